Background: an optimization exercise with open tools, aiming at small area and a short achievable clock period. Do not read the settings as production practice.
Where RTL was checked, it was by simulation tests only, not by an equivalence proof against the original.
The runs stand in the order in which they began. Some may have run side by side, so a run need not build on the results above it, and the first need not be the original design.
Not every run is shown, and edits may drop behaviour that the tests do not exercise.
For runs 2 to 4, 11, 13 and 19 to 21, only the layout was checked, not whether the RTL still works.

`flow/run.sh`:
```
#!/bin/bash
# synth_recipe.tcl (not shown) runs the flow's synth.tcl, then flattens the netlist and writes it again
# the make line also repeats each setting of config.mk as NAME=value (left out here)
make -C /OpenROAD-flow-scripts/flow DESIGN_CONFIG=/design/flow/config.mk WORK_HOME=/design/flow/orfs CLKGATE_MAP_FILE= SYNTH_SCRIPT=/design/flow/synth_recipe.tcl finish
```
`flow/config.mk`:
```
export PLATFORM = sky130hd
export DESIGN_NAME = stepper_speed_ramp_controller
export DESIGN_NICKNAME = stepper_speed_ramp_controller
export VERILOG_FILES = /design/flow/design.v
export SDC_FILE = /design/flow/constraint.sdc
export NUM_CORES = 4
export LEC_CHECK = 0
export CAP_MARGIN = 20
export CORE_MARGIN = 2
export CORE_UTILIZATION = 40
export SLEW_MARGIN = 20
```
`flow/constraint.sdc`:
```
create_clock -name core_clock -period 7.5 [get_ports {clk}]
set_input_delay 1.5000 -clock core_clock [delete_from_list [all_inputs] [get_ports {clk}]]
set_output_delay 1.5000 -clock core_clock [all_outputs]
set_load 0.01 [all_outputs]
```
`flow/design.v`:
```
`default_nettype none
package ssrc_pkg;
	localparam int LEVELS    = 14;
	localparam int POSITIONS = 64;
	localparam int LVL_W     = $clog2(LEVELS);
	localparam int POS_W     = $clog2(POSITIONS);
	localparam int LEVEL_FW  = 4;
	localparam int PHASE_W   = 3;
	localparam int WORD_W    = 16;
	localparam int OVER_W    = 17;
	localparam int PULSE_W   = 8;
	localparam int OP_W      = 3;
	localparam int ADDR_W    = 4;
	localparam int DATA_W    = 32;
	localparam logic [OP_W-1:0] OP_TICK   = 3'd0;
	localparam logic [OP_W-1:0] OP_START  = 3'd1;
	localparam logic [OP_W-1:0] OP_DECEL  = 3'd2;
	localparam logic [OP_W-1:0] OP_STOP   = 3'd3;
	localparam logic [OP_W-1:0] OP_PULSE  = 3'd4;
	localparam logic [OP_W-1:0] OP_GOAL   = 3'd5;
	localparam logic [OP_W-1:0] OP_ZERO   = 3'd6;
	localparam logic [OP_W-1:0] OP_LOAD   = 3'd7;
	localparam logic [PHASE_W-1:0] PH_IDLE  = 3'd0;
	localparam logic [PHASE_W-1:0] PH_ACCEL = 3'd1;
	localparam logic [PHASE_W-1:0] PH_DECEL = 3'd2;
	localparam logic [PHASE_W-1:0] PH_STOP  = 3'd3;
	localparam logic [PHASE_W-1:0] PH_OVER  = 3'd4;
	localparam logic [1:0] REG_TARGET  = 2'd0;
	localparam logic [1:0] REG_DIR     = 2'd1;
	localparam logic [1:0] REG_OVERRUN = 2'd2;
endpackage
`default_nettype wire
`default_nettype none
import ssrc_pkg::*;
module stepper_speed_ramp_controller (
	input  wire logic                clk,
	input  wire logic                arst_n,
	input  wire logic                psel,
	input  wire logic                penable,
	input  wire logic                pwrite,
	input  wire logic [ADDR_W-1:0]   paddr,
	input  wire logic [DATA_W-1:0]   pwdata,
	output logic      [DATA_W-1:0]   prdata,
	output logic                     pready,
	input  wire logic                in_valid,
	output logic                     in_ready,
	input  wire logic [OP_W-1:0]     op,
	input  wire logic [PULSE_W-1:0]  count_value,
	input  wire logic [LEVEL_FW-1:0] level_index,
	input  wire logic [WORD_W-1:0]   level_reload,
	input  wire logic [WORD_W-1:0]   level_dwell,
	output logic                     out_valid,
	input  wire logic                out_ready,
	output logic      [WORD_W-1:0]   reload_out,
	output logic      [LEVEL_FW-1:0] speed_level,
	output logic      [PHASE_W-1:0]  ramp_state,
	output logic                     running,
	output logic      [POS_W-1:0]    position,
	output logic                     on_position
);
	function automatic logic [LVL_W-1:0] lvl_clamp(input logic [LEVEL_FW-1:0] v);
		logic [LVL_W-1:0] r;
		if (v >= LEVEL_FW'(LEVELS)) r = LVL_W'(LEVELS - 1);
		else r = LVL_W'(v);
		lvl_clamp = r;
	endfunction
	logic [LEVEL_FW-1:0] target_q;
	logic                dir_q;
	logic [WORD_W-1:0]   overrun_q;
	logic [PHASE_W-1:0]  phase_q,  phase_d;
	logic [LEVEL_FW-1:0] level_q,  level_d;
	logic [WORD_W-1:0]   dwell_q,  dwell_d;
	logic [OVER_W-1:0]   over_q,   over_d;
	logic                timer_q,  timer_d;
	logic [POS_W-1:0]    place_q,  place_d;
	logic [PULSE_W-1:0]  pcount_q, pcount_d;
	logic [PULSE_W-1:0]  pgoal_q,  pgoal_d;
	logic [WORD_W-1:0]   reload_tab_q [LEVELS];
	logic [WORD_W-1:0]   dwell_tab_q  [LEVELS];
	logic                out_valid_q;
	logic [WORD_W-1:0]   reload_out_q;
	logic [LEVEL_FW-1:0] level_out_q;
	logic [PHASE_W-1:0]  phase_out_q;
	logic                timer_out_q;
	logic [POS_W-1:0]    place_out_q;
	logic                onpos_out_q;
	logic                accept;
	logic                cfg_wr;
	logic                do_tick;
	logic [PHASE_W-1:0]  phase_run;
	logic [LVL_W-1:0]    lvl_sel;
	logic [LVL_W-1:0]    lvl_out;
	logic [LEVEL_FW-1:0] tgt_eff;
	logic [WORD_W-1:0]   dwell_inc;
	logic                dwell_done;
	logic [LEVEL_FW:0]   level_inc;
	logic [LEVEL_FW-1:0] level_dec;
	logic [WORD_W-1:0]   dwell_after_dec;
	logic [OVER_W-1:0]   over_inc1;
	logic [OVER_W-1:0]   over_inc2;
	logic [POS_W:0]      place_inc;
	logic [WORD_W-1:0]   reload_sel;
	assign accept   = in_valid && in_ready;
	assign in_ready = !out_valid_q || out_ready;
	assign cfg_wr   = psel && penable && pwrite;
	assign pready   = 1'b1;
	always_ff @(posedge clk or negedge arst_n) begin
		if (!arst_n) begin
			target_q  <= '0;
			dir_q     <= 1'b0;
			overrun_q <= '0;
		end else if (cfg_wr) begin
			case (paddr[3:2])
				REG_TARGET:  target_q  <= pwdata[LEVEL_FW-1:0];
				REG_DIR:     dir_q     <= pwdata[0];
				REG_OVERRUN: overrun_q <= pwdata[WORD_W-1:0];
				default: ;
			endcase
		end
	end
	always_comb begin
		prdata = '0;
		case (paddr[3:2])
			REG_TARGET:  prdata = DATA_W'(target_q);
			REG_DIR:     prdata = DATA_W'(dir_q);
			REG_OVERRUN: prdata = DATA_W'(overrun_q);
			default:     prdata = '0;
		endcase
	end
	assign lvl_sel    = lvl_clamp(level_q);
	assign tgt_eff    = LEVEL_FW'(lvl_clamp(target_q));
	assign dwell_inc  = dwell_q + WORD_W'(1);
	assign dwell_done = dwell_inc >= dwell_tab_q[lvl_sel];
	assign level_inc  = {1'b0, level_q} + (LEVEL_FW+1)'(dwell_done);
	assign level_dec  = (dwell_done && level_q != '0) ? level_q - LEVEL_FW'(1) : level_q;
	assign dwell_after_dec = (dwell_done || level_dec == '0) ? '0 : dwell_inc;
	assign over_inc1  = over_q + OVER_W'(1);
	assign over_inc2  = over_q + OVER_W'(2);
	assign place_inc  = {1'b0, place_q} + (POS_W+1)'(1);
	assign do_tick    = (op == OP_TICK && timer_q) || op == OP_STOP;
	assign phase_run  = (op == OP_STOP) ? PH_STOP : phase_q;
	always_comb begin
		phase_d  = phase_q;
		level_d  = level_q;
		dwell_d  = dwell_q;
		over_d   = over_q;
		timer_d  = timer_q;
		place_d  = place_q;
		pcount_d = pcount_q;
		pgoal_d  = pgoal_q;
		if (do_tick) begin
			case (phase_run)
				PH_ACCEL: begin
					dwell_d = dwell_done ? '0 : dwell_inc;
					if (level_inc >= {1'b0, tgt_eff}) begin
						level_d = tgt_eff;
						phase_d = PH_IDLE;
					end else begin
						level_d = level_inc[LEVEL_FW-1:0];
					end
				end
				PH_DECEL: begin
					level_d = level_dec;
					dwell_d = dwell_after_dec;
					if (level_dec == '0) phase_d = PH_IDLE;
				end
				PH_STOP: begin
					level_d = level_dec;
					dwell_d = dwell_after_dec;
					phase_d = PH_OVER;
				end
				PH_OVER: begin
					if (over_inc1 >= {1'b0, overrun_q}) begin
						level_d = '0;
						phase_d = PH_IDLE;
						timer_d = 1'b0;
						over_d  = '0;
						dwell_d = '0;
					end else begin
						over_d  = over_inc2;
						level_d = level_dec;
						dwell_d = dwell_after_dec;
					end
				end
				default: ;
			endcase
		end
		case (op)
			OP_START: begin
				phase_d = PH_ACCEL;
				level_d = '0;
				timer_d = 1'b1;
			end
			OP_DECEL: phase_d = PH_DECEL;
			OP_PULSE: begin
				pcount_d = pcount_q + PULSE_W'(1);
				if (!dir_q) begin
					if (place_inc >= (POS_W+1)'(POSITIONS)) place_d = '0;
					else place_d = place_inc[POS_W-1:0];
				end else begin
					if (place_q == '0 || {1'b0, place_q} >= (POS_W+1)'(POSITIONS))
						place_d = POS_W'(POSITIONS - 1);
					else
						place_d = place_q - POS_W'(1);
				end
			end
			OP_GOAL: begin
				pcount_d = '0;
				pgoal_d  = count_value;
			end
			OP_ZERO: place_d = '0;
			default: ;
		endcase
	end
	assign lvl_out = lvl_clamp(level_d);
	always_comb begin
		if (op == OP_LOAD && level_index == LEVEL_FW'(lvl_out))
			reload_sel = level_reload;
		else
			reload_sel = reload_tab_q[lvl_out];
	end
	always_ff @(posedge clk or negedge arst_n) begin
		if (!arst_n) begin
			phase_q  <= PH_IDLE;
			level_q  <= '0;
			dwell_q  <= '0;
			over_q   <= '0;
			timer_q  <= 1'b0;
			place_q  <= '0;
			pcount_q <= '0;
			pgoal_q  <= '0;
		end else if (accept) begin
			phase_q  <= phase_d;
			level_q  <= level_d;
			dwell_q  <= dwell_d;
			over_q   <= over_d;
			timer_q  <= timer_d;
			place_q  <= place_d;
			pcount_q <= pcount_d;
			pgoal_q  <= pgoal_d;
		end
	end
	always_ff @(posedge clk) begin
		if (accept && op == OP_LOAD && level_index < LEVEL_FW'(LEVELS)) begin
			reload_tab_q[LVL_W'(level_index)] <= level_reload;
			dwell_tab_q[LVL_W'(level_index)]  <= level_dwell;
		end
	end
	always_ff @(posedge clk or negedge arst_n) begin
		if (!arst_n) begin
			out_valid_q <= 1'b0;
		end else if (accept) begin
			out_valid_q <= 1'b1;
		end else if (out_ready) begin
			out_valid_q <= 1'b0;
		end
	end
	always_ff @(posedge clk) begin
		if (accept) begin
			reload_out_q <= reload_sel;
			level_out_q  <= level_d;
			phase_out_q  <= phase_d;
			timer_out_q  <= timer_d;
			place_out_q  <= place_d;
			onpos_out_q  <= pcount_d >= pgoal_d;
		end
	end
	assign out_valid   = out_valid_q;
	assign reload_out  = reload_out_q;
	assign speed_level = level_out_q;
	assign ramp_state  = phase_out_q;
	assign running     = timer_out_q;
	assign position    = place_out_q;
	assign on_position = onpos_out_q;
endmodule
`default_nettype wire
```
==> results of run 1 <==
==> worst max-delay path, delay by kind of cell, from the launching register on <==
kind / cells / cell delay (ns)
simple gates: 8 / 1.47
compound gates: 8 / 2.13
fa+ha+maj: 5 / 1.42
buf+inv: 6 / 0.92
mux: 2 / 0.57
flops: 1 / 0.36
==> state kept, by name, indices dropped and copies added (netlist names) <==
register	count
dir_q	1
dwell_q	16
dwell_tab_q	224
level_out_q	4
level_q	4
onpos_out_q	1
out_valid_q	1
over_q	16
overrun_q	16
pcount_q	8
pgoal_q	8
phase_out_q	3
phase_q	3
place_out_q	6
place_q	6
reload_out_q	16
reload_tab_q	224
target_q	4
timer_out_q	1
timer_q	1
==> cell usage in the layout (no fill, tap or decap), types with 58 or more instances in the layout <==
cell             instances
edfxtp_1               479
nand2_1                212
clkdlybuf4s50_1        119
mux2i_1                111
o21ai_0                104
dfrtp_1                 84
a21oi_1                 75
clkbuf_16               61
nor2_1                  60
buf_4                   58
==> stage by stage <==
stage / instances / hold slack [ns] / instance area (um2) / worst slack (ns)
after floorplan: 1904 / 0.440 / 25500 / 0.0678
after global placement: 2805 / 0.456 / 27900 / 0.147
after detailed placement: 2805 / 0.460 / 27900 / 0.132
after CTS: 2913 / 0.475 / 29800 / 0.0849
after global routing: 2924 / 0.488 / 30000 / 0.0305
final: 2925 / 0.473 / 30000 / 0.326
==> timing repair <==
action / CTS / global route
setup buffers: 0 / 8
endpoints found under the setup margin: 0 / 16
resized for setup: 0 / 18
==> per-layer routing <==
metal,part of all wire,GRT usage,vias up
li1,-,-,7461
met1,0.45,0.257,8012
met2,0.47,0.298,496
met3,0.063,0.0384,94
met4,0.021,0.0505,10
met5,0.00096,0,-
==> final cells by class <==
type	count	area, um2
fillers	5461	32900
flip-flops and latches	563	16500
inverters	40	150
clock inverters	37	378
repair buffers	194	1970
diodes	1	2.50
clock buffers	71	1540
well taps	846	1060
multi-input cells	1173	8450
==> cell families (layout without fill, tap and decap cells) <==
kind of cell / after synthesis / after routing / share of synthesized area
AOI/OAI and AO/OA: 415 / 415 / 0.113
buffers and inverters: 168 / 342 / 0.0287
muxes: 191 / 191 / 0.0841
DFF: 563 / 563 / 0.649
and+or+nand+nor: 470 / 470 / 0.0895
adders and majority gates: 52 / 52 / 0.0256
other: 2 / 18 / 0.000296
xor gates and xnor gates: 28 / 28 / 0.00965
==> how the worst max path moves through the flow <==
stage / from / endpoint / cells past startpoint
after floorplan: level_q[0] / reload_out_q[10] / 29
after global placement: level_q[0] / reload_out_q[0] / 26
after detailed placement: level_q[0] / reload_out_q[0] / 27
after CTS: level_q[0] / reload_out_q[0] / 27
after global routing: level_q[0] / reload_out_q[0] / 32
final: level_q[0] / reload_out_q[0] / 29
==> out/results.tsv, run 1 <==
stage	metric	value	unit
run_status	status	timing/DRC/antenna clean	
critical_path	crit path DAT	7.53	ns
clock_tree	Max Root-Sink Buffers	3	
floorplan	die height	256	um
critical_path	r2r setup slk	0.33	ns
clock_tree	CTS root buf	clkbuf_16	
drt	drt pass-1 iters	5	
sta	Worst-Margin Slew	0.957	ns
sta	skew final	0.0356	ns
drt	final wirelength	62400	um
critical_path	Critical Path Max Stage Delay	0.54	ns
critical_path	Worst Path Required	7.86	ns
grt	largest net degree at the start of global routing	62	
sta	TNS Setup	0	ns
synthesis	dominant synthesized flop cell	edfxtp_1	
drt	Post-route DRC	0	
synthesis	Yosys reg bits	563	
drt	routed vias/inst	5.50	
drt	WL/cell	21.3	um
floorplan	chip width	256	um
hold_path	Hold Path Sink	pgoal_q[0]	
synthesis	Synth top area share	0.566	
placement	DP HPWL	37300	um
critical_path	startpoint types	flip-flop	
synthesis	sequential share of the synthesized area	0.649	
critical_path	r2r endpoint	reload_out_q[0]	
synthesis	post-synth top area cell	edfxtp_1	
floorplan	Core Region	63000	um2
sta	slew margin rel.	0.360	
grt	gr ovfl total	0	
grt	GR Util All Layers	0.186	
critical_path	CP Capture Type	flip-flop	
clock_tree	TritonCTS Buffers	58	
floorplan	die area	65500	um2
clock_tree	worst skew pair latency	0.64	ns
floorplan	row count	92	
synthesis	Cells after Synth	1889	
grt	initial antenna violation count	6	
critical_path	highest-delay cell along the critical path	or4_4	
sta	final hold violation count	0	
sta	Max Fclk	0.139	GHz
hold_path	Hold/Removal Path Class	flip-flop to flip-flop	
drt	Routed Antenna Nets	0	
critical_path	critical path's most frequent cell	ha_1	
grt	first-pass GRT wire length	94300	um
synthesis	Cell variety after synth	90	
sta	clock period minus worst slack	7.17	ns
final_layout	Final Util	0.477	
clock_tree	clock slew seen by the registers of the worst setup and hold paths	0.06	ns
placement	GP Congestion	0.824	
hold_path	hold depth	2	
sta	Final period util	0.956	
clock_tree	Num Clock Sinks	563	
final_layout	Layout area overhead	18.2	%
synthesis	Avg Synthesized Cell Area	13.4	um2
synthesis	cells taking the most area after synthesis	edfxtp_1, dfrtp_1, mux2i_1	
synthesis	cell with the most instances after synthesis	edfxtp_1	
sta	Final setup viols	0	
clock_tree	CTS tree	built	
floorplan	Initial Utilization	0.403	
clock_tree	H-tree depth	2	
critical_path	Worst Reg-to-Reg Cells	29	
critical_path	crit-path max FO	18	
critical_path	worst r2r src	level_q[0]	
floorplan	Top-Level Pins	156	
job	Max Cap Viol	0	
final_layout	Final #Nets	2172	
synthesis	Syn Std Cell Area	25400	um2
synthesis	synth cell count leaders	edfxtp_1, nand2_1, mux2i_1	
critical_path	WS Path Type	flip-flop to flip-flop	
sta	RSZ-0062 raised after global routing	no	
drt	Vias	16100	
hold_path	min-delay src	pgoal_q[0]	
final_layout	share of post-route cells with drive strength above 1	0.148	
sta	max-slew violations	0	
grt	vias in the first global route	15700	
clock_tree	CTS hold repair buffers	0	
placement	# port buffers	120	
synthesis	Post-synth ARST share	0.149	
drt	drt first-iter violations	1364	
synthesis	Syn. warnings	1	
synthesis	EDFF count, synth	479	
Power of run 1 is not shown: the default activity estimate is doubtful for this run.
==> run 2, diff against run 1 <==
==> flow/design.v (replaced) <==
`default_nettype none
package ssrc_pkg;
	localparam int LEVELS    = 14;
	localparam int POSITIONS = 64;
	localparam int LVL_W     = $clog2(LEVELS);
	localparam int POS_W     = $clog2(POSITIONS);
	localparam int LEVEL_FW  = 4;
	localparam int PHASE_W   = 3;
	localparam int WORD_W    = 16;
	localparam int OVER_W    = 17;
	localparam int PULSE_W   = 8;
	localparam int OP_W      = 3;
	localparam int ADDR_W    = 4;
	localparam int DATA_W    = 32;
	localparam logic [OP_W-1:0] OP_TICK   = 3'd0;
	localparam logic [OP_W-1:0] OP_START  = 3'd1;
	localparam logic [OP_W-1:0] OP_DECEL  = 3'd2;
	localparam logic [OP_W-1:0] OP_STOP   = 3'd3;
	localparam logic [OP_W-1:0] OP_PULSE  = 3'd4;
	localparam logic [OP_W-1:0] OP_GOAL   = 3'd5;
	localparam logic [OP_W-1:0] OP_ZERO   = 3'd6;
	localparam logic [OP_W-1:0] OP_LOAD   = 3'd7;
	localparam logic [PHASE_W-1:0] PH_IDLE  = 3'd0;
	localparam logic [PHASE_W-1:0] PH_ACCEL = 3'd1;
	localparam logic [PHASE_W-1:0] PH_DECEL = 3'd2;
	localparam logic [PHASE_W-1:0] PH_STOP  = 3'd3;
	localparam logic [PHASE_W-1:0] PH_OVER  = 3'd4;
	localparam logic [1:0] REG_TARGET  = 2'd0;
	localparam logic [1:0] REG_DIR     = 2'd1;
	localparam logic [1:0] REG_OVERRUN = 2'd2;
endpackage
`default_nettype wire
`default_nettype none
import ssrc_pkg::*;
module stepper_speed_ramp_controller (
	input  wire logic                clk,
	input  wire logic                arst_n,
	input  wire logic                psel,
	input  wire logic                penable,
	input  wire logic                pwrite,
	input  wire logic [ADDR_W-1:0]   paddr,
	input  wire logic [DATA_W-1:0]   pwdata,
	output logic      [DATA_W-1:0]   prdata,
	output logic                     pready,
	input  wire logic                in_valid,
	output logic                     in_ready,
	input  wire logic [OP_W-1:0]     op,
	input  wire logic [PULSE_W-1:0]  count_value,
	input  wire logic [LEVEL_FW-1:0] level_index,
	input  wire logic [WORD_W-1:0]   level_reload,
	input  wire logic [WORD_W-1:0]   level_dwell,
	output logic                     out_valid,
	input  wire logic                out_ready,
	output logic      [WORD_W-1:0]   reload_out,
	output logic      [LEVEL_FW-1:0] speed_level,
	output logic      [PHASE_W-1:0]  ramp_state,
	output logic                     running,
	output logic      [POS_W-1:0]    position,
	output logic                     on_position
);
	logic [LEVEL_FW-1:0] target_q;
	logic                dir_q;
	logic [WORD_W-1:0]   overrun_q;
	logic [PHASE_W-1:0]  phase_q,  phase_d;
	logic [LEVEL_FW-1:0] level_q,  level_d;
	logic [WORD_W-1:0]   dwell_q,  dwell_d;
	logic [WORD_W-2:0]   over_q,   over_d;
	logic                timer_q,  timer_d;
	logic [POS_W-1:0]    place_q,  place_d;
	logic [PULSE_W-1:0]  pcount_q, pcount_d;
	logic [PULSE_W-1:0]  pgoal_q,  pgoal_d;
	logic                out_valid_q;
	logic [WORD_W-1:0]   reload_tab_q [LEVELS];
	logic [WORD_W-1:0]   dwell_tab_q  [LEVELS];
	logic                accept;
	logic                cfg_wr;
	logic [LEVELS-1:0]   lvl_hot;
	logic [WORD_W-1:0]   dwell_cur;
	logic [WORD_W-1:0]   reload_cur;
	logic [LEVEL_FW-1:0] tgt_eff;
	logic [WORD_W-1:0]   dwell_inc;
	logic                dwell_done;
	logic [LEVEL_FW:0]   level_inc;
	logic [LEVEL_FW-1:0] level_dec;
	logic [WORD_W-1:0]   dwell_after_dec;
	logic                over_hit;
	assign accept   = in_valid && in_ready;
	assign in_ready = !out_valid_q || out_ready;
	assign cfg_wr   = psel && penable && pwrite;
	assign pready   = 1'b1;
	always_ff @(posedge clk or negedge arst_n) begin
		if (!arst_n) begin
			target_q  <= '0;
			dir_q     <= 1'b0;
			overrun_q <= '0;
		end else if (cfg_wr) begin
			case (paddr[3:2])
				REG_TARGET:  target_q  <= pwdata[LEVEL_FW-1:0];
				REG_DIR:     dir_q     <= pwdata[0];
				REG_OVERRUN: overrun_q <= pwdata[WORD_W-1:0];
				default: ;
			endcase
		end
	end
	always_comb begin
		case (paddr[3:2])
			REG_TARGET:  prdata = DATA_W'(target_q);
			REG_DIR:     prdata = DATA_W'(dir_q);
			REG_OVERRUN: prdata = DATA_W'(overrun_q);
			default:     prdata = '0;
		endcase
	end
	always_comb begin
		dwell_cur  = '0;
		reload_cur = '0;
		for (int i = 0; i < LEVELS; i++) begin
			lvl_hot[i] = (level_q == LEVEL_FW'(i));
			dwell_cur  = dwell_cur  | ({WORD_W{lvl_hot[i]}} & dwell_tab_q[i]);
			reload_cur = reload_cur | ({WORD_W{lvl_hot[i]}} & reload_tab_q[i]);
		end
	end
	assign tgt_eff    = (target_q >= LEVEL_FW'(LEVELS)) ? LEVEL_FW'(LEVELS - 1) : target_q;
	assign dwell_inc  = dwell_q + WORD_W'(1);
	assign dwell_done = dwell_inc >= dwell_cur;
	assign level_inc  = {1'b0, level_q} + (LEVEL_FW+1)'(dwell_done);
	assign level_dec  = (dwell_done && level_q != '0) ? level_q - LEVEL_FW'(1) : level_q;
	assign dwell_after_dec = (dwell_done || level_dec == '0) ? '0 : dwell_inc;
	assign over_hit   = {over_q, 1'b1} >= overrun_q;
	always_comb begin
		phase_d  = phase_q;
		level_d  = level_q;
		dwell_d  = dwell_q;
		over_d   = over_q;
		timer_d  = timer_q;
		place_d  = place_q;
		pcount_d = pcount_q;
		pgoal_d  = pgoal_q;
		case (op)
			OP_TICK: if (timer_q) begin
				case (phase_q)
					PH_ACCEL: begin
						dwell_d = dwell_done ? '0 : dwell_inc;
						if (level_inc >= {1'b0, tgt_eff}) begin
							level_d = tgt_eff;
							phase_d = PH_IDLE;
						end else begin
							level_d = level_inc[LEVEL_FW-1:0];
						end
					end
					PH_DECEL: begin
						level_d = level_dec;
						dwell_d = dwell_after_dec;
						if (level_dec == '0) phase_d = PH_IDLE;
					end
					PH_STOP: begin
						level_d = level_dec;
						dwell_d = dwell_after_dec;
						phase_d = PH_OVER;
					end
					PH_OVER: begin
						if (over_hit) begin
							level_d = '0;
							phase_d = PH_IDLE;
							timer_d = 1'b0;
							over_d  = '0;
							dwell_d = '0;
						end else begin
							over_d  = over_q + (WORD_W-1)'(1);
							level_d = level_dec;
							dwell_d = dwell_after_dec;
						end
					end
					default: ;
				endcase
			end
			OP_STOP: begin
				level_d = level_dec;
				dwell_d = dwell_after_dec;
				phase_d = PH_OVER;
			end
			OP_START: begin
				phase_d = PH_ACCEL;
				level_d = '0;
				timer_d = 1'b1;
			end
			OP_DECEL: phase_d = PH_DECEL;
			OP_PULSE: begin
				pcount_d = pcount_q + PULSE_W'(1);
				place_d  = dir_q ? place_q - POS_W'(1) : place_q + POS_W'(1);
			end
			OP_GOAL: begin
				pcount_d = '0;
				pgoal_d  = count_value;
			end
			OP_ZERO: place_d = '0;
			default: ;
		endcase
	end
	always_ff @(posedge clk or negedge arst_n) begin
		if (!arst_n) begin
			phase_q  <= PH_IDLE;
			level_q  <= '0;
			dwell_q  <= '0;
			over_q   <= '0;
			timer_q  <= 1'b0;
			place_q  <= '0;
			pcount_q <= '0;
			pgoal_q  <= '0;
		end else if (accept) begin
			phase_q  <= phase_d;
			level_q  <= level_d;
			dwell_q  <= dwell_d;
			over_q   <= over_d;
			timer_q  <= timer_d;
			place_q  <= place_d;
			pcount_q <= pcount_d;
			pgoal_q  <= pgoal_d;
		end
	end
	for (genvar i = 0; i < LEVELS; i++) begin : g_tab
		always_ff @(posedge clk) begin
			if (accept && op == OP_LOAD && level_index == LEVEL_FW'(i)) begin
				reload_tab_q[i] <= level_reload;
				dwell_tab_q[i]  <= level_dwell;
			end
		end
	end
	always_ff @(posedge clk or negedge arst_n) begin
		if (!arst_n) begin
			out_valid_q <= 1'b0;
		end else if (accept) begin
			out_valid_q <= 1'b1;
		end else if (out_ready) begin
			out_valid_q <= 1'b0;
		end
	end
	assign out_valid   = out_valid_q;
	assign reload_out  = reload_cur;
	assign speed_level = level_q;
	assign ramp_state  = phase_q;
	assign running     = timer_q;
	assign position    = place_q;
	assign on_position = pcount_q >= pgoal_q;
endmodule
`default_nettype wire
==> run 2 against run 1 <==
Effect of this change: critical path depth is 8 lower; via count is 17% lower; worst setup slack better by 0.83 ns; count of clock-buffer cells in the layout is 7 lower; area after synthesis is 15% lower; routed wire length is 9.9% lower; global-route usage is 1.5 points higher; final cell count is 20% lower; critical path type unchanged.
==> out/results.tsv, run 2 <==
stage	metric	value	unit	change
grt	GR peak layer	met2		
critical_path	CP Capture Type	flip-flop		
synthesis	dominant synthesized flop cell	edfxtp_1		
sta	clock period minus worst slack	6.35	ns	-0.828 ns
run_status	status	timing/DRC/antenna clean		
critical_path	worst r2r src	level_q[2]		
synthesis	cell with the most instances after synthesis	edfxtp_1		
floorplan	Core Region	53700	um2	-15%
synthesis	Synth top area share	0.619		+0.0533
floorplan	die area	56200	um2	-14%
final_layout	Final #Nets	1764		-19%
placement	DP HPWL	32400	um	-13%
critical_path	WS Path Type	flip-flop to flip-flop		
synthesis	synth cell count leaders	edfxtp_1, a22oi_1, dfrtp_1		
critical_path	startpoint types	flip-flop		
clock_tree	clock slew seen by the registers of the worst setup and hold paths	0.06	ns	about the same
sta	slew margin rel.	0.231		-0.129
clock_tree	CTS hold repair buffers	0		unchanged
sta	final hold violation count	0		unchanged
critical_path	worst setup path startpoint	level_q[2]		
synthesis	sequential share of the synthesized area	0.715		+0.0662
clock_tree	Num Clock Sinks	531		-5.7%
hold_path	Hold/Removal Path Class	flip-flop to flip-flop		
drt	final wirelength	56300	um	-9.9%
drt	Routed Antenna Nets	0		unchanged
floorplan	Initial Utilization	0.404		+0.000887
critical_path	r2r setup slk	1.15	ns	+0.83 ns
drt	Vias	13400		-17%
grt	met2 track demand over resource	0.328		+0.0300
grt	first-pass GRT wire length	83800	um	-11%
sta	Final setup viols	0		unchanged
drt	drt first-iter violations	1237		-9.3%
floorplan	die height	237	um	-7.4%
placement	# port buffers	120		unchanged
placement	GP Congestion	0.784		-4.9%
drt	WL/cell	23.9	um	+12%
synthesis	cells taking the most area after synthesis	edfxtp_1, dfrtp_1, a22oi_1		
grt	GR Util All Layers	0.200		+0.0148
sta	max-slew violations	0		unchanged
grt	met3 Use GR	0.0374		-0.00100
critical_path	crit path capture	phase_q[2]		
clock_tree	worst skew pair latency	0.63	ns	about the same
synthesis	EDFF count, synth	448		-6.5%
floorplan	Top-Level Pins	156		unchanged
clock_tree	H-tree depth	2		unchanged
synthesis	Cells after Synth	1472		-22%
final_layout	share of post-route cells with drive strength above 1	0.0978		-0.0500
final_layout	FILL cells	4598		-16%
final_layout	commonest cells after routing, fill and taps aside	edfxtp_1, a22oi_1, clkdlybuf4s50_1		
sta	RSZ-0062 raised after global routing	no		
synthesis	Cell variety after synth	65		-28%
final_layout	post-route cell area	25600	um2	-15%
synthesis	Syn. warnings	3		+2
floorplan	row count	85		-7.6%
sta	worst hold margin	0.507	ns	+0.0340 ns
synthesis	Syn Std Cell Area	21700	um2	-15%
clock_tree	post-CTS sizing	0		unchanged
hold_path	hold depth	1		-1
clock_tree	Max Root-Sink Buffers	3		unchanged
sta	Max Fclk	0.158	GHz	+13%
floorplan	chip width	237	um	-7.4%
sta	TNS Setup	0	ns	unchanged
synthesis	Avg Synthesized Cell Area	14.8	um2	+9.7%
grt	gr ovfl total	0		unchanged
final_layout	Top Registers	dwell_tab_q (224), reload_tab_q (224)		
drt	Post-route DRC	0		unchanged
job	Max Cap Viol	0		unchanged
synthesis	post-synth top area cell	edfxtp_1		
clock_tree	CTS tree	built		
grt	initial antenna violation count	3		-3
synthesis	Yosys reg bits	531		-5.7%
synthesis	Post-synth ARST share	0.156		+0.00711
final_layout	commonest non-fill, non-tap cell in the layout	edfxtp_1		
critical_path	Worst Path Required	7.99	ns	+0.13 ns
drt	drt pass-1 iters	7		+2
final_layout	Layout area overhead	17.8	%	
clock_tree	CTS root buf	clkbuf_16		
drt	routed vias/inst	5.70		+3.7%
clock_tree	Post-CTS Setup Bufs	0		unchanged
grt	GRT met1 Usage	0.275		+0.0184
critical_path	crit path DAT	6.83	ns	-0.70 ns
sta	skew final	0.0367	ns	+0.00106 ns
critical_path	r2r endpoint	phase_q[2]		
final_layout	Final Util	0.476		-0.000587
grt	largest net degree at the start of global routing	75		+21%
critical_path	crit-path max FO	20		+2
critical_path	Worst Reg-to-Reg Cells	21		-28%
grt	vias in the first global route	13200		-16%
sta	Worst-Margin Slew	1.15	ns	+0.196 ns
placement	Post-DP Area	23900	um2	-14%
sta	Final period util	0.846		-0.110
clock_tree	TritonCTS Buffers	54		-6.9%
[run 2: cell types whose count changed after synthesis, sizes merged, moves of 54 or more]
cell and change:
a22oi +152, mux2 -59, mux2i -102, o21ai -55, a21oi -54, nand2 -136
[run 2: how the worst min path moves through the flow]
stage | from | end | slack [ns]
final | pgoal_q[5] | pgoal_q[5] | 0.51
after global routing | pgoal_q[5] | pgoal_q[5] | 0.53
after CTS | pgoal_q[7] | pgoal_q[7] | 0.51
after detailed placement | pgoal_q[7] | pgoal_q[7] | 0.50
after global placement | pgoal_q[5] | pgoal_q[5] | 0.49
after floorplan | pgoal_q[1] | pgoal_q[1] | 0.48
[run 2: kinds of logic after synthesis]
| kind of cell | count (synthesis) | synth area share |
|---|---|---|
| xor gates and xnor gates | 27 | 0.0109 |
| muxes | 22 | 0.0109 |
| buffers and inverters | 129 | 0.0256 |
| adders and majority gates | 58 | 0.0338 |
| other | 2 | 0.000346 |
| and+or+nand+nor | 325 | 0.0753 |
| AOI/OAI and AO/OA | 378 | 0.128 |
| DFF | 531 | 0.715 |
[run 2: through the flow]
stage,cells,worst slack (ns)
after global routing,2354,0.787
after CTS,2352,1.14
after global placement,2255,1.27
final,2354,1.15
after floorplan,1487,2.15
after detailed placement,2255,1.14
[run 2: final cells by class]
type,count,area (um2),area share
clock buffers,64,1390,0.0543
clock inverters,33,314,0.0123
diodes,1,2.50,0.0000978
inverters,41,154,0.00601
flip-flops and latches,531,15500,0.607
multi-input cells,827,5800,0.227
well taps,696,871,0.0340
repair buffers,161,1530,0.0596
[run 2: routing by layer]
| metal | vias up | part of all wire |
|---|---|---|
| met1 | 6759 | 0.43 |
| met4 | 4 | 0.019 |
| li1 | 6041 | - |
| met2 | 538 | 0.47 |
| met3 | 77 | 0.078 |
| met5 | - | 0.00046 |
[run 2: worst max-delay path, stage by stage, from the launching register on]
cell	delay (ns)
dfrtp_1	0.65
nor2b_1	0.29
and2_1	0.74
buf_4	0.49
a22oi_1	0.12
nand3_1	0.13
nor2_1	0.09
ha_1	0.33
nand4_1	0.16
nor4_1	0.39
o211ai_1	0.22
nand3_1	0.28
ha_1	0.24
nand3_1	0.10
xnor2_1	0.19
ha_1	0.34
nand2_1	0.07
o211ai_1	0.54
nor2_1	0.11
a311oi_1	0.37
o311ai_0	0.21
o211a_1	0.16
Power of run 2 is not shown: the default activity estimate is doubtful for this run.
==> run 3, diff against run 2 <==
--- a/flow/design.v
+++ b/flow/design.v
@@ -78,12 +78,15 @@
 	logic [WORD_W-1:0]   dwell_cur;
 	logic [WORD_W-1:0]   reload_cur;
 	logic [LEVEL_FW-1:0] tgt_eff;
-	logic [WORD_W-1:0]   dwell_inc;
+	logic [WORD_W-1:0]   dwell_next;
 	logic                dwell_done;
-	logic [LEVEL_FW:0]   level_inc;
-	logic [LEVEL_FW-1:0] level_dec;
-	logic [WORD_W-1:0]   dwell_after_dec;
 	logic                over_hit;
+	logic [PHASE_W-1:0]  ph_k  [2];
+	logic [LEVEL_FW-1:0] lv_k  [2];
+	logic [WORD_W-1:0]   dw_k  [2];
+	logic [LEVEL_FW:0]   up_k;
+	logic [LEVEL_FW-1:0] dn_k;
+	logic [WORD_W-1:0]   dwdn_k;
 	assign accept   = in_valid && in_ready;
 	assign in_ready = !out_valid_q || out_ready;
 	assign cfg_wr   = psel && penable && pwrite;
@@ -120,70 +123,81 @@
 		end
 	end
 	assign tgt_eff    = (target_q >= LEVEL_FW'(LEVELS)) ? LEVEL_FW'(LEVELS - 1) : target_q;
-	assign dwell_inc  = dwell_q + WORD_W'(1);
-	assign dwell_done = dwell_inc >= dwell_cur;
-	assign level_inc  = {1'b0, level_q} + (LEVEL_FW+1)'(dwell_done);
-	assign level_dec  = (dwell_done && level_q != '0) ? level_q - LEVEL_FW'(1) : level_q;
-	assign dwell_after_dec = (dwell_done || level_dec == '0) ? '0 : dwell_inc;
+	assign dwell_next = dwell_q + WORD_W'(1);
+	assign dwell_done = dwell_q >= dwell_cur;
 	assign over_hit   = {over_q, 1'b1} >= overrun_q;
 	always_comb begin
-		phase_d  = phase_q;
-		level_d  = level_q;
-		dwell_d  = dwell_q;
+		for (int k = 0; k < 2; k++) begin
+			up_k   = {1'b0, level_q} + (LEVEL_FW+1)'(k);
+			dn_k   = (k == 1 && level_q != '0) ? level_q - LEVEL_FW'(1) : level_q;
+			dwdn_k = (k == 1 || dn_k == '0) ? WORD_W'(1) : dwell_next;
+			ph_k[k] = phase_q;
+			lv_k[k] = level_q;
+			dw_k[k] = dwell_q;
+			if (op == OP_STOP) begin
+				lv_k[k] = dn_k;
+				dw_k[k] = dwdn_k;
+				ph_k[k] = PH_OVER;
+			end else if (op == OP_TICK && timer_q) begin
+				case (phase_q)
+					PH_ACCEL: begin
+						dw_k[k] = (k == 1) ? WORD_W'(1) : dwell_next;
+						if (up_k >= {1'b0, tgt_eff}) begin
+							lv_k[k] = tgt_eff;
+							ph_k[k] = PH_IDLE;
+						end else begin
+							lv_k[k] = up_k[LEVEL_FW-1:0];
+						end
+					end
+					PH_DECEL: begin
+						lv_k[k] = dn_k;
+						dw_k[k] = dwdn_k;
+						if (dn_k == '0) ph_k[k] = PH_IDLE;
+					end
+					PH_STOP: begin
+						lv_k[k] = dn_k;
+						dw_k[k] = dwdn_k;
+						ph_k[k] = PH_OVER;
+					end
+					PH_OVER: begin
+						if (over_hit) begin
+							lv_k[k] = '0;
+							ph_k[k] = PH_IDLE;
+							dw_k[k] = WORD_W'(1);
+						end else begin
+							lv_k[k] = dn_k;
+							dw_k[k] = dwdn_k;
+						end
+					end
+					default: ;
+				endcase
+			end else if (op == OP_START) begin
+				ph_k[k] = PH_ACCEL;
+				lv_k[k] = '0;
+			end else if (op == OP_DECEL) begin
+				ph_k[k] = PH_DECEL;
+			end
+		end
+	end
+	always_comb begin
+		phase_d  = dwell_done ? ph_k[1] : ph_k[0];
+		level_d  = dwell_done ? lv_k[1] : lv_k[0];
+		dwell_d  = dwell_done ? dw_k[1] : dw_k[0];
 		over_d   = over_q;
 		timer_d  = timer_q;
 		place_d  = place_q;
 		pcount_d = pcount_q;
 		pgoal_d  = pgoal_q;
 		case (op)
-			OP_TICK: if (timer_q) begin
-				case (phase_q)
-					PH_ACCEL: begin
-						dwell_d = dwell_done ? '0 : dwell_inc;
-						if (level_inc >= {1'b0, tgt_eff}) begin
-							level_d = tgt_eff;
-							phase_d = PH_IDLE;
-						end else begin
-							level_d = level_inc[LEVEL_FW-1:0];
-						end
-					end
-					PH_DECEL: begin
-						level_d = level_dec;
-						dwell_d = dwell_after_dec;
-						if (level_dec == '0) phase_d = PH_IDLE;
-					end
-					PH_STOP: begin
-						level_d = level_dec;
-						dwell_d = dwell_after_dec;
-						phase_d = PH_OVER;
-					end
-					PH_OVER: begin
-						if (over_hit) begin
-							level_d = '0;
-							phase_d = PH_IDLE;
-							timer_d = 1'b0;
-							over_d  = '0;
-							dwell_d = '0;
-						end else begin
-							over_d  = over_q + (WORD_W-1)'(1);
-							level_d = level_dec;
-							dwell_d = dwell_after_dec;
-						end
-					end
-					default: ;
-				endcase
-			end
-			OP_STOP: begin
-				level_d = level_dec;
-				dwell_d = dwell_after_dec;
-				phase_d = PH_OVER;
-			end
-			OP_START: begin
-				phase_d = PH_ACCEL;
-				level_d = '0;
-				timer_d = 1'b1;
-			end
-			OP_DECEL: phase_d = PH_DECEL;
+			OP_TICK: if (timer_q && phase_q == PH_OVER) begin
+				if (over_hit) begin
+					timer_d = 1'b0;
+					over_d  = '0;
+				end else begin
+					over_d  = over_q + (WORD_W-1)'(1);
+				end
+			end
+			OP_START: timer_d = 1'b1;
 			OP_PULSE: begin
 				pcount_d = pcount_q + PULSE_W'(1);
 				place_d  = dir_q ? place_q - POS_W'(1) : place_q + POS_W'(1);
@@ -200,7 +214,7 @@
 		if (!arst_n) begin
 			phase_q  <= PH_IDLE;
 			level_q  <= '0;
-			dwell_q  <= '0;
+			dwell_q  <= WORD_W'(1);
 			over_q   <= '0;
 			timer_q  <= 1'b0;
 			place_q  <= '0;
--- a/flow/config.mk
+++ b/flow/config.mk
@@ -5,7 +5,9 @@
 export SDC_FILE = /design/flow/constraint.sdc
 export NUM_CORES = 4
 export LEC_CHECK = 0
+export ABC_CLOCK_PERIOD_IN_PS = 3700
 export CAP_MARGIN = 20
 export CORE_MARGIN = 2
 export CORE_UTILIZATION = 40
+export SETUP_SLACK_MARGIN = 3.8
 export SLEW_MARGIN = 20
==> run 3 against run 2 <==
Effect of this change: still clean on timing, DRC and antenna; utilization grew 3.9 points; maximum frequency grew 49%; die area grew 0.48%; register-to-register slack gained 2.4 ns; hold slack lost 0.00068 ns; final area grew 8.7%; via count grew 6.9%; synthesized cell count grew 0.75%.
==> out/results.tsv, run 3 <==
stage	metric	value	unit	change
grt	first-pass GRT wire length	92100	um	+9.9%
floorplan	Initial Utilization	0.405		about the same
clock_tree	Num Clock Sinks	531		unchanged
drt	final wirelength	63000	um	+12%
drt	Post-route DRC	0		unchanged
grt	gr ovfl total	0		unchanged
synthesis	Post-synth ARST share	0.156		unchanged
clock_tree	clock slew seen by the registers of the worst setup and hold paths	0.06	ns	about the same
final_layout	share of post-route cells with drive strength above 1	0.249		+0.151
clock_tree	worst skew pair latency	0.63	ns	about the same
final_layout	area of the multi-input gates	6620	um2	+14%
grt	initial antenna violation count	3		unchanged
final_layout	Final #Nets	1889		+7.1%
final_layout	commonest non-fill, non-tap cell in the layout	edfxtp_1		
synthesis	Syn. warnings	6		+3
final_layout	final non-filler cell total	2473		+5.1%
floorplan	Top-Level Pins	156		unchanged
sta	max-slew violations	0		unchanged
critical_path	CP cell instances	inv_4 > ha_4 > inv_4 > nor3_4 > buf_12 > a22o_1 > a221o_1 > a221oi_2 > nand4_1 > buf_2		
hold_path	min-delay src	dwell_q[0]		
placement	# placed instances	2258		+0.13%
final_layout	commonest cells after routing, fill and taps aside	edfxtp_1, a22oi_1, buf_4		
synthesis	sequential share of the synthesized area	0.712		-0.00339
clock_tree	TritonCTS Buffers	52		-3.7%
sta	PnR worst setup slack	3.25	ns	+2.10 ns
critical_path	Critical Path Max Stage Delay	0.47	ns	-0.27 ns
grt	vias in the first global route	14200		+7.6%
critical_path	Largest delay share family, worst path	compound AO/OA/AOI/OAI gates		
sta	Max Fclk	0.235	GHz	+49%
final_layout	Register Area	15500	um2	about the same
floorplan	die height	238	um	+0.24%
clock_tree	CTS tree	built		
sta	skew final	0.0330	ns	-0.00369 ns
sta	Worst-Margin Slew	0.898	ns	-0.255 ns
clock_tree	CTS hold repair buffers	0		unchanged
synthesis	Avg Synthesized Cell Area	14.7	um2	-0.26%
synthesis	synth cell count leaders	edfxtp_1, a22oi_1, nand2_1		
final_layout	Layout area overhead	27.5	%	
sta	clock period minus worst slack	4.25	ns	-2.10 ns
critical_path	crit path DAT	2.75	ns	-4.08 ns
sta	RSZ-0062 raised after global routing	yes		
drt	drt first-iter violations	1402		+13%
drt	Routed Antenna Nets	0		unchanged
final_layout	Top Registers	dwell_tab_q (224), reload_tab_q (224)		
synthesis	Cells after Synth	1483		+0.75%
sta	Final setup viols	0		unchanged
grt	largest net degree at the start of global routing	60		-20%
sta	slew margin rel.	0.386		+0.154
floorplan	die area	56400	um2	+0.48%
critical_path	startpoint types	flip-flop		
drt	Vias	14300		+6.9%
synthesis	post-synth top area cell	edfxtp_1		
critical_path	WS Path Type	flip-flop to primary output		
floorplan	row count	85		unchanged
synthesis	cell with the most instances after synthesis	edfxtp_1		
clock_tree	Max Root-Sink Buffers	3		unchanged
synthesis	Synth top area share	0.617		-0.00298
clock_tree	H-tree depth	2		unchanged
hold_path	Hold/Removal Path Class	flip-flop to flip-flop		
critical_path	WP buf/inv	4		+3
critical_path	CP Capture Type	primary output		
drt	routed vias/inst	5.80		+1.8%
placement	DP HPWL	30700	um	-5.2%
final_layout	FILL cells	4473		-2.7%
sta	TNS Setup	0	ns	unchanged
synthesis	dominant synthesized flop cell	edfxtp_1		
run_status	status	timing/DRC/antenna clean		
sta	final hold violation count	0		unchanged
synthesis	Cell variety after synth	68		+4.6%
placement	GP Congestion	0.825		+5.2%
critical_path	Worst Path Required	6.00	ns	-1.99 ns
floorplan	Core Region	53900	um2	+0.40%
floorplan	chip width	238	um	+0.24%
drt	WL/cell	25.5	um	+6.6%
critical_path	worst setup path startpoint	level_q[1]		
critical_path	crit-path max FO	6		-70%
critical_path	worst r2r src	level_q[1]		
grt	GR Util All Layers	0.221		+0.0209
critical_path	critical path's most frequent cell	inv_4		
placement	dpl ws	2.55	ns	+1.41 ns
clock_tree	CTS root buf	clkbuf_16		
synthesis	cells taking the most area after synthesis	edfxtp_1, dfrtp_1, a22oi_1		
job	Max Cap Viol	0		unchanged
final_layout	Final Util	0.516		+0.0394
drt	drt pass-1 iters	5		-2
critical_path	r2r setup slk	3.57	ns	+2.42 ns
synthesis	Syn Std Cell Area	21800	um2	+0.48%
placement	# port buffers	120		unchanged
sta	Final period util	0.566		-0.280
synthesis	EDFF count, synth	448		unchanged
synthesis	Yosys reg bits	531		unchanged
critical_path	highest-delay cell along the critical path	dfrtp_2		
==> run 3: changes by cell type in the layout (fill, tap and decap cells not counted), moves of 29 or more <==
| cell | previous run | this run |
|---|---|---|
| buf_4 | 41 | 88 |
| buf_6 | 0 | 38 |
| a22oi_1 | 157 | 119 |
| buf_12 | 0 | 30 |
| a221oi_1 | 44 | 15 |
| clkdlybuf4s50_1 | 119 | 80 |
| a221oi_2 | 0 | 29 |
==> run 3: worst paths after layout <==
| check | depth (start not counted) | end |
|---|---|---|
| setup reg to reg | 20 | level_q[1] |
| setup / recovery | 10 | reload_out[4] |
| min in group asynchronous | 1 | overrun_q[14] |
| hold / removal | 1 | dwell_q[0] |
| hold reg to reg | 1 | dwell_q[0] |
| max in group asynchronous | 2 | level_q[2] |
==> run 3: cell families after synthesis <==
kind of cell    synth area share
simple gates              0.0779
other cells             0.000344
buf+inv                   0.0257
fa+ha+maj                 0.0347
mux                       0.0134
compound gates             0.127
xor+xnor                 0.00963
flops                      0.712
==> run 3: repair_timing <==
item,4_1_cts,5_1_grt
gates cloned,13,1
pin swaps,89,49
setup buffers,90,19
setup endpoints to repair,319,251
gates resized for setup,334,58
endpoints found under the hold margin,0,0
==> run 3: layer usage <==
metal | global-route usage | vias to the layer above | wire length, um
met3 | 0.0370 | 104 | 4960
met4 | 0.0795 | 4 | 1860
met1 | 0.293 | 7295 | 25600
li1 | - | 6344 | -
met5 | 0 | - | 25
met2 | 0.369 | 601 | 30500
==> run 3: area by class of cell <==
| cell class | instances | area share |
|---|---|---|
| Antenna cell | 1 | 0.0000900 |
| Clock buffer | 70 | 0.0500 |
| Clock inverter | 21 | 0.00670 |
| Inverter | 41 | 0.00580 |
| Multi-Input combinational cell | 839 | 0.238 |
| Sequential cell | 531 | 0.559 |
| Tap cell | 696 | 0.0313 |
| Timing Repair Buffer | 274 | 0.109 |
==> run 3: metrics by stage <==
step	hold WS [ns]	area, um2
CTS	0.509	27400
detailed placement	0.496	24000
global route	0.529	27800
global placement	0.493	24000
finish	0.506	27800
floorplan	0.479	22100
Power of run 3 is not shown: the default activity estimate is doubtful for this run.
==> run 4, diff against run 3 <==
--- a/flow/design.v
+++ b/flow/design.v
@@ -69,12 +69,12 @@
 	logic [POS_W-1:0]    place_q,  place_d;
 	logic [PULSE_W-1:0]  pcount_q, pcount_d;
 	logic [PULSE_W-1:0]  pgoal_q,  pgoal_d;
+	logic [LEVELS-1:0]   hot_q,    hot_d;
 	logic                out_valid_q;
 	logic [WORD_W-1:0]   reload_tab_q [LEVELS];
 	logic [WORD_W-1:0]   dwell_tab_q  [LEVELS];
 	logic                accept;
 	logic                cfg_wr;
-	logic [LEVELS-1:0]   lvl_hot;
 	logic [WORD_W-1:0]   dwell_cur;
 	logic [WORD_W-1:0]   reload_cur;
 	logic [LEVEL_FW-1:0] tgt_eff;
@@ -84,6 +84,7 @@
 	logic [PHASE_W-1:0]  ph_k  [2];
 	logic [LEVEL_FW-1:0] lv_k  [2];
 	logic [WORD_W-1:0]   dw_k  [2];
+	logic [LEVELS-1:0]   hot_k [2];
 	logic [LEVEL_FW:0]   up_k;
 	logic [LEVEL_FW-1:0] dn_k;
 	logic [WORD_W-1:0]   dwdn_k;
@@ -117,9 +118,8 @@
 		dwell_cur  = '0;
 		reload_cur = '0;
 		for (int i = 0; i < LEVELS; i++) begin
-			lvl_hot[i] = (level_q == LEVEL_FW'(i));
-			dwell_cur  = dwell_cur  | ({WORD_W{lvl_hot[i]}} & dwell_tab_q[i]);
-			reload_cur = reload_cur | ({WORD_W{lvl_hot[i]}} & reload_tab_q[i]);
+			dwell_cur  = dwell_cur  | ({WORD_W{hot_q[i]}} & dwell_tab_q[i]);
+			reload_cur = reload_cur | ({WORD_W{hot_q[i]}} & reload_tab_q[i]);
 		end
 	end
 	assign tgt_eff    = (target_q >= LEVEL_FW'(LEVELS)) ? LEVEL_FW'(LEVELS - 1) : target_q;
@@ -177,12 +177,14 @@
 			end else if (op == OP_DECEL) begin
 				ph_k[k] = PH_DECEL;
 			end
+			for (int i = 0; i < LEVELS; i++) hot_k[k][i] = (lv_k[k] == LEVEL_FW'(i));
 		end
 	end
 	always_comb begin
 		phase_d  = dwell_done ? ph_k[1] : ph_k[0];
 		level_d  = dwell_done ? lv_k[1] : lv_k[0];
 		dwell_d  = dwell_done ? dw_k[1] : dw_k[0];
+		hot_d    = dwell_done ? hot_k[1] : hot_k[0];
 		over_d   = over_q;
 		timer_d  = timer_q;
 		place_d  = place_q;
@@ -214,6 +216,7 @@
 		if (!arst_n) begin
 			phase_q  <= PH_IDLE;
 			level_q  <= '0;
+			hot_q    <= LEVELS'(1);
 			dwell_q  <= WORD_W'(1);
 			over_q   <= '0;
 			timer_q  <= 1'b0;
@@ -223,6 +226,7 @@
 		end else if (accept) begin
 			phase_q  <= phase_d;
 			level_q  <= level_d;
+			hot_q    <= hot_d;
 			dwell_q  <= dwell_d;
 			over_q   <= over_d;
 			timer_q  <= timer_d;
==> run 4 against run 3 <==
Effect of this change: highest routed layer unchanged; hold slack about the same; still clean; global-route usage down 1.6 points; critical path type unchanged; non-clock buffer count down 66; critical path depth up 1.
==> out/results.tsv, run 4 <==
stage	metric	value	unit	change
drt	Routed Antenna Nets	0		unchanged
critical_path	r2r setup slk	3.69	ns	+0.12 ns
sta	slew margin rel.	0.526		+0.140
placement	DP HPWL	32000	um	+4.0%
clock_tree	CTS tree	built		
sta	Max Fclk	0.251	GHz	+6.6%
synthesis	cells taking the most area after synthesis	edfxtp_1, dfrtp_1, a22oi_1		
critical_path	startpoint types	flip-flop		
drt	final wirelength	59800	um	-5.1%
clock_tree	H-tree depth	2		unchanged
final_layout	Final #Nets	1848		-2.2%
floorplan	die height	240	um	+1.1%
drt	drt first-iter violations	1359		-3.1%
synthesis	Yosys reg bits	545		+2.6%
drt	routed vias/inst	5.66		-2.4%
final_layout	commonest non-fill, non-tap cell in the layout	edfxtp_1		
final_layout	share of post-route cells with drive strength above 1	0.196		-0.0524
synthesis	Syn. warnings	7		+1
floorplan	die area	57700	um2	+2.2%
sta	Final setup viols	0		unchanged
grt	vias in the first global route	13800		-2.9%
grt	gr ovfl total	0		unchanged
critical_path	crit path DAT	2.48	ns	-0.27 ns
critical_path	WS Path Type	flip-flop to primary output		
floorplan	row count	86		+1.2%
critical_path	CP Capture Type	primary output		
grt	GR Util All Layers	0.206		-0.0157
synthesis	Post-synth ARST share	0.178		+0.0217
job	Max Cap Viol	0		unchanged
synthesis	Cell variety after synth	76		+12%
grt	first-pass GRT wire length	88000	um	-4.5%
synthesis	largest family of logic cells by synthesized area	compound AO/OA/AOI/OAI gates		
floorplan	Core Region	55100	um2	+2.2%
floorplan	Initial Utilization	0.405		about the same
synthesis	Cells after Synth	1510		+1.8%
synthesis	dominant synthesized flop cell	edfxtp_1		
clock_tree	CTS hold repair buffers	0		unchanged
clock_tree	clock slew seen by the registers of the worst setup and hold paths	0.06	ns	about the same
sta	clock period minus worst slack	3.98	ns	-0.265 ns
sta	skew final	0.0255	ns	-0.00753 ns
synthesis	simple-gate share of the synthesized area	0.0744		-0.00354
clock_tree	TritonCTS Buffers	53		+1.9%
sta	final hold violation count	0		unchanged
synthesis	post-synthesis compound-gate area fraction	0.127		+0.000787
placement	# port buffers	120		unchanged
synthesis	post-synthesis xor/xnor area fraction	0.0118		+0.00215
drt	WL/cell	24.0	um	-6.0%
clock_tree	worst skew pair latency	0.62	ns	about the same
run_status	status	timing/DRC/antenna clean		
synthesis	mux cell area share after synthesis	0.0168		+0.00341
final_layout	commonest cells after routing, fill and taps aside	edfxtp_1, a22oi_1, dfrtp_1		
synthesis	cell with the most instances after synthesis	edfxtp_1		
sta	RSZ-0062 raised after global routing	yes		
synthesis	EDFF count, synth	448		unchanged
placement	GP Congestion	0.885		+7.4%
drt	Post-route DRC	0		unchanged
final_layout	Layout area overhead	23.0	%	
clock_tree	Num Clock Sinks	545		+2.6%
drt	Vias	14100		-1.6%
floorplan	chip width	240	um	+1.1%
synthesis	synth cell count leaders	edfxtp_1, a22oi_1, dfrtp_1		
synthesis	post-synth top area cell	edfxtp_1		
grt	initial antenna violation count	2		-1
synthesis	sequential share of the synthesized area	0.712		about the same
clock_tree	CTS root buf	clkbuf_16		
hold_path	Hold/Removal Path Class	flip-flop to flip-flop		
drt	drt pass-1 iters	7		+2
synthesis	Avg Synthesized Cell Area	14.8	um2	+0.39%
sta	Worst-Margin Slew	0.711	ns	-0.187 ns
critical_path	Worst Path Required	6.00	ns	about the same
sta	max-slew violations	0		unchanged
sta	Final period util	0.531		-0.0353
synthesis	Syn Std Cell Area	22300	um2	+2.2%
synthesis	adder-cell share of the synthesized area	0.0323		-0.00244
final_layout	Top Registers	dwell_tab_q (224), reload_tab_q (224)		
grt	largest net degree at the start of global routing	50		-17%
sta	TNS Setup	0	ns	unchanged
floorplan	Top-Level Pins	156		unchanged
synthesis	Synth top area share	0.603		-0.0134
critical_path	crit-path max FO	2		-4
clock_tree	Max Root-Sink Buffers	3		unchanged
run 4: path summary, 6_finish.rpt:
check / start / to / cells past startpoint
worst max-delay path: pgoal_q[0] / on_position / 11
worst min-delay path: pgoal_q[5] / pgoal_q[5] / 1
worst max register to register: hot_q[4] / phase_q[2] / 14
worst min register to register: pgoal_q[5] / pgoal_q[5] / 1
max in group asynchronous: arst_n / hot_q[13] / 2
min in group asynchronous: arst_n / overrun_q[12] / 1
run 4: through the flow:
stage	instances	utilization	instance area [um2]	hold slack, ns	setup WS [ns]
global route	2494	0.498	27400	0.532	3.35
detailed placement	2338	0.444	24500	0.494	2.64
global placement	2338	0.444	24500	0.488	2.69
finish	2495	0.498	27400	0.506	3.52
CTS	2475	0.491	27000	0.512	3.44
floorplan	1525	-	22500	0.479	3.68
run 4: layout make-up:
class                           instances  area (um2)
Fill cell                            4697       27700
Tap cell                              748         936
Timing Repair Buffer                  208        2200
Antenna cell                            1        2.50
Clock inverter                         37         432
Multi-Input combinational cell        853        6420
Sequential cell                       545       15900
Clock buffer                           63        1380
Inverter                               40         150
run 4: cell families (layout without fill, tap and decap cells):
kind of cell,count (synthesis),after routing
flops,545,545
compound gates,379,379
simple gates,335,336
buf+inv,128,348
fa+ha+maj,57,57
mux,34,34
xor+xnor,30,30
other cells,2,18
run 4: timing repair:
action / CTS / global route
setup buffers: 33 / 17
pin swaps: 30 / 27
resized for setup: 213 / 99
setup endpoints to repair: 434 / 340
gates cloned: 4 / 2
run 4: layer usage:
metal / wire (um) / global-route usage
met2: 28300 / 0.333
met4: 1690 / 0.0659
met3: 3880 / 0.0385
met5: 28 / 0
met1: 25900 / 0.281
run 4: worst max-delay path: stages, from the launching register on:
cell and delay [ns]:
dfrtp_1 0.38, ha_1 0.28, nand2b_1 0.14, a21o_1 0.15
a21o_1 0.15, a21o_1 0.15, a21o_1 0.16, a21oi_2 0.11
nor2b_1 0.05, o21ai_1 0.11, nand2b_1 0.06, buf_2 0.13
Power of run 4 is not shown: the default activity estimate is doubtful for this run.
==> run 5, diff against run 4 <==
--- a/flow/design.v
+++ b/flow/design.v
@@ -70,6 +70,7 @@
 	logic [PULSE_W-1:0]  pcount_q, pcount_d;
 	logic [PULSE_W-1:0]  pgoal_q,  pgoal_d;
 	logic [LEVELS-1:0]   hot_q,    hot_d;
+	logic                onpos_q,  onpos_d;
 	logic                out_valid_q;
 	logic [WORD_W-1:0]   reload_tab_q [LEVELS];
 	logic [WORD_W-1:0]   dwell_tab_q  [LEVELS];
@@ -190,6 +191,7 @@
 		place_d  = place_q;
 		pcount_d = pcount_q;
 		pgoal_d  = pgoal_q;
+		onpos_d  = onpos_q;
 		case (op)
 			OP_TICK: if (timer_q && phase_q == PH_OVER) begin
 				if (over_hit) begin
@@ -202,11 +204,13 @@
 			OP_START: timer_d = 1'b1;
 			OP_PULSE: begin
 				pcount_d = pcount_q + PULSE_W'(1);
+				onpos_d  = pcount_d >= pgoal_q;
 				place_d  = dir_q ? place_q - POS_W'(1) : place_q + POS_W'(1);
 			end
 			OP_GOAL: begin
 				pcount_d = '0;
 				pgoal_d  = count_value;
+				onpos_d  = count_value == '0;
 			end
 			OP_ZERO: place_d = '0;
 			default: ;
@@ -223,6 +227,7 @@
 			place_q  <= '0;
 			pcount_q <= '0;
 			pgoal_q  <= '0;
+			onpos_q  <= 1'b1;
 		end else if (accept) begin
 			phase_q  <= phase_d;
 			level_q  <= level_d;
@@ -233,6 +238,7 @@
 			place_q  <= place_d;
 			pcount_q <= pcount_d;
 			pgoal_q  <= pgoal_d;
+			onpos_q  <= onpos_d;
 		end
 	end
 	for (genvar i = 0; i < LEVELS; i++) begin : g_tab
@@ -258,6 +264,6 @@
 	assign ramp_state  = phase_q;
 	assign running     = timer_q;
 	assign position    = place_q;
-	assign on_position = pcount_q >= pgoal_q;
+	assign on_position = onpos_q;
 endmodule
 `default_nettype wire
==> run 5 against run 4 <==
Effect of this change: final cell count is 2.7% higher; routed wire length is 2.3% higher; critical path depth is 5 higher; clock skew is 0.0031 ns higher; via count is 2.0% higher; maximum frequency is 4.5% higher; critical path type is now flip-flop to flip-flop; worst setup slack better by 0.17 ns; largest cell class unchanged; utilization is 1.1 points higher; hold slack better by 0.020 ns; global-route usage is 0.27 points higher; sequential share of layout area is 1.4 points lower; highest routed layer unchanged; final area is 2.7% higher.
==> out/results.tsv, run 5 <==
stage	metric	value	unit	change
floorplan	die height	241	um	+0.38%
critical_path	r2r setup slk	3.69	ns	about the same
synthesis	Avg Synthesized Cell Area	14.5	um2	-1.9%
sta	clock period minus worst slack	3.81	ns	-0.172 ns
clock_tree	clock slew seen by the registers of the worst setup and hold paths	0.06	ns	about the same
drt	Routed Antenna Nets	0		unchanged
drt	Vias	14400		+2.0%
grt	largest net degree at the start of global routing	53		+6.0%
drt	drt first-iter violations	1439		+5.9%
synthesis	dominant synthesized flop cell	edfxtp_1		
placement	GP Congestion	0.866		-2.2%
grt	GR Util All Layers	0.208		+0.00268
sta	Worst-Margin Slew	0.721	ns	+0.00974 ns
synthesis	Yosys reg bits	546		+0.18%
placement	# port buffers	120		unchanged
synthesis	cells taking the most area after synthesis	edfxtp_1, dfrtp_1, a22oi_1		
hold_path	Hold/Removal Path Class	flip-flop to flip-flop		
sta	Final setup viols	0		unchanged
critical_path	CP Capture Type	flip-flop		
sta	TNS Setup	0	ns	unchanged
floorplan	chip width	241	um	+0.38%
sta	final hold violation count	0		unchanged
sta	PnR worst setup slack	3.69	ns	+0.172 ns
drt	routed vias/inst	5.62		-0.68%
synthesis	Post-synth ARST share	0.179		+0.00151
grt	met3 Use GR	0.0297		-0.00872
final_layout	commonest cells after routing, fill and taps aside	edfxtp_1, a22oi_1, nand2_1		
drt	final wirelength	61100	um	+2.3%
job	Max Cap Viol	0		unchanged
synthesis	Cell variety after synth	79		+3.9%
clock_tree	H-tree depth	2		unchanged
critical_path	startpoint types	flip-flop		
synthesis	EDFF count, synth	448		unchanged
synthesis	sequential share of the synthesized area	0.708		-0.00434
sta	skew final	0.0286	ns	+0.00311 ns
sta	Final period util	0.508		-0.0230
drt	WL/cell	23.9	um	-0.37%
synthesis	post-synth top area cell	edfxtp_1		
sta	RSZ-0062 raised after global routing	yes		
drt	drt pass-1 iters	5		-2
synthesis	Synth top area share	0.598		-0.00467
run_status	status	timing/DRC/antenna clean		
clock_tree	worst skew pair latency	0.63	ns	about the same
grt	GR peak layer	met2		
critical_path	crit-path max FO	7		+5
placement	dpl ws	2.53	ns	-0.118 ns
placement	DP HPWL	31900	um	about the same
sta	max-slew violations	0		unchanged
synthesis	Syn. warnings	7		unchanged
synthesis	Syn Std Cell Area	22500	um2	+0.78%
grt	initial antenna violation count	3		+1
clock_tree	Num Clock Sinks	546		+0.18%
drt	Post-route DRC	0		unchanged
final_layout	Final #Nets	1919		+3.8%
clock_tree	Max Root-Sink Buffers	3		unchanged
clock_tree	CTS tree	built		
grt	vias in the first global route	14200		+2.9%
critical_path	WS Path Type	flip-flop to flip-flop		
final_layout	Layout area overhead	25.3	%	
sta	slew margin rel.	0.514		-0.0116
grt	met2 track demand over resource	0.348		+0.0152
floorplan	Top-Level Pins	156		unchanged
floorplan	Core Region	55300	um2	+0.39%
final_layout	FILL cells	4717		+0.43%
clock_tree	CTS root buf	clkbuf_16		
final_layout	share of post-route cells with drive strength above 1	0.215		+0.0185
grt	first-pass GRT wire length	89700	um	+1.9%
final_layout	Top Registers	dwell_tab_q (224), reload_tab_q (224)		
synthesis	cell with the most instances after synthesis	edfxtp_1		
synthesis	synth cell count leaders	edfxtp_1, a22oi_1, nand2_1		
critical_path	crit path DAT	4.33	ns	+1.85 ns
grt	gr ovfl total	0		unchanged
final_layout	commonest non-fill, non-tap cell in the layout	edfxtp_1		
grt	GRT met1 Usage	0.286		+0.00460
floorplan	row count	86		unchanged
synthesis	Cells after Synth	1551		+2.7%
floorplan	Initial Utilization	0.406		+0.00157
critical_path	Worst Path Required	8.02	ns	+2.02 ns
final_layout	n_diodes	0		-1
floorplan	die area	58100	um2	+0.77%
clock_tree	TritonCTS Buffers	55		+3.8%
sta	Max Fclk	0.262	GHz	+4.5%
## run 5: cell types whose count changed after synthesis, moves of 6 or more
cell and delta:
a21oi_1 +7, o21ai_0 +14, a22o_1 +7, mux2_2 -12, nand2_1 +29, nor2_1 -6
## run 5: repair_timing
| action | 4_1_cts | 5_1_grt |
|---|---|---|
| pin swaps | 38 | 59 |
| setup buffers | 53 | 29 |
| endpoints found under the setup margin | 436 | 315 |
| hold buffers | 0 | 0 |
| gates cloned | 3 | 1 |
| resized for setup | 236 | 101 |
## run 5: layout make-up
class,instances,area (um2),share of cell area
flip-flops and latches,546,15900,0.566
multi-input cells,889,6820,0.242
clock inverters,36,480,0.0171
well taps,748,936,0.0332
clock buffers,63,1420,0.0503
repair buffers,239,2420,0.0860
inverters,41,154,0.00546
## run 5: final timing paths
kind / end / start / cells past startpoint
worst min register to register: pgoal_q[0] / pgoal_q[0] / 1
worst min-delay path: pgoal_q[0] / pgoal_q[0] / 1
worst max-delay path: hot_q[11] / hot_q[9] / 16
min in group asynchronous: place_q[1] / arst_n / 1
max in group asynchronous: over_q[10] / arst_n / 2
worst max register to register: hot_q[11] / hot_q[9] / 16
## run 5: stage by stage
| stage | instance area, um2 | std cells | util | hold slack (ns) |
|---|---|---|---|---|
| 4_1_cts | 27500 | 2532 | 0.498 | 0.530 |
| 3_3_place_gp | 24600 | 2377 | 0.445 | 0.505 |
| 5_1_grt | 28200 | 2562 | 0.509 | 0.546 |
| 3_5_place_dp | 24600 | 2377 | 0.445 | 0.516 |
| 6_report | 28200 | 2562 | 0.509 | 0.526 |
| 2_1_floorplan | 22600 | 1566 | - | 0.485 |
## run 5: routing by layer
metal	vias to the layer above	wire length [um]
li1	6499	-
met1	7301	25900
met2	510	29800
met3	90	4250
met4	4	1200
met5	-	27
## run 5: cell families (layout without fill, tap and decap cells)
kind of cell / count (synthesis) / after routing / synth area share
XOR/XNOR: 31 / 31 / 0.0121
other: 2 / 17 / 0.000334
multiplexers: 17 / 17 / 0.00813
buffers and inverters: 133 / 379 / 0.0259
flip-flops: 546 / 546 / 0.708
AND/OR/NAND/NOR: 356 / 358 / 0.0780
adder cells (fa/ha/maj): 57 / 57 / 0.0321
AO/OA/AOI/OAI: 409 / 409 / 0.136
## run 5: worst max-delay path: stages (launching register included)
cell	delay [ns]
dfrtp_4	0.54
buf_12	0.16
buf_8	0.12
a22oi_2	0.11
nand2_1	0.08
a221oi_2	0.18
nand4_1	0.21
ha_1	0.35
nor2_1	0.11
a21oi_2	0.09
o41ai_4	0.35
a2bb2oi_4	0.16
buf_6	0.14
a221oi_2	0.19
a32o_2	0.27
or3b_4	0.44
o31ai_4	0.23
Power of run 5 is not shown: the default activity estimate is doubtful for this run.
==> run 6, diff against run 5 <==
--- a/flow/config.mk
+++ b/flow/config.mk
@@ -5,9 +5,10 @@
 export SDC_FILE = /design/flow/constraint.sdc
 export NUM_CORES = 4
 export LEC_CHECK = 0
-export ABC_CLOCK_PERIOD_IN_PS = 3700
+export ABC_CLOCK_PERIOD_IN_PS = 2500
 export CAP_MARGIN = 20
 export CORE_MARGIN = 2
 export CORE_UTILIZATION = 40
-export SETUP_SLACK_MARGIN = 3.8
+export SETUP_SLACK_MARGIN = 4.1
 export SLEW_MARGIN = 20
+export TNS_END_PERCENT = 10
==> run 6 against run 5 <==
Effect of this change: still clean; die area did not move; hold slack gained 0.0053 ns; sequential share of layout area shrank 0.69 points; first-iteration DRC count is 5.1% higher; maximum frequency is 1.0% higher; utilization is 0.64 points higher; clock skew up 0.011 ns; area after synthesis stayed put; synthesized cell count unchanged; global-route usage is 1.0 points higher; critical endpoint is now hot_q[0].
==> out/results.tsv, run 6 <==
stage	metric	value	unit	change
run_status	status	timing/DRC/antenna clean		
floorplan	Initial Utilization	0.406		unchanged
sta	TNS Setup	0	ns	unchanged
drt	final wirelength	63500	um	+3.9%
sta	Final setup viols	0		unchanged
synthesis	post-synth top area cell	edfxtp_1		
final_layout	final non-filler cell total	2586		+0.94%
synthesis	dominant synthesized flop cell	edfxtp_1		
synthesis	Cell variety after synth	79		unchanged
critical_path	r2r setup slk	3.73	ns	+0.04 ns
clock_tree	Num Clock Sinks	546		unchanged
critical_path	worst setup path startpoint	hot_q[2]		
sta	Max Fclk	0.265	GHz	+1.0%
critical_path	crit path DAT	4.30	ns	-0.03 ns
critical_path	highest-delay cell along the critical path	dfrtp_4		
clock_tree	CTS tree	built		
critical_path	crit path capture	hot_q[0]		
critical_path	critical path depth	15		-1
synthesis	Syn Std Cell Area	22500	um2	unchanged
drt	drt pass-1 iters	5		unchanged
hold_path	Hold/Removal Path Class	flip-flop to flip-flop		
placement	# port buffers	120		unchanged
critical_path	startpoint types	flip-flop		
final_layout	Top Registers	dwell_tab_q (224), reload_tab_q (224)		
final_layout	Layout area overhead	26.9	%	
sta	clock period minus worst slack	3.77	ns	-0.0389 ns
final_layout	commonest cells after routing, fill and taps aside	edfxtp_1, a22oi_1, nand2_1		
critical_path	r2r endpoint	hot_q[0]		
final_layout	Final Util	0.516		+0.00638
drt	Vias	14700		+2.0%
synthesis	Post-synth ARST share	0.179		unchanged
drt	WL/cell	24.6	um	+3.0%
final_layout	FILL cells	4654		-1.3%
sta	max-slew violations	0		unchanged
grt	gr ovfl total	0		unchanged
synthesis	EDFF count, synth	448		unchanged
clock_tree	CTS hold repair buffers	0		unchanged
sta	worst hold margin	0.532	ns	+0.00530 ns
critical_path	Largest delay share family, worst path	compound AO/OA/AOI/OAI gates		
grt	vias in the first global route	14700		+2.9%
clock_tree	TritonCTS Buffers	55		unchanged
clock_tree	H-tree depth	2		unchanged
floorplan	row count	86		unchanged
critical_path	CP Capture Type	flip-flop		
sta	final hold violation count	0		unchanged
grt	largest net degree at the start of global routing	55		+3.8%
sta	Worst-Margin Slew	0.726	ns	+0.00491 ns
grt	first-pass GRT wire length	93000	um	+3.7%
drt	drt first-iter violations	1512		+5.1%
critical_path	crit-path max FO	8		+1
critical_path	CP cell instances	buf_12 > buf_6 > a22oi_2 > nand2_1 > a221oi_2 > nand4_1 > ha_1 > nor2_2 > a21oi_2 > o41ai_4 > a2bb2oi_4 > o211ai_1 > or2_4 > or4b_4 > a21oi_2		
critical_path	Worst Path Required	8.03	ns	about the same
synthesis	cell with the most instances after synthesis	edfxtp_1		
placement	GP Congestion	0.865		about the same
floorplan	Top-Level Pins	156		unchanged
synthesis	Avg Synthesized Cell Area	14.5	um2	unchanged
clock_tree	clock slew seen by the registers of the worst setup and hold paths	0.06	ns	about the same
sta	slew margin rel.	0.511		-0.00331
floorplan	die height	241	um	unchanged
synthesis	Cells after Synth	1551		unchanged
grt	GR Util All Layers	0.219		+0.0105
placement	# placed instances	2376		-0.042%
synthesis	sequential share of the synthesized area	0.708		unchanged
drt	Routed Antenna Nets	0		unchanged
floorplan	chip width	241	um	unchanged
synthesis	Yosys reg bits	546		unchanged
final_layout	Final #Nets	1938		+0.99%
clock_tree	Max Root-Sink Buffers	3		unchanged
drt	Post-route DRC	0		unchanged
clock_tree	worst skew pair latency	0.63	ns	about the same
synthesis	Synth top area share	0.598		unchanged
critical_path	Worst Reg-to-Reg Cells	15		-1
synthesis	Syn. warnings	7		unchanged
synthesis	synth cell count leaders	edfxtp_1, a22oi_1, nand2_1		
floorplan	die area	58100	um2	unchanged
critical_path	WS Path Type	flip-flop to flip-flop		
sta	RSZ-0062 raised after global routing	yes		
synthesis	cells taking the most area after synthesis	edfxtp_1, dfrtp_1, a22oi_1		
grt	initial antenna violation count	2		-1
final_layout	commonest non-fill, non-tap cell in the layout	edfxtp_1		
critical_path	worst r2r src	hot_q[2]		
sta	skew final	0.0398	ns	+0.0112 ns
job	Max Cap Viol	0		unchanged
sta	Final period util	0.503		-0.00518
critical_path	WP buf/inv	2		-1
clock_tree	CTS root buf	clkbuf_16		
final_layout	share of post-route cells with drive strength above 1	0.237		+0.0225
drt	routed vias/inst	5.68		+1.0%
placement	DP HPWL	31600	um	-1.1%
floorplan	Core Region	55300	um2	unchanged
critical_path	critical path's most frequent cell	a21oi_2		
critical_path	Critical Path Max Stage Delay	0.54	ns	about the same
[run 6: cell counts after synthesis]
No cell type changed its count.
[run 6: worst min-delay path, stage by stage, from the launching register on]
cell     delay [ns]
dfrtp_1        0.37
nand2_1        0.05
o21ai_0        0.07
[run 6: cells by family after synthesis]
kind of cell | synth area share
flops | 0.708
compound gates | 0.136
simple gates | 0.0780
buf+inv | 0.0259
fa+ha+maj | 0.0321
xor+xnor | 0.0121
mux | 0.00813
other cells | 0.000334
[run 6: what timing repair did]
action | CTS | global route
gates cloned | 13 | 0
pin swaps | 43 | 33
setup buffers | 76 | 17
setup endpoints to repair | 531 | 424
resized for setup | 330 | 53
[run 6: worst min path at each step]
stage	start	to	slack (ns)	depth (start not counted)
3_5_place_dp	pcount_q[7]	pcount_q[7]	0.52	1
5_1_grt	pcount_q[7]	pcount_q[7]	0.56	1
6_report	place_q[2]	place_q[2]	0.53	2
3_3_place_gp	place_q[4]	place_q[4]	0.51	2
4_1_cts	pcount_q[7]	pcount_q[7]	0.53	1
2_1_floorplan	pgoal_q[0]	pgoal_q[0]	0.48	1
[run 6: routing by layer]
| metal | vias up | GRT usage | routed length, um |
|---|---|---|---|
| li1 | 6559 | - | - |
| met1 | 7433 | 0.286 | 25900 |
| met2 | 577 | 0.369 | 30900 |
| met3 | 117 | 0.0391 | 4690 |
| met4 | 0 | 0.0731 | 2020 |
| met5 | - | 0 | 0 |
[run 6: layout make-up]
class	instances	area (um2)	share of cell area
Antenna cell	2	5.00	0.000176
Clock buffer	66	1430	0.0501
Clock inverter	36	397	0.0139
Inverter	41	154	0.00540
Multi-Input combinational cell	888	6890	0.242
Sequential cell	546	15900	0.559
Tap cell	748	936	0.0328
Timing Repair Buffer	259	2770	0.0971
[run 6: metrics by stage]
step / instance area (um2) / setup WS [ns]
floorplan: 22800 / 3.94
CTS: 28100 / 3.73
detailed placement: 24700 / 2.70
finish: 28500 / 3.73
global placement: 24700 / 2.69
global route: 28500 / 3.63
Power of run 6 is not shown: the default activity estimate is doubtful for this run.
==> run 7, diff against run 6 <==
==> flow/flow/run.sh (new file) <==
#!/bin/bash
# Standard layout, with the port buffers made of buf_2 cells instead of the
# delay cells buffer_ports picks on its own.
set -euo pipefail
bash standard.sh "BUFFER_PORTS_ARGS=-buffer_cell sky130_fd_sc_hd__buf_2" finish > standard_flow.log 2>&1
==> flow/standard.sh (new file) <==
#!/bin/bash
# synth_recipe.tcl (not shown) runs the flow's synth.tcl, then flattens the netlist and writes it again
# the make line also repeats each setting of config.mk as NAME=value (left out here)
make -C /OpenROAD-flow-scripts/flow DESIGN_CONFIG=/design/flow/config.mk WORK_HOME=/design/flow/orfs CLKGATE_MAP_FILE= SYNTH_SCRIPT=/design/flow/synth_recipe.tcl "${@:-finish}"
--- a/flow/config.mk
+++ b/flow/config.mk
@@ -5,10 +5,9 @@
 export SDC_FILE = /design/flow/constraint.sdc
 export NUM_CORES = 4
 export LEC_CHECK = 0
-export ABC_CLOCK_PERIOD_IN_PS = 2500
+export ABC_CLOCK_PERIOD_IN_PS = 3700
 export CAP_MARGIN = 20
 export CORE_MARGIN = 2
 export CORE_UTILIZATION = 40
-export SETUP_SLACK_MARGIN = 4.1
+export SETUP_SLACK_MARGIN = 3.8
 export SLEW_MARGIN = 20
-export TNS_END_PERCENT = 10
removed: flow/run.sh
==> run 7 against run 6 <==
Effect of this change: count of clock-buffer cells in the layout up 6; still clean on timing, DRC and antenna; area after synthesis unchanged; critical path depth is 2 lower; global-route usage shrank 1.6 points; die area is the same; final area decreased by 6.0%; clock skew hardly changed; first-iteration DRC count grew 2.8%; via count is 3.4% lower; final cell count is 2.6% lower; highest routed layer is now met5; utilization shrank 3.1 points.
==> out/results.tsv, run 7 <==
stage	metric	value	unit	change
drt	drt first-iter violations	1555		+2.8%
drt	Post-route DRC	0		unchanged
floorplan	row count	86		unchanged
synthesis	sequential share of the synthesized area	0.708		unchanged
final_layout	commonest cells after routing, fill and taps aside	edfxtp_1, a22oi_1, buf_2		
grt	vias in the first global route	13900		-4.9%
synthesis	dominant synthesized flop cell	edfxtp_1		
drt	Vias	14200		-3.4%
clock_tree	CTS tree	built		
job	Max Cap Viol	0		unchanged
grt	initial antenna violation count	7		+5
synthesis	Yosys reg bits	546		unchanged
final_layout	Top Registers	dwell_tab_q (224), reload_tab_q (224)		
critical_path	Critical Path Max Stage Delay	0.53	ns	about the same
hold_path	min-delay src	place_q[4]		
final_layout	Final #Nets	1871		-3.5%
critical_path	crit path capture	hot_q[13]		
critical_path	startpoint types	flip-flop		
synthesis	cells taking the most area after synthesis	edfxtp_1, dfrtp_1, a22oi_1		
final_layout	share of post-route cells with drive strength above 1	0.221		-0.0166
critical_path	CP cell instances	buf_4 > a22o_1 > a221oi_2 > nand3_1 > nor2_2 > ha_1 > a22o_1 > o41ai_4 > a2bb2oi_4 > a221o_1 > o22ai_4 > or3b_4 > o31ai_2		
floorplan	chip width	241	um	unchanged
critical_path	crit-path max FO	5		-3
sta	TNS Setup	0	ns	unchanged
critical_path	r2r endpoint	hot_q[13]		
grt	GR Util All Layers	0.203		-0.0157
final_layout	Layout area overhead	19.2	%	
hold_path	Hold/Removal Path Class	flip-flop to flip-flop		
grt	largest net degree at the start of global routing	53		-3.6%
critical_path	worst r2r src	hot_q[11]		
synthesis	Cells after Synth	1551		unchanged
clock_tree	Num Clock Sinks	546		unchanged
drt	drt pass-1 iters	5		unchanged
final_layout	final non-filler cell total	2520		-2.6%
drt	routed vias/inst	5.63		-0.90%
clock_tree	worst skew pair latency	0.63	ns	about the same
synthesis	cell with the most instances after synthesis	edfxtp_1		
floorplan	Initial Utilization	0.406		unchanged
drt	WL/cell	23.7	um	-3.5%
clock_tree	clock slew seen by the registers of the worst setup and hold paths	0.06	ns	about the same
synthesis	synth cell count leaders	edfxtp_1, a22oi_1, nand2_1		
sta	Max Fclk	0.272	GHz	+2.6%
floorplan	die height	241	um	unchanged
sta	max-slew violations	0		unchanged
critical_path	highest-delay cell along the critical path	dfrtp_4		
sta	clock period minus worst slack	3.68	ns	-0.0962 ns
placement	# placed instances	2377		+0.042%
clock_tree	CTS hold repair buffers	0		unchanged
final_layout	Final Util	0.485		-0.0309
final_layout	FILL cells	4775		+2.6%
synthesis	Syn Std Cell Area	22500	um2	unchanged
synthesis	Post-synth ARST share	0.179		unchanged
synthesis	Cell variety after synth	79		unchanged
critical_path	crit path DAT	4.18	ns	-0.12 ns
critical_path	critical path's most frequent cell	a22o_1		
synthesis	Synth top area share	0.598		unchanged
drt	Routed Antenna Nets	0		unchanged
sta	Final period util	0.490		-0.0128
sta	slew margin rel.	0.511		about the same
sta	final hold violation count	0		unchanged
clock_tree	TritonCTS Buffers	56		+1.8%
critical_path	worst setup path startpoint	hot_q[11]		
synthesis	Syn. warnings	7		unchanged
floorplan	Core Region	55300	um2	unchanged
critical_path	Worst Reg-to-Reg Cells	13		-2
critical_path	Worst Path Required	8.00	ns	-0.03 ns
critical_path	WP buf/inv	1		-1
clock_tree	H-tree depth	2		unchanged
placement	# port buffers	120		unchanged
clock_tree	Max Root-Sink Buffers	3		unchanged
run_status	status	timing/DRC/antenna clean		
sta	Worst-Margin Slew	0.734	ns	+0.00826 ns
critical_path	critical path depth	13		-2
floorplan	die area	58100	um2	unchanged
sta	RSZ-0062 raised after global routing	yes		
synthesis	Avg Synthesized Cell Area	14.5	um2	unchanged
floorplan	Top-Level Pins	156		unchanged
grt	gr ovfl total	0		unchanged
critical_path	CP Capture Type	flip-flop		
sta	skew final	0.0399	ns	+0.0000568 ns
sta	Final setup viols	0		unchanged
synthesis	post-synth top area cell	edfxtp_1		
critical_path	Largest delay share family, worst path	compound AO/OA/AOI/OAI gates		
clock_tree	CTS root buf	clkbuf_16		
critical_path	WS Path Type	flip-flop to flip-flop		
final_layout	commonest non-fill, non-tap cell in the layout	edfxtp_1		
placement	DP HPWL	30700	um	-2.8%
synthesis	EDFF count, synth	448		unchanged
critical_path	r2r setup slk	3.82	ns	+0.10 ns
drt	final wirelength	59800	um	-6.0%
grt	first-pass GRT wire length	87200	um	-6.2%
placement	GP Congestion	0.854		-1.3%
-- run 7: cell counts after synthesis --
Identical to the previous run, type by type.
-- run 7: how the worst min path moves through the flow --
stage / to / slack [ns] / cells after the start
2_1_floorplan: pgoal_q[0] / 0.48 / 1
5_1_grt: place_q[4] / 0.56 / 2
3_5_place_dp: place_q[4] / 0.52 / 2
6_report: place_q[4] / 0.52 / 2
4_1_cts: place_q[4] / 0.53 / 2
3_3_place_gp: place_q[4] / 0.51 / 2
-- run 7: cell families after synthesis --
group / count (synthesis) / synth area share
flops: 546 / 0.708
fa+ha+maj: 57 / 0.0321
other cells: 2 / 0.000334
simple gates: 356 / 0.0780
buf+inv: 133 / 0.0259
xor+xnor: 31 / 0.0121
compound gates: 409 / 0.136
mux: 17 / 0.00813
-- run 7: what timing repair did --
action	CTS	global route
setup endpoints to repair	66	90
gates cloned	2	4
setup buffers	15	16
pin swaps	12	24
gates resized for setup	65	78
-- run 7: area by class of cell --
cell class	count	area, um2	share of cell area
sequential	546	15900	0.594
antenna	6	15.0	0.000560
multi-input combinational	888	6590	0.246
inverter	41	154	0.00574
tap	748	936	0.0349
clock buffer	72	1490	0.0557
clock inverter	28	260	0.00971
timing repair buffer	191	1420	0.0531
-- run 7: layer usage --
layer / track usage / vias up / share of wire
met5: 0 / - / 0.00035
met4: 0.0763 / 4 / 0.028
li1: - / 6414 / -
met2: 0.330 / 604 / 0.48
met1: 0.277 / 7048 / 0.41
met3: 0.0301 / 113 / 0.079
-- run 7: metrics by stage --
stage                     hold slack (ns)  cell area [um2]  setup WS (ns)
final                               0.522            26800           3.82
after global routing                0.561            26800           3.72
after CTS                           0.530            26200           3.80
after detailed placement            0.517            24000           2.92
after global placement              0.508            24000           2.92
after floorplan                     0.485            22600           3.46
-- run 7: worst min-delay path, delay by kind of cell (launching register included) --
kind | cells | cell delay, ns
AND/OR/NAND/NOR | 1 | 0.05
flip-flops | 1 | 0.36
AO/OA/AOI/OAI | 1 | 0.07
Power of run 7 is not shown: the default activity estimate is doubtful for this run.
==> run 8, diff against run 7 <==
--- a/flow/config.mk
+++ b/flow/config.mk
@@ -9,5 +9,8 @@
 export CAP_MARGIN = 20
 export CORE_MARGIN = 2
 export CORE_UTILIZATION = 40
+export CTS_BUF_LIST = sky130_fd_sc_hd__clkbuf_8
+export CTS_CLUSTER_DIAMETER = 60
+export CTS_CLUSTER_SIZE = 16
 export SETUP_SLACK_MARGIN = 3.8
 export SLEW_MARGIN = 20
==> run 8 against run 7 <==
Effect of this change: clock skew is 0.013 ns lower; synthesized cell count stayed put; count of clock-buffer cells in the layout down 24; final cell count is 1.0% lower; largest cell class unchanged.
==> out/results.tsv, run 8 <==
stage	metric	value	unit	change
floorplan	Initial Utilization	0.406		unchanged
sta	clock period minus worst slack	3.79	ns	+0.117 ns
synthesis	Cell variety after synth	79		unchanged
floorplan	Core Region	55300	um2	unchanged
grt	first-pass GRT wire length	86800	um	-0.40%
sta	max-slew violations	0		unchanged
synthesis	cell with the most instances after synthesis	edfxtp_1		
drt	Post-route DRC	0		unchanged
placement	dpl ws	2.92	ns	unchanged
final_layout	Top Registers	dwell_tab_q (224), reload_tab_q (224)		
hold_path	Hold/Removal Path Class	flip-flop to flip-flop		
synthesis	EDFF count, synth	448		unchanged
clock_tree	Num Clock Sinks	546		unchanged
grt	gr ovfl total	0		unchanged
synthesis	post-synth top area cell	edfxtp_1		
sta	Final setup viols	0		unchanged
critical_path	worst r2r src	hot_q[6]		
synthesis	dominant synthesized flop cell	edfxtp_1		
sta	PnR worst setup slack	3.71	ns	-0.117 ns
final_layout	Layout area overhead	16.1	%	
floorplan	die height	241	um	unchanged
placement	DP HPWL	30700	um	unchanged
run_status	status	timing/DRC/antenna clean		
drt	routed vias/inst	5.65		+0.37%
drt	drt pass-1 iters	5		unchanged
synthesis	Post-synth ARST share	0.179		unchanged
sta	Max Fclk	0.264	GHz	-3.1%
critical_path	Worst Path Required	8.06	ns	+0.06 ns
clock_tree	clock slew seen by the registers of the worst setup and hold paths	0.10	ns	+0.04 ns
synthesis	Synth top area share	0.598		unchanged
placement	GP Congestion	0.854		unchanged
drt	Routed Antenna Nets	0		unchanged
sta	Worst-Margin Slew	0.719	ns	-0.0144 ns
grt	GR Util All Layers	0.203		-0.000527
sta	Final period util	0.506		+0.0156
sta	skew final	0.0273	ns	-0.0125 ns
job	Max Cap Viol	0		unchanged
clock_tree	TritonCTS Buffers	45		-20%
synthesis	Avg Synthesized Cell Area	14.5	um2	unchanged
synthesis	sequential share of the synthesized area	0.708		unchanged
clock_tree	CTS root buf	clkbuf_8		
drt	Vias	14100		-0.66%
synthesis	Syn Std Cell Area	22500	um2	unchanged
clock_tree	CTS hold repair buffers	0		unchanged
synthesis	cells taking the most area after synthesis	edfxtp_1, dfrtp_1, a22oi_1		
synthesis	Syn. warnings	7		unchanged
drt	drt first-iter violations	1553		-0.13%
sta	final hold violation count	0		unchanged
sta	RSZ-0062 raised after global routing	yes		
clock_tree	Max Root-Sink Buffers	3		unchanged
critical_path	Largest delay share family, worst path	compound AO/OA/AOI/OAI gates		
grt	vias in the first global route	13800		-1.3%
floorplan	row count	86		unchanged
synthesis	synth cell count leaders	edfxtp_1, a22oi_1, nand2_1		
critical_path	critical path's most frequent cell	a221oi_2		
final_layout	commonest cells after routing, fill and taps aside	edfxtp_1, a22oi_1, buf_2		
sta	worst hold margin	0.528	ns	+0.00535 ns
floorplan	chip width	241	um	unchanged
final_layout	Final #Nets	1871		unchanged
clock_tree	worst skew pair latency	0.65	ns	+0.02 ns
final_layout	share of post-route cells with drive strength above 1	0.231		+0.0104
critical_path	CP Capture Type	flip-flop		
critical_path	crit-path max FO	10		+5
sta	slew margin rel.	0.507		-0.00415
synthesis	Yosys reg bits	546		unchanged
drt	WL/cell	23.7	um	-0.13%
floorplan	Top-Level Pins	156		unchanged
grt	largest net degree at the start of global routing	53		unchanged
critical_path	worst setup path startpoint	hot_q[6]		
floorplan	die area	58100	um2	unchanged
critical_path	WS Path Type	flip-flop to flip-flop		
final_layout	commonest non-fill, non-tap cell in the layout	edfxtp_1		
critical_path	WP buf/inv	2		+1
final_layout	FILL cells	4839		+1.3%
critical_path	Critical Path Max Stage Delay	0.58	ns	+0.05 ns
critical_path	highest-delay cell along the critical path	dfrtp_4		
drt	final wirelength	59100	um	-1.2%
clock_tree	CTS tree	built		
critical_path	crit path DAT	4.35	ns	+0.17 ns
critical_path	CP cell instances	buf_16 > a22o_1 > a221oi_2 > nand4_1 > ha_1 > nor2_2 > a21oi_2 > o41ai_4 > a2bb2oi_4 > buf_6 > a221oi_2 > a32o_2 > or3b_4 > o31ai_2		
final_layout	Final Util	0.472		-0.0129
synthesis	Cells after Synth	1551		unchanged
clock_tree	H-tree depth	2		unchanged
grt	initial antenna violation count	6		-1
critical_path	startpoint types	flip-flop		
sta	TNS Setup	0	ns	unchanged
placement	# port buffers	120		unchanged
hold_path	min-delay src	place_q[4]		
==> run 8: cell types whose count changed in the layout (fill, tap and decap cells not counted), sizes merged <==
cell	change
clkinv	-18
inv	+11
diode	-3
clkbuf	-24
buf	+11
bufinv	-3
==> run 8: worst register-to-register path: cells and delay by family, from the launching register on <==
kind / cells / cell delay, ns
AOI/OAI and AO/OA: 8 / 1.66
and+or+nand+nor: 3 / 0.77
DFF: 1 / 0.58
adders and majority gates: 1 / 0.37
buffers and inverters: 2 / 0.34
==> run 8: worst paths after layout <==
kind	to	slack (ns)	depth (start not counted)
min in group asynchronous	pgoal_q[2]	0.87	1
min reg2reg	place_q[4]	0.53	2
min	place_q[4]	0.53	2
max	hot_q[11]	3.71	14
max reg2reg	hot_q[11]	3.71	14
max in group asynchronous	dwell_q[14]	5.50	2
==> run 8: cell type report <==
class / instances / area, um2 / area share
diodes: 3 / 7.51 / 0.000288
clock inverters: 18 / 133 / 0.00508
inverters: 41 / 154 / 0.00590
well taps: 748 / 936 / 0.0359
repair buffers: 202 / 1580 / 0.0604
clock buffers: 48 / 661 / 0.0253
multi-input cells: 888 / 6690 / 0.257
flip-flops and latches: 546 / 15900 / 0.611
==> run 8: cell families after synthesis <==
group           share of synthesized area
flops                               0.708
buf+inv                            0.0259
other cells                      0.000334
compound gates                      0.136
simple gates                       0.0780
xor+xnor                           0.0121
mux                               0.00813
fa+ha+maj                          0.0321
==> run 8: what timing repair did <==
item | in CTS | in global routing
pin swaps | 13 | 52
endpoints found under the hold margin | 0 | 0
gates cloned | 3 | 4
gates resized for setup | 76 | 91
setup endpoints to repair | 66 | 95
setup buffers | 18 | 23
==> run 8: metrics by stage <==
stage / cell area [um2] / instances
floorplan: 22600 / 1566
global placement: 24000 / 2377
detailed placement: 24000 / 2377
CTS: 25400 / 2464
global route: 26100 / 2493
finish: 26100 / 2494
==> run 8: per-layer routing <==
| layer | share of wire | vias up | track usage |
|---|---|---|---|
| li1 | - | 6373 | - |
| met1 | 0.43 | 7093 | 0.273 |
| met2 | 0.48 | 524 | 0.335 |
| met3 | 0.067 | 95 | 0.0312 |
| met4 | 0.024 | 4 | 0.0690 |
| met5 | 0.00036 | - | 0 |
Power of run 8 is not shown: the default activity estimate is doubtful for this run.
==> run 9, diff against run 8 <==
--- a/flow/config.mk
+++ b/flow/config.mk
@@ -9,8 +9,8 @@
 export CAP_MARGIN = 20
 export CORE_MARGIN = 2
 export CORE_UTILIZATION = 40
-export CTS_BUF_LIST = sky130_fd_sc_hd__clkbuf_8
-export CTS_CLUSTER_DIAMETER = 60
-export CTS_CLUSTER_SIZE = 16
+export CTS_BUF_LIST = sky130_fd_sc_hd__clkbuf_16
+export CTS_CLUSTER_DIAMETER = 100
+export CTS_CLUSTER_SIZE = 30
 export SETUP_SLACK_MARGIN = 3.8
 export SLEW_MARGIN = 20
==> run 9 against run 8 <==
Effect of this change: still clean; area after synthesis stayed put; worst setup slack better by 0.10 ns; sequential share of layout area is 0.94 points higher; via count is 0.88% lower; final area is 1.5% lower; critical path depth is 1 higher; clock skew is 0.0065 ns lower; non-clock buffer count is 11 lower; register-to-register slack better by 0.10 ns; critical path type unchanged.
==> out/results.tsv, run 9 <==
stage	metric	value	unit	change
run_status	status	timing/DRC/antenna clean		
synthesis	Cells after Synth	1551		unchanged
drt	Post-route DRC	0		unchanged
critical_path	Worst Path Required	8.00	ns	-0.06 ns
floorplan	Initial Utilization	0.406		unchanged
critical_path	CP cell instances	buf_12 > a22o_1 > a221oi_2 > nand3_1 > nor2_2 > ha_1 > a21oi_2 > o21ai_2 > and4b_1 > a2bb2oi_4 > buf_6 > a221oi_2 > a32o_2 > or3b_4 > o31ai_1		
critical_path	r2r setup slk	3.81	ns	+0.10 ns
placement	DP HPWL	30700	um	unchanged
grt	largest net degree at the start of global routing	53		unchanged
grt	vias in the first global route	13500		-1.7%
clock_tree	H-tree depth	1		-1
floorplan	die area	58100	um2	unchanged
clock_tree	worst skew pair latency	0.60	ns	-0.05 ns
clock_tree	Max Root-Sink Buffers	3		unchanged
synthesis	post-synthesis xor/xnor area fraction	0.0121		unchanged
critical_path	crit path DAT	4.19	ns	-0.16 ns
sta	slew margin rel.	0.468		-0.0386
clock_tree	CTS tree	built		
critical_path	WP buf/inv	2		unchanged
sta	TNS Setup	0	ns	unchanged
critical_path	startpoint types	flip-flop		
final_layout	Top Registers	dwell_tab_q (224), reload_tab_q (224)		
sta	Final setup viols	0		unchanged
sta	skew final	0.0208	ns	-0.00653 ns
synthesis	dominant synthesized flop cell	edfxtp_1		
critical_path	CP Capture Type	flip-flop		
grt	gr ovfl total	0		unchanged
floorplan	chip width	241	um	unchanged
sta	max-slew violations	0		unchanged
critical_path	Critical Path Max Stage Delay	0.56	ns	-0.02 ns
final_layout	area of the multi-input gates	6610	um2	-1.2%
synthesis	synth cell count leaders	edfxtp_1, a22oi_1, nand2_1		
hold_path	Hold/Removal Path Class	flip-flop to flip-flop		
clock_tree	CTS hold repair buffers	0		unchanged
drt	final wirelength	58500	um	-0.95%
synthesis	EDFF count, synth	448		unchanged
synthesis	mux cell area share after synthesis	0.00813		unchanged
grt	first-pass GRT wire length	85200	um	-1.9%
final_layout	commonest cells after routing, fill and taps aside	edfxtp_1, a22oi_1, buf_2		
clock_tree	CTS root buf	clkbuf_16		
drt	Vias	14000		-0.88%
sta	RSZ-0062 raised after global routing	yes		
synthesis	Post-synth ARST share	0.179		unchanged
floorplan	row count	86		unchanged
critical_path	crit-path max FO	7		-3
final_layout	Layout area overhead	14.3	%	
drt	WL/cell	23.9	um	+0.86%
grt	GR Util All Layers	0.197		-0.00536
clock_tree	TritonCTS Buffers	23		-49%
drt	drt pass-1 iters	5		unchanged
synthesis	adder-cell share of the synthesized area	0.0321		unchanged
floorplan	Top-Level Pins	156		unchanged
floorplan	Core Region	55300	um2	unchanged
sta	Final period util	0.492		-0.0134
synthesis	Synth top area share	0.598		unchanged
synthesis	cells taking the most area after synthesis	edfxtp_1, dfrtp_1, a22oi_1		
drt	drt first-iter violations	1643		+5.8%
final_layout	Register Area	15900	um2	about the same
floorplan	die height	241	um	unchanged
clock_tree	Num Clock Sinks	546		unchanged
synthesis	Syn Std Cell Area	22500	um2	unchanged
final_layout	commonest non-fill, non-tap cell in the layout	edfxtp_1		
critical_path	highest-delay cell along the critical path	dfrtp_4		
synthesis	Avg Synthesized Cell Area	14.5	um2	unchanged
job	Max Cap Viol	0		unchanged
critical_path	critical path's most frequent cell	a221oi_2		
final_layout	Final #Nets	1838		-1.8%
sta	Max Fclk	0.271	GHz	+2.7%
synthesis	post-synthesis compound-gate area fraction	0.136		unchanged
final_layout	share of post-route cells with drive strength above 1	0.204		-0.0269
critical_path	Largest delay share family, worst path	compound AO/OA/AOI/OAI gates		
drt	routed vias/inst	5.70		+0.94%
synthesis	largest family of logic cells by synthesized area	compound AO/OA/AOI/OAI gates		
drt	Routed Antenna Nets	0		unchanged
final_layout	FILL cells	4867		+0.58%
sta	clock period minus worst slack	3.69	ns	-0.101 ns
critical_path	WS Path Type	flip-flop to flip-flop		
placement	# port buffers	120		unchanged
sta	final hold violation count	0		unchanged
synthesis	cell with the most instances after synthesis	edfxtp_1		
placement	GP Congestion	0.854		unchanged
synthesis	Syn. warnings	7		unchanged
synthesis	post-synth top area cell	edfxtp_1		
synthesis	Yosys reg bits	546		unchanged
synthesis	Cell variety after synth	79		unchanged
synthesis	sequential share of the synthesized area	0.708		unchanged
synthesis	simple-gate share of the synthesized area	0.0780		unchanged
grt	initial antenna violation count	7		+1
clock_tree	clock slew seen by the registers of the worst setup and hold paths	0.11	ns	about the same
sta	Worst-Margin Slew	0.790	ns	+0.0701 ns
-- run 9: final timing paths --
| kind | end | startpoint | cells past startpoint |
|---|---|---|---|
| min in group asynchronous | out_valid_q | arst_n | 1 |
| worst min-delay path | place_q[4] | place_q[4] | 2 |
| worst min register to register | place_q[4] | place_q[4] | 2 |
| max in group asynchronous | overrun_q[12] | arst_n | 2 |
| worst max-delay path | hot_q[10] | hot_q[13] | 15 |
| worst max register to register | hot_q[10] | hot_q[13] | 15 |
-- run 9: kinds of logic (layout without fill, tap and decap cells) --
| family | count (synthesis) | in the layout |
|---|---|---|
| flops | 546 | 546 |
| compound gates | 409 | 409 |
| simple gates | 356 | 357 |
| buf+inv | 133 | 264 |
| fa+ha+maj | 57 | 57 |
| xor+xnor | 31 | 31 |
| mux | 17 | 17 |
| other cells | 2 | 20 |
-- run 9: cell type report --
class / instances / area share
diodes: 3 / 0.000292
clock buffers: 23 / 0.0224
clock inverters: 9 / 0.00346
inverters: 41 / 0.00599
multi-input cells: 888 / 0.257
flip-flops and latches: 546 / 0.620
well taps: 748 / 0.0364
repair buffers: 191 / 0.0543
-- run 9: repair_timing --
action | 4_1_cts | 5_1_grt
gates cloned | 1 | 3
pin swaps | 11 | 19
setup buffers | 16 | 17
endpoints found under the hold margin | 0 | 0
gates resized for setup | 60 | 87
endpoints found under the setup margin | 66 | 93
-- run 9: metrics by stage --
stage	std cells	hold WS (ns)	setup WS, ns	area (um2)	utilization
after global placement	2377	0.508	2.92	24000	0.435
after detailed placement	2377	0.517	2.92	24000	0.435
final	2449	0.532	3.81	25700	0.465
after global routing	2448	0.572	3.65	25700	0.465
after CTS	2426	0.541	3.74	25100	0.454
after floorplan	1566	0.485	3.46	22600	-
-- run 9: layer usage --
metal	GRT usage	vias up	wire, um	share of wire
li1	-	6296	-	-
met1	0.271	7064	25000	0.43
met2	0.330	512	28000	0.48
met3	0.0296	87	3920	0.067
met4	0.0496	6	1470	0.025
met5	0	-	46	0.00079
-- run 9: tightest hold or removal path, stage by stage, from the launching register on --
cell,delay (ns)
dfrtp_1,0.38
nand2_1,0.05
o21ai_0,0.07
Power of run 9 is not shown: the default activity estimate is doubtful for this run.
==> run 10, diff against run 9 <==
--- a/flow/config.mk
+++ b/flow/config.mk
@@ -5,12 +5,12 @@
 export SDC_FILE = /design/flow/constraint.sdc
 export NUM_CORES = 4
 export LEC_CHECK = 0
-export ABC_CLOCK_PERIOD_IN_PS = 3700
+export ABC_CLOCK_PERIOD_IN_PS = 3500
 export CAP_MARGIN = 20
 export CORE_MARGIN = 2
-export CORE_UTILIZATION = 40
+export CORE_UTILIZATION = 55
 export CTS_BUF_LIST = sky130_fd_sc_hd__clkbuf_16
 export CTS_CLUSTER_DIAMETER = 100
 export CTS_CLUSTER_SIZE = 30
-export SETUP_SLACK_MARGIN = 3.8
+export SETUP_SLACK_MARGIN = 4.0
 export SLEW_MARGIN = 20
==> run 10 against run 9 <==
Effect of this change: maximum frequency decreased by 2.4%; largest cell class unchanged; critical endpoint is now hot_q[13]; sequential share of layout area shrank 1.8 points; synthesized cell count stayed put; flip-flop and latch count unchanged.
==> out/results.tsv, run 10 <==
stage	metric	value	unit	change
critical_path	WS Path Type	flip-flop to flip-flop		
clock_tree	clock slew seen by the registers of the worst setup and hold paths	0.11	ns	about the same
sta	skew final	0.0155	ns	-0.00525 ns
critical_path	highest-delay cell along the critical path	dfrtp_4		
clock_tree	CTS root buf	clkbuf_16		
grt	first-pass GRT wire length	86300	um	+1.3%
floorplan	die area	42500	um2	-27%
clock_tree	H-tree depth	1		unchanged
placement	# port buffers	120		unchanged
final_layout	Final #Nets	1885		+2.6%
critical_path	Worst Path Required	7.95	ns	-0.05 ns
synthesis	Syn Std Cell Area	22500	um2	unchanged
critical_path	crit-path max FO	6		-1
clock_tree	worst skew pair latency	0.57	ns	-0.03 ns
job	Max Cap Viol	0		unchanged
sta	clock period minus worst slack	3.78	ns	+0.0901 ns
floorplan	Core Region	40600	um2	-27%
synthesis	Yosys reg bits	546		unchanged
grt	gr ovfl total	0		unchanged
synthesis	Synth top area share	0.598		unchanged
synthesis	cells taking the most area after synthesis	edfxtp_1, dfrtp_1, a22oi_1		
sta	RSZ-0062 raised after global routing	yes		
synthesis	post-synth top area cell	edfxtp_1		
critical_path	WP buf/inv	1		-1
sta	Final period util	0.504		+0.0120
floorplan	Initial Utilization	0.554		+0.148
synthesis	Cell variety after synth	79		unchanged
placement	DP HPWL	30200	um	-1.5%
final_layout	Layout area overhead	17.9	%	
grt	GR Util All Layers	0.277		+0.0797
floorplan	Top-Level Pins	156		unchanged
sta	Final setup viols	0		unchanged
critical_path	Largest delay share family, worst path	compound AO/OA/AOI/OAI gates		
run_status	status	timing/DRC/antenna clean		
synthesis	Avg Synthesized Cell Area	14.5	um2	unchanged
drt	drt pass-1 iters	5		unchanged
final_layout	commonest non-fill, non-tap cell in the layout	edfxtp_1		
sta	max-slew violations	0		unchanged
final_layout	Top Registers	dwell_tab_q (224), reload_tab_q (224)		
synthesis	synth cell count leaders	edfxtp_1, a22oi_1, nand2_1		
drt	routed vias/inst	6.21		+8.9%
synthesis	Post-synth ARST share	0.179		unchanged
sta	worst hold margin	0.524	ns	-0.00773 ns
sta	Max Fclk	0.264	GHz	-2.4%
grt	vias in the first global route	13600		+0.50%
synthesis	EDFF count, synth	448		unchanged
drt	drt first-iter violations	1356		-17%
drt	WL/cell	25.7	um	+7.7%
critical_path	CP cell instances	buf_4 > a22oi_1 > nand2_1 > a221oi_2 > nand4_1 > ha_1 > nor2_2 > a21oi_2 > o41ai_4 > a2bb2oi_4 > a221o_1 > o22ai_4 > or3b_4 > o31ai_1		
drt	Vias	14200		+1.7%
grt	largest net degree at the start of global routing	59		+11%
sta	final hold violation count	0		unchanged
placement	GP Congestion	0.866		+1.4%
critical_path	CP Capture Type	flip-flop		
clock_tree	Max Root-Sink Buffers	3		unchanged
drt	final wirelength	58900	um	+0.66%
sta	TNS Setup	0	ns	unchanged
synthesis	cell with the most instances after synthesis	edfxtp_1		
synthesis	Cells after Synth	1551		unchanged
final_layout	share of post-route cells with drive strength above 1	0.253		+0.0488
floorplan	die height	206	um	-14%
sta	Worst-Margin Slew	0.761	ns	-0.0286 ns
drt	Post-route DRC	0		unchanged
critical_path	Critical Path Max Stage Delay	0.58	ns	+0.02 ns
synthesis	sequential share of the synthesized area	0.708		unchanged
floorplan	chip width	206	um	-14%
critical_path	startpoint types	flip-flop		
floorplan	row count	74		-14%
synthesis	Syn. warnings	7		unchanged
hold_path	Hold/Removal Path Class	flip-flop to flip-flop		
final_layout	commonest cells after routing, fill and taps aside	edfxtp_1, a22oi_1, nand2_1, buf_2, dfrtp_1		
grt	initial antenna violation count	3		-4
sta	slew margin rel.	0.493		+0.0246
clock_tree	TritonCTS Buffers	22		-4.3%
synthesis	dominant synthesized flop cell	edfxtp_1		
drt	Routed Antenna Nets	0		unchanged
clock_tree	CTS tree	built		
critical_path	crit path DAT	4.23	ns	+0.04 ns
clock_tree	Num Clock Sinks	546		unchanged
==> run 10: cells by family after synthesis <==
kind of cell,count (synthesis),share of synthesized area
muxes,17,0.00813
and+or+nand+nor,356,0.0780
AOI/OAI and AO/OA,409,0.136
DFF,546,0.708
other,2,0.000334
buffers and inverters,133,0.0259
adders and majority gates,57,0.0321
xor gates and xnor gates,31,0.0121
==> run 10: stage by stage <==
stage,utilization,setup WS [ns],area (um2),std cells
finish,0.653,3.72,26500,2288
global route,0.653,3.54,26500,2288
CTS,0.641,3.84,26000,2260
detailed placement,0.588,2.82,23800,2162
global placement,0.588,2.79,23800,2162
floorplan,-,3.63,22700,1566
==> run 10: worst paths after layout <==
path                       startpoint     endpoint  slack [ns]  cells past startpoint
max                          hot_q[2]    hot_q[13]        3.72                     14
min                        place_q[4]   place_q[4]        0.52                      2
max reg2reg                  hot_q[2]    hot_q[13]        3.72                     14
min reg2reg                place_q[4]   place_q[4]        0.52                      2
max in group asynchronous      arst_n  dwell_q[15]        5.42                      2
min in group asynchronous      arst_n  out_valid_q        0.91                      1
==> run 10: worst register-to-register path, delay by kind of cell (launching register included) <==
family                   cells  cell delay, ns
AO/OA/AOI/OAI                8            1.74
AND/OR/NAND/NOR              4            0.81
flip-flops                   1            0.58
adder cells (fa/ha/maj)      1            0.33
buffers and inverters        1            0.19
==> run 10: timing repair <==
action	CTS	global route
gates resized for setup	178	52
pin swaps	65	41
setup buffers	51	24
cloned	7	2
setup endpoints to repair	70	78
hold buffers	0	0
==> run 10: final cells by class <==
cell class              instances  area, um2
diodes                          2       5.00
flip-flops and latches        546      15900
multi-input cells             888       6900
fillers                      2953      14100
inverters                      41        154
repair buffers                239       2160
clock buffers                  24        601
clock inverters                16       77.6
well taps                     532        666
==> run 10: metal layers <==
metal / wire length, um / global-route usage / up-vias
li1: - / - / 6419
met1: 24500 / 0.384 / 7220
met2: 29000 / 0.473 / 500
met3: 4230 / 0.0375 / 66
met4: 1070 / 0.0554 / 2
met5: 12 / 0 / -
Power of run 10 is not shown: the default activity estimate is doubtful for this run.
==> run 11, diff against run 10 <==
--- a/flow/design.v
+++ b/flow/design.v
@@ -89,6 +89,9 @@
 	logic [LEVEL_FW:0]   up_k;
 	logic [LEVEL_FW-1:0] dn_k;
 	logic [WORD_W-1:0]   dwdn_k;
+	logic [LEVELS-1:0]   uph_k;
+	logic [LEVELS-1:0]   dnh_k;
+	logic [LEVELS-1:0]   tgt_hot;
 	assign accept   = in_valid && in_ready;
 	assign in_ready = !out_valid_q || out_ready;
 	assign cfg_wr   = psel && penable && pwrite;
@@ -128,57 +131,70 @@
 	assign dwell_done = dwell_q >= dwell_cur;
 	assign over_hit   = {over_q, 1'b1} >= overrun_q;
 	always_comb begin
+		tgt_hot = '0;
+		for (int i = 0; i < LEVELS; i++) tgt_hot[i] = (tgt_eff == LEVEL_FW'(i));
 		for (int k = 0; k < 2; k++) begin
 			up_k   = {1'b0, level_q} + (LEVEL_FW+1)'(k);
+			uph_k  = (k == 1) ? {hot_q[LEVELS-2:0], 1'b0} : hot_q;
 			dn_k   = (k == 1 && level_q != '0) ? level_q - LEVEL_FW'(1) : level_q;
+			dnh_k  = (k == 1 && !hot_q[0]) ? {1'b0, hot_q[LEVELS-1:1]} : hot_q;
 			dwdn_k = (k == 1 || dn_k == '0) ? WORD_W'(1) : dwell_next;
-			ph_k[k] = phase_q;
-			lv_k[k] = level_q;
-			dw_k[k] = dwell_q;
-			if (op == OP_STOP) begin
-				lv_k[k] = dn_k;
-				dw_k[k] = dwdn_k;
-				ph_k[k] = PH_OVER;
+			ph_k[k]  = phase_q;
+			lv_k[k]  = level_q;
+			hot_k[k] = hot_q;
+			dw_k[k]  = dwell_q;
+			if (!accept) begin
+			end else if (op == OP_STOP) begin
+				lv_k[k]  = dn_k;
+				hot_k[k] = dnh_k;
+				dw_k[k]  = dwdn_k;
+				ph_k[k]  = PH_OVER;
 			end else if (op == OP_TICK && timer_q) begin
 				case (phase_q)
 					PH_ACCEL: begin
 						dw_k[k] = (k == 1) ? WORD_W'(1) : dwell_next;
 						if (up_k >= {1'b0, tgt_eff}) begin
-							lv_k[k] = tgt_eff;
-							ph_k[k] = PH_IDLE;
+							lv_k[k]  = tgt_eff;
+							hot_k[k] = tgt_hot;
+							ph_k[k]  = PH_IDLE;
 						end else begin
-							lv_k[k] = up_k[LEVEL_FW-1:0];
+							lv_k[k]  = up_k[LEVEL_FW-1:0];
+							hot_k[k] = uph_k;
 						end
 					end
 					PH_DECEL: begin
-						lv_k[k] = dn_k;
-						dw_k[k] = dwdn_k;
+						lv_k[k]  = dn_k;
+						hot_k[k] = dnh_k;
+						dw_k[k]  = dwdn_k;
 						if (dn_k == '0) ph_k[k] = PH_IDLE;
 					end
 					PH_STOP: begin
-						lv_k[k] = dn_k;
-						dw_k[k] = dwdn_k;
-						ph_k[k] = PH_OVER;
+						lv_k[k]  = dn_k;
+						hot_k[k] = dnh_k;
+						dw_k[k]  = dwdn_k;
+						ph_k[k]  = PH_OVER;
 					end
 					PH_OVER: begin
 						if (over_hit) begin
-							lv_k[k] = '0;
-							ph_k[k] = PH_IDLE;
-							dw_k[k] = WORD_W'(1);
+							lv_k[k]  = '0;
+							hot_k[k] = LEVELS'(1);
+							ph_k[k]  = PH_IDLE;
+							dw_k[k]  = WORD_W'(1);
 						end else begin
-							lv_k[k] = dn_k;
-							dw_k[k] = dwdn_k;
+							lv_k[k]  = dn_k;
+							hot_k[k] = dnh_k;
+							dw_k[k]  = dwdn_k;
 						end
 					end
 					default: ;
 				endcase
 			end else if (op == OP_START) begin
-				ph_k[k] = PH_ACCEL;
-				lv_k[k] = '0;
+				ph_k[k]  = PH_ACCEL;
+				lv_k[k]  = '0;
+				hot_k[k] = LEVELS'(1);
 			end else if (op == OP_DECEL) begin
 				ph_k[k] = PH_DECEL;
 			end
-			for (int i = 0; i < LEVELS; i++) hot_k[k][i] = (lv_k[k] == LEVEL_FW'(i));
 		end
 	end
 	always_comb begin
@@ -222,6 +238,15 @@
 			level_q  <= '0;
 			hot_q    <= LEVELS'(1);
 			dwell_q  <= WORD_W'(1);
+		end else begin
+			phase_q  <= phase_d;
+			level_q  <= level_d;
+			hot_q    <= hot_d;
+			dwell_q  <= dwell_d;
+		end
+	end
+	always_ff @(posedge clk or negedge arst_n) begin
+		if (!arst_n) begin
 			over_q   <= '0;
 			timer_q  <= 1'b0;
 			place_q  <= '0;
@@ -229,10 +254,6 @@
 			pgoal_q  <= '0;
 			onpos_q  <= 1'b1;
 		end else if (accept) begin
-			phase_q  <= phase_d;
-			level_q  <= level_d;
-			hot_q    <= hot_d;
-			dwell_q  <= dwell_d;
 			over_q   <= over_d;
 			timer_q  <= timer_d;
 			place_q  <= place_d;
--- a/flow/config.mk
+++ b/flow/config.mk
@@ -5,12 +5,12 @@
 export SDC_FILE = /design/flow/constraint.sdc
 export NUM_CORES = 4
 export LEC_CHECK = 0
-export ABC_CLOCK_PERIOD_IN_PS = 3500
+export ABC_CLOCK_PERIOD_IN_PS = 3700
 export CAP_MARGIN = 20
 export CORE_MARGIN = 2
-export CORE_UTILIZATION = 55
+export CORE_UTILIZATION = 40
 export CTS_BUF_LIST = sky130_fd_sc_hd__clkbuf_16
 export CTS_CLUSTER_DIAMETER = 100
 export CTS_CLUSTER_SIZE = 30
-export SETUP_SLACK_MARGIN = 4.0
+export SETUP_SLACK_MARGIN = 3.8
 export SLEW_MARGIN = 20
==> run 11 against run 10 <==
Effect of this change: die area is 40% higher; final cell count up 13%; clock skew up 0.023 ns; routed wire length up 6.2%; non-clock buffer count decreased by 36; critical path type is now flip-flop to primary output; largest cell class unchanged; highest routed layer unchanged.
==> out/results.tsv, run 11 <==
stage	metric	value	unit	change
critical_path	CP Capture Type	primary output		
clock_tree	CTS root buf	clkbuf_16		
placement	DP HPWL	32700	um	+8.2%
sta	max-slew violations	0		unchanged
clock_tree	worst skew pair latency	0.63	ns	+0.06 ns
synthesis	Synth top area share	0.583		-0.0154
critical_path	crit-path max FO	11		+5
grt	gr ovfl total	0		unchanged
sta	final hold violation count	0		unchanged
synthesis	synth cell count leaders	edfxtp_1, a22oi_1, nor2_1		
final_layout	commonest non-fill, non-tap cell in the layout	edfxtp_1		
sta	Max Fclk	0.272	GHz	+2.9%
synthesis	cell with the most instances after synthesis	edfxtp_1		
placement	# port buffers	120		unchanged
synthesis	Cell variety after synth	72		-8.9%
critical_path	WS Path Type	flip-flop to primary output		
synthesis	post-synth top area cell	edfxtp_1		
synthesis	Yosys reg bits	546		unchanged
floorplan	die height	244	um	+18%
synthesis	Post-synth ARST share	0.179		unchanged
clock_tree	Max Root-Sink Buffers	3		unchanged
placement	# placed instances	2497		+15%
grt	first-pass GRT wire length	91400	um	+5.9%
sta	Final period util	0.490		-0.0141
sta	Worst-Margin Slew	0.950	ns	+0.189 ns
synthesis	dominant synthesized flop cell	edfxtp_1		
grt	vias in the first global route	14500		+7.0%
final_layout	FILL cells	5023		+70%
critical_path	Worst Reg-to-Reg Cells	15		+1
synthesis	Cells after Synth	1669		+7.6%
drt	Vias	15200		+6.7%
drt	Post-route DRC	0		unchanged
sta	RSZ-0062 raised after global routing	yes		
grt	GR Util All Layers	0.202		-0.0744
drt	final wirelength	62500	um	+6.2%
final_layout	Top Registers	dwell_tab_q (224), reload_tab_q (224)		
job	Max Cap Viol	0		unchanged
sta	slew margin rel.	0.365		-0.127
floorplan	Core Region	57400	um2	+41%
placement	GP Congestion	0.848		-2.1%
final_layout	Layout area overhead	14.5	%	
critical_path	startpoint types	flip-flop		
final_layout	Final #Nets	1954		+3.7%
clock_tree	Num Clock Sinks	546		unchanged
final_layout	commonest cells after routing, fill and taps aside	edfxtp_1, a22oi_1, buf_2		
final_layout	area of the multi-input gates	7100	um2	+2.9%
sta	skew final	0.0380	ns	+0.0225 ns
final_layout	Register Area	15900	um2	about the same
clock_tree	H-tree depth	1		unchanged
clock_tree	CTS tree	built		
final_layout	final non-filler cell total	2579		+13%
drt	WL/cell	24.2	um	-5.8%
run_status	status	timing/DRC/antenna clean		
drt	routed vias/inst	5.88		-5.4%
sta	Final setup viols	0		unchanged
final_layout	n_diodes	0		-2
sta	TNS Setup	0	ns	unchanged
synthesis	cells taking the most area after synthesis	edfxtp_1, dfrtp_1, a22oi_1		
drt	drt first-iter violations	1687		+24%
clock_tree	TritonCTS Buffers	24		+9.1%
floorplan	die area	59600	um2	+40%
critical_path	Worst Path Required	6.00	ns	-1.95 ns
floorplan	Initial Utilization	0.402		-0.152
drt	Routed Antenna Nets	0		unchanged
critical_path	crit path DAT	2.18	ns	-2.05 ns
final_layout	share of post-route cells with drive strength above 1	0.200		-0.0530
floorplan	Top-Level Pins	156		unchanged
grt	largest net degree at the start of global routing	65		+10%
synthesis	sequential share of the synthesized area	0.690		-0.0182
sta	clock period minus worst slack	3.68	ns	-0.106 ns
floorplan	row count	88		+19%
synthesis	Syn. warnings	7		unchanged
clock_tree	clock slew seen by the registers of the worst setup and hold paths	0.12	ns	about the same
drt	drt pass-1 iters	6		+1
grt	initial antenna violation count	4		+1
hold_path	Hold/Removal Path Class	flip-flop to flip-flop		
floorplan	chip width	244	um	+18%
hold_path	hold depth	1		-1
synthesis	EDFF count, synth	448		unchanged
synthesis	Avg Synthesized Cell Area	13.8	um2	-4.6%
synthesis	Syn Std Cell Area	23100	um2	+2.6%
[run 11: changes by cell type in the layout (fill, tap and decap cells not counted), moves of 11 or more]
| cell | delta |
|---|---|
| nor2_1 | +24 |
| buf_12 | -16 |
| buf_6 | -16 |
| buf_2 | +12 |
| nand3_1 | +15 |
| a22oi_2 | -11 |
| and2_4 | -12 |
| buf_4 | -14 |
| a21oi_1 | +33 |
| nand2_1 | -12 |
| nor3_1 | +12 |
| a22oi_1 | +17 |
[run 11: final cells by class]
| class | count | share of cell area |
|---|---|---|
| clock buffers | 24 | 0.0227 |
| repair buffers | 203 | 0.0572 |
| multi-input cells | 982 | 0.269 |
| flip-flops and latches | 546 | 0.603 |
| inverters | 50 | 0.00710 |
| well taps | 765 | 0.0362 |
| clock inverters | 9 | 0.00478 |
[run 11: final timing paths]
| kind | from | end | slack [ns] |
|---|---|---|---|
| hold / removal | pgoal_q[7] | pgoal_q[7] | 0.51 |
| max in group asynchronous | arst_n | hot_q[12] | 5.33 |
| setup reg to reg | hot_q[2] | hot_q[5] | 3.85 |
| min in group asynchronous | arst_n | hot_q[2] | 0.85 |
| setup / recovery | hot_q[2] | reload_out[11] | 3.82 |
| hold reg to reg | pgoal_q[7] | pgoal_q[7] | 0.51 |
[run 11: metrics by stage]
step | worst slack (ns) | hold WS [ns] | instance area, um2 | util
floorplan | 3.49 | 0.479 | 23200 | -
global placement | 2.88 | 0.490 | 24600 | 0.429
detailed placement | 2.80 | 0.494 | 24600 | 0.429
CTS | 3.77 | 0.514 | 25800 | 0.449
global route | 3.75 | 0.540 | 26400 | 0.461
finish | 3.82 | 0.510 | 26400 | 0.461
[run 11: routing by layer]
layer	vias up	track usage	wire length, um
met5	-	0	27
li1	6728	-	-
met4	4	0.0404	1060
met1	7672	0.290	27200
met2	683	0.334	29500
met3	70	0.0234	4790
[run 11: timing repair]
item / CTS / global route
hold buffers: 0 / 0
endpoints found under the hold margin: 0 / 0
gates cloned: 3 / 4
pin swaps: 12 / 26
setup buffers: 21 / 21
resized for setup: 53 / 81
endpoints found under the setup margin: 65 / 60
[run 11: worst max-delay path, stage by stage (launching register included)]
cell and delay (ns):
dfrtp_4 0.57, buf_12 0.18, a22oi_2 0.15, nand2_1 0.09
a221oi_2 0.20, nand4_1 0.18, buf_2 0.18
[run 11: kinds of logic (layout without fill, tap and decap cells)]
family / after synthesis / after routing / share of synthesized area
adder cells (fa/ha/maj): 57 / 57 / 0.0312
other: 2 / 17 / 0.000326
XOR/XNOR: 27 / 27 / 0.0102
buffers and inverters: 159 / 286 / 0.0299
AO/OA/AOI/OAI: 453 / 455 / 0.140
AND/OR/NAND/NOR: 395 / 396 / 0.0849
multiplexers: 30 / 30 / 0.0139
flip-flops: 546 / 546 / 0.690
Power of run 11 is not shown: the default activity estimate is doubtful for this run.
==> run 12, diff against run 11 <==
==> flow/design.v: back to that of run 5 <==
--- a/flow/config.mk
+++ b/flow/config.mk
@@ -8,7 +8,7 @@
 export ABC_CLOCK_PERIOD_IN_PS = 3700
 export CAP_MARGIN = 20
 export CORE_MARGIN = 2
-export CORE_UTILIZATION = 40
+export CORE_UTILIZATION = 55
 export CTS_BUF_LIST = sky130_fd_sc_hd__clkbuf_16
 export CTS_CLUSTER_DIAMETER = 100
 export CTS_CLUSTER_SIZE = 30
==> run 12 against run 11 <==
Effect of this change: highest routed layer unchanged; critical path depth up 1; worst setup slack worse by 0.087 ns; final area shrank 3.2%.
==> out/results.tsv, run 12 <==
stage	metric	value	unit	change
run_status	status	timing/DRC/antenna clean		
synthesis	dominant synthesized flop cell	edfxtp_1		
placement	# port buffers	120		unchanged
final_layout	Layout area overhead	13.7	%	
sta	Max Fclk	0.266	GHz	-2.3%
sta	clock period minus worst slack	3.76	ns	+0.0867 ns
hold_path	Hold/Removal Path Class	flip-flop to flip-flop		
placement	Post-DP Area	23800	um2	-3.4%
sta	Final period util	0.502		+0.0116
clock_tree	H-tree depth	1		unchanged
clock_tree	CTS root buf	clkbuf_16		
clock_tree	TritonCTS Buffers	22		-8.3%
floorplan	Core Region	40600	um2	-29%
grt	GR Util All Layers	0.270		+0.0678
grt	largest net degree at the start of global routing	59		-9.2%
final_layout	commonest non-fill, non-tap cell in the layout	edfxtp_1		
floorplan	die height	206	um	-16%
synthesis	synth cell count leaders	edfxtp_1, a22oi_1, nand2_1		
final_layout	Top Registers	dwell_tab_q (224), reload_tab_q (224)		
sta	final hold violation count	0		unchanged
hold_path	Hold Path Sink	place_q[4]		
synthesis	Post-synth ARST share	0.179		unchanged
sta	slew margin rel.	0.501		+0.136
drt	drt pass-1 iters	8		+2
critical_path	crit path DAT	2.26	ns	+0.08 ns
clock_tree	worst skew pair latency	0.56	ns	-0.07 ns
critical_path	CP Capture Type	primary output		
placement	DP HPWL	30600	um	-6.5%
critical_path	Worst Path Required	6.00	ns	about the same
synthesis	EDFF count, synth	448		unchanged
critical_path	startpoint types	flip-flop		
clock_tree	clock slew seen by the registers of the worst setup and hold paths	0.11	ns	about the same
drt	routed vias/inst	6.26		+6.5%
sta	skew final	0.0198	ns	-0.0183 ns
job	Max Cap Viol	0		unchanged
clock_tree	Max Root-Sink Buffers	3		unchanged
placement	GP Congestion	0.846		-0.20%
sta	Final setup viols	0		unchanged
final_layout	commonest cells after routing, fill and taps aside	edfxtp_1, a22oi_1, nand2_1		
hold_path	hold depth	2		+1
floorplan	die area	42500	um2	-29%
synthesis	Synth top area share	0.598		+0.0154
critical_path	r2r endpoint	hot_q[12]		
critical_path	Worst Reg-to-Reg Cells	13		-2
synthesis	Yosys reg bits	546		unchanged
synthesis	post-synth top area cell	edfxtp_1		
critical_path	r2r setup slk	3.75	ns	-0.10 ns
drt	Vias	14100		-7.2%
critical_path	CP cell instances	buf_12 > clkbuf_4 > a22oi_1 > nand2_1 > a221oi_2 > nand4_1 > buf_2		
sta	Worst-Margin Slew	0.748	ns	-0.202 ns
floorplan	row count	74		-16%
synthesis	Avg Synthesized Cell Area	14.5	um2	+4.8%
drt	Routed Antenna Nets	0		unchanged
clock_tree	CTS hold repair buffers	0		unchanged
critical_path	worst r2r src	hot_q[7]		
hold_path	min-delay src	place_q[4]		
sta	TNS Setup	0	ns	unchanged
final_layout	Final #Nets	1846		-5.5%
critical_path	crit-path max FO	6		-5
final_layout	Final Util	0.630		+0.170
sta	RSZ-0062 raised after global routing	yes		
sta	max-slew violations	0		unchanged
synthesis	Cells after Synth	1551		-7.1%
final_layout	post-route cell area	25600	um2	-3.2%
synthesis	Syn. warnings	7		unchanged
critical_path	highest-delay cell along the critical path	dfrtp_4		
drt	Post-route DRC	0		unchanged
critical_path	WS Path Type	flip-flop to primary output		
final_layout	FILL cells	3055		-39%
final_layout	share of post-route cells with drive strength above 1	0.213		+0.0133
drt	final wirelength	57500	um	-7.9%
synthesis	Syn Std Cell Area	22500	um2	-2.6%
clock_tree	CTS tree	built		
synthesis	cells taking the most area after synthesis	edfxtp_1, dfrtp_1, a22oi_1		
floorplan	Top-Level Pins	156		unchanged
synthesis	cell with the most instances after synthesis	edfxtp_1		
grt	initial antenna violation count	2		-2
grt	first-pass GRT wire length	84800	um	-7.2%
grt	gr ovfl total	0		unchanged
clock_tree	Num Clock Sinks	546		unchanged
synthesis	Cell variety after synth	79		+9.7%
floorplan	Initial Utilization	0.554		+0.152
grt	vias in the first global route	13400		-7.5%
critical_path	Critical Path Max Stage Delay	0.55	ns	-0.02 ns
drt	WL/cell	25.6	um	+5.6%
floorplan	chip width	206	um	-16%
synthesis	sequential share of the synthesized area	0.708		+0.0182
drt	drt first-iter violations	1323		-22%
-- run 12: cell count changes in the layout (fill, tap and decap cells not counted), moves of 16 or more --
cell,before,now
nand3_1,59,42
a21oi_1,56,25
nand2_1,93,109
nor2_1,77,53
-- run 12: cell type report --
cell class,instances,area [um2],share of cell area
well taps,532,666,0.0260
clock inverters,17,82.6,0.00323
inverters,41,154,0.00602
multi-input cells,887,6620,0.259
repair buffers,201,1540,0.0601
diodes,1,2.50,0.0000979
clock buffers,23,576,0.0225
flip-flops and latches,546,15900,0.623
-- run 12: how the worst max path moves through the flow --
stage                          from                  to  slack, ns  cells after the start
after floorplan           out_ready  dwell_tab_q[10][0]       3.46                      7
after global placement     hot_q[0]           hot_q[12]       2.83                     13
after detailed placement   hot_q[0]           hot_q[12]       2.82                     13
after CTS                  hot_q[4]      reload_out[11]       3.79                      6
after global routing       hot_q[2]           hot_q[12]       3.63                     14
final                      hot_q[4]       reload_out[1]       3.74                      7
-- run 12: worst max-delay path, delay by kind of cell (launching register included) --
family / cells / cell delay, ns
buffers and inverters: 3 / 0.52
AND/OR/NAND/NOR: 2 / 0.24
AO/OA/AOI/OAI: 2 / 0.38
flip-flops: 1 / 0.55
-- run 12: cell families (layout without fill, tap and decap cells) --
group / after synthesis / count (layout) / synth area share
xor gates and xnor gates: 31 / 31 / 0.0121
adders and majority gates: 57 / 57 / 0.0321
buffers and inverters: 133 / 282 / 0.0259
and+or+nand+nor: 356 / 356 / 0.0780
muxes: 17 / 17 / 0.00813
AOI/OAI and AO/OA: 409 / 409 / 0.136
other: 2 / 18 / 0.000334
DFF: 546 / 546 / 0.708
-- run 12: through the flow --
stage / std cells / worst slack, ns / hold slack, ns
after CTS: 2229 / 3.79 / 0.528
after floorplan: 1566 / 3.46 / 0.485
after global placement: 2163 / 2.83 / 0.493
final: 2248 / 3.74 / 0.528
after detailed placement: 2163 / 2.82 / 0.502
after global routing: 2247 / 3.63 / 0.555
-- run 12: what timing repair did --
item / in CTS / in global routing
cloned: 1 / 2
setup buffers: 25 / 16
hold endpoints to repair: 0 / 0
setup endpoints to repair: 82 / 99
resized for setup: 54 / 104
pin swaps: 12 / 41
-- run 12: metal layers --
| layer | part of all wire | up-vias | global-route usage |
|---|---|---|---|
| met3 | 0.067 | 58 | 0.0290 |
| met1 | 0.43 | 7190 | 0.390 |
| li1 | - | 6318 | - |
| met4 | 0.013 | 2 | 0.0403 |
| met2 | 0.49 | 500 | 0.457 |
| met5 | 0.00023 | - | 0 |
Power of run 12 is not shown: the default activity estimate is doubtful for this run.
==> run 13, diff against run 12 <==
==> flow/design.v: back to that of run 11 <==
--- a/flow/config.mk
+++ b/flow/config.mk
@@ -5,12 +5,12 @@
 export SDC_FILE = /design/flow/constraint.sdc
 export NUM_CORES = 4
 export LEC_CHECK = 0
-export ABC_CLOCK_PERIOD_IN_PS = 3700
+export ABC_CLOCK_PERIOD_IN_PS = 2000
 export CAP_MARGIN = 20
 export CORE_MARGIN = 2
-export CORE_UTILIZATION = 55
+export CORE_UTILIZATION = 40
 export CTS_BUF_LIST = sky130_fd_sc_hd__clkbuf_16
 export CTS_CLUSTER_DIAMETER = 100
 export CTS_CLUSTER_SIZE = 30
-export SETUP_SLACK_MARGIN = 3.8
+export SETUP_SLACK_MARGIN = 4.1
 export SLEW_MARGIN = 20
==> run 13 against run 12 <==
Effect of this change: highest routed layer unchanged; still clean on timing, DRC and antenna; critical path type unchanged; utilization decreased by 15 points; final cell count increased by 17%; global-route usage decreased by 5.2 points; first-iteration DRC count increased by 33%; worst setup slack improved by 0.081 ns; via count increased by 11%; routed wire length increased by 17%; count of clock-buffer cells in the layout increased by 1.
==> out/results.tsv, run 13 <==
stage	metric	value	unit	change
run_status	status	timing/DRC/antenna clean		
critical_path	Worst Reg-to-Reg Cells	15		+2
synthesis	sequential share of the synthesized area	0.690		-0.0182
hold_path	Hold Path Sink	pgoal_q[6]		
synthesis	Post-synth ARST share	0.179		unchanged
clock_tree	clock slew seen by the registers of the worst setup and hold paths	0.12	ns	about the same
sta	Worst-Margin Slew	0.956	ns	+0.208 ns
sta	PnR worst setup slack	3.82	ns	+0.0806 ns
drt	WL/cell	25.6	um	about the same
synthesis	EDFF count, synth	448		unchanged
final_layout	post-route cell area	27800	um2	+8.6%
floorplan	Initial Utilization	0.402		-0.152
final_layout	commonest non-fill, non-tap cell in the layout	edfxtp_1		
synthesis	Syn. warnings	7		unchanged
synthesis	cells taking the most area after synthesis	edfxtp_1, dfrtp_1, a22oi_1		
clock_tree	H-tree depth	1		unchanged
sta	max-slew violations	0		unchanged
drt	Post-route DRC	0		unchanged
grt	vias in the first global route	14900		+11%
drt	drt pass-1 iters	6		-2
critical_path	crit-path max FO	5		-1
job	Max Cap Viol	0		unchanged
placement	dpl ws	2.83	ns	+0.0155 ns
critical_path	WS Path Type	flip-flop to primary output		
floorplan	die area	59600	um2	+40%
synthesis	Syn Std Cell Area	23100	um2	+2.6%
clock_tree	CTS tree	built		
drt	Routed Antenna Nets	0		unchanged
sta	Final period util	0.491		-0.0107
synthesis	Cell variety after synth	72		-8.9%
critical_path	crit path DAT	2.18	ns	-0.08 ns
critical_path	startpoint types	flip-flop		
clock_tree	Max Root-Sink Buffers	3		unchanged
clock_tree	Num Clock Sinks	546		unchanged
critical_path	worst r2r src	hot_q[4]		
sta	final hold violation count	0		unchanged
critical_path	r2r setup slk	3.89	ns	+0.14 ns
floorplan	Core Region	57400	um2	+41%
final_layout	commonest cells after routing, fill and taps aside	edfxtp_1, a22oi_1, buf_2		
critical_path	CP Capture Type	primary output		
placement	Post-DP Area	24600	um2	+3.6%
clock_tree	CTS root buf	clkbuf_16		
floorplan	chip width	244	um	+18%
final_layout	Final #Nets	2012		+9.0%
critical_path	highest-delay cell along the critical path	dfrtp_1		
sta	skew final	0.0487	ns	+0.0289 ns
placement	# port buffers	120		unchanged
sta	clock period minus worst slack	3.68	ns	-0.0806 ns
sta	RSZ-0062 raised after global routing	yes		
clock_tree	worst skew pair latency	0.63	ns	+0.07 ns
sta	Max Fclk	0.272	GHz	+2.2%
floorplan	row count	88		+19%
sta	TNS Setup	0	ns	unchanged
grt	largest net degree at the start of global routing	64		+8.5%
sta	Final setup viols	0		unchanged
hold_path	Hold/Removal Path Class	flip-flop to flip-flop		
floorplan	die height	244	um	+18%
synthesis	Synth top area share	0.583		-0.0154
placement	DP HPWL	33000	um	+8.0%
clock_tree	TritonCTS Buffers	24		+9.1%
hold_path	hold depth	1		-1
grt	first-pass GRT wire length	97100	um	+15%
critical_path	r2r endpoint	hot_q[0]		
grt	initial antenna violation count	5		+3
final_layout	Layout area overhead	20.3	%	
sta	slew margin rel.	0.361		-0.140
placement	GP Congestion	0.872		+3.0%
drt	Vias	15600		+11%
synthesis	post-synth top area cell	edfxtp_1		
hold_path	min-delay src	pgoal_q[6]		
synthesis	dominant synthesized flop cell	edfxtp_1		
synthesis	Yosys reg bits	546		unchanged
synthesis	Avg Synthesized Cell Area	13.8	um2	-4.6%
drt	final wirelength	67500	um	+17%
drt	routed vias/inst	5.91		-5.5%
grt	gr ovfl total	0		unchanged
synthesis	synth cell count leaders	edfxtp_1, a22oi_1, nor2_1		
final_layout	Top Registers	dwell_tab_q (224), reload_tab_q (224)		
final_layout	share of post-route cells with drive strength above 1	0.256		+0.0430
critical_path	CP cell instances	buf_12 > buf_16 > a22oi_2 > nand2_1 > a221oi_2 > nand4_1 > buf_2		
floorplan	Top-Level Pins	156		unchanged
critical_path	Worst Path Required	6.00	ns	about the same
grt	GR Util All Layers	0.218		-0.0520
synthesis	Cells after Synth	1669		+7.6%
drt	drt first-iter violations	1760		+33%
synthesis	cell with the most instances after synthesis	edfxtp_1		
critical_path	Critical Path Max Stage Delay	0.45	ns	-0.10 ns
[run 13: cell count changes after synthesis, moves of 6 or more]
cell / previous run / this run
o22ai_1: 3 / 15
mux2i_1: 7 / 14
or3_1: 7 / 13
mux2_2: 10 / 16
a21oi_1: 29 / 56
a32o_1: 8 / 2
a211oi_1: 2 / 10
nor3_1: 10 / 21
clkbuf_1: 62 / 77
nand3_1: 45 / 61
inv_1: 41 / 50
nand2_1: 109 / 93
nor2_1: 78 / 97
[run 13: per-stage QoR]
stage	utilization	hold slack, ns	instances
after floorplan	-	0.479	1684
after global placement	0.430	0.492	2496
after detailed placement	0.430	0.495	2496
after CTS	0.474	0.517	2615
after global routing	0.484	0.533	2638
final	0.484	0.511	2638
[run 13: logic make-up (layout without fill, tap and decap cells)]
family                     Yosys count  after routing  share of synthesized area
DFF                                546            546                      0.690
AOI/OAI and AO/OA                  453            456                      0.140
xor gates and xnor gates            27             27                     0.0102
other                                2             18                   0.000326
and+or+nand+nor                    395            397                     0.0849
buffers and inverters              159            342                     0.0299
muxes                               30             30                     0.0139
adders and majority gates           57             57                     0.0312
[run 13: per-layer routing]
layer / up-vias / global-route usage / routed length, um
li1: 6869 / - / -
met1: 7917 / 0.301 / 28300
met2: 687 / 0.357 / 32000
met3: 117 / 0.0331 / 5030
met4: 6 / 0.0674 / 2000
met5: - / 0 / 35
[run 13: final cells by class]
type	count	area, um2
antenna	1	2.50
clock buffer	24	601
clock inverter	9	134
fill	4913	29600
inverter	50	188
multi-input combinational	984	7450
sequential	546	15900
tap	765	957
timing repair buffer	259	2490
[run 13: worst max-delay path, delay by kind of cell, from the launching register on]
kind / cells / cell delay, ns
AOI/OAI and AO/OA: 2 / 0.31
buffers and inverters: 3 / 0.52
DFF: 1 / 0.45
and+or+nand+nor: 2 / 0.28
[run 13: what timing repair did]
action                                  in CTS  in global routing
cloned                                      17                  5
hold buffers                                 0                  0
resized for setup                          168                 89
endpoints found under the setup margin      70                 70
pin swaps                                   57                 60
setup buffers                               69                 17
[run 13: how the worst max path moves through the flow]
stage	startpoint	endpoint	cells past startpoint	slack, ns
after detailed placement	hot_q[0]	hot_q[11]	13	2.83
after global placement	hot_q[0]	hot_q[11]	13	2.92
final	hot_q[9]	reload_out[1]	7	3.82
after floorplan	out_ready	dwell_tab_q[0][0]	4	3.91
after global routing	hot_q[9]	reload_out[1]	7	3.76
after CTS	hot_q[9]	reload_out[1]	7	3.82
Power of run 13 is not shown: the default activity estimate is doubtful for this run.
==> run 14, diff against run 13 <==
==> flow/design.v: back to that of run 5 <==
--- a/flow/config.mk
+++ b/flow/config.mk
@@ -5,12 +5,11 @@
 export SDC_FILE = /design/flow/constraint.sdc
 export NUM_CORES = 4
 export LEC_CHECK = 0
-export ABC_CLOCK_PERIOD_IN_PS = 2000
 export CAP_MARGIN = 20
 export CORE_MARGIN = 2
 export CORE_UTILIZATION = 40
 export CTS_BUF_LIST = sky130_fd_sc_hd__clkbuf_16
 export CTS_CLUSTER_DIAMETER = 100
 export CTS_CLUSTER_SIZE = 30
-export SETUP_SLACK_MARGIN = 4.1
+export SETUP_SLACK_MARGIN = 3.65
 export SLEW_MARGIN = 20
==> run 14 against run 13 <==
Effect of this change: utilization is 2.7 points lower; final cell count is 7.7% lower; area after synthesis is 2.6% lower; critical path depth is 7 higher; flip-flop and latch count stayed put; highest routed layer unchanged; maximum frequency is 3.0% lower.
==> out/results.tsv, run 14 <==
stage	metric	value	unit	change
run_status	status	timing/DRC/antenna clean		
final_layout	commonest non-fill, non-tap cell in the layout	edfxtp_1		
floorplan	die height	241	um	-1.3%
critical_path	WP buf/inv	2		-1
sta	slew margin rel.	0.426		+0.0652
critical_path	Worst Path Required	8.00	ns	+2.00 ns
final_layout	Final #Nets	1827		-9.2%
floorplan	Initial Utilization	0.406		+0.00426
synthesis	Syn Std Cell Area	22500	um2	-2.6%
drt	drt pass-1 iters	6		unchanged
critical_path	r2r endpoint	hot_q[13]		
floorplan	row count	86		-2.3%
sta	Final setup viols	0		unchanged
critical_path	CP Capture Type	flip-flop		
sta	clock period minus worst slack	3.80	ns	+0.115 ns
hold_path	Hold/Removal Path Class	flip-flop to flip-flop		
clock_tree	H-tree depth	1		unchanged
drt	metal3 WL	3640	um	-28%
critical_path	crit path capture	hot_q[13]		
sta	RSZ-0062 raised after global routing	yes		
clock_tree	CTS hold repair buffers	0		unchanged
drt	Met1 Routed Length	25200	um	-11%
sta	Worst-Margin Slew	0.860	ns	-0.0957 ns
floorplan	chip width	241	um	-1.3%
clock_tree	worst skew pair latency	0.60	ns	-0.03 ns
clock_tree	Max Root-Sink Buffers	3		unchanged
drt	drt first-iter violations	1314		-25%
drt	metal2 WL	27900	um	-13%
grt	largest net degree at the start of global routing	53		-17%
clock_tree	CTS tree	built		
synthesis	Avg Synthesized Cell Area	14.5	um2	+4.8%
critical_path	crit-path max FO	8		+3
sta	TNS Setup	0	ns	unchanged
critical_path	Worst Reg-to-Reg Cells	14		-1
synthesis	dominant synthesized flop cell	edfxtp_1		
placement	DP HPWL	30800	um	-6.8%
synthesis	Post-synth ARST share	0.179		unchanged
drt	final wirelength	58000	um	-14%
sta	Max Fclk	0.263	GHz	-3.0%
synthesis	Syn. warnings	7		unchanged
grt	first-pass GRT wire length	83900	um	-14%
drt	Top Layer Used	met5		
critical_path	Largest delay share family, worst path	compound AO/OA/AOI/OAI gates		
synthesis	cells taking the most area after synthesis	edfxtp_1, dfrtp_1, a22oi_1		
sta	final hold violation count	0		unchanged
synthesis	EDFF count, synth	448		unchanged
synthesis	synth cell count leaders	edfxtp_1, a22oi_1, nand2_1		
grt	gr ovfl total	0		unchanged
clock_tree	CTS root buf	clkbuf_16		
final_layout	share of post-route cells with drive strength above 1	0.178		-0.0784
synthesis	Synth top area share	0.598		+0.0154
floorplan	Core Region	55300	um2	-3.6%
synthesis	Cells after Synth	1551		-7.1%
sta	max-slew violations	0		unchanged
clock_tree	TritonCTS Buffers	22		-8.3%
drt	Vias	13900		-11%
critical_path	r2r setup slk	3.70	ns	-0.19 ns
drt	Routed Antenna Nets	0		unchanged
critical_path	Critical Path Max Stage Delay	0.50	ns	+0.05 ns
critical_path	critical path depth	14		+7
grt	vias in the first global route	13200		-12%
placement	# port buffers	120		unchanged
synthesis	cell with the most instances after synthesis	edfxtp_1		
synthesis	Yosys reg bits	546		unchanged
critical_path	crit path DAT	4.29	ns	+2.11 ns
critical_path	highest-delay cell along the critical path	dfrtp_2		
job	Max Cap Viol	0		unchanged
clock_tree	Num Clock Sinks	546		unchanged
synthesis	post-synth top area cell	edfxtp_1		
grt	GR Util All Layers	0.194		-0.0245
critical_path	CP cell instances	buf_12 > a22o_1 > a221oi_1 > nand3_1 > nor2_1 > ha_1 > a21oi_1 > and4b_1 > a2bb2oi_4 > o211ai_1 > buf_4 > o22ai_4 > or3b_4 > o31ai_2		
floorplan	die area	58100	um2	-2.5%
critical_path	startpoint types	flip-flop		
critical_path	WS Path Type	flip-flop to flip-flop		
drt	WL/cell	23.8	um	-6.9%
synthesis	sequential share of the synthesized area	0.708		+0.0182
clock_tree	clock slew seen by the registers of the worst setup and hold paths	0.11	ns	about the same
critical_path	worst r2r src	hot_q[4]		
final_layout	commonest cells after routing, fill and taps aside	edfxtp_1, a22oi_1, buf_2		
sta	Final period util	0.506		+0.0154
drt	routed vias/inst	5.71		-3.4%
final_layout	Layout area overhead	12.4	%	
final_layout	Top Registers	dwell_tab_q (224), reload_tab_q (224)		
placement	GP Congestion	0.851		-2.3%
synthesis	Cell variety after synth	79		+9.7%
grt	initial antenna violation count	4		-1
critical_path	worst setup path startpoint	hot_q[4]		
floorplan	Top-Level Pins	156		unchanged
drt	Post-route DRC	0		unchanged
sta	skew final	0.0254	ns	-0.0233 ns
## run 14: cell types whose count changed in the layout (fill, tap and decap cells not counted), sizes merged, moves of 7 or more
| cell | before | now |
|---|---|---|
| bufbuf | 11 | 0 |
| nor2 | 100 | 78 |
| nand2 | 93 | 109 |
| inv | 57 | 45 |
| buf | 246 | 179 |
| a32o | 2 | 9 |
| nand3 | 62 | 46 |
| a21oi | 59 | 29 |
| nor3 | 23 | 11 |
| a211oi | 11 | 3 |
| mux2i | 14 | 7 |
| o22ai | 15 | 3 |
## run 14: routing by layer
layer	vias to the layer above	track usage
met3	67	0.0231
met2	482	0.326
li1	6279	-
met4	2	0.0365
met1	7075	0.273
met5	-	0
## run 14: through the flow
step           hold WS (ns)  utilization  worst slack [ns]  instances  cell area, um2
3_5_place_dp          0.518        0.434              2.83       2376           24000
3_3_place_gp          0.508        0.434              2.87       2376           24000
5_1_grt               0.579        0.457              3.58       2434           25300
6_report              0.535        0.457              3.70       2436           25300
4_1_cts               0.546        0.448              3.63       2414           24800
2_1_floorplan         0.485            -              3.24       1566           22600
## run 14: worst register-to-register path, delay by kind of cell (launching register included)
| family | cells | cell delay (ns) |
|---|---|---|
| AO/OA/AOI/OAI | 7 | 1.42 |
| adder cells (fa/ha/maj) | 1 | 0.24 |
| buffers and inverters | 2 | 0.35 |
| flip-flops | 1 | 0.50 |
| AND/OR/NAND/NOR | 4 | 1.22 |
## run 14: cells by family after synthesis
| group | Yosys count | synth area share |
|---|---|---|
| flip-flops | 546 | 0.708 |
| AO/OA/AOI/OAI | 409 | 0.136 |
| AND/OR/NAND/NOR | 356 | 0.0780 |
| buffers and inverters | 133 | 0.0259 |
| adder cells (fa/ha/maj) | 57 | 0.0321 |
| XOR/XNOR | 31 | 0.0121 |
| multiplexers | 17 | 0.00813 |
| other | 2 | 0.000334 |
## run 14: final cells by class
class	count	area, um2
fill	4952	30000
sequential	546	15900
multi-input combinational	888	6380
timing repair buffer	181	1230
tap	748	936
clock buffer	22	551
inverter	41	154
clock inverter	7	73.8
antenna	3	7.51
## run 14: how the worst min path moves through the flow
stage	start	end	slack (ns)	depth (start not counted)
floorplan	pgoal_q[0]	pgoal_q[0]	0.48	1
global placement	place_q[4]	place_q[4]	0.51	2
CTS	place_q[2]	place_q[2]	0.55	2
finish	place_q[2]	place_q[2]	0.54	2
global route	dwell_q[0]	dwell_q[0]	0.58	2
detailed placement	place_q[2]	place_q[2]	0.52	2
## run 14: timing repair
item / in CTS / in global routing
gates resized for setup: 26 / 55
gates cloned: 0 / 3
pin swaps: 3 / 19
setup buffers: 9 / 16
endpoints found under the setup margin: 65 / 42
Power of run 14 is not shown: the default activity estimate is doubtful for this run.
==> run 15, diff against run 14 <==
--- a/flow/config.mk
+++ b/flow/config.mk
@@ -11,5 +11,5 @@
 export CTS_BUF_LIST = sky130_fd_sc_hd__clkbuf_16
 export CTS_CLUSTER_DIAMETER = 100
 export CTS_CLUSTER_SIZE = 30
-export SETUP_SLACK_MARGIN = 3.65
+export SETUP_SLACK_MARGIN = 3.5
 export SLEW_MARGIN = 20
==> run 15 against run 14 <==
Effect of this change: maximum frequency shrank 1.9%; area after synthesis unchanged; first-iteration DRC count rose by 25%; sequential share of layout area up 0.62 points; clock skew increased by 0.0056 ns; final cell count down 0.37%; utilization fell by 0.40 points; count of clock-buffer cells in the layout is the same; critical endpoint is now prdata[0]; largest cell class unchanged; highest routed layer unchanged.
==> out/results.tsv, run 15 <==
stage	metric	value	unit	change
run_status	status	timing/DRC/antenna clean		
floorplan	chip width	241	um	unchanged
drt	drt first-iter violations	1645		+25%
hold_path	min-delay src	dwell_q[0]		
drt	final wirelength	57700	um	-0.56%
grt	largest net degree at the start of global routing	51		-3.8%
sta	max-slew violations	0		unchanged
clock_tree	H-tree depth	1		unchanged
clock_tree	Max Root-Sink Buffers	3		unchanged
final_layout	n_diodes	0		-3
hold_path	Hold Path Sink	dwell_q[0]		
drt	WL/cell	23.8	um	-0.19%
critical_path	CP Capture Type	primary output		
clock_tree	TritonCTS Buffers	22		unchanged
sta	clock period minus worst slack	3.87	ns	+0.0738 ns
clock_tree	worst skew pair latency	0.61	ns	about the same
grt	vias in the first global route	13600		+2.7%
synthesis	cell with the most instances after synthesis	edfxtp_1		
sta	final hold violation count	0		unchanged
sta	RSZ-0062 raised after global routing	no		
synthesis	Post-synth ARST share	0.179		unchanged
synthesis	sequential share of the synthesized area	0.708		unchanged
floorplan	Top-Level Pins	156		unchanged
placement	dpl ws	2.87	ns	+0.0409 ns
synthesis	dominant synthesized flop cell	edfxtp_1		
drt	Vias	13900		+0.14%
critical_path	Worst Path Required	6.00	ns	-2.00 ns
synthesis	Yosys reg bits	546		unchanged
synthesis	Cell variety after synth	79		unchanged
final_layout	share of post-route cells with drive strength above 1	0.164		-0.0137
sta	Max Fclk	0.258	GHz	-1.9%
critical_path	startpoint types	input pin		
hold_path	hold depth	2		unchanged
clock_tree	CTS root buf	clkbuf_16		
grt	GR peak layer	met2		
grt	met2 track demand over resource	0.328		+0.00183
final_layout	commonest cells after routing, fill and taps aside	edfxtp_1, a22oi_1, buf_2		
synthesis	Cells after Synth	1551		unchanged
synthesis	post-synth top area cell	edfxtp_1		
final_layout	Top Registers	dwell_tab_q (224), reload_tab_q (224)		
critical_path	r2r setup slk	3.63	ns	-0.07 ns
synthesis	Syn. warnings	7		unchanged
synthesis	cells taking the most area after synthesis	edfxtp_1, dfrtp_1, a22oi_1		
critical_path	crit path DAT	2.37	ns	-1.92 ns
sta	Final period util	0.516		+0.00985
drt	Post-route DRC	0		unchanged
floorplan	die height	241	um	unchanged
final_layout	final non-filler cell total	2427		-0.37%
grt	first-pass GRT wire length	85000	um	+1.3%
grt	met3 Use GR	0.0260		+0.00286
floorplan	Initial Utilization	0.406		unchanged
clock_tree	Num Clock Sinks	546		unchanged
sta	TNS Setup	0	ns	unchanged
critical_path	r2r endpoint	phase_q[1]		
sta	skew final	0.0310	ns	+0.00555 ns
drt	routed vias/inst	5.74		+0.52%
critical_path	worst r2r src	hot_q[11]		
synthesis	Avg Synthesized Cell Area	14.5	um2	unchanged
synthesis	synth cell count leaders	edfxtp_1, a22oi_1, nand2_1		
synthesis	Synth top area share	0.598		unchanged
critical_path	Worst Reg-to-Reg Cells	14		unchanged
sta	slew margin rel.	0.500		+0.0737
placement	GP Congestion	0.850		-0.18%
grt	initial antenna violation count	7		+3
floorplan	row count	86		unchanged
final_layout	commonest non-fill, non-tap cell in the layout	edfxtp_1		
drt	drt pass-1 iters	5		-1
floorplan	die area	58100	um2	unchanged
sta	worst hold margin	0.538	ns	+0.00244 ns
placement	DP HPWL	31200	um	+1.4%
sta	Worst-Margin Slew	0.742	ns	-0.118 ns
final_layout	Final #Nets	1820		-0.38%
job	Max Cap Viol	0		unchanged
grt	GR Util All Layers	0.195		+0.00153
hold_path	Hold/Removal Path Class	flip-flop to flip-flop		
sta	Final setup viols	0		unchanged
final_layout	Layout area overhead	11.4	%	
clock_tree	clock slew seen by the registers of the worst setup and hold paths	0.12	ns	about the same
drt	Routed Antenna Nets	0		unchanged
floorplan	Core Region	55300	um2	unchanged
grt	gr ovfl total	0		unchanged
placement	# placed instances	2374		-0.084%
critical_path	WS Path Type	input pin to primary output		
synthesis	Syn Std Cell Area	22500	um2	unchanged
synthesis	EDFF count, synth	448		unchanged
placement	# port buffers	120		unchanged
sta	PnR worst setup slack	3.63	ns	-0.0738 ns
grt	GRT met1 Usage	0.273		+0.000449
critical_path	crit-path max FO	13		+5
clock_tree	CTS tree	built		
[run 15: layer usage]
| metal | part of all wire | vias to the layer above | wire (um) |
|---|---|---|---|
| li1 | - | 6251 | - |
| met1 | 0.43 | 7064 | 24900 |
| met2 | 0.48 | 534 | 27600 |
| met3 | 0.073 | 70 | 4180 |
| met4 | 0.017 | 6 | 962 |
| met5 | 0.00073 | - | 42 |
[run 15: final cells by class]
type,count,area (um2)
Sequential cell,546,15900
Multi-Input combinational cell,887,6270
Clock buffer,22,551
Tap cell,748,936
Fill cell,4941,30300
Clock inverter,8,114
Inverter,41,154
Timing Repair Buffer,175,1080
[run 15: cells by family (layout without fill, tap and decap cells)]
kind of cell,count (synthesis),count (layout),synth area share
XOR/XNOR,31,31,0.0121
buffers and inverters,133,246,0.0259
multiplexers,17,17,0.00813
AO/OA/AOI/OAI,409,409,0.136
AND/OR/NAND/NOR,356,356,0.0780
adder cells (fa/ha/maj),57,57,0.0321
flip-flops,546,546,0.708
other,2,17,0.000334
[run 15: worst max path at each step]
| stage | slack [ns] | start | to |
|---|---|---|---|
| CTS | 3.51 | hot_q[3] | reload_out[1] |
| global placement | 2.86 | hot_q[5] | hot_q[13] |
| detailed placement | 2.87 | hot_q[5] | hot_q[13] |
| finish | 3.63 | paddr[3] | prdata[0] |
| global route | 3.49 | hot_q[13] | hot_q[12] |
| floorplan | 3.21 | op[0] | dwell_tab_q[1][0] |
[run 15: what timing repair did]
| item | 4_1_cts | 5_1_grt |
|---|---|---|
| gates resized for setup | 23 | 26 |
| endpoints found under the setup margin | 67 | 37 |
| pin swaps | 4 | 6 |
| hold buffers | 0 | 0 |
| setup buffers | 6 | 17 |
[run 15: critical path, stage by stage]
cell,delay [ns]
buf_2,0.17
nor2b_2,0.38
nand2_1,0.09
o21ai_0,0.08
buf_2,0.15
[run 15: metrics by stage]
step	utilization	cell area, um2
after floorplan	-	22600
after global placement	0.434	24000
after detailed placement	0.434	24000
after CTS	0.448	24800
after global routing	0.453	25000
final	0.453	25000
Power of run 15 is not shown: the default activity estimate is doubtful for this run.
==> run 16, diff against run 15 <==
==> flow/flow/run.sh (replaced) <==
#!/bin/bash
# Standard layout, with the port buffers made of buf_1 cells instead of the
# delay cells buffer_ports picks on its own.
set -euo pipefail
bash standard.sh "BUFFER_PORTS_ARGS=-buffer_cell sky130_fd_sc_hd__buf_1" finish > standard_flow.log 2>&1
--- a/flow/config.mk
+++ b/flow/config.mk
@@ -5,11 +5,12 @@
 export SDC_FILE = /design/flow/constraint.sdc
 export NUM_CORES = 4
 export LEC_CHECK = 0
+export ABC_CLOCK_PERIOD_IN_PS = 3700
 export CAP_MARGIN = 20
 export CORE_MARGIN = 2
 export CORE_UTILIZATION = 40
 export CTS_BUF_LIST = sky130_fd_sc_hd__clkbuf_16
 export CTS_CLUSTER_DIAMETER = 100
 export CTS_CLUSTER_SIZE = 30
-export SETUP_SLACK_MARGIN = 3.5
+export SETUP_SLACK_MARGIN = 3.8
 export SLEW_MARGIN = 20
==> run 16 against run 15 <==
Effect of this change: still clean; via count up 0.57%; critical endpoint is now phase_q[1]; sequential share of layout area is 1.8 points lower; flip-flop and latch count stayed put; maximum frequency grew 2.5%; final area up 2.9%; final cell count grew 1.4%; area after synthesis stayed put; worst setup slack better by 0.094 ns.
==> out/results.tsv, run 16 <==
stage	metric	value	unit	change
final_layout	commonest non-fill, non-tap cell in the layout	edfxtp_1		
grt	GR Util All Layers	0.199		+0.00327
drt	drt first-iter violations	1441		-12%
drt	final wirelength	59200	um	+2.7%
floorplan	Initial Utilization	0.406		unchanged
final_layout	Final Util	0.466		+0.0132
sta	Final setup viols	0		unchanged
synthesis	cells taking the most area after synthesis	edfxtp_1, dfrtp_1, a22oi_1		
floorplan	Top-Level Pins	156		unchanged
sta	RSZ-0062 raised after global routing	yes		
critical_path	CP Capture Type	flip-flop		
synthesis	Yosys reg bits	546		unchanged
drt	Routed Antenna Nets	0		unchanged
floorplan	die area	58100	um2	unchanged
synthesis	Cell variety after synth	79		unchanged
critical_path	r2r endpoint	phase_q[1]		
synthesis	Cells after Synth	1551		unchanged
final_layout	commonest cells after routing, fill and taps aside	edfxtp_1, a22oi_1, nand2_1		
placement	DP HPWL	31000	um	-0.61%
placement	# placed instances	2376		+0.084%
critical_path	CP cell instances	buf_12 > buf_6 > a22o_1 > a221oi_2 > nand3_1 > nor2_4 > ha_4 > nand2_1 > o21ai_2 > and4b_1 > a2bb2oi_4 > buf_6 > mux2i_1 > o2111ai_2 > a211oi_2 > mux2_2		
sta	clock period minus worst slack	3.78	ns	-0.0943 ns
critical_path	worst r2r src	hot_q[12]		
synthesis	EDFF count, synth	448		unchanged
clock_tree	CTS tree	built		
critical_path	crit-path max FO	6		-7
critical_path	critical path depth	16		+11
synthesis	Syn Std Cell Area	22500	um2	unchanged
placement	GP Congestion	0.833		-2.0%
synthesis	synth cell count leaders	edfxtp_1, a22oi_1, nand2_1		
floorplan	chip width	241	um	unchanged
floorplan	row count	86		unchanged
floorplan	Core Region	55300	um2	unchanged
critical_path	r2r setup slk	3.72	ns	+0.09 ns
final_layout	FILL cells	4954		+0.26%
synthesis	Post-synth ARST share	0.179		unchanged
final_layout	Top Registers	dwell_tab_q (224), reload_tab_q (224)		
grt	first-pass GRT wire length	85800	um	+0.96%
critical_path	Worst Path Required	7.97	ns	+1.97 ns
drt	Post-route DRC	0		unchanged
hold_path	Hold Path Sink	pgoal_q[0]		
critical_path	Largest delay share family, worst path	compound AO/OA/AOI/OAI gates		
clock_tree	Num Clock Sinks	546		unchanged
final_layout	Final #Nets	1851		+1.7%
grt	initial antenna violation count	4		-3
clock_tree	worst skew pair latency	0.61	ns	about the same
clock_tree	TritonCTS Buffers	22		unchanged
sta	Final period util	0.504		-0.0126
synthesis	Syn. warnings	7		unchanged
synthesis	Synth top area share	0.598		unchanged
hold_path	hold depth	1		-1
critical_path	Worst Reg-to-Reg Cells	16		+2
hold_path	min-delay src	pgoal_q[0]		
critical_path	startpoint types	flip-flop		
sta	Max Fclk	0.265	GHz	+2.5%
sta	final hold violation count	0		unchanged
drt	drt pass-1 iters	5		unchanged
drt	Vias	14000		+0.57%
placement	# port buffers	120		unchanged
synthesis	post-synth top area cell	edfxtp_1		
synthesis	cell with the most instances after synthesis	edfxtp_1		
critical_path	WS Path Type	flip-flop to flip-flop		
hold_path	Hold/Removal Path Class	flip-flop to flip-flop		
synthesis	sequential share of the synthesized area	0.708		unchanged
floorplan	die height	241	um	unchanged
final_layout	Layout area overhead	14.7	%	
critical_path	Critical Path Max Stage Delay	0.55	ns	+0.17 ns
synthesis	Avg Synthesized Cell Area	14.5	um2	unchanged
synthesis	dominant synthesized flop cell	edfxtp_1		
final_layout	final non-filler cell total	2460		+1.4%
critical_path	WP buf/inv	3		+1
clock_tree	clock slew seen by the registers of the worst setup and hold paths	0.11	ns	about the same
grt	largest net degree at the start of global routing	51		unchanged
grt	vias in the first global route	13500		-0.096%
critical_path	critical path's most frequent cell	buf_6		
run_status	status	timing/DRC/antenna clean		
final_layout	share of post-route cells with drive strength above 1	0.156		-0.00824
critical_path	crit path DAT	4.25	ns	+1.88 ns
clock_tree	H-tree depth	1		unchanged
clock_tree	CTS root buf	clkbuf_16		
critical_path	highest-delay cell along the critical path	dfrtp_4		
job	Max Cap Viol	0		unchanged
sta	slew margin rel.	0.462		-0.0380
sta	max-slew violations	0		unchanged
sta	TNS Setup	0	ns	unchanged
drt	WL/cell	24.1	um	+1.3%
drt	routed vias/inst	5.69		-0.78%
grt	gr ovfl total	0		unchanged
clock_tree	Max Root-Sink Buffers	3		unchanged
sta	Worst-Margin Slew	0.799	ns	+0.0564 ns
sta	skew final	0.0343	ns	+0.00336 ns
==> run 16: repair_timing <==
item                                    CTS  global route
setup buffers                            23            22
hold buffers                              0             0
resized for setup                        66           125
endpoints found under the setup margin  178           115
pin swaps                                10            45
gates cloned                              1             6
==> run 16: cell families (layout without fill, tap and decap cells) <==
group / count (synthesis) / in the layout / synth area share
simple gates: 356 / 357 / 0.0780
mux: 17 / 17 / 0.00813
compound gates: 409 / 409 / 0.136
fa+ha+maj: 57 / 57 / 0.0321
xor+xnor: 31 / 31 / 0.0121
buf+inv: 133 / 276 / 0.0259
flops: 546 / 546 / 0.708
other cells: 2 / 19 / 0.000334
==> run 16: worst register-to-register path: cells and delay by family (launching register included) <==
family | cells | cell delay (ns)
simple gates | 4 | 0.61
mux | 2 | 0.59
fa+ha+maj | 1 | 0.15
buf+inv | 3 | 0.46
flops | 1 | 0.55
compound gates | 6 | 1.31
==> run 16: worst max-delay path by stage <==
stage / from / endpoint
3_5_place_dp: hot_q[7] / hot_q[12]
3_3_place_gp: hot_q[12] / hot_q[12]
6_report: hot_q[12] / phase_q[1]
2_1_floorplan: out_ready / dwell_tab_q[10][0]
4_1_cts: hot_q[12] / hot_q[10]
5_1_grt: hot_q[12] / phase_q[1]
==> run 16: per-layer routing <==
metal	GRT usage	vias up	wire (um)
li1	-	6315	-
met3	0.0297	62	3690
met2	0.337	488	29000
met1	0.270	7137	25300
met4	0.0456	2	1170
met5	0	-	13
==> run 16: layout make-up <==
type,count,area [um2],share of cell area
Antenna cell,2,5.00,0.000194
Timing Repair Buffer,205,1430,0.0556
Tap cell,748,936,0.0363
Multi-Input combinational cell,888,6690,0.260
Inverter,41,154,0.00597
Clock buffer,22,551,0.0214
Sequential cell,546,15900,0.618
Clock inverter,8,73.8,0.00286
==> run 16: through the flow <==
step | hold WS, ns | area, um2 | setup WS [ns]
floorplan | 0.485 | 22600 | 3.46
global placement | 0.506 | 23900 | 2.92
detailed placement | 0.518 | 23900 | 2.89
CTS | 0.544 | 24900 | 3.70
global route | 0.563 | 25800 | 3.61
finish | 0.537 | 25800 | 3.72
Power of run 16 is not shown: the default activity estimate is doubtful for this run.
==> run 17, diff against run 16 <==
==> flow/flow/run.sh (replaced) <==
#!/bin/bash
# Standard layout, with the port buffers made of buf_2 cells instead of the
# delay cells buffer_ports picks on its own.
set -euo pipefail
bash standard.sh "BUFFER_PORTS_ARGS=-buffer_cell sky130_fd_sc_hd__buf_2" finish > standard_flow.log 2>&1
--- a/flow/config.mk
+++ b/flow/config.mk
@@ -5,12 +5,12 @@
 export SDC_FILE = /design/flow/constraint.sdc
 export NUM_CORES = 4
 export LEC_CHECK = 0
-export ABC_CLOCK_PERIOD_IN_PS = 3700
 export CAP_MARGIN = 20
 export CORE_MARGIN = 2
 export CORE_UTILIZATION = 40
 export CTS_BUF_LIST = sky130_fd_sc_hd__clkbuf_16
 export CTS_CLUSTER_DIAMETER = 100
 export CTS_CLUSTER_SIZE = 30
+export PLACE_DENSITY = 0.75
 export SETUP_SLACK_MARGIN = 3.8
 export SLEW_MARGIN = 20
==> run 17 against run 16 <==
Effect of this change: die area stayed put; global-route usage is 0.53 points lower; worst setup slack better by 0.020 ns; synthesized cell count stayed put; non-clock buffer count is 8 lower; routed wire length is 3.5% lower; count of clock-buffer cells in the layout stayed put.
==> out/results.tsv, run 17 <==
stage	metric	value	unit	change
floorplan	Initial Utilization	0.406		unchanged
synthesis	post-synth top area cell	edfxtp_1		
clock_tree	H-tree depth	1		unchanged
synthesis	Post-synth ARST share	0.179		unchanged
final_layout	commonest non-fill, non-tap cell in the layout	edfxtp_1		
critical_path	highest-delay cell along the critical path	dfrtp_4		
final_layout	FILL cells	4666		-5.8%
synthesis	dominant synthesized flop cell	edfxtp_1		
grt	vias in the first global route	14000		+3.6%
floorplan	chip width	241	um	unchanged
synthesis	mux cell area share after synthesis	0.00813		unchanged
critical_path	crit path DAT	2.26	ns	-1.99 ns
sta	Final setup viols	0		unchanged
synthesis	Cell variety after synth	79		unchanged
grt	GR Util All Layers	0.193		-0.00532
drt	final wirelength	57200	um	-3.5%
critical_path	Worst Path Required	6.00	ns	-1.97 ns
clock_tree	worst skew pair latency	0.61	ns	about the same
run_status	status	timing/DRC/antenna clean		
placement	# placed instances	2374		-0.084%
grt	first-pass GRT wire length	84700	um	-1.2%
sta	Worst-Margin Slew	0.727	ns	-0.0712 ns
floorplan	die area	58100	um2	unchanged
critical_path	startpoint types	flip-flop		
critical_path	CP Capture Type	primary output		
placement	# port buffers	120		unchanged
sta	worst hold margin	0.528	ns	-0.00921 ns
floorplan	die height	241	um	unchanged
synthesis	simple-gate share of the synthesized area	0.0780		unchanged
final_layout	final non-filler cell total	2453		-0.28%
synthesis	sequential share of the synthesized area	0.708		unchanged
synthesis	Syn Std Cell Area	22500	um2	unchanged
critical_path	Largest delay share family, worst path	flip-flops		
final_layout	commonest cells after routing, fill and taps aside	edfxtp_1, a22oi_1, buf_2		
drt	Post-route DRC	0		unchanged
sta	Max Fclk	0.266	GHz	+0.53%
synthesis	post-synthesis compound-gate area fraction	0.136		unchanged
critical_path	WS Path Type	flip-flop to primary output		
drt	drt pass-1 iters	6		+1
sta	skew final	0.0326	ns	-0.00173 ns
final_layout	Final Util	0.468		+0.00194
sta	TNS Setup	0	ns	unchanged
clock_tree	Num Clock Sinks	546		unchanged
synthesis	adder-cell share of the synthesized area	0.0321		unchanged
final_layout	Final #Nets	1843		-0.43%
drt	Routed Antenna Nets	0		unchanged
clock_tree	CTS root buf	clkbuf_16		
drt	routed vias/inst	5.87		+3.1%
clock_tree	clock slew seen by the registers of the worst setup and hold paths	0.12	ns	about the same
clock_tree	Max Root-Sink Buffers	3		unchanged
synthesis	cell with the most instances after synthesis	edfxtp_1		
synthesis	EDFF count, synth	448		unchanged
synthesis	Yosys reg bits	546		unchanged
sta	Final period util	0.501		-0.00264
floorplan	Core Region	55300	um2	unchanged
sta	slew margin rel.	0.510		+0.0480
sta	RSZ-0062 raised after global routing	yes		
final_layout	Layout area overhead	15.1	%	
grt	largest net degree at the start of global routing	81		+59%
synthesis	largest family of logic cells by synthesized area	compound AO/OA/AOI/OAI gates		
clock_tree	CTS tree	built		
grt	initial antenna violation count	6		+2
sta	final hold violation count	0		unchanged
drt	drt first-iter violations	1689		+17%
synthesis	Synth top area share	0.598		unchanged
placement	DP HPWL	30900	um	-0.63%
sta	max-slew violations	0		unchanged
hold_path	Hold/Removal Path Class	flip-flop to flip-flop		
sta	clock period minus worst slack	3.76	ns	-0.0198 ns
final_layout	share of post-route cells with drive strength above 1	0.216		+0.0601
grt	gr ovfl total	0		unchanged
synthesis	cells taking the most area after synthesis	edfxtp_1, dfrtp_1, a22oi_1		
synthesis	synth cell count leaders	edfxtp_1, a22oi_1, nand2_1		
final_layout	Register Area	15900	um2	about the same
synthesis	Avg Synthesized Cell Area	14.5	um2	unchanged
clock_tree	TritonCTS Buffers	22		unchanged
clock_tree	CTS hold repair buffers	0		unchanged
drt	WL/cell	23.3	um	-3.2%
critical_path	CP cell instances	buf_12 > a22oi_2 > nand2_1 > a221oi_2 > nand4_1 > buf_2		
synthesis	Syn. warnings	7		unchanged
drt	Vias	14400		+2.8%
floorplan	row count	86		unchanged
synthesis	Cells after Synth	1551		unchanged
final_layout	Top Registers	dwell_tab_q (224), reload_tab_q (224)		
critical_path	crit-path max FO	7		+1
placement	GP Congestion	0.894		+7.4%
critical_path	WP buf/inv	2		-1
critical_path	Critical Path Max Stage Delay	0.61	ns	+0.06 ns
job	Max Cap Viol	0		unchanged
synthesis	post-synthesis xor/xnor area fraction	0.0121		unchanged
final_layout	area of the multi-input gates	6780	um2	+1.4%
floorplan	Top-Level Pins	156		unchanged
run 17: cell types whose count changed in the layout (fill, tap and decap cells not counted), sizes merged:
cell    before  now
clkbuf      31   22
buf        196  197
clkinv       2    1
diode        2    3
inv         47   48
run 17: path summary, 6_finish.rpt:
kind	depth (start not counted)	slack, ns	to	from
min	2	0.53	place_q[2]	place_q[2]
min reg2reg	2	0.53	place_q[2]	place_q[2]
max in group asynchronous	2	5.66	hot_q[13]	arst_n
min in group asynchronous	1	0.76	pcount_q[0]	arst_n
max reg2reg	13	3.76	hot_q[13]	hot_q[4]
max	6	3.74	reload_out[1]	hot_q[4]
run 17: metal layers:
| metal | share of wire | global-route usage | vias up |
|---|---|---|---|
| met5 | 0.00047 | 0 | - |
| met4 | 0.024 | 0.0580 | 4 |
| met3 | 0.098 | 0.0381 | 101 |
| met2 | 0.49 | 0.328 | 784 |
| met1 | 0.39 | 0.251 | 7195 |
| li1 | - | - | 6311 |
run 17: layout make-up:
cell class	instances	share of cell area
Sequential cell	546	0.616
Tap cell	748	0.0362
Clock inverter	8	0.00285
Antenna cell	3	0.000290
Clock buffer	22	0.0213
Inverter	41	0.00595
Timing Repair Buffer	197	0.0557
Multi-Input combinational cell	888	0.262
run 17: through the flow:
| step | cell area, um2 | setup WS, ns |
|---|---|---|
| final | 25900 | 3.74 |
| after floorplan | 22600 | 3.46 |
| after detailed placement | 24000 | 2.96 |
| after global placement | 24000 | 2.98 |
| after global routing | 25900 | 3.64 |
| after CTS | 25300 | 3.76 |
run 17: repair_timing:
action                                  in CTS  in global routing
pin swaps                                   30                 40
resized for setup                           91                 78
endpoints found under the setup margin      84                 73
setup buffers                               26                 17
cloned                                       3                  0
run 17: tightest hold or removal path: cells and delay by family, from the launching register on:
kind,cells,cell delay (ns)
flops,1,0.38
simple gates,1,0.05
compound gates,1,0.06
run 17: cells by family after synthesis:
logic type,Yosys count
other,2
xor gates and xnor gates,31
muxes,17
buffers and inverters,133
AOI/OAI and AO/OA,409
adders and majority gates,57
DFF,546
and+or+nand+nor,356
Power of run 17 is not shown: the default activity estimate is doubtful for this run.
==> run 18, diff against run 17 <==
--- a/flow/config.mk
+++ b/flow/config.mk
@@ -11,6 +11,6 @@
 export CTS_BUF_LIST = sky130_fd_sc_hd__clkbuf_16
 export CTS_CLUSTER_DIAMETER = 100
 export CTS_CLUSTER_SIZE = 30
-export PLACE_DENSITY = 0.75
+export GPL_ROUTABILITY_DRIVEN = 0
 export SETUP_SLACK_MARGIN = 3.8
 export SLEW_MARGIN = 20
==> run 18 against run 17 <==
Effect of this change: clock skew shrank 0.012 ns; first-iteration DRC count shrank 2.7%; area after synthesis is the same; worst setup slack gained 0.065 ns; utilization shrank 0.33 points; maximum frequency grew 1.8%; final cell count shrank 0.16%; via count shrank 3.0%; still clean; critical endpoint is now hot_q[10]; sequential share of layout area grew 0.42 points.
==> out/results.tsv, run 18 <==
stage	metric	value	unit	change
grt	first-pass GRT wire length	85200	um	+0.54%
final_layout	commonest cells after routing, fill and taps aside	edfxtp_1, a22oi_1, buf_2		
drt	Post-route DRC	0		unchanged
grt	vias in the first global route	13500		-3.6%
clock_tree	CTS tree	built		
synthesis	Synth top area share	0.598		unchanged
run_status	status	timing/DRC/antenna clean		
synthesis	Cells after Synth	1551		unchanged
synthesis	dominant synthesized flop cell	edfxtp_1		
critical_path	startpoint types	flip-flop		
hold_path	Hold/Removal Path Class	flip-flop to flip-flop		
final_layout	Layout area overhead	14.3	%	
final_layout	Final #Nets	1838		-0.27%
synthesis	EDFF count, synth	448		unchanged
critical_path	crit path capture	hot_q[10]		
drt	Vias	14000		-3.0%
synthesis	sequential share of the synthesized area	0.708		unchanged
placement	# port buffers	120		unchanged
job	Max Cap Viol	0		unchanged
placement	DP HPWL	30700	um	-0.48%
critical_path	crit-path max FO	7		unchanged
clock_tree	H-tree depth	1		unchanged
synthesis	synth cell count leaders	edfxtp_1, a22oi_1, nand2_1		
floorplan	row count	86		unchanged
synthesis	Cell variety after synth	79		unchanged
synthesis	Post-synth ARST share	0.179		unchanged
synthesis	Syn Std Cell Area	22500	um2	unchanged
clock_tree	worst skew pair latency	0.60	ns	about the same
sta	TNS Setup	0	ns	unchanged
drt	WL/cell	23.9	um	+2.5%
drt	routed vias/inst	5.70		-2.8%
grt	gr ovfl total	0		unchanged
sta	Max Fclk	0.271	GHz	+1.8%
grt	GR Util All Layers	0.197		+0.00391
critical_path	r2r setup slk	3.81	ns	+0.05 ns
drt	drt first-iter violations	1643		-2.7%
drt	drt pass-1 iters	5		-1
clock_tree	Max Root-Sink Buffers	3		unchanged
sta	max-slew violations	0		unchanged
drt	Routed Antenna Nets	0		unchanged
sta	worst hold margin	0.532	ns	+0.00365 ns
synthesis	Syn. warnings	7		unchanged
sta	clock period minus worst slack	3.69	ns	-0.0651 ns
sta	Worst-Margin Slew	0.790	ns	+0.0622 ns
clock_tree	Num Clock Sinks	546		unchanged
final_layout	commonest non-fill, non-tap cell in the layout	edfxtp_1		
sta	Final setup viols	0		unchanged
floorplan	Initial Utilization	0.406		unchanged
floorplan	chip width	241	um	unchanged
synthesis	cell with the most instances after synthesis	edfxtp_1		
synthesis	cells taking the most area after synthesis	edfxtp_1, dfrtp_1, a22oi_1		
clock_tree	TritonCTS Buffers	23		+4.5%
sta	skew final	0.0208	ns	-0.0118 ns
drt	final wirelength	58500	um	+2.3%
sta	slew margin rel.	0.468		-0.0419
critical_path	worst r2r src	hot_q[13]		
final_layout	share of post-route cells with drive strength above 1	0.204		-0.0119
synthesis	Avg Synthesized Cell Area	14.5	um2	unchanged
grt	initial antenna violation count	7		+1
synthesis	post-synth top area cell	edfxtp_1		
synthesis	Yosys reg bits	546		unchanged
floorplan	Core Region	55300	um2	unchanged
critical_path	r2r endpoint	hot_q[10]		
floorplan	die height	241	um	unchanged
floorplan	Top-Level Pins	156		unchanged
sta	final hold violation count	0		unchanged
critical_path	worst setup path startpoint	hot_q[13]		
sta	Final period util	0.492		-0.00868
final_layout	Top Registers	dwell_tab_q (224), reload_tab_q (224)		
sta	RSZ-0062 raised after global routing	yes		
final_layout	FILL cells	4867		+4.3%
critical_path	CP Capture Type	flip-flop		
clock_tree	CTS root buf	clkbuf_16		
critical_path	Worst Reg-to-Reg Cells	15		+2
critical_path	crit path DAT	4.19	ns	+1.93 ns
clock_tree	clock slew seen by the registers of the worst setup and hold paths	0.11	ns	about the same
critical_path	WS Path Type	flip-flop to flip-flop		
critical_path	Worst Path Required	8.00	ns	+2.00 ns
floorplan	die area	58100	um2	unchanged
grt	largest net degree at the start of global routing	53		-35%
-- run 18: cell counts after synthesis --
No cell type changed its count.
-- run 18: layout make-up --
cell class | instances | area [um2] | share of cell area
inverters | 41 | 154 | 0.00599
clock inverters | 9 | 88.8 | 0.00346
repair buffers | 191 | 1400 | 0.0543
flip-flops and latches | 546 | 15900 | 0.620
clock buffers | 23 | 576 | 0.0224
diodes | 3 | 7.51 | 0.000292
well taps | 748 | 936 | 0.0364
multi-input cells | 888 | 6610 | 0.257
-- run 18: kinds of logic (layout without fill, tap and decap cells) --
logic type	after synthesis	count (layout)	share of synthesized area
flip-flops	546	546	0.708
AO/OA/AOI/OAI	409	409	0.136
AND/OR/NAND/NOR	356	357	0.0780
buffers and inverters	133	264	0.0259
adder cells (fa/ha/maj)	57	57	0.0321
XOR/XNOR	31	31	0.0121
multiplexers	17	17	0.00813
other	2	20	0.000334
-- run 18: metrics by stage --
stage / util / cell area (um2) / instances / setup slack [ns]
after floorplan: - / 22600 / 1566 / 3.46
after global placement: 0.435 / 24000 / 2377 / 2.92
after detailed placement: 0.435 / 24000 / 2377 / 2.92
after CTS: 0.454 / 25100 / 2426 / 3.74
after global routing: 0.465 / 25700 / 2448 / 3.65
final: 0.465 / 25700 / 2449 / 3.81
-- run 18: how the worst min path moves through the flow --
stage          startpoint    endpoint  slack, ns  cells past startpoint
2_1_floorplan  pgoal_q[0]  pgoal_q[0]       0.48                      1
3_3_place_gp   place_q[4]  place_q[4]       0.51                      2
3_5_place_dp   place_q[4]  place_q[4]       0.52                      2
4_1_cts        place_q[4]  place_q[4]       0.54                      2
5_1_grt        place_q[4]  place_q[4]       0.57                      2
6_report       place_q[4]  place_q[4]       0.53                      2
-- run 18: timing repair --
item,4_1_cts,5_1_grt
resized for setup,60,87
pin swaps,11,19
setup endpoints to repair,66,93
cloned,1,3
setup buffers,16,17
hold buffers,0,0
-- run 18: critical path, stage by stage (launching register included) --
cell,delay (ns)
dfrtp_4,0.56
buf_12,0.17
a22o_1,0.20
a221oi_2,0.19
nand3_1,0.14
nor2_2,0.21
ha_1,0.29
a21oi_2,0.17
o21ai_2,0.08
and4b_1,0.29
a2bb2oi_4,0.11
buf_6,0.14
a221oi_2,0.17
a32o_2,0.27
or3b_4,0.41
o31ai_1,0.19
-- run 18: layer usage --
| layer | share of wire | track usage | vias to the layer above | wire length [um] |
|---|---|---|---|---|
| met2 | 0.48 | 0.330 | 512 | 28000 |
| met3 | 0.067 | 0.0296 | 87 | 3920 |
| li1 | - | - | 6296 | - |
| met1 | 0.43 | 0.271 | 7064 | 25000 |
| met4 | 0.025 | 0.0496 | 6 | 1470 |
| met5 | 0.00079 | 0 | - | 46 |
Power of run 18 is not shown: the default activity estimate is doubtful for this run.
==> run 19, diff against run 18 <==
--- a/flow/design.v
+++ b/flow/design.v
@@ -70,6 +70,7 @@
 	logic [PULSE_W-1:0]  pcount_q, pcount_d;
 	logic [PULSE_W-1:0]  pgoal_q,  pgoal_d;
 	logic [LEVELS-1:0]   hot_q,    hot_d;
+	logic [LEVELS-1:0]   sel_q;
 	logic                onpos_q,  onpos_d;
 	logic                out_valid_q;
 	logic [WORD_W-1:0]   reload_tab_q [LEVELS];
@@ -119,8 +120,8 @@
 		dwell_cur  = '0;
 		reload_cur = '0;
 		for (int i = 0; i < LEVELS; i++) begin
-			dwell_cur  = dwell_cur  | ({WORD_W{hot_q[i]}} & dwell_tab_q[i]);
-			reload_cur = reload_cur | ({WORD_W{hot_q[i]}} & reload_tab_q[i]);
+			dwell_cur  = dwell_cur  | ({WORD_W{sel_q[i]}} & dwell_tab_q[i]);
+			reload_cur = reload_cur | ({WORD_W{sel_q[i]}} & reload_tab_q[i]);
 		end
 	end
 	assign tgt_eff    = (target_q >= LEVEL_FW'(LEVELS)) ? LEVEL_FW'(LEVELS - 1) : target_q;
@@ -241,6 +242,9 @@
 			onpos_q  <= onpos_d;
 		end
 	end
+	always_ff @(posedge clk) begin
+		if (accept) sel_q <= hot_d;
+	end
 	for (genvar i = 0; i < LEVELS; i++) begin : g_tab
 		always_ff @(posedge clk) begin
 			if (accept && op == OP_LOAD && level_index == LEVEL_FW'(i)) begin
--- a/flow/config.mk
+++ b/flow/config.mk
@@ -5,12 +5,12 @@
 export SDC_FILE = /design/flow/constraint.sdc
 export NUM_CORES = 4
 export LEC_CHECK = 0
+export ABC_CLOCK_PERIOD_IN_PS = 3700
 export CAP_MARGIN = 20
 export CORE_MARGIN = 2
 export CORE_UTILIZATION = 40
 export CTS_BUF_LIST = sky130_fd_sc_hd__clkbuf_16
 export CTS_CLUSTER_DIAMETER = 100
 export CTS_CLUSTER_SIZE = 30
-export GPL_ROUTABILITY_DRIVEN = 0
 export SETUP_SLACK_MARGIN = 3.8
 export SLEW_MARGIN = 20
==> run 19 against run 18 <==
Effect of this change: first-iteration DRC count is 14% lower; die area is 1.1% higher; routed wire length is 5.2% higher; maximum frequency is 0.52% lower; register-to-register slack hardly changed; final area is 3.4% higher; synthesized cell count is 1.5% higher; non-clock buffer count is 19 higher; hold slack worse by 0.022 ns; area after synthesis is 1.2% higher; final cell count is 2.3% higher; worst setup slack worse by 0.019 ns.
==> out/results.tsv, run 19 <==
stage	metric	value	unit	change
placement	DP HPWL	33000	um	+7.6%
synthesis	cells taking the most area after synthesis	edfxtp_1, dfrtp_1, a22oi_1		
drt	Vias	14500		+3.8%
critical_path	CP Capture Type	primary output		
synthesis	Synth top area share	0.610		+0.0116
critical_path	Largest delay share family, worst path	buffers and inverters		
grt	initial antenna violation count	2		-5
grt	first-pass GRT wire length	89100	um	+4.6%
synthesis	sequential share of the synthesized area	0.703		-0.00507
critical_path	startpoint types	flip-flop		
sta	clock period minus worst slack	3.71	ns	+0.0193 ns
synthesis	EDFF count, synth	462		+3.1%
synthesis	Post-synth ARST share	0.154		-0.0256
sta	RSZ-0062 raised after global routing	yes		
sta	skew final	0.0326	ns	+0.0118 ns
sta	Max Fclk	0.269	GHz	-0.52%
final_layout	Layout area overhead	16.8	%	
critical_path	r2r endpoint	sel_q[8]		
sta	Final period util	0.495		+0.00258
clock_tree	CTS hold repair buffers	0		unchanged
run_status	status	timing/DRC/antenna clean		
critical_path	crit-path max FO	8		+1
critical_path	Worst Reg-to-Reg Cells	13		-2
placement	GP Congestion	0.871		
placement	# port buffers	120		unchanged
final_layout	share of post-route cells with drive strength above 1	0.222		+0.0175
synthesis	Yosys reg bits	546		unchanged
sta	final hold violation count	0		unchanged
final_layout	commonest cells after routing, fill and taps aside	edfxtp_1, a22oi_1, buf_2		
sta	Final setup viols	0		unchanged
final_layout	FILL cells	4878		+0.23%
synthesis	Avg Synthesized Cell Area	14.4	um2	-0.38%
synthesis	dominant synthesized flop cell	edfxtp_1		
hold_path	min-delay src	onpos_q		
drt	routed vias/inst	5.79		+1.5%
floorplan	row count	87		+1.2%
hold_path	Hold/Removal Path Class	flip-flop to flip-flop		
job	Max Cap Viol	0		unchanged
critical_path	highest-delay cell along the critical path	edfxtp_1		
drt	Routed Antenna Nets	0		unchanged
critical_path	worst r2r src	sel_q[4]		
drt	drt pass-1 iters	7		+2
clock_tree	clock slew seen by the registers of the worst setup and hold paths	0.11	ns	about the same
floorplan	Top-Level Pins	156		unchanged
grt	GR Util All Layers	0.199		+0.00216
final_layout	commonest non-fill, non-tap cell in the layout	edfxtp_1		
critical_path	Worst Path Required	6.00	ns	-2.00 ns
critical_path	worst setup path startpoint	sel_q[3]		
grt	largest net degree at the start of global routing	50		-5.7%
sta	TNS Setup	0	ns	unchanged
hold_path	hold depth	2		unchanged
synthesis	cell with the most instances after synthesis	edfxtp_1		
critical_path	WS Path Type	flip-flop to primary output		
critical_path	WP buf/inv	3		+1
clock_tree	worst skew pair latency	0.61	ns	about the same
floorplan	die area	58800	um2	+1.1%
hold_path	Hold Path Sink	onpos_q		
synthesis	Cells after Synth	1575		+1.5%
critical_path	crit path DAT	2.21	ns	-1.98 ns
floorplan	Core Region	56300	um2	+1.8%
grt	gr ovfl total	0		unchanged
synthesis	Syn. warnings	7		unchanged
synthesis	synth cell count leaders	edfxtp_1, a22oi_1, nand2_1		
floorplan	die height	242	um	+0.57%
sta	max-slew violations	0		unchanged
clock_tree	Num Clock Sinks	546		unchanged
drt	Post-route DRC	0		unchanged
grt	vias in the first global route	14100		+4.1%
floorplan	Initial Utilization	0.404		-0.00238
critical_path	Critical Path Max Stage Delay	0.47	ns	-0.09 ns
floorplan	chip width	242	um	+0.57%
final_layout	Final #Nets	1887		+2.7%
clock_tree	H-tree depth	1		unchanged
critical_path	r2r setup slk	3.80	ns	about the same
synthesis	Cell variety after synth	78		-1.3%
drt	final wirelength	61500	um	+5.2%
clock_tree	CTS root buf	clkbuf_16		
sta	slew margin rel.	0.502		+0.0337
critical_path	CP cell instances	buf_6 > buf_12 > a22oi_2 > nand2_1 > a221oi_2 > nand4_1 > buf_2		
drt	drt first-iter violations	1412		-14%
synthesis	Syn Std Cell Area	22700	um2	+1.2%
sta	Worst-Margin Slew	0.745	ns	-0.0449 ns
clock_tree	TritonCTS Buffers	25		+8.7%
drt	WL/cell	24.6	um	+2.8%
synthesis	post-synth top area cell	edfxtp_1		
clock_tree	Max Root-Sink Buffers	3		unchanged
final_layout	Top Registers	dwell_tab_q (224), reload_tab_q (224)		
clock_tree	CTS tree	built		
run 19: cell count changes after synthesis, sizes merged, moves of 9 or more:
cell / change
a31oi: +10
a32o: -9
dfrtp: -13
edfxtp: +14
inv: +13
mux2: +11
nand2: -9
nand3: +17
nor4: +11
o22ai: +11
run 19: worst max path at each step:
stage | end | cells past startpoint
floorplan | dwell_tab_q[0][0] | 7
global placement | dwell_q[2] | 11
detailed placement | dwell_q[2] | 11
CTS | reload_out[0] | 7
global route | sel_q[2] | 13
finish | reload_out[0] | 7
run 19: what timing repair did:
item | CTS | global route
pin swaps | 9 | 38
resized for setup | 75 | 105
endpoints found under the setup margin | 83 | 61
cloned | 4 | 4
setup buffers | 31 | 16
run 19: cell families after synthesis:
group           after synthesis  synth area share
compound gates              406             0.131
xor+xnor                     22           0.00847
fa+ha+maj                    57            0.0317
buf+inv                     143            0.0273
flops                       546             0.703
mux                          31            0.0155
other cells                   2          0.000330
simple gates                368            0.0830
run 19: layout make-up:
cell class                 instances  area, um2  share of cell area
multi-input combinational        902       6870               0.259
inverter                          55        219             0.00824
sequential                       546      16000               0.601
timing repair buffer             210       1770              0.0665
clock inverter                    11        155             0.00584
tap                              756        946              0.0356
clock buffer                      25        626              0.0235
antenna                            1       2.50           0.0000942
run 19: stage by stage:
step / hold slack (ns) / cell area [um2] / util / worst slack (ns) / instances
after floorplan: 0.477 / 22900 / - / 3.73 / 1590
after global placement: 0.469 / 24400 / 0.433 / 2.78 / 2414
after detailed placement: 0.490 / 24400 / 0.433 / 2.66 / 2414
after CTS: 0.506 / 25800 / 0.459 / 3.72 / 2485
after global routing: 0.539 / 26600 / 0.472 / 3.66 / 2505
final: 0.510 / 26600 / 0.472 / 3.79 / 2506
run 19: metal layers:
layer	up-vias	wire, um	track usage
li1	6495	-	-
met1	7358	26300	0.278
met2	573	30100	0.337
met3	73	3710	0.0213
met4	0	1410	0.0450
met5	-	0	0
run 19: worst reg2reg max path: stages (launching register included):
cell and delay [ns]:
edfxtp_1 0.51, buf_6 0.19, buf_12 0.14, a22o_1 0.22
a221oi_1 0.23, nand3_1 0.18, nor2_4 0.16, ha_1 0.18
and4_1 0.22, nand3_1 0.09, or4b_4 0.59, and2_4 0.24
mux2_4 0.37, and4_1 0.17
Power of run 19 is not shown: the default activity estimate is doubtful for this run.
==> run 20, diff against run 19 <==
--- a/flow/design.v
+++ b/flow/design.v
@@ -70,7 +70,6 @@
 	logic [PULSE_W-1:0]  pcount_q, pcount_d;
 	logic [PULSE_W-1:0]  pgoal_q,  pgoal_d;
 	logic [LEVELS-1:0]   hot_q,    hot_d;
-	logic [LEVELS-1:0]   sel_q;
 	logic                onpos_q,  onpos_d;
 	logic                out_valid_q;
 	logic [WORD_W-1:0]   reload_tab_q [LEVELS];
@@ -120,8 +119,8 @@
 		dwell_cur  = '0;
 		reload_cur = '0;
 		for (int i = 0; i < LEVELS; i++) begin
-			dwell_cur  = dwell_cur  | ({WORD_W{sel_q[i]}} & dwell_tab_q[i]);
-			reload_cur = reload_cur | ({WORD_W{sel_q[i]}} & reload_tab_q[i]);
+			dwell_cur  = dwell_cur  | ({WORD_W{level_q == LEVEL_FW'(i)}} & dwell_tab_q[i]);
+			reload_cur = reload_cur | ({WORD_W{hot_q[i]}} & reload_tab_q[i]);
 		end
 	end
 	assign tgt_eff    = (target_q >= LEVEL_FW'(LEVELS)) ? LEVEL_FW'(LEVELS - 1) : target_q;
@@ -242,9 +241,6 @@
 			onpos_q  <= onpos_d;
 		end
 	end
-	always_ff @(posedge clk) begin
-		if (accept) sel_q <= hot_d;
-	end
 	for (genvar i = 0; i < LEVELS; i++) begin : g_tab
 		always_ff @(posedge clk) begin
 			if (accept && op == OP_LOAD && level_index == LEVEL_FW'(i)) begin
==> run 20 against run 19 <==
Effect of this change: still clean on timing, DRC and antenna; routed wire length decreased by 1.6%; global-route usage increased by 0.24 points; flip-flop and latch count unchanged; count of clock-buffer cells in the layout decreased by 1; non-clock buffer count increased by 34; maximum frequency decreased by 5.6%; final cell count increased by 1.6%; worst setup slack got worse by 0.22 ns; sequential share of layout area increased by 0.081 points; via count increased by 0.33%; area after synthesis decreased by 0.17%; synthesized cell count increased by 1.3%; critical path type is now flip-flop to flip-flop.
==> out/results.tsv, run 20 <==
stage	metric	value	unit	change
run_status	status	timing/DRC/antenna clean		
grt	vias in the first global route	14200		+0.92%
hold_path	Hold/Removal Path Class	flip-flop to flip-flop		
critical_path	startpoint types	flip-flop		
critical_path	Worst Path Required	7.99	ns	+1.99 ns
sta	Max Fclk	0.254	GHz	-5.6%
synthesis	Syn Std Cell Area	22700	um2	-0.17%
drt	drt first-iter violations	1557		+10%
synthesis	Synth top area share	0.593		-0.0175
floorplan	die area	58700	um2	-0.17%
grt	initial antenna violation count	7		+5
floorplan	row count	87		unchanged
synthesis	cell with the most instances after synthesis	edfxtp_1		
critical_path	crit-path max FO	10		+2
drt	routed vias/inst	5.71		-1.2%
floorplan	chip width	242	um	about the same
placement	DP HPWL	33900	um	+2.8%
clock_tree	H-tree depth	1		unchanged
clock_tree	CTS hold repair buffers	0		unchanged
clock_tree	Num Clock Sinks	546		unchanged
grt	GR Util All Layers	0.202		+0.00245
clock_tree	CTS root buf	clkbuf_16		
grt	first-pass GRT wire length	90800	um	+2.0%
final_layout	Layout area overhead	16.7	%	
sta	Final setup viols	0		unchanged
synthesis	Cell variety after synth	74		-5.1%
drt	Post-route DRC	0		unchanged
critical_path	WS Path Type	flip-flop to flip-flop		
clock_tree	Max Root-Sink Buffers	3		unchanged
floorplan	Top-Level Pins	156		unchanged
synthesis	sequential share of the synthesized area	0.701		-0.00183
synthesis	dominant synthesized flop cell	edfxtp_1		
floorplan	Initial Utilization	0.403		-0.000689
sta	skew final	0.0421	ns	+0.00944 ns
synthesis	Yosys reg bits	546		unchanged
floorplan	Core Region	56300	um2	unchanged
final_layout	Final #Nets	1930		+2.3%
synthesis	cells taking the most area after synthesis	edfxtp_1, dfrtp_1, a22oi_1		
clock_tree	CTS tree	built		
final_layout	commonest cells after routing, fill and taps aside	edfxtp_1, a22oi_1, buf_2		
placement	# port buffers	120		unchanged
clock_tree	TritonCTS Buffers	24		-4.0%
drt	WL/cell	23.8	um	-3.1%
placement	Post-DP Area	24200	um2	-0.59%
placement	# placed instances	2404		-0.41%
sta	max-slew violations	0		unchanged
drt	Routed Antenna Nets	0		unchanged
final_layout	commonest non-fill, non-tap cell in the layout	edfxtp_1		
grt	largest net degree at the start of global routing	64		+28%
synthesis	synth cell count leaders	edfxtp_1, a22oi_1, nand2_1		
sta	Worst-Margin Slew	0.844	ns	+0.0996 ns
sta	TNS Setup	0	ns	unchanged
drt	Vias	14500		+0.33%
placement	GP Congestion	0.890		+2.3%
final_layout	FILL cells	4933		+1.1%
final_layout	post-route cell area	26500	um2	-0.28%
grt	gr ovfl total	0		unchanged
final_layout	share of post-route cells with drive strength above 1	0.247		+0.0248
sta	final hold violation count	0		unchanged
drt	drt pass-1 iters	5		-2
final_layout	Top Registers	dwell_tab_q (224), reload_tab_q (224)		
sta	slew margin rel.	0.437		-0.0652
final_layout	final non-filler cell total	2546		+1.6%
synthesis	post-synth top area cell	edfxtp_1		
clock_tree	worst skew pair latency	0.62	ns	about the same
critical_path	CP Capture Type	flip-flop		
synthesis	EDFF count, synth	448		-3.0%
final_layout	Register Area	16000	um2	-0.15%
synthesis	Syn. warnings	7		unchanged
synthesis	Avg Synthesized Cell Area	14.2	um2	-1.4%
floorplan	die height	242	um	about the same
sta	clock period minus worst slack	3.93	ns	+0.220 ns
clock_tree	clock slew seen by the registers of the worst setup and hold paths	0.11	ns	about the same
sta	RSZ-0062 raised after global routing	yes		
job	Max Cap Viol	0		unchanged
synthesis	Cells after Synth	1595		+1.3%
final_layout	area of the multi-input gates	6990	um2	+1.7%
synthesis	Post-synth ARST share	0.179		+0.0256
critical_path	crit path DAT	4.42	ns	+2.21 ns
sta	Final period util	0.524		+0.0293
drt	final wirelength	60600	um	-1.6%
run 20: changes by cell type after synthesis, moves of 9 or more:
cell      change
clkbuf_1     +23
nor2_1       +17
nand3_1      -15
o41ai_1      +15
edfxtp_1     -14
a21oi_1      +13
dfrtp_1      +13
inv_1        -13
o22ai_1      -13
a31oi_1      -12
and2_1       +12
nor4_1        -9
run 20: cell type report:
type | instances | area share
Antenna cell | 2 | 0.000189
Clock inverter | 10 | 0.00491
Inverter | 41 | 0.00605
Sequential cell | 546 | 0.602
Multi-Input combinational cell | 923 | 0.264
Clock buffer | 24 | 0.0227
Timing Repair Buffer | 244 | 0.0645
Tap cell | 756 | 0.0357
run 20: stage by stage:
stage / utilization / hold WS [ns] / setup WS, ns
finish: 0.471 / 0.523 / 3.57
global placement: 0.430 / 0.493 / 2.34
detailed placement: 0.430 / 0.499 / 2.26
floorplan: - / 0.477 / 3.72
CTS: 0.463 / 0.526 / 3.64
global route: 0.471 / 0.539 / 3.46
run 20: logic make-up (layout without fill, tap and decap cells):
kind of cell / after synthesis / in the layout / synth area share
and+or+nand+nor: 374 / 376 / 0.0798
adders and majority gates: 60 / 60 / 0.0334
other: 2 / 19 / 0.000331
xor gates and xnor gates: 31 / 31 / 0.0120
DFF: 546 / 546 / 0.701
AOI/OAI and AO/OA: 414 / 415 / 0.135
muxes: 24 / 24 / 0.0115
buffers and inverters: 144 / 319 / 0.0274
run 20: timing repair:
item,CTS,global route
endpoints found under the setup margin,89,121
cloned,2,1
resized for setup,118,37
pin swaps,31,29
setup buffers,72,31
run 20: routing by layer:
metal | wire length, um | track usage
met1 | 26500 | 0.290
met2 | 28600 | 0.330
met3 | 4540 | 0.0319
met4 | 861 | 0.0327
met5 | 40 | 0
run 20: critical path, cell delays in order (launching register included):
cell and delay, ns:
dfrtp_2 0.45, clkinvlp_4 0.20, ha_2 0.25, and2_4 0.21, a22o_1 0.20, a221oi_1 0.22
nand3_1 0.17, nor2_4 0.19, ha_1 0.17, a21oi_1 0.06, o21a_1 0.20, a21o_2 0.27
o21ai_4 0.31, o2111a_2 0.30, buf_4 0.13, o21ai_4 0.09, o41ai_2 0.39
run 20: worst paths after layout:
kind / start / to / slack (ns) / cells past startpoint
setup / recovery: level_q[0] / hot_q[1] / 3.57 / 16
hold / removal: pgoal_q[7] / pgoal_q[7] / 0.52 / 1
setup reg to reg: level_q[0] / hot_q[1] / 3.57 / 16
hold reg to reg: pgoal_q[7] / pgoal_q[7] / 0.52 / 1
max in group asynchronous: arst_n / dwell_q[13] / 5.44 / 2
min in group asynchronous: arst_n / pgoal_q[1] / 0.85 / 1
Power of run 20 is not shown: the default activity estimate is doubtful for this run.
==> run 21, diff against run 20 <==
--- a/flow/design.v
+++ b/flow/design.v
@@ -70,6 +70,7 @@
 	logic [PULSE_W-1:0]  pcount_q, pcount_d;
 	logic [PULSE_W-1:0]  pgoal_q,  pgoal_d;
 	logic [LEVELS-1:0]   hot_q,    hot_d;
+	logic [LEVELS-1:0]   sel_q;
 	logic                onpos_q,  onpos_d;
 	logic                out_valid_q;
 	logic [WORD_W-1:0]   reload_tab_q [LEVELS];
@@ -119,8 +120,8 @@
 		dwell_cur  = '0;
 		reload_cur = '0;
 		for (int i = 0; i < LEVELS; i++) begin
-			dwell_cur  = dwell_cur  | ({WORD_W{level_q == LEVEL_FW'(i)}} & dwell_tab_q[i]);
-			reload_cur = reload_cur | ({WORD_W{hot_q[i]}} & reload_tab_q[i]);
+			dwell_cur  = dwell_cur  | ({WORD_W{sel_q[i]}} & dwell_tab_q[i]);
+			reload_cur = reload_cur | ({WORD_W{sel_q[i]}} & reload_tab_q[i]);
 		end
 	end
 	assign tgt_eff    = (target_q >= LEVEL_FW'(LEVELS)) ? LEVEL_FW'(LEVELS - 1) : target_q;
@@ -241,6 +242,9 @@
 			onpos_q  <= onpos_d;
 		end
 	end
+	always_ff @(posedge clk) begin
+		if (accept) sel_q <= hot_d;
+	end
 	for (genvar i = 0; i < LEVELS; i++) begin : g_tab
 		always_ff @(posedge clk) begin
 			if (accept && op == OP_LOAD && level_index == LEVEL_FW'(i)) begin
--- a/flow/config.mk
+++ b/flow/config.mk
@@ -12,5 +12,5 @@
 export CTS_BUF_LIST = sky130_fd_sc_hd__clkbuf_16
 export CTS_CLUSTER_DIAMETER = 100
 export CTS_CLUSTER_SIZE = 30
-export SETUP_SLACK_MARGIN = 3.8
+export SETUP_SLACK_MARGIN = 4.0
 export SLEW_MARGIN = 20
==> run 21 against run 20 <==
Effect of this change: synthesized cell count shrank 1.3%; final area grew 2.0%; via count grew 1.1%; utilization grew 0.92 points; final cell count shrank 0.51%; die area grew 0.17%; maximum frequency grew 5.6%; critical path type is now input pin to primary output.
==> out/results.tsv, run 21 <==
stage	metric	value	unit	change
run_status	status	timing/DRC/antenna clean		
grt	initial antenna violation count	3		-4
job	Max Cap Viol	0		unchanged
clock_tree	worst skew pair latency	0.59	ns	-0.03 ns
synthesis	Post-synth ARST share	0.154		-0.0256
grt	gr ovfl total	0		unchanged
floorplan	Initial Utilization	0.404		+0.000689
final_layout	commonest cells after routing, fill and taps aside	edfxtp_1, a22oi_1, buf_2		
placement	# port buffers	120		unchanged
grt	first-pass GRT wire length	92200	um	+1.5%
sta	RSZ-0062 raised after global routing	yes		
synthesis	cell with the most instances after synthesis	edfxtp_1		
clock_tree	Max Root-Sink Buffers	3		unchanged
grt	GR Util All Layers	0.208		+0.00642
final_layout	commonest non-fill, non-tap cell in the layout	edfxtp_1		
grt	vias in the first global route	14400		+1.2%
synthesis	Synth top area share	0.610		+0.0175
sta	max-slew violations	0		unchanged
sta	TNS Setup	0	ns	unchanged
sta	final hold violation count	0		unchanged
placement	DP HPWL	32400	um	-4.5%
critical_path	WS Path Type	input pin to primary output		
synthesis	Avg Synthesized Cell Area	14.4	um2	+1.4%
synthesis	Syn Std Cell Area	22700	um2	+0.17%
sta	Final period util	0.496		-0.0277
final_layout	Final #Nets	1915		-0.78%
clock_tree	CTS tree	built		
synthesis	Cells after Synth	1575		-1.3%
floorplan	chip width	242	um	about the same
sta	Worst-Margin Slew	0.759	ns	-0.0852 ns
critical_path	crit-path max FO	8		-2
synthesis	dominant synthesized flop cell	edfxtp_1		
hold_path	Hold/Removal Path Class	flip-flop to flip-flop		
critical_path	crit path DAT	2.22	ns	-2.20 ns
sta	worst hold margin	0.494	ns	-0.0292 ns
synthesis	Yosys reg bits	546		unchanged
clock_tree	CTS root buf	clkbuf_16		
drt	Post-route DRC	0		unchanged
critical_path	startpoint types	input pin		
floorplan	Core Region	56300	um2	unchanged
floorplan	die height	242	um	about the same
placement	GP Congestion	0.873		-1.9%
drt	routed vias/inst	5.80		+1.6%
floorplan	row count	87		unchanged
synthesis	sequential share of the synthesized area	0.703		+0.00183
clock_tree	Num Clock Sinks	546		unchanged
drt	WL/cell	24.9	um	+4.7%
clock_tree	TritonCTS Buffers	24		unchanged
sta	Max Fclk	0.269	GHz	+5.6%
final_layout	share of post-route cells with drive strength above 1	0.240		-0.00622
synthesis	Syn. warnings	7		unchanged
final_layout	Layout area overhead	18.8	%	
drt	drt first-iter violations	1415		-9.1%
drt	final wirelength	63100	um	+4.2%
sta	slew margin rel.	0.494		+0.0574
synthesis	synth cell count leaders	edfxtp_1, a22oi_1, nand2_1		
floorplan	Top-Level Pins	156		unchanged
critical_path	CP Capture Type	primary output		
drt	Routed Antenna Nets	0		unchanged
sta	clock period minus worst slack	3.72	ns	-0.207 ns
synthesis	post-synth top area cell	edfxtp_1		
drt	Vias	14700		+1.1%
synthesis	cells taking the most area after synthesis	edfxtp_1, dfrtp_1, a22oi_1		
drt	drt pass-1 iters	7		+2
critical_path	Worst Path Required	6.00	ns	-1.99 ns
final_layout	Top Registers	dwell_tab_q (224), reload_tab_q (224)		
clock_tree	clock slew seen by the registers of the worst setup and hold paths	0.10	ns	about the same
grt	largest net degree at the start of global routing	45		-30%
floorplan	die area	58800	um2	+0.17%
sta	skew final	0.0264	ns	-0.0157 ns
sta	Final setup viols	0		unchanged
synthesis	Cell variety after synth	78		+5.4%
clock_tree	H-tree depth	1		unchanged
synthesis	EDFF count, synth	462		+3.1%
==> run 21: changes by cell type after synthesis, moves of 13 or more <==
cell | previous run | this run
a21oi_1 | 34 | 21
clkbuf_1 | 81 | 58
dfrtp_1 | 95 | 82
edfxtp_1 | 448 | 462
inv_1 | 41 | 54
nand3_1 | 48 | 63
nor2_1 | 87 | 70
o22ai_1 | 1 | 14
o41ai_1 | 15 | 0
==> run 21: per-stage QoR <==
step / setup WS, ns / util / instance area [um2] / std cells
3_3_place_gp: 2.76 / 0.434 / 24400 / 2412
6_report: 3.78 / 0.480 / 27000 / 2533
5_1_grt: 3.67 / 0.480 / 27000 / 2532
4_1_cts: 3.78 / 0.470 / 26500 / 2507
2_1_floorplan: 3.73 / - / 23100 / 1590
3_5_place_dp: 2.71 / 0.434 / 24400 / 2412
==> run 21: path summary, 6_finish.rpt <==
path | from | end | slack [ns] | depth (start not counted)
setup reg to reg | sel_q[3] | dwell_q[15] | 3.86 | 15
hold / removal | onpos_q | onpos_q | 0.49 | 2
min in group asynchronous | arst_n | over_q[14] | 0.89 | 1
max in group asynchronous | arst_n | pgoal_q[5] | 5.58 | 2
hold reg to reg | onpos_q | onpos_q | 0.49 | 2
setup / recovery | paddr[3] | prdata[11] | 3.78 | 5
==> run 21: routing by layer <==
metal  part of all wire  GRT usage  wire (um)  vias to the layer above
met3              0.075     0.0364       4710                       92
met2               0.50      0.355      31400                      593
met1               0.40      0.275      25300                     7452
met5            0.00052          0         33                        -
met4              0.025     0.0530       1610                        6
li1                   -          -          -                     6560
==> run 21: critical path, stage by stage <==
cell and delay, ns:
buf_12 0.09, nor2b_4 0.22, clkbuf_16 0.18, and2_4 0.14
buf_6 0.09
==> run 21: layout make-up <==
cell class                      count  area [um2]
Clock inverter                     10         128
Multi-Input combinational cell    902        6940
Sequential cell                   546       16000
Antenna cell                        1        2.50
Tap cell                          756         946
Fill cell                        4862       29300
Inverter                           55         219
Clock buffer                       24         601
Timing Repair Buffer              239        2190
==> run 21: kinds of logic (layout without fill, tap and decap cells) <==
family          Yosys count  after routing  share of synthesized area
flops                   546            546                      0.703
compound gates          406            406                      0.131
simple gates            368            369                     0.0830
buf+inv                 143            328                     0.0273
fa+ha+maj                57             57                     0.0317
mux                      31             31                     0.0155
xor+xnor                 22             22                    0.00847
other cells               2             18                   0.000330
==> run 21: what timing repair did <==
item / 4_1_cts / 5_1_grt
setup endpoints to repair: 69 / 99
pin swaps: 25 / 28
hold buffers: 0 / 0
setup buffers: 50 / 24
gates cloned: 11 / 1
resized for setup: 128 / 65
Power of run 21 is not shown: the default activity estimate is doubtful for this run.
==> run 22, diff against run 21 <==
--- a/flow/design.v
+++ b/flow/design.v
@@ -70,7 +70,6 @@
 	logic [PULSE_W-1:0]  pcount_q, pcount_d;
 	logic [PULSE_W-1:0]  pgoal_q,  pgoal_d;
 	logic [LEVELS-1:0]   hot_q,    hot_d;
-	logic [LEVELS-1:0]   sel_q;
 	logic                onpos_q,  onpos_d;
 	logic                out_valid_q;
 	logic [WORD_W-1:0]   reload_tab_q [LEVELS];
@@ -120,8 +119,8 @@
 		dwell_cur  = '0;
 		reload_cur = '0;
 		for (int i = 0; i < LEVELS; i++) begin
-			dwell_cur  = dwell_cur  | ({WORD_W{sel_q[i]}} & dwell_tab_q[i]);
-			reload_cur = reload_cur | ({WORD_W{sel_q[i]}} & reload_tab_q[i]);
+			dwell_cur  = dwell_cur  | ({WORD_W{hot_q[i]}} & dwell_tab_q[i]);
+			reload_cur = reload_cur | ({WORD_W{hot_q[i]}} & reload_tab_q[i]);
 		end
 	end
 	assign tgt_eff    = (target_q >= LEVEL_FW'(LEVELS)) ? LEVEL_FW'(LEVELS - 1) : target_q;
@@ -242,9 +241,6 @@
 			onpos_q  <= onpos_d;
 		end
 	end
-	always_ff @(posedge clk) begin
-		if (accept) sel_q <= hot_d;
-	end
 	for (genvar i = 0; i < LEVELS; i++) begin : g_tab
 		always_ff @(posedge clk) begin
 			if (accept && op == OP_LOAD && level_index == LEVEL_FW'(i)) begin
--- a/flow/config.mk
+++ b/flow/config.mk
@@ -5,12 +5,12 @@
 export SDC_FILE = /design/flow/constraint.sdc
 export NUM_CORES = 4
 export LEC_CHECK = 0
-export ABC_CLOCK_PERIOD_IN_PS = 3700
 export CAP_MARGIN = 20
 export CORE_MARGIN = 2
 export CORE_UTILIZATION = 40
 export CTS_BUF_LIST = sky130_fd_sc_hd__clkbuf_16
 export CTS_CLUSTER_DIAMETER = 100
 export CTS_CLUSTER_SIZE = 30
-export SETUP_SLACK_MARGIN = 4.0
+export SETUP_SLACK_MARGIN = 3.8
 export SLEW_MARGIN = 20
+export TNS_END_PERCENT = 5
==> run 22 against run 21 <==
Effect of this change: still clean on timing, DRC and antenna; via count is 5.2% lower; synthesized cell count is 1.5% lower; flip-flop and latch count stayed put; final cell count is 3.5% lower; critical path depth is 1 higher; utilization is 2.0 points lower; highest routed layer unchanged.
==> out/results.tsv, run 22 <==
stage	metric	value	unit	change
run_status	status	timing/DRC/antenna clean		
clock_tree	Num Clock Sinks	546		unchanged
hold_path	Hold Path Sink	place_q[3]		
grt	largest net degree at the start of global routing	58		+29%
synthesis	cell with the most instances after synthesis	edfxtp_1		
grt	initial antenna violation count	9		+6
drt	drt first-iter violations	1351		-4.5%
sta	Final setup viols	0		unchanged
synthesis	post-synth top area cell	edfxtp_1		
critical_path	CP cell instances	buf_4 > a22oi_1 > nand2_1 > a221oi_1 > nand4_1 > buf_2		
floorplan	Core Region	55300	um2	-1.7%
critical_path	CP Capture Type	primary output		
synthesis	Cells after Synth	1551		-1.5%
sta	Final period util	0.502		+0.00526
drt	WL/cell	23.7	um	-4.9%
critical_path	Critical Path Max Stage Delay	0.54	ns	+0.32 ns
critical_path	crit path DAT	2.26	ns	+0.04 ns
sta	Max Fclk	0.266	GHz	-1.0%
critical_path	WS Path Type	flip-flop to primary output		
floorplan	row count	86		-1.1%
placement	GP Congestion	0.864		-1.1%
grt	gr ovfl total	0		unchanged
sta	skew final	0.0467	ns	+0.0202 ns
critical_path	highest-delay cell along the critical path	dfrtp_4		
sta	final hold violation count	0		unchanged
synthesis	cells taking the most area after synthesis	edfxtp_1, dfrtp_1, a22oi_1		
final_layout	Layout area overhead	13.1	%	
synthesis	Syn Std Cell Area	22500	um2	-1.1%
clock_tree	Max Root-Sink Buffers	3		unchanged
final_layout	commonest non-fill, non-tap cell in the layout	edfxtp_1		
final_layout	commonest cells after routing, fill and taps aside	edfxtp_1, a22oi_1, buf_2		
critical_path	r2r endpoint	hot_q[12]		
drt	Routed Antenna Nets	0		unchanged
hold_path	min-delay src	place_q[3]		
floorplan	Initial Utilization	0.406		+0.00238
critical_path	Worst Path Required	6.00	ns	about the same
floorplan	chip width	241	um	-0.57%
placement	DP HPWL	32100	um	-0.88%
clock_tree	worst skew pair latency	0.62	ns	+0.03 ns
final_layout	final non-filler cell total	2444		-3.5%
final_layout	Final Util	0.460		-0.0202
drt	final wirelength	57900	um	-8.2%
floorplan	die area	58100	um2	-1.1%
critical_path	Largest delay share family, worst path	flip-flops		
synthesis	EDFF count, synth	448		-3.0%
final_layout	share of post-route cells with drive strength above 1	0.187		-0.0538
clock_tree	H-tree depth	1		unchanged
critical_path	worst r2r src	hot_q[3]		
sta	Worst-Margin Slew	0.878	ns	+0.119 ns
critical_path	WP buf/inv	2		-1
synthesis	sequential share of the synthesized area	0.708		+0.00507
hold_path	Hold/Removal Path Class	flip-flop to flip-flop		
clock_tree	CTS tree	built		
grt	vias in the first global route	13700		-4.8%
final_layout	Final #Nets	1835		-4.2%
synthesis	Synth top area share	0.598		-0.0116
clock_tree	TritonCTS Buffers	22		-8.3%
sta	slew margin rel.	0.414		-0.0795
placement	# port buffers	120		unchanged
clock_tree	clock slew seen by the registers of the worst setup and hold paths	0.12	ns	+0.02 ns
critical_path	Worst Reg-to-Reg Cells	13		-2
synthesis	dominant synthesized flop cell	edfxtp_1		
drt	routed vias/inst	5.71		-1.7%
critical_path	crit-path max FO	20		+12
grt	GR Util All Layers	0.196		-0.0119
synthesis	Yosys reg bits	546		unchanged
critical_path	r2r setup slk	3.86	ns	about the same
hold_path	hold depth	2		unchanged
sta	TNS Setup	0	ns	unchanged
critical_path	startpoint types	flip-flop		
synthesis	synth cell count leaders	edfxtp_1, a22oi_1, nand2_1		
clock_tree	CTS hold repair buffers	0		unchanged
synthesis	Cell variety after synth	79		+1.3%
sta	RSZ-0062 raised after global routing	yes		
sta	max-slew violations	0		unchanged
placement	# placed instances	2379		-1.4%
synthesis	Syn. warnings	7		unchanged
grt	first-pass GRT wire length	85200	um	-7.6%
clock_tree	CTS root buf	clkbuf_16		
synthesis	Avg Synthesized Cell Area	14.5	um2	+0.39%
drt	drt pass-1 iters	5		-2
drt	Vias	13900		-5.2%
final_layout	Top Registers	dwell_tab_q (224), reload_tab_q (224)		
floorplan	die height	241	um	-0.57%
floorplan	Top-Level Pins	156		unchanged
drt	Post-route DRC	0		unchanged
job	Max Cap Viol	0		unchanged
synthesis	Post-synth ARST share	0.179		+0.0256
sta	clock period minus worst slack	3.76	ns	+0.0394 ns
==> run 22: cell type report <==
type / instances / area [um2]
tap: 748 / 936
timing repair buffer: 189 / 1280
clock buffer: 22 / 551
fill: 4919 / 29900
clock inverter: 7 / 98.8
sequential: 546 / 15900
inverter: 41 / 154
antenna: 3 / 7.51
multi-input combinational: 888 / 6460
==> run 22: timing repair <==
item / in CTS / in global routing
setup buffers: 14 / 16
cloned: 0 / 3
endpoints found under the setup margin: 79 / 146
pin swaps: 4 / 32
resized for setup: 36 / 63
==> run 22: worst max-delay path by stage <==
| stage | startpoint | end | slack [ns] | depth (start not counted) |
|---|---|---|---|---|
| final | hot_q[10] | reload_out[10] | 3.74 | 6 |
| after global routing | hot_q[10] | reload_out[10] | 3.58 | 6 |
| after CTS | out_ready | reload_tab_q[3][1] | 3.71 | 9 |
| after detailed placement | hot_q[10] | hot_q[12] | 2.95 | 13 |
| after global placement | hot_q[0] | hot_q[13] | 2.94 | 12 |
| after floorplan | out_ready | dwell_tab_q[10][0] | 3.46 | 7 |
==> run 22: per-layer routing <==
layer / GRT usage / wire (um) / up-vias
met5: 0 / 43 / -
met4: 0.0421 / 1290 / 8
met3: 0.0255 / 3630 / 80
met2: 0.337 / 28400 / 444
met1: 0.267 / 24600 / 7118
li1: - / - / 6294
==> run 22: cells by family after synthesis <==
| family | Yosys count | share of synthesized area |
|---|---|---|
| AND/OR/NAND/NOR | 356 | 0.0780 |
| adder cells (fa/ha/maj) | 57 | 0.0321 |
| multiplexers | 17 | 0.00813 |
| XOR/XNOR | 31 | 0.0121 |
| other | 2 | 0.000334 |
| flip-flops | 546 | 0.708 |
| AO/OA/AOI/OAI | 409 | 0.136 |
| buffers and inverters | 133 | 0.0259 |
==> run 22: metrics by stage <==
step | hold WS (ns) | setup WS (ns) | cell area, um2
finish | 0.530 | 3.74 | 25400
global route | 0.568 | 3.58 | 25400
CTS | 0.538 | 3.71 | 25000
detailed placement | 0.510 | 2.95 | 24000
global placement | 0.495 | 2.94 | 24000
floorplan | 0.485 | 3.46 | 22600
==> run 22: worst register-to-register path, delay by kind of cell, from the launching register on <==
kind,cells,cell delay (ns)
flops,1,0.52
buf+inv,2,0.42
simple gates,3,0.72
compound gates,7,1.66
fa+ha+maj,1,0.23
Power of run 22 is not shown: the default activity estimate is doubtful for this run.
==> run 23, diff against run 22 <==
--- a/flow/config.mk
+++ b/flow/config.mk
@@ -11,6 +11,6 @@
 export CTS_BUF_LIST = sky130_fd_sc_hd__clkbuf_16
 export CTS_CLUSTER_DIAMETER = 100
 export CTS_CLUSTER_SIZE = 30
-export SETUP_SLACK_MARGIN = 3.8
+export SETUP_SLACK_MARGIN = 3.9
 export SLEW_MARGIN = 20
 export TNS_END_PERCENT = 5
==> run 23 against run 22 <==
Effect of this change: global-route usage up 0.46 points; sequential share of layout area down 0.89 points; largest cell class unchanged; still clean; final area up 1.4%; highest routed layer unchanged; register-to-register slack about the same.
==> out/results.tsv, run 23 <==
stage	metric	value	unit	change
sta	clock period minus worst slack	3.65	ns	-0.111 ns
placement	# placed instances	2375		-0.17%
job	Max Cap Viol	0		unchanged
grt	vias in the first global route	13800		+0.80%
run_status	status	timing/DRC/antenna clean		
floorplan	die height	241	um	unchanged
sta	PnR worst setup slack	3.85	ns	+0.111 ns
final_layout	share of post-route cells with drive strength above 1	0.208		+0.0213
placement	dpl ws	2.94	ns	-0.00562 ns
drt	Post-route DRC	0		unchanged
critical_path	CP Capture Type	primary output		
critical_path	worst r2r src	hot_q[1]		
hold_path	Hold/Removal Path Class	flip-flop to flip-flop		
synthesis	post-synth top area cell	edfxtp_1		
sta	final hold violation count	0		unchanged
critical_path	startpoint types	flip-flop		
grt	first-pass GRT wire length	87000	um	+2.1%
floorplan	Top-Level Pins	156		unchanged
final_layout	commonest cells after routing, fill and taps aside	edfxtp_1, a22oi_1, buf_2		
grt	GR Util All Layers	0.201		+0.00457
final_layout	Layout area overhead	14.7	%	
final_layout	Final #Nets	1848		+0.71%
synthesis	Yosys reg bits	546		unchanged
drt	routed vias/inst	5.68		-0.37%
sta	Final period util	0.487		-0.0148
synthesis	dominant synthesized flop cell	edfxtp_1		
final_layout	Top Registers	dwell_tab_q (224), reload_tab_q (224)		
synthesis	cells taking the most area after synthesis	edfxtp_1, dfrtp_1, a22oi_1		
synthesis	Post-synth ARST share	0.179		unchanged
sta	worst hold margin	0.542	ns	+0.0119 ns
synthesis	synth cell count leaders	edfxtp_1, a22oi_1, nand2_1		
final_layout	final non-filler cell total	2457		+0.53%
sta	Max Fclk	0.274	GHz	+3.0%
sta	Final setup viols	0		unchanged
floorplan	chip width	241	um	unchanged
critical_path	crit-path max FO	13		-35%
clock_tree	CTS root buf	clkbuf_16		
grt	initial antenna violation count	4		-5
clock_tree	H-tree depth	1		unchanged
clock_tree	worst skew pair latency	0.61	ns	about the same
synthesis	cell with the most instances after synthesis	edfxtp_1		
synthesis	Syn Std Cell Area	22500	um2	unchanged
synthesis	Cells after Synth	1551		unchanged
critical_path	crit path DAT	2.15	ns	-0.11 ns
synthesis	sequential share of the synthesized area	0.708		unchanged
synthesis	Syn. warnings	7		unchanged
drt	drt first-iter violations	1402		+3.8%
synthesis	Avg Synthesized Cell Area	14.5	um2	unchanged
drt	Routed Antenna Nets	0		unchanged
critical_path	Worst Path Required	6.00	ns	about the same
sta	slew margin rel.	0.423		+0.00833
clock_tree	Max Root-Sink Buffers	3		unchanged
sta	TNS Setup	0	ns	unchanged
sta	RSZ-0062 raised after global routing	yes		
clock_tree	CTS tree	built		
final_layout	FILL cells	4871		-0.98%
critical_path	worst setup path startpoint	hot_q[4]		
clock_tree	TritonCTS Buffers	22		unchanged
final_layout	commonest non-fill, non-tap cell in the layout	edfxtp_1		
grt	largest net degree at the start of global routing	57		-1.7%
synthesis	EDFF count, synth	448		unchanged
drt	WL/cell	24.2	um	+2.0%
drt	final wirelength	59400	um	+2.6%
floorplan	die area	58100	um2	unchanged
synthesis	Synth top area share	0.598		unchanged
clock_tree	clock slew seen by the registers of the worst setup and hold paths	0.12	ns	about the same
synthesis	Cell variety after synth	79		unchanged
sta	Worst-Margin Slew	0.866	ns	-0.0125 ns
floorplan	Initial Utilization	0.406		unchanged
placement	DP HPWL	30500	um	-4.9%
hold_path	min-delay src	dwell_q[0]		
drt	Vias	14000		+0.16%
clock_tree	Num Clock Sinks	546		unchanged
grt	gr ovfl total	0		unchanged
drt	drt pass-1 iters	5		unchanged
critical_path	WS Path Type	flip-flop to primary output		
floorplan	row count	86		unchanged
placement	GP Congestion	0.859		-0.54%
floorplan	Core Region	55300	um2	unchanged
placement	# port buffers	120		unchanged
sta	skew final	0.0367	ns	-0.00992 ns
sta	max-slew violations	0		unchanged
[run 23: cell count changes in the layout (fill, tap and decap cells not counted), sizes merged]
cell	delta
bufbuf	+2
bufinv	-1
nor2b	+1
clkbuf	+2
diode	-1
clkinv	+1
buf	+10
nor2	-1
[run 23: worst paths after layout]
path                                 endpoint  slack (ns)  cells after the start
worst min-delay path               dwell_q[0]        0.54                      2
min in group asynchronous          place_q[3]        0.90                      1
worst min register to register     dwell_q[0]        0.54                      2
worst max-delay path            reload_out[6]        3.85                      6
max in group asynchronous        overrun_q[1]        5.43                      2
worst max register to register     phase_q[2]        3.85                     15
[run 23: layout make-up]
type	count	area [um2]	share of cell area
clock inverter	7	70.1	0.00272
multi-input combinational	888	6560	0.254
tap	748	936	0.0363
timing repair buffer	202	1550	0.0601
inverter	41	154	0.00597
antenna	2	5.00	0.000194
clock buffer	23	576	0.0223
sequential	546	15900	0.618
[run 23: metal layers]
metal,GRT usage,part of all wire
met5,0,0.00039
met4,0.0513,0.022
met3,0.0210,0.059
met2,0.348,0.49
met1,0.271,0.43
[run 23: kinds of logic after synthesis]
family	share of synthesized area
compound gates	0.136
flops	0.708
xor+xnor	0.0121
fa+ha+maj	0.0321
mux	0.00813
other cells	0.000334
simple gates	0.0780
buf+inv	0.0259
[run 23: stage by stage]
| step | area, um2 | utilization |
|---|---|---|
| final | 25800 | 0.466 |
| after global routing | 25800 | 0.466 |
| after CTS | 25400 | 0.459 |
| after detailed placement | 24000 | 0.434 |
| after global placement | 24000 | 0.434 |
| after floorplan | 22600 | - |
[run 23: critical path, stage by stage, from the launching register on]
cell and delay (ns):
dfrtp_2 0.46, buf_4 0.16, clkbuf_16 0.20, a22o_1 0.22, a221oi_1 0.21, nand4_1 0.15
buf_2 0.16
[run 23: repair_timing]
item                                    4_1_cts  5_1_grt
pin swaps                                    21       28
setup buffers                                28       15
cloned                                        4        3
endpoints found under the setup margin       66      107
hold buffers                                  0        0
endpoints found under the hold margin         0        0
gates resized for setup                      84       43
Power of run 23 is not shown: the default activity estimate is doubtful for this run.
==> run 24, diff against run 23 <==
--- a/flow/config.mk
+++ b/flow/config.mk
@@ -11,6 +11,6 @@
 export CTS_BUF_LIST = sky130_fd_sc_hd__clkbuf_16
 export CTS_CLUSTER_DIAMETER = 100
 export CTS_CLUSTER_SIZE = 30
-export SETUP_SLACK_MARGIN = 3.9
+export SETUP_SLACK_MARGIN = 4.0
 export SLEW_MARGIN = 20
 export TNS_END_PERCENT = 5
==> run 24 against run 23 <==
Effect of this change: area after synthesis is the same; die area unchanged; hold slack got worse by 0.011 ns; maximum frequency fell by 4.0%; worst setup slack got worse by 0.15 ns; critical path depth rose by 8; final cell count shrank 0.98%; flip-flop and latch count did not move; utilization is 0.49 points lower; global-route usage about the same; critical endpoint is now hot_q[12]; largest cell class unchanged; highest routed layer unchanged.
==> out/results.tsv, run 24 <==
stage	metric	value	unit	change
floorplan	die area	58100	um2	unchanged
critical_path	CP Capture Type	flip-flop		
final_layout	FILL cells	4915		+0.90%
sta	Final setup viols	0		unchanged
clock_tree	Num Clock Sinks	546		unchanged
clock_tree	H-tree depth	1		unchanged
final_layout	post-route cell area	25500	um2	-1.1%
critical_path	Worst Reg-to-Reg Cells	14		-1
sta	Final period util	0.507		+0.0203
synthesis	Cell variety after synth	79		unchanged
clock_tree	clock slew seen by the registers of the worst setup and hold paths	0.12	ns	about the same
placement	Post-DP Area	24000	um2	about the same
sta	PnR worst setup slack	3.70	ns	-0.152 ns
sta	Max Fclk	0.263	GHz	-4.0%
synthesis	cells taking the most area after synthesis	edfxtp_1, dfrtp_1, a22oi_1		
drt	final wirelength	58700	um	-1.1%
critical_path	crit-path max FO	6		-7
grt	initial antenna violation count	8		+4
clock_tree	CTS root buf	clkbuf_16		
synthesis	post-synth top area cell	edfxtp_1		
clock_tree	TritonCTS Buffers	22		unchanged
synthesis	Syn. warnings	7		unchanged
sta	TNS Setup	0	ns	unchanged
placement	GP Congestion	0.865		+0.67%
drt	drt pass-1 iters	5		unchanged
critical_path	WS Path Type	flip-flop to flip-flop		
critical_path	startpoint types	flip-flop		
clock_tree	CTS tree	built		
synthesis	synth cell count leaders	edfxtp_1, a22oi_1, nand2_1		
drt	routed vias/inst	5.74		+1.1%
floorplan	row count	86		unchanged
critical_path	crit path DAT	4.31	ns	+2.16 ns
synthesis	Yosys reg bits	546		unchanged
drt	Vias	14000		+0.072%
final_layout	Layout area overhead	13.5	%	
job	Max Cap Viol	0		unchanged
floorplan	Initial Utilization	0.406		unchanged
synthesis	Avg Synthesized Cell Area	14.5	um2	unchanged
clock_tree	Max Root-Sink Buffers	3		unchanged
synthesis	Post-synth ARST share	0.179		unchanged
clock_tree	worst skew pair latency	0.60	ns	about the same
grt	GR Util All Layers	0.201		+0.000346
sta	RSZ-0062 raised after global routing	yes		
drt	drt first-iter violations	1508		+7.6%
synthesis	Cells after Synth	1551		unchanged
synthesis	cell with the most instances after synthesis	edfxtp_1		
synthesis	dominant synthesized flop cell	edfxtp_1		
final_layout	Final #Nets	1824		-1.3%
final_layout	commonest cells after routing, fill and taps aside	edfxtp_1, a22oi_1, buf_2		
sta	clock period minus worst slack	3.80	ns	+0.152 ns
sta	slew margin rel.	0.397		-0.0255
synthesis	EDFF count, synth	448		unchanged
grt	largest net degree at the start of global routing	55		-3.5%
sta	max-slew violations	0		unchanged
floorplan	Core Region	55300	um2	unchanged
critical_path	r2r setup slk	3.70	ns	-0.15 ns
synthesis	sequential share of the synthesized area	0.708		unchanged
final_layout	share of post-route cells with drive strength above 1	0.190		-0.0177
sta	skew final	0.0336	ns	-0.00309 ns
placement	# port buffers	120		unchanged
hold_path	Hold/Removal Path Class	flip-flop to flip-flop		
critical_path	Worst Path Required	8.00	ns	+2.00 ns
grt	first-pass GRT wire length	86900	um	-0.13%
final_layout	Top Registers	dwell_tab_q (224), reload_tab_q (224)		
clock_tree	CTS hold repair buffers	0		unchanged
sta	final hold violation count	0		unchanged
grt	vias in the first global route	13700		-0.87%
final_layout	commonest non-fill, non-tap cell in the layout	edfxtp_1		
drt	WL/cell	24.1	um	-0.17%
hold_path	hold depth	2		unchanged
synthesis	Synth top area share	0.598		unchanged
drt	Post-route DRC	0		unchanged
grt	gr ovfl total	0		unchanged
run_status	status	timing/DRC/antenna clean		
placement	DP HPWL	30600	um	+0.19%
placement	dpl ws	2.82	ns	-0.122 ns
sta	Worst-Margin Slew	0.904	ns	+0.0382 ns
floorplan	Top-Level Pins	156		unchanged
drt	Routed Antenna Nets	0		unchanged
floorplan	chip width	241	um	unchanged
floorplan	die height	241	um	unchanged
synthesis	Syn Std Cell Area	22500	um2	unchanged
## run 24: cell counts after synthesis
Identical to the previous run, type by type.
## run 24: path summary, 6_finish.rpt
kind | from | endpoint
max in group asynchronous | arst_n | dwell_q[9]
min in group asynchronous | arst_n | place_q[3]
worst max register to register | hot_q[4] | hot_q[12]
worst max-delay path | hot_q[4] | hot_q[12]
worst min-delay path | place_q[2] | place_q[2]
worst min register to register | place_q[2] | place_q[2]
## run 24: cells by family after synthesis
kind of cell | count (synthesis) | share of synthesized area
AOI/OAI and AO/OA | 409 | 0.136
and+or+nand+nor | 356 | 0.0780
buffers and inverters | 133 | 0.0259
xor gates and xnor gates | 31 | 0.0121
adders and majority gates | 57 | 0.0321
muxes | 17 | 0.00813
DFF | 546 | 0.708
other | 2 | 0.000334
## run 24: stage by stage
step                      hold slack, ns   util  std cells
after floorplan                    0.485      -       1566
after global placement             0.509  0.435       2373
after detailed placement           0.513  0.435       2373
after CTS                          0.541  0.460       2427
after global routing               0.563  0.461       2432
final                              0.531  0.461       2433
## run 24: metal layers
metal | global-route usage | wire (um)
met5 | 0 | 36
met4 | 0.0397 | 1080
met3 | 0.0302 | 3980
met2 | 0.339 | 28400
met1 | 0.278 | 25200
## run 24: critical path: stages (launching register included)
cell and delay, ns:
dfrtp_4 0.58, buf_4 0.18, buf_16 0.14, a221oi_1 0.26, nand3_1 0.18, nor2_4 0.16
ha_1 0.26, o211ai_1 0.12, a21oi_2 0.07, o41ai_4 0.43, a2bb2oi_4 0.17, a221o_1 0.34
o22ai_4 0.20, or3b_4 0.42, o31ai_2 0.19
## run 24: repair_timing
action	in CTS	in global routing
setup buffers	21	3
pin swaps	37	11
endpoints found under the setup margin	69	67
gates cloned	4	0
gates resized for setup	102	10
## run 24: cell type report
type,instances,area [um2],area share
clock inverter,7,70.1,0.00275
timing repair buffer,178,1280,0.0500
tap,748,936,0.0367
antenna,3,7.51,0.000294
sequential,546,15900,0.625
clock buffer,22,551,0.0216
inverter,41,154,0.00603
multi-input combinational,888,6570,0.258
Power of run 24 is not shown: the default activity estimate is doubtful for this run.
==> run 25, diff against run 24 <==
--- a/flow/config.mk
+++ b/flow/config.mk
@@ -11,6 +11,6 @@
 export CTS_BUF_LIST = sky130_fd_sc_hd__clkbuf_16
 export CTS_CLUSTER_DIAMETER = 100
 export CTS_CLUSTER_SIZE = 30
-export SETUP_SLACK_MARGIN = 4.0
+export SETUP_SLACK_MARGIN = 3.9
 export SLEW_MARGIN = 20
-export TNS_END_PERCENT = 5
+export TNS_END_PERCENT = 1
==> run 25 against run 24 <==
Effect of this change: final cell count grew 0.62%; non-clock buffer count grew 15; hold slack gained 0.010 ns; sequential share of layout area shrank 0.28 points; die area is the same; synthesized cell count is the same; critical path depth is the same; worst setup slack gained 0.12 ns; critical endpoint unchanged.
==> out/results.tsv, run 25 <==
stage	metric	value	unit	change
run_status	status	timing/DRC/antenna clean		
floorplan	Initial Utilization	0.406		unchanged
sta	Final setup viols	0		unchanged
sta	RSZ-0062 raised after global routing	yes		
grt	GR Util All Layers	0.198		-0.00310
synthesis	Yosys reg bits	546		unchanged
synthesis	cell with the most instances after synthesis	edfxtp_1		
final_layout	Top Registers	dwell_tab_q (224), reload_tab_q (224)		
drt	drt pass-1 iters	5		unchanged
clock_tree	H-tree depth	1		unchanged
critical_path	crit-path max FO	27		+21
floorplan	die height	241	um	unchanged
drt	final wirelength	58500	um	-0.32%
synthesis	Avg Synthesized Cell Area	14.5	um2	unchanged
sta	TNS Setup	0	ns	unchanged
sta	clock period minus worst slack	3.68	ns	-0.123 ns
final_layout	Layout area overhead	13.9	%	
critical_path	CP Capture Type	flip-flop		
drt	Top Layer Used	met5		
drt	routed vias/inst	5.65		-1.7%
grt	largest net degree at the start of global routing	57		+3.6%
placement	DP HPWL	30500	um	-0.19%
clock_tree	Max Root-Sink Buffers	3		unchanged
synthesis	dominant synthesized flop cell	edfxtp_1		
final_layout	Final #Nets	1839		+0.82%
floorplan	Top-Level Pins	156		unchanged
grt	gr ovfl total	0		unchanged
grt	first-pass GRT wire length	86200	um	-0.82%
clock_tree	worst skew pair latency	0.60	ns	about the same
critical_path	crit path DAT	4.17	ns	-0.14 ns
synthesis	Synth top area share	0.598		unchanged
synthesis	EDFF count, synth	448		unchanged
drt	drt first-iter violations	1413		-6.3%
clock_tree	clock slew seen by the registers of the worst setup and hold paths	0.12	ns	about the same
placement	GP Congestion	0.859		-0.67%
synthesis	Post-synth ARST share	0.179		unchanged
synthesis	Cells after Synth	1551		unchanged
critical_path	WS Path Type	flip-flop to flip-flop		
critical_path	Worst Path Required	7.99	ns	about the same
drt	Post-route DRC	0		unchanged
clock_tree	Num Clock Sinks	546		unchanged
sta	final hold violation count	0		unchanged
sta	PnR worst setup slack	3.82	ns	+0.123 ns
drt	metal3 WL	3160	um	-21%
hold_path	Hold/Removal Path Class	flip-flop to flip-flop		
synthesis	cells taking the most area after synthesis	edfxtp_1, dfrtp_1, a22oi_1		
floorplan	row count	86		unchanged
job	Max Cap Viol	0		unchanged
sta	Max Fclk	0.272	GHz	+3.3%
critical_path	startpoint types	flip-flop		
sta	skew final	0.0336	ns	-0.0000356 ns
placement	# placed instances	2375		+0.084%
clock_tree	TritonCTS Buffers	22		unchanged
drt	Routed Antenna Nets	0		unchanged
clock_tree	CTS tree	built		
final_layout	commonest cells after routing, fill and taps aside	edfxtp_1, a22oi_1, buf_2		
floorplan	Core Region	55300	um2	unchanged
synthesis	Cell variety after synth	79		unchanged
drt	Vias	13800		-1.1%
drt	Met1 Routed Length	25400	um	+0.81%
placement	# port buffers	120		unchanged
clock_tree	CTS root buf	clkbuf_16		
clock_tree	CTS hold repair buffers	0		unchanged
synthesis	Syn Std Cell Area	22500	um2	unchanged
sta	slew margin rel.	0.432		+0.0348
final_layout	final non-filler cell total	2448		+0.62%
floorplan	die area	58100	um2	unchanged
sta	Final period util	0.491		-0.0164
synthesis	post-synth top area cell	edfxtp_1		
synthesis	sequential share of the synthesized area	0.708		unchanged
drt	WL/cell	23.9	um	-0.93%
placement	dpl ws	2.94	ns	+0.122 ns
synthesis	synth cell count leaders	edfxtp_1, a22oi_1, nand2_1		
sta	Worst-Margin Slew	0.852	ns	-0.0523 ns
grt	initial antenna violation count	4		-4
final_layout	share of post-route cells with drive strength above 1	0.196		+0.00527
floorplan	chip width	241	um	unchanged
synthesis	Syn. warnings	7		unchanged
final_layout	commonest non-fill, non-tap cell in the layout	edfxtp_1		
drt	metal2 WL	28800	um	+1.2%
grt	vias in the first global route	13700		+0.48%
sta	max-slew violations	0		unchanged
[run 25: final timing paths]
check / start / endpoint / slack, ns / cells after the start
max: hot_q[4] / hot_q[12] / 3.82 / 14
min reg2reg: dwell_q[0] / dwell_q[0] / 0.54 / 2
min: dwell_q[0] / dwell_q[0] / 0.54 / 2
max in group asynchronous: arst_n / overrun_q[12] / 5.43 / 2
max reg2reg: hot_q[4] / hot_q[12] / 3.82 / 14
min in group asynchronous: arst_n / place_q[3] / 0.90 / 1
[run 25: layout make-up]
| type | instances | area, um2 |
|---|---|---|
| clock inverters | 7 | 70.1 |
| multi-input cells | 888 | 6510 |
| inverters | 41 | 154 |
| flip-flops and latches | 546 | 15900 |
| diodes | 2 | 5.00 |
| well taps | 748 | 936 |
| fillers | 4899 | 29700 |
| repair buffers | 193 | 1430 |
| clock buffers | 23 | 576 |
[run 25: layer usage]
layer	up-vias	GRT usage
met5	-	0
met1	7018	0.271
met3	68	0.0200
met4	4	0.0395
met2	438	0.344
li1	6293	-
[run 25: per-stage QoR]
step / area (um2) / hold slack (ns) / utilization
2_1_floorplan: 22600 / 0.485 / -
3_3_place_gp: 24000 / 0.507 / 0.434
3_5_place_dp: 24000 / 0.518 / 0.434
4_1_cts: 25300 / 0.544 / 0.457
5_1_grt: 25600 / 0.581 / 0.463
6_report: 25600 / 0.542 / 0.463
[run 25: timing repair]
action                                 4_1_cts  5_1_grt
setup endpoints to repair                   66      107
pin swaps                                   18       22
setup buffers                               24       12
gates resized for setup                     80       30
gates cloned                                 2        3
endpoints found under the hold margin        0        0
[run 25: logic make-up after synthesis]
kind of cell / share of synthesized area
AO/OA/AOI/OAI: 0.136
XOR/XNOR: 0.0121
adder cells (fa/ha/maj): 0.0321
buffers and inverters: 0.0259
flip-flops: 0.708
multiplexers: 0.00813
other: 0.000334
AND/OR/NAND/NOR: 0.0780
[run 25: worst max-delay path: stages (launching register included)]
cell,delay [ns]
dfrtp_2,0.45
buf_12,0.19
a22o_1,0.26
a221oi_2,0.20
nand3_1,0.15
nor2_4,0.18
ha_1,0.28
a21oi_2,0.16
o21ai_2,0.07
and4b_1,0.30
a2bb2oi_4,0.11
a221o_1,0.34
o22ai_4,0.21
or3b_4,0.42
o31ai_1,0.24
Power of run 25 is not shown: the default activity estimate is doubtful for this run.
==> run 26, diff against run 25 <==
--- a/flow/config.mk
+++ b/flow/config.mk
@@ -7,7 +7,7 @@
 export LEC_CHECK = 0
 export CAP_MARGIN = 20
 export CORE_MARGIN = 2
-export CORE_UTILIZATION = 40
+export CORE_UTILIZATION = 45
 export CTS_BUF_LIST = sky130_fd_sc_hd__clkbuf_16
 export CTS_CLUSTER_DIAMETER = 100
 export CTS_CLUSTER_SIZE = 30
==> run 26 against run 25 <==
Effect of this change: routed wire length down 1.5%; maximum frequency down 2.2%; global-route usage up 2.3 points; highest routed layer unchanged; clock skew down 0.0010 ns; register-to-register slack worse by 0.05 ns; critical path type is now flip-flop to primary output; still clean on timing, DRC and antenna; final cell count down 3.6%; utilization up 5.3 points; non-clock buffer count down 5; worst setup slack worse by 0.082 ns; synthesized cell count unchanged; sequential share of layout area up 0.64 points.
==> out/results.tsv, run 26 <==
stage	metric	value	unit	change
critical_path	CP Capture Type	primary output		
final_layout	Register Area	15900	um2	about the same
drt	drt first-iter violations	1462		+3.5%
sta	Final setup viols	0		unchanged
synthesis	Post-synth ARST share	0.179		unchanged
synthesis	Cell variety after synth	79		unchanged
grt	gr ovfl total	0		unchanged
final_layout	FILL cells	4150		-15%
floorplan	die area	51800	um2	-11%
sta	skew final	0.0326	ns	-0.00105 ns
sta	final hold violation count	0		unchanged
grt	vias in the first global route	13300		-3.2%
critical_path	r2r endpoint	phase_q[1]		
clock_tree	TritonCTS Buffers	23		+4.5%
sta	Max Fclk	0.266	GHz	-2.2%
final_layout	Final #Nets	1835		-0.22%
critical_path	Worst Path Required	6.00	ns	-1.99 ns
sta	RSZ-0062 raised after global routing	yes		
clock_tree	CTS root buf	clkbuf_16		
sta	slew margin rel.	0.390		-0.0421
floorplan	Initial Utilization	0.457		+0.0509
synthesis	EDFF count, synth	448		unchanged
sta	Final period util	0.502		+0.0110
floorplan	die height	228	um	-5.6%
synthesis	Cells after Synth	1551		unchanged
run_status	status	timing/DRC/antenna clean		
clock_tree	clock slew seen by the registers of the worst setup and hold paths	0.11	ns	about the same
sta	clock period minus worst slack	3.76	ns	+0.0821 ns
critical_path	worst r2r src	hot_q[6]		
final_layout	commonest non-fill, non-tap cell in the layout	edfxtp_1		
drt	WL/cell	24.4	um	+2.2%
hold_path	Hold/Removal Path Class	flip-flop to flip-flop		
drt	final wirelength	57700	um	-1.5%
grt	initial antenna violation count	3		-1
critical_path	crit path DAT	2.26	ns	-1.91 ns
drt	Post-route DRC	0		unchanged
synthesis	post-synth top area cell	edfxtp_1		
synthesis	sequential share of the synthesized area	0.708		unchanged
critical_path	Worst Reg-to-Reg Cells	14		unchanged
synthesis	cells taking the most area after synthesis	edfxtp_1, dfrtp_1, a22oi_1		
clock_tree	CTS hold repair buffers	0		unchanged
sta	max-slew violations	0		unchanged
drt	drt pass-1 iters	5		unchanged
critical_path	r2r setup slk	3.77	ns	-0.05 ns
final_layout	n_diodes	0		-2
placement	# port buffers	120		unchanged
synthesis	Avg Synthesized Cell Area	14.5	um2	unchanged
synthesis	Synth top area share	0.598		unchanged
grt	first-pass GRT wire length	84400	um	-2.0%
final_layout	area of the multi-input gates	6480	um2	-0.44%
final_layout	Top Registers	dwell_tab_q (224), reload_tab_q (224)		
grt	largest net degree at the start of global routing	55		-3.5%
clock_tree	Num Clock Sinks	546		unchanged
clock_tree	worst skew pair latency	0.61	ns	about the same
drt	Vias	14000		+1.2%
clock_tree	Max Root-Sink Buffers	3		unchanged
floorplan	chip width	228	um	-5.6%
sta	Worst-Margin Slew	0.915	ns	+0.0631 ns
floorplan	row count	81		-5.8%
sta	TNS Setup	0	ns	unchanged
critical_path	WS Path Type	flip-flop to primary output		
synthesis	cell with the most instances after synthesis	edfxtp_1		
synthesis	Syn Std Cell Area	22500	um2	unchanged
synthesis	dominant synthesized flop cell	edfxtp_1		
drt	routed vias/inst	5.93		+5.0%
placement	DP HPWL	30000	um	-1.6%
clock_tree	H-tree depth	1		unchanged
synthesis	synth cell count leaders	edfxtp_1, a22oi_1, nand2_1		
floorplan	Core Region	49200	um2	-11%
placement	GP Congestion	0.854		-0.63%
critical_path	startpoint types	flip-flop		
final_layout	commonest cells after routing, fill and taps aside	edfxtp_1, a22oi_1, buf_2		
floorplan	Top-Level Pins	156		unchanged
drt	Routed Antenna Nets	0		unchanged
synthesis	Yosys reg bits	546		unchanged
critical_path	worst setup path startpoint	hot_q[4]		
final_layout	share of post-route cells with drive strength above 1	0.189		-0.00626
synthesis	Syn. warnings	7		unchanged
grt	GR Util All Layers	0.221		+0.0227
job	Max Cap Viol	0		unchanged
final_layout	Layout area overhead	12.7	%	
critical_path	crit path capture	reload_out[8]		
clock_tree	CTS tree	built		
critical_path	crit-path max FO	6		-78%
==> run 26: area by class of cell <==
cell class / count / area share
sequential: 546 / 0.629
clock inverter: 10 / 0.00405
timing repair buffer: 188 / 0.0500
inverter: 41 / 0.00607
tap: 664 / 0.0328
clock buffer: 23 / 0.0227
multi-input combinational: 888 / 0.256
==> run 26: worst min-delay path by stage <==
stage	start	slack, ns	endpoint	cells past startpoint
2_1_floorplan	pgoal_q[0]	0.48	pgoal_q[0]	1
3_5_place_dp	place_q[4]	0.51	place_q[4]	2
3_3_place_gp	place_q[4]	0.49	place_q[4]	2
5_1_grt	place_q[4]	0.56	place_q[4]	2
4_1_cts	place_q[4]	0.53	place_q[4]	2
6_report	dwell_q[0]	0.54	dwell_q[0]	2
==> run 26: what timing repair did <==
item,CTS,global route
setup buffers,19,14
cloned,1,1
setup endpoints to repair,83,65
pin swaps,21,17
resized for setup,55,34
==> run 26: critical path, stage by stage, from the launching register on <==
cell	delay, ns
dfrtp_4	0.56
buf_12	0.16
buf_4	0.15
a22oi_1	0.17
nand2_1	0.09
a221oi_1	0.24
nand4_1	0.14
buf_2	0.16
==> run 26: cell families after synthesis <==
logic type	count (synthesis)	synth area share
flip-flops	546	0.708
AO/OA/AOI/OAI	409	0.136
AND/OR/NAND/NOR	356	0.0780
buffers and inverters	133	0.0259
adder cells (fa/ha/maj)	57	0.0321
XOR/XNOR	31	0.0121
multiplexers	17	0.00813
other	2	0.000334
==> run 26: metrics by stage <==
step           setup WS, ns  cell area, um2  hold WS (ns)  cells   util
2_1_floorplan          3.57           22600         0.485   1566      -
5_1_grt                3.62           25300         0.561   2360  0.515
4_1_cts                3.77           25000         0.535   2345  0.509
3_5_place_dp           2.74           23900         0.509   2292  0.487
6_report               3.74           25300         0.536   2360  0.515
3_3_place_gp           2.74           23900         0.493   2292  0.487
==> run 26: routing by layer <==
layer / track usage / part of all wire
met3: 0.0231 / 0.074
met2: 0.366 / 0.48
met4: 0.0483 / 0.020
met1: 0.317 / 0.43
met5: 0 / 0.00043
Power of run 26 is not shown: the default activity estimate is doubtful for this run.
==> run 27, diff against run 26 <==
--- a/flow/config.mk
+++ b/flow/config.mk
@@ -7,10 +7,10 @@
 export LEC_CHECK = 0
 export CAP_MARGIN = 20
 export CORE_MARGIN = 2
-export CORE_UTILIZATION = 45
-export CTS_BUF_LIST = sky130_fd_sc_hd__clkbuf_16
-export CTS_CLUSTER_DIAMETER = 100
-export CTS_CLUSTER_SIZE = 30
+export CORE_UTILIZATION = 40
+export CTS_BUF_LIST = sky130_fd_sc_hd__clkbuf_8 sky130_fd_sc_hd__clkbuf_16
+export CTS_CLUSTER_DIAMETER = 80
+export CTS_CLUSTER_SIZE = 24
 export SETUP_SLACK_MARGIN = 3.9
 export SLEW_MARGIN = 20
 export TNS_END_PERCENT = 1
==> run 27 against run 26 <==
Effect of this change: still clean; non-clock buffer count grew 5; final area grew 2.0%; first-iteration DRC count grew 3.2%; flip-flop and latch count is the same; via count shrank 0.28%; utilization shrank 4.8 points; critical path depth grew 6; global-route usage shrank 2.3 points; area after synthesis is the same; worst setup slack gained 0.059 ns; critical path type is now flip-flop to flip-flop.
==> out/results.tsv, run 27 <==
stage	metric	value	unit	change
run_status	status	timing/DRC/antenna clean		
critical_path	r2r endpoint	hot_q[13]		
synthesis	Syn Std Cell Area	22500	um2	unchanged
critical_path	WP buf/inv	1		-2
sta	skew final	0.0265	ns	-0.00611 ns
floorplan	die area	58100	um2	+12%
floorplan	Top-Level Pins	156		unchanged
synthesis	sequential share of the synthesized area	0.708		unchanged
grt	GR Util All Layers	0.198		-0.0231
drt	Post-route DRC	0		unchanged
hold_path	hold depth	2		unchanged
final_layout	Top Registers	dwell_tab_q (224), reload_tab_q (224)		
critical_path	startpoint types	flip-flop		
final_layout	Final #Nets	1846		+0.60%
hold_path	Hold/Removal Path Class	flip-flop to flip-flop		
drt	Vias	13900		-0.28%
floorplan	Core Region	55300	um2	+13%
sta	Final period util	0.494		-0.00790
grt	initial antenna violation count	4		+1
drt	Routed Antenna Nets	0		unchanged
critical_path	worst r2r src	hot_q[4]		
drt	WL/cell	24.1	um	-1.2%
clock_tree	TritonCTS Buffers	29		+26%
floorplan	die height	241	um	+6.0%
clock_tree	worst skew pair latency	0.62	ns	about the same
clock_tree	clock slew seen by the registers of the worst setup and hold paths	0.09	ns	-0.02 ns
grt	vias in the first global route	13700		+2.8%
placement	GP Congestion	0.859		+0.63%
critical_path	crit-path max FO	14		+8
synthesis	EDFF count, synth	448		unchanged
sta	TNS Setup	0	ns	unchanged
floorplan	chip width	241	um	+6.0%
sta	RSZ-0062 raised after global routing	yes		
clock_tree	H-tree depth	1		unchanged
placement	# port buffers	120		unchanged
floorplan	row count	86		+6.2%
critical_path	highest-delay cell along the critical path	dfrtp_2		
hold_path	min-delay src	dwell_q[0]		
drt	routed vias/inst	5.67		-4.3%
synthesis	Yosys reg bits	546		unchanged
synthesis	cells taking the most area after synthesis	edfxtp_1, dfrtp_1, a22oi_1		
synthesis	Cells after Synth	1551		unchanged
drt	final wirelength	59400	um	+3.0%
critical_path	Worst Reg-to-Reg Cells	13		-1
critical_path	WS Path Type	flip-flop to flip-flop		
clock_tree	CTS tree	built		
final_layout	commonest cells after routing, fill and taps aside	edfxtp_1, a22oi_1, buf_2		
critical_path	CP Capture Type	flip-flop		
critical_path	critical path's most frequent cell	a22o_1		
clock_tree	Num Clock Sinks	546		unchanged
hold_path	Hold Path Sink	dwell_q[0]		
synthesis	Post-synth ARST share	0.179		unchanged
sta	final hold violation count	0		unchanged
critical_path	Worst Path Required	8.00	ns	+2.00 ns
sta	Final setup viols	0		unchanged
synthesis	Cell variety after synth	79		unchanged
final_layout	FILL cells	4861		+17%
grt	gr ovfl total	0		unchanged
clock_tree	Max Root-Sink Buffers	3		unchanged
synthesis	Synth top area share	0.598		unchanged
critical_path	Critical Path Max Stage Delay	0.46	ns	-0.10 ns
job	Max Cap Viol	0		unchanged
sta	slew margin rel.	0.420		+0.0301
sta	Worst-Margin Slew	0.870	ns	-0.0451 ns
final_layout	commonest non-fill, non-tap cell in the layout	edfxtp_1		
final_layout	share of post-route cells with drive strength above 1	0.200		+0.0112
synthesis	post-synth top area cell	edfxtp_1		
critical_path	CP cell instances	buf_12 > a22o_1 > a221oi_2 > nand3_1 > nor2_4 > ha_2 > a22o_1 > o41ai_4 > a2bb2oi_4 > a221o_1 > o22ai_4 > or3b_4 > o31ai_2		
sta	Max Fclk	0.270	GHz	+1.6%
synthesis	Syn. warnings	7		unchanged
final_layout	Layout area overhead	15.0	%	
sta	clock period minus worst slack	3.70	ns	-0.0593 ns
synthesis	dominant synthesized flop cell	edfxtp_1		
drt	drt pass-1 iters	5		unchanged
placement	DP HPWL	30500	um	+1.7%
grt	first-pass GRT wire length	86100	um	+2.0%
critical_path	r2r setup slk	3.80	ns	+0.03 ns
synthesis	cell with the most instances after synthesis	edfxtp_1		
synthesis	synth cell count leaders	edfxtp_1, a22oi_1, nand2_1		
floorplan	Initial Utilization	0.406		-0.0509
drt	drt first-iter violations	1509		+3.2%
synthesis	Avg Synthesized Cell Area	14.5	um2	unchanged
sta	max-slew violations	0		unchanged
grt	largest net degree at the start of global routing	57		+3.6%
clock_tree	CTS hold repair buffers	0		unchanged
critical_path	Largest delay share family, worst path	compound AO/OA/AOI/OAI gates		
clock_tree	CTS root buf	clkbuf_16		
final_layout	Final Util	0.467		-0.0481
critical_path	crit path DAT	4.20	ns	+1.94 ns
-- run 27: timing repair --
action | in CTS | in global routing
setup buffers | 19 | 15
endpoints found under the setup margin | 66 | 106
gates resized for setup | 75 | 34
pin swaps | 15 | 19
cloned | 2 | 5
endpoints found under the hold margin | 0 | 0
-- run 27: area by class of cell --
class                           count  area, um2  share of cell area
Tap cell                          748        936              0.0362
Multi-Input combinational cell    888       6500               0.252
Clock buffer                       29        726              0.0281
Clock inverter                     14        153             0.00591
Sequential cell                   546      15900               0.616
Timing Repair Buffer              193       1450              0.0561
Antenna cell                        1       2.50           0.0000968
Inverter                           41        154             0.00595
-- run 27: worst register-to-register path: stages (launching register included) --
cell       delay (ns)
dfrtp_2          0.46
buf_12           0.17
a22o_1           0.24
a221oi_2         0.21
nand3_1          0.17
nor2_4           0.17
ha_2             0.29
a22o_1           0.26
o41ai_4          0.27
a2bb2oi_4        0.15
a221o_1          0.34
o22ai_4          0.22
or3b_4           0.44
o31ai_2          0.22
-- run 27: cells by family (layout without fill, tap and decap cells) --
logic type	count (synthesis)	count (layout)	share of synthesized area
adder cells (fa/ha/maj)	57	57	0.0321
multiplexers	17	17	0.00813
other	2	18	0.000334
flip-flops	546	546	0.708
buffers and inverters	133	277	0.0259
AO/OA/AOI/OAI	409	409	0.136
AND/OR/NAND/NOR	356	357	0.0780
XOR/XNOR	31	31	0.0121
-- run 27: worst max path at each step --
stage / startpoint / endpoint / depth (start not counted)
floorplan: out_ready / dwell_tab_q[10][0] / 7
global placement: hot_q[0] / hot_q[12] / 12
detailed placement: hot_q[0] / hot_q[13] / 12
CTS: hot_q[1] / hot_q[13] / 13
global route: level_q[1] / hot_q[10] / 11
finish: hot_q[4] / hot_q[13] / 13
-- run 27: per-stage QoR --
step / instance area [um2] / hold slack (ns) / setup WS [ns] / cells
3_5_place_dp: 24000 / 0.518 / 2.94 / 2375
2_1_floorplan: 22600 / 0.485 / 3.57 / 1566
3_3_place_gp: 24000 / 0.507 / 2.95 / 2374
4_1_cts: 25400 / 0.539 / 3.83 / 2439
6_report: 25800 / 0.538 / 3.80 / 2460
5_1_grt: 25800 / 0.576 / 3.69 / 2460
-- run 27: metal layers --
layer,track usage,routed length (um),part of all wire
met5,0,24,0.00040
met4,0.0382,1290,0.022
met3,0.0232,3710,0.063
met2,0.340,28700,0.48
met1,0.272,25600,0.43
Power of run 27 is not shown: the default activity estimate is doubtful for this run.

-- afterwards: timing with drivers on the ports --
In the flow no input, the clock included, has a driving cell. The finished layouts below were timed again as built, in two steps. Step 1, drivers: a clkbuf_16 drives clk and a buf_2 each remaining input, both assumed. Step 2, shift: input delay + t, output delay - t, t = (earliest + latest rising clock arrival at the registers) / 2. This alone moves slack from input paths to output paths. a / b / c = ideal ports / drivers / drivers and shift; a / b = the first two.
run | t (ns) | setup WS [ns] | cell pins on the clock port's net
run 1 | 0.684 | 0.326 / 0.326 / 0.326 | 1
run 2 | 0.663 | 1.155 / 1.155 / 1.155 | 1
run 3 | 0.671 | 3.252 / 3.194 / 3.254 | 1
run 4 | 0.667 | 3.517 / 3.456 / 3.278 | 1
run 5 | 0.673 | 3.689 / 3.689 / 3.238 | 1
run 6 | 0.665 | 3.728 / 3.720 / 3.298 | 1
run 7 | 0.663 | 3.824 / 3.799 / 3.411 | 1
run 8 | 0.691 | 3.708 / 3.708 / 3.415 | 1
run 9 | 0.638 | 3.808 / 3.767 / 3.415 | 1
run 10 | 0.618 | 3.718 / 3.718 / 3.303 | 1
run 11 | 0.663 | 3.824 / 3.766 / 3.491 | 1
run 12 | 0.605 | 3.738 / 3.686 / 3.413 | 1
run 13 | 0.663 | 3.818 / 3.758 / 3.499 | 1
run 14 | 0.647 | 3.703 / 3.687 / 3.245 | 1
run 15 | 0.649 | 3.629 / 3.607 / 3.220 | 1
run 16 | 0.649 | 3.723 / 3.723 / 3.232 | 1
run 17 | 0.647 | 3.743 / 3.686 / 3.419 | 1
run 18 | 0.638 | 3.808 / 3.767 / 3.415 | 1
run 19 | 0.647 | 3.789 / 3.728 / 3.416 | 1
run 20 | 0.651 | 3.569 / 3.569 / 3.133 | 1
run 21 | 0.637 | 3.777 / 3.717 / 3.500 | 1
run 22 | 0.653 | 3.737 / 3.679 / 3.158 | 1
run 23 | 0.641 | 3.848 / 3.795 / 3.305 | 1
run 24 | 0.643 | 3.696 / 3.669 / 3.361 | 1
run 25 | 0.641 | 3.819 / 3.814 / 3.359 | 1
run 26 | 0.651 | 3.737 / 3.677 / 3.339 | 1
run 27 | 0.655 | 3.796 / 3.785 / 3.290 | 1
After both steps every run listed still meets setup and hold. For run 22, which loses most, drivers alone change the setup slack by -0.058 ns; drivers and shift together by -0.579 ns.
